This design comes from an exercise in tuning for small area and a short achievable clock period on the open sky130 flow, not from production work.
At most, simulation tests tie the RTL to the original design; equivalence was not proved.
Order is by start time. A run may have started before the one above it ended, and the first run may already hold edits.
Not every run is shown, and edits may drop behaviour that the tests do not exercise.
No functional check of the RTL was part of runs 3 to 6, 8, 11, 13 and 15.
Power figures rest on the tool's default switching activity, not on a simulated workload.

<file path="design/flow/constraint.sdc">
create_clock -name core_clock -period 7.0 [get_ports {clk}]
set_input_delay 1.4000 -clock core_clock [delete_from_list [all_inputs] [get_ports {clk}]]
set_output_delay 1.4000 -clock core_clock [all_outputs]
set_load 0.01 [all_outputs]
</file>
<file path="design/flow/run.sh">
#!/bin/bash
# synth_recipe.tcl (not shown) runs the flow's synth.tcl, then flattens the netlist and writes it again
# the make line also repeats each setting of config.mk as NAME=value (left out here)
make -C /OpenROAD-flow-scripts/flow DESIGN_CONFIG=/design/flow/config.mk WORK_HOME=/design/flow/orfs CLKGATE_MAP_FILE= SYNTH_SCRIPT=/design/flow/synth_recipe.tcl finish
</file>
<file path="design/flow/config.mk">
export PLATFORM = sky130hd
export DESIGN_NAME = vector_alu
export DESIGN_NICKNAME = vector_alu
export VERILOG_FILES = /design/flow/design.v
export SDC_FILE = /design/flow/constraint.sdc
export NUM_CORES = 4
export LEC_CHECK = 0
export CAP_MARGIN = 20
export CORE_MARGIN = 2
export CORE_UTILIZATION = 40
export SLEW_MARGIN = 20
</file>
<file path="design/flow/design.v">
package pixel_alu_pkg;
	localparam int num_pixels    = 8;
	localparam int num_channels  = 3;
	localparam int channel_width = 8;
	localparam int pixel_width   = num_channels * channel_width;
	localparam int product_width = 2 * channel_width;
	localparam logic [2:0] chan_red   = 3'b100;
	localparam logic [2:0] chan_green = 3'b010;
	localparam logic [2:0] chan_blue  = 3'b001;
	localparam logic [1:0] op_add  = 2'd0;
	localparam logic [1:0] op_sub  = 2'd1;
	localparam logic [1:0] op_mul  = 2'd2;
	localparam logic [1:0] op_hold = 2'd3;	 
	function automatic logic is_onehot(input logic [2:0] sel);
		logic hit;
		case (sel)
			chan_red, chan_green, chan_blue: begin
				hit = 1'b1;
			end
			default: begin
				hit = 1'b0;
			end
		endcase
		is_onehot = hit;
	endfunction
	function automatic logic [7:0] get_channel(
		input logic [23:0] p,
		input logic [2:0]  sel
	);
		logic [7:0] value;
		case (sel)
			chan_red: begin
				value = p[23:16];
			end
			chan_green: begin
				value = p[15:8];
			end
			chan_blue: begin
				value = p[7:0];
			end
			default: begin
				value = '0;
			end
		endcase
		get_channel = value;
	endfunction
	function automatic logic [23:0] put_channel(
		input logic [23:0] p,
		input logic [2:0]  sel,
		input logic [7:0]  value
	);
		logic [23:0] merged;
		merged = p;
		case (sel)
			chan_red: begin
				merged[23:16] = value;
			end
			chan_green: begin
				merged[15:8] = value;
			end
			chan_blue: begin
				merged[7:0] = value;
			end
			default: begin
				merged = p;
			end
		endcase
		put_channel = merged;
	endfunction
endpackage
module pixel_lane (
	input  logic [23:0] pixel,
	input  logic [7:0]  scalar,
	input  logic [2:0]  channel,
	input  logic [1:0]  op,
	output logic [23:0] lane_pixel,
	output logic        lane_carry
);
	logic [7:0]   chan_in;	 
	logic         chan_valid;
	logic         active;
	logic [8:0]   sum;
	logic [8:0]   diff;
	logic [15:0]  product;
	logic [7:0]   add_val;
	logic [7:0]   sub_val;
	logic [7:0]   mul_val;
	logic         add_c;
	logic         sub_c;
	logic         mul_c;
	logic [7:0]   chan_out;
	logic         op_carry;
	logic [23:0]  merged;
	assign chan_valid = pixel_alu_pkg::is_onehot(channel);
	assign chan_in    = pixel_alu_pkg::get_channel(pixel, channel);
	assign sum     = {1'b0, chan_in} + {1'b0, scalar};
	assign diff    = {1'b0, chan_in} - {1'b0, scalar};
	assign product = {8'd0, chan_in} * {8'd0, scalar};
	assign add_val = sum[7:0];
	assign add_c   = sum[8];
	assign sub_val = diff[7:0];
	assign sub_c   = diff[8];	 
	assign mul_val = product[7:0];
	assign mul_c   = |product[15:8];	 
	always_comb begin
		case (op)
			pixel_alu_pkg::op_add: begin
				chan_out = add_val;
				op_carry = add_c;
			end
			pixel_alu_pkg::op_sub: begin
				chan_out = sub_val;
				op_carry = sub_c;
			end
			pixel_alu_pkg::op_mul: begin
				chan_out = mul_val;
				op_carry = mul_c;
			end
			default: begin	 
				chan_out = chan_in;
				op_carry = 1'b0;
			end
		endcase
	end
	assign active = chan_valid && (op != pixel_alu_pkg::op_hold);
	always_comb begin
		if (active) begin
			merged = pixel_alu_pkg::put_channel(pixel, channel, chan_out);
		end else begin
			merged = pixel;
		end
	end
	assign lane_pixel = merged;
	assign lane_carry = active & op_carry;
endmodule
module vector_alu (
	input  logic         clk,
	input  logic         reset,
	input  logic [191:0] pixels,	 
	input  logic [7:0]   scalar,
	input  logic [2:0]   channel,
	input  logic [1:0]   op,
	output logic [191:0] result,
	output logic [7:0]   carry_out
);
	logic [191:0] next_result;
	logic [7:0]   next_carry;
	genvar i;
	generate
		for (i = 0; i < 8; i++) begin : g_lane
			pixel_lane u_lane (
				.pixel      (pixels[24*i +: 24]),
				.scalar     (scalar),
				.channel    (channel),
				.op         (op),
				.lane_pixel (next_result[24*i +: 24]),
				.lane_carry (next_carry[i])
			);
		end
	endgenerate
	always_ff @(posedge clk) begin
		if (reset) begin
			result    <= '0;
			carry_out <= '0;
		end else begin
			result    <= next_result;
			carry_out <= next_carry;
		end
	end
endmodule
</file>
==> results of run 1 <==
metrics by stage:
step / power, uW / instance area (sq um)
6_report: 5560 / 38900
3_5_place_dp: 4390 / 38200
5_1_grt: 5930 / 38900
2_1_floorplan: 3040 / 30300
4_1_cts: 5540 / 38800
3_3_place_gp: 4380 / 38200
cells in the final DEF (no fill, tap or decap), types with 7 or more instances in the layout:
cell and n:
inv_1 633, fa_1 304, nand2b_1 19, o21ai_0 124, diode_2 7, or3_1 22, o211ai_1 7, buf_12 19
clkdlybuf4s50_1 398, xor2_1 24, o41ai_1 26, xnor2_1 54, o21bai_1 29, a22oi_1 78, dfxtp_1 200, and2_1 57
clkbuf_16 17, a21boi_0 11, buf_4 391, clkinv_8 7, nor2_1 579, nor3b_1 7, a21oi_1 238, nor2b_1 30
nand3b_1 22, and3_1 11, nand3_1 22, a31oi_1 14, nor3_1 71, nand2_1 263, o21ai_1 17, a211oi_1 152
a21o_1 38, o21a_1 33, mux2i_1 20, ha_1 432, o22ai_1 13
logic make-up after synthesis:
| logic type | Yosys count |
|---|---|
| compound gates | 871 |
| xor+xnor | 78 |
| fa+ha+maj | 736 |
| buf+inv | 814 |
| flops | 200 |
| mux | 24 |
| simple gates | 1144 |
registers in the layout, summed over array words and instances, names as in the netlist:
register   flops
carry_out      8
result       192
final cells by class:
| cell class | count | area (sq um) | share of cell area |
|---|---|---|---|
| Timing Repair Buffer | 815 | 7340 | 0.189 |
| Inverter | 642 | 2410 | 0.0619 |
| Multi-Input combinational cell | 2853 | 23300 | 0.599 |
| Sequential cell | 200 | 4000 | 0.103 |
| Clock buffer | 17 | 425 | 0.0109 |
| Tap cell | 969 | 1210 | 0.0312 |
| Antenna cell | 7 | 17.5 | 0.000450 |
| Clock inverter | 15 | 198 | 0.00508 |
worst max-delay path, delay by kind of cell:
family,cells,cell delay [ps]
AO/OA/AOI/OAI,7,1080
adder cells (fa/ha/maj),6,2210
buffers and inverters,8,1350
AND/OR/NAND/NOR,5,1090
cells in the mapped netlist (all sizes together) (5+ instances only):
cell / n
a2111oi: 11
a211oi: 153
a21boi: 12
a21o: 38
a21oi: 243
a22oi: 78
a31oi: 14
and2: 61
and3: 11
buf: 26
clkbuf: 146
dfxtp: 200
fa: 304
ha: 432
inv: 638
mux2i: 20
nand2: 267
nand2b: 19
nand3: 22
nand3b: 22
nor2: 580
nor2b: 32
nor3: 73
nor3b: 8
nor4: 10
o2111ai: 5
o211ai: 9
o21a: 33
o21ai: 141
o21bai: 29
o22ai: 13
o31ai: 5
o32a: 6
o41ai: 29
or2: 6
or3: 22
xnor2: 54
xor2: 24
power groups by stage:
stage | Sequential, uW | Combinational [uW] | Clock (uW)
detailed placement | 1270 | 3120 | 0
finish | 1240 | 3200 | 1120
global route | 1250 | 3510 | 1170
CTS | 1240 | 3150 | 1140
floorplan | 1310 | 1740 | 0
global placement | 1270 | 3110 | 0
final timing paths:
kind	slack, ps	depth (start not counted)	from	end
worst max-delay path	250	26	channel[2]	carry_out[7]
worst min-delay path	1330	2	reset	result[180]
metal layers:
metal,vias to the layer above,track usage,share of wire
met5,-,0,0.00010
met4,2,0.113,0.033
met3,192,0.0633,0.095
met2,1505,0.476,0.42
met1,14800,0.462,0.45
li1,14100,-,-
==> results.py, run 1 <==
metrics = {
    "status": {
        "status": "timing/DRC/antenna clean",
    },
    "final_layout": {
        "fin_nets": 5472,
        "instances_no_fill": 5518,
        "fin_util": 0.521,
        "area_delta_synth_final_pct": 28.4,
        "drive_above_1_share": 0.111,
        "fillCellCount": 7329,
    },
    "timing": {
        "max_freq_mhz": 148,
        "hold_violations": 0,
        "min_period_over_period": 0.964,
        "period_minus_slack_ps": 6750,
        "slew_viol_final": 0,
        "setup_ws_ps": 254,
        "relSlewSlack": 0.269,
        "rsz0062_at_grt": "no",
        "tightest_slew_ps": 1080,
        "setup_viol": 0,
        "fin_hold_ws_ps": 1330,
        "setup_tns_ps": 0,
    },
    "power_and_ir_drop": {
        "combPwrFrac": 0.575,
        "p_switching_uw": 2470,
        "peakVddDrop_v": 0.000198,
        "p_clk_frac": 0.201,
        "p_sw_frac": 0.443,
        "p_per_area_mw_per_mm2": 143,
        "intPower_uw": 3100,
        "seqPwrFrac": 0.224,
        "leakagePower_uw": 0.0189,
    },
    "synth": {
        "seq_area_frac_synth": 0.132,
        "syn-num-nets": 4810,
        "yosysWarnings": 2,
        "async_flop_share": 0,
        "synth_comb_area_leader": "adder cells",
        "ys.flop_type": "dfxtp_1",
        "synthCells": 3867,
        "yosys-top-cells-area": "fa_1 (20%), ha_1 (18%), dfxtp_1 (13%)",
        "syn_avg_cell_area_sq_um": 7.83,
        "synthAdderAreaFrac": 0.379,
        "muxShareOfSynthArea": 0.00809,
        "synth-seq-cells": 200,
        "synth.distinct_cells": 82,
        "synth_compound_area_frac": 0.192,
        "syn_area_sq_mm": 0.0303,
        "yosysTopAreaCellShare": 0.201,
        "synth_edf_count": 0,
        "synth_xor_area_frac": 0.0225,
        "synth_simple_gate_area_share": 0.165,
        "synth_top_area_cell": "fa_1",
    },
    "floorplan": {
        "placementRows": 100,
        "fp.coreArea_sq_mm": 0.0747,
        "die_w_um": 279,
        "dieArea_sq_mm": 0.0780,
        "ios": 407,
        "initial_core_util": 0.406,
        "die_h_um": 279,
    },
    "placed_design": {
        "place.detailed.instances": 5478,
        "portBuffers": 406,
        "globalplace.congestion": 0.945,
        "dp_hpwl_um": 101000,
        "dp_slack_ps": -235,
    },
    "global_routing": {
        "grt_pass1_vias": 29500,
        "grt_overflow": 0,
        "grt_pass1_wl_um": 187000,
        "grt_max_degree": 150,
        "track_usage": 0.321,
        "antenna_found_initial": 9,
    },
    "setup_path": {
        "cp_slowest_cell": "clkdlybuf4s50_1",
        "worstPathMaxFanout": 15,
        "crit_top_cell": "inv_1",
        "cp-end-kind": "flip-flop",
        "cpPeakStageDelay_ps": 600,
        "crit_arrival_ps": 7150,
        "cp.required_ps": 7400,
        "cp-start-kind": "primary input",
        "crit_type": "primary input to flip-flop",
    },
    "clock_tree": {
        "cts.sinks": 200,
        "cts_resized": 0,
        "cts_root_buffer": "clkbuf_16",
        "cts_buffer_depth": 2,
        "hold_buffers": 0,
        "post-cts-setup-buffers": 0,
        "clk_pin_slew_ps": 100,
        "htreeDepth": 4,
        "numCtsBuffers": 17,
        "cts_tree": "done",
    },
    "drt": {
        "drc": 0,
        "drtAntennaViolNets": 0,
        "initialDrtViolationCount": 2739,
        "wl_per_cell_um": 22.8,
        "dr_total_vias": 30600,
        "postRouteWirelength_um": 126000,
        "avgViaCountPerCell": 5.55,
        "dr.pass1.iters": 5,
    },
    "worst_hold_path": {
        "hold_path.class": "primary input to flip-flop",
    },
    "flow_run": {
        "drv_cap": 0,
    },
}
==> run 2: changes to the inputs <==
==> design/flow/design.v (replaced) <==
package pixel_alu_pkg;
	localparam logic [2:0] chan_red   = 3'b100;
	localparam logic [2:0] chan_green = 3'b010;
	localparam logic [2:0] chan_blue  = 3'b001;
	localparam logic [1:0] op_add  = 2'd0;
	localparam logic [1:0] op_sub  = 2'd1;
	localparam logic [1:0] op_mul  = 2'd2;
	localparam logic [1:0] op_hold = 2'd3;
	function automatic logic [8:0] mul_limit(input logic [7:0] s);
		logic [8:0] k;
		case (s)
			8'd0: k = 9'd256;
			8'd1: k = 9'd256;
			8'd2: k = 9'd128;
			8'd3: k = 9'd86;
			8'd4: k = 9'd64;
			8'd5: k = 9'd52;
			8'd6: k = 9'd43;
			8'd7: k = 9'd37;
			8'd8: k = 9'd32;
			8'd9: k = 9'd29;
			8'd10: k = 9'd26;
			8'd11: k = 9'd24;
			8'd12: k = 9'd22;
			8'd13: k = 9'd20;
			8'd14: k = 9'd19;
			8'd15: k = 9'd18;
			8'd16: k = 9'd16;
			8'd17: k = 9'd16;
			8'd18: k = 9'd15;
			8'd19: k = 9'd14;
			8'd20: k = 9'd13;
			8'd21: k = 9'd13;
			8'd22: k = 9'd12;
			8'd23: k = 9'd12;
			8'd24: k = 9'd11;
			8'd25: k = 9'd11;
			8'd26: k = 9'd10;
			8'd27: k = 9'd10;
			8'd28: k = 9'd10;
			8'd29: k = 9'd9;
			8'd30: k = 9'd9;
			8'd31: k = 9'd9;
			8'd32: k = 9'd8;
			8'd33: k = 9'd8;
			8'd34: k = 9'd8;
			8'd35: k = 9'd8;
			8'd36: k = 9'd8;
			8'd37: k = 9'd7;
			8'd38: k = 9'd7;
			8'd39: k = 9'd7;
			8'd40: k = 9'd7;
			8'd41: k = 9'd7;
			8'd42: k = 9'd7;
			8'd43: k = 9'd6;
			8'd44: k = 9'd6;
			8'd45: k = 9'd6;
			8'd46: k = 9'd6;
			8'd47: k = 9'd6;
			8'd48: k = 9'd6;
			8'd49: k = 9'd6;
			8'd50: k = 9'd6;
			8'd51: k = 9'd6;
			8'd52: k = 9'd5;
			8'd53: k = 9'd5;
			8'd54: k = 9'd5;
			8'd55: k = 9'd5;
			8'd56: k = 9'd5;
			8'd57: k = 9'd5;
			8'd58: k = 9'd5;
			8'd59: k = 9'd5;
			8'd60: k = 9'd5;
			8'd61: k = 9'd5;
			8'd62: k = 9'd5;
			8'd63: k = 9'd5;
			8'd64: k = 9'd4;
			8'd65: k = 9'd4;
			8'd66: k = 9'd4;
			8'd67: k = 9'd4;
			8'd68: k = 9'd4;
			8'd69: k = 9'd4;
			8'd70: k = 9'd4;
			8'd71: k = 9'd4;
			8'd72: k = 9'd4;
			8'd73: k = 9'd4;
			8'd74: k = 9'd4;
			8'd75: k = 9'd4;
			8'd76: k = 9'd4;
			8'd77: k = 9'd4;
			8'd78: k = 9'd4;
			8'd79: k = 9'd4;
			8'd80: k = 9'd4;
			8'd81: k = 9'd4;
			8'd82: k = 9'd4;
			8'd83: k = 9'd4;
			8'd84: k = 9'd4;
			8'd85: k = 9'd4;
			8'd86: k = 9'd3;
			8'd87: k = 9'd3;
			8'd88: k = 9'd3;
			8'd89: k = 9'd3;
			8'd90: k = 9'd3;
			8'd91: k = 9'd3;
			8'd92: k = 9'd3;
			8'd93: k = 9'd3;
			8'd94: k = 9'd3;
			8'd95: k = 9'd3;
			8'd96: k = 9'd3;
			8'd97: k = 9'd3;
			8'd98: k = 9'd3;
			8'd99: k = 9'd3;
			8'd100: k = 9'd3;
			8'd101: k = 9'd3;
			8'd102: k = 9'd3;
			8'd103: k = 9'd3;
			8'd104: k = 9'd3;
			8'd105: k = 9'd3;
			8'd106: k = 9'd3;
			8'd107: k = 9'd3;
			8'd108: k = 9'd3;
			8'd109: k = 9'd3;
			8'd110: k = 9'd3;
			8'd111: k = 9'd3;
			8'd112: k = 9'd3;
			8'd113: k = 9'd3;
			8'd114: k = 9'd3;
			8'd115: k = 9'd3;
			8'd116: k = 9'd3;
			8'd117: k = 9'd3;
			8'd118: k = 9'd3;
			8'd119: k = 9'd3;
			8'd120: k = 9'd3;
			8'd121: k = 9'd3;
			8'd122: k = 9'd3;
			8'd123: k = 9'd3;
			8'd124: k = 9'd3;
			8'd125: k = 9'd3;
			8'd126: k = 9'd3;
			8'd127: k = 9'd3;
			8'd128: k = 9'd2;
			8'd129: k = 9'd2;
			8'd130: k = 9'd2;
			8'd131: k = 9'd2;
			8'd132: k = 9'd2;
			8'd133: k = 9'd2;
			8'd134: k = 9'd2;
			8'd135: k = 9'd2;
			8'd136: k = 9'd2;
			8'd137: k = 9'd2;
			8'd138: k = 9'd2;
			8'd139: k = 9'd2;
			8'd140: k = 9'd2;
			8'd141: k = 9'd2;
			8'd142: k = 9'd2;
			8'd143: k = 9'd2;
			8'd144: k = 9'd2;
			8'd145: k = 9'd2;
			8'd146: k = 9'd2;
			8'd147: k = 9'd2;
			8'd148: k = 9'd2;
			8'd149: k = 9'd2;
			8'd150: k = 9'd2;
			8'd151: k = 9'd2;
			8'd152: k = 9'd2;
			8'd153: k = 9'd2;
			8'd154: k = 9'd2;
			8'd155: k = 9'd2;
			8'd156: k = 9'd2;
			8'd157: k = 9'd2;
			8'd158: k = 9'd2;
			8'd159: k = 9'd2;
			8'd160: k = 9'd2;
			8'd161: k = 9'd2;
			8'd162: k = 9'd2;
			8'd163: k = 9'd2;
			8'd164: k = 9'd2;
			8'd165: k = 9'd2;
			8'd166: k = 9'd2;
			8'd167: k = 9'd2;
			8'd168: k = 9'd2;
			8'd169: k = 9'd2;
			8'd170: k = 9'd2;
			8'd171: k = 9'd2;
			8'd172: k = 9'd2;
			8'd173: k = 9'd2;
			8'd174: k = 9'd2;
			8'd175: k = 9'd2;
			8'd176: k = 9'd2;
			8'd177: k = 9'd2;
			8'd178: k = 9'd2;
			8'd179: k = 9'd2;
			8'd180: k = 9'd2;
			8'd181: k = 9'd2;
			8'd182: k = 9'd2;
			8'd183: k = 9'd2;
			8'd184: k = 9'd2;
			8'd185: k = 9'd2;
			8'd186: k = 9'd2;
			8'd187: k = 9'd2;
			8'd188: k = 9'd2;
			8'd189: k = 9'd2;
			8'd190: k = 9'd2;
			8'd191: k = 9'd2;
			8'd192: k = 9'd2;
			8'd193: k = 9'd2;
			8'd194: k = 9'd2;
			8'd195: k = 9'd2;
			8'd196: k = 9'd2;
			8'd197: k = 9'd2;
			8'd198: k = 9'd2;
			8'd199: k = 9'd2;
			8'd200: k = 9'd2;
			8'd201: k = 9'd2;
			8'd202: k = 9'd2;
			8'd203: k = 9'd2;
			8'd204: k = 9'd2;
			8'd205: k = 9'd2;
			8'd206: k = 9'd2;
			8'd207: k = 9'd2;
			8'd208: k = 9'd2;
			8'd209: k = 9'd2;
			8'd210: k = 9'd2;
			8'd211: k = 9'd2;
			8'd212: k = 9'd2;
			8'd213: k = 9'd2;
			8'd214: k = 9'd2;
			8'd215: k = 9'd2;
			8'd216: k = 9'd2;
			8'd217: k = 9'd2;
			8'd218: k = 9'd2;
			8'd219: k = 9'd2;
			8'd220: k = 9'd2;
			8'd221: k = 9'd2;
			8'd222: k = 9'd2;
			8'd223: k = 9'd2;
			8'd224: k = 9'd2;
			8'd225: k = 9'd2;
			8'd226: k = 9'd2;
			8'd227: k = 9'd2;
			8'd228: k = 9'd2;
			8'd229: k = 9'd2;
			8'd230: k = 9'd2;
			8'd231: k = 9'd2;
			8'd232: k = 9'd2;
			8'd233: k = 9'd2;
			8'd234: k = 9'd2;
			8'd235: k = 9'd2;
			8'd236: k = 9'd2;
			8'd237: k = 9'd2;
			8'd238: k = 9'd2;
			8'd239: k = 9'd2;
			8'd240: k = 9'd2;
			8'd241: k = 9'd2;
			8'd242: k = 9'd2;
			8'd243: k = 9'd2;
			8'd244: k = 9'd2;
			8'd245: k = 9'd2;
			8'd246: k = 9'd2;
			8'd247: k = 9'd2;
			8'd248: k = 9'd2;
			8'd249: k = 9'd2;
			8'd250: k = 9'd2;
			8'd251: k = 9'd2;
			8'd252: k = 9'd2;
			8'd253: k = 9'd2;
			8'd254: k = 9'd2;
			8'd255: k = 9'd2;
			default: k = 9'd256;
		endcase
		mul_limit = k;
	endfunction
endpackage
module pixel_lane (
	input  logic [23:0] pixel,
	input  logic [2:0]  sel,	 
	input  logic [2:0]  keep,	 
	input  logic [2:0]  put,	 
	input  logic [7:0]  mul_m,
	input  logic [7:0]  add_a,
	input  logic [8:0]  limit,
	input  logic        carry_inv,
	output logic [23:0] lane_pixel,
	output logic        lane_carry
);
	logic [7:0] c;
	logic [7:0] v;
	assign c = ({8{sel[2]}} & pixel[23:16]) | ({8{sel[1]}} & pixel[15:8]) | ({8{sel[0]}} & pixel[7:0]);
	assign v = c * mul_m + add_a;
	assign lane_pixel[23:16] = ({8{keep[2]}} & pixel[23:16]) | ({8{put[2]}} & v);
	assign lane_pixel[15:8]  = ({8{keep[1]}} & pixel[15:8])  | ({8{put[1]}} & v);
	assign lane_pixel[7:0]   = ({8{keep[0]}} & pixel[7:0])   | ({8{put[0]}} & v);
	assign lane_carry = ({1'b0, c} >= limit) ^ carry_inv;
endmodule
module vector_alu (
	input  logic         clk,
	input  logic         reset,
	input  logic [191:0] pixels,	 
	input  logic [7:0]   scalar,
	input  logic [2:0]   channel,
	input  logic [1:0]   op,
	output logic [191:0] result,
	output logic [7:0]   carry_out
);
	logic [191:0] next_result;
	logic [7:0]   next_carry;
	logic [2:0] sel;
	logic [2:0] keep;
	logic [2:0] put;
	logic [7:0] mul_m;
	logic [7:0] add_a;
	logic [8:0] limit;
	logic       carry_inv;
	logic       active;
	assign sel[2] = (channel == pixel_alu_pkg::chan_red);
	assign sel[1] = (channel == pixel_alu_pkg::chan_green);
	assign sel[0] = (channel == pixel_alu_pkg::chan_blue);
	assign put  = reset ? 3'b000 : sel;
	assign keep = reset ? 3'b000 : ~sel;
	assign active = (sel != 3'b000) && (op != pixel_alu_pkg::op_hold) && !reset;
	always_comb begin
		mul_m     = 8'd1;
		add_a     = 8'd0;
		limit     = 9'd256;
		carry_inv = 1'b0;
		case (op)
			pixel_alu_pkg::op_add: begin
				add_a = scalar;
				limit = 9'd256 - {1'b0, scalar};
			end
			pixel_alu_pkg::op_sub: begin
				add_a     = 8'd0 - scalar;
				limit     = {1'b0, scalar};
				carry_inv = 1'b1;	 
			end
			pixel_alu_pkg::op_mul: begin
				mul_m = scalar;
				limit = pixel_alu_pkg::mul_limit(scalar);
			end
			default: begin
			end
		endcase
		if (!active) begin
			limit     = 9'd256;
			carry_inv = 1'b0;
		end
	end
	genvar i;
	generate
		for (i = 0; i < 8; i++) begin : g_lane
			pixel_lane u_lane (
				.pixel      (pixels[24*i +: 24]),
				.sel        (sel),
				.keep       (keep),
				.put        (put),
				.mul_m      (mul_m),
				.add_a      (add_a),
				.limit      (limit),
				.carry_inv  (carry_inv),
				.lane_pixel (next_result[24*i +: 24]),
				.lane_carry (next_carry[i])
			);
		end
	endgenerate
	always_ff @(posedge clk) begin
		result    <= next_result;
		carry_out <= next_carry;
	end
endmodule
==> results.py, run 2 <==
metrics = {
    "global_routing": {
        "track_usage": 0.319,
        "grt_max_degree": 100,
        "grt_pass1_wl_um": 118000,
        "grt_pass1_vias": 18900,
        "grt_overflow": 0,
        "antenna_found_initial": 5,
    },
    "timing": {
        "slew_viol_final": 0,
        "setup_tns_ps": 0,
        "period_minus_slack_ps": 6480,
        "max_freq_mhz": 154,
        "hold_violations": 0,
        "setup_viol": 0,
        "relSlewSlack": 0.279,
        "fin_hold_ws_ps": 1390,
        "rsz0062_at_grt": "no",
        "setup_ws_ps": 523,
        "min_period_over_period": 0.925,
        "tightest_slew_ps": 1080,
    },
    "clock_tree": {
        "post-cts-setup-buffers": 0,
        "cts.sinks": 200,
        "cts_buffer_depth": 2,
        "htreeDepth": 4,
        "clk_pin_slew_ps": 70,
        "cts_root_buffer": "clkbuf_16",
        "numCtsBuffers": 17,
        "hold_buffers": 0,
        "cts_tree": "done",
        "cts_resized": 0,
    },
    "setup_path": {
        "cp-start-kind": "primary input",
        "crit_type": "primary input to flip-flop",
        "cp.required_ps": 7360,
        "crit_arrival_ps": 6840,
        "cp-end-kind": "flip-flop",
        "worstPathMaxFanout": 28,
    },
    "floorplan": {
        "initial_core_util": 0.404,
        "placementRows": 80,
        "ios": 407,
        "dieArea_sq_mm": 0.0498,
        "fp.coreArea_sq_mm": 0.0475,
        "die_w_um": 223,
        "die_h_um": 223,
    },
    "drt": {
        "wl_per_cell_um": 23.3,
        "postRouteWirelength_um": 79600,
        "drtAntennaViolNets": 0,
        "avgViaCountPerCell": 5.50,
        "dr_total_vias": 18800,
        "dr.pass1.iters": 6,
        "drc": 0,
        "initialDrtViolationCount": 1578,
    },
    "synth": {
        "synth_top_area_cell": "dfxtp_1",
        "ys.flop_type": "dfxtp_1",
        "yosys-top-cells-area": "dfxtp_1 (21%), fa_1 (15%), ha_1 (14%)",
        "syn_area_sq_mm": 0.0192,
        "synth.distinct_cells": 54,
        "synth_edf_count": 0,
        "synth-seq-cells": 200,
        "synthTopCellsByCount": "nand2_1 (541), inv_1 (272), a21oi_1 (234), ha_1 (210), dfxtp_1 (200)",
        "syn-num-nets": 2960,
        "yosysTopAreaCellShare": 0.209,
        "yosysMostFrequentCell": "nand2_1",
        "synthCells": 2399,
        "yosysWarnings": 1,
        "seq_area_frac_synth": 0.209,
        "async_flop_share": 0,
        "syn_avg_cell_area_sq_um": 8.00,
    },
    "placed_design": {
        "portBuffers": 406,
        "dp_slack_ps": 47.6,
        "dp_hpwl_um": 60000,
        "globalplace.congestion": 0.924,
    },
    "final_layout": {
        "biggestRegsByFlops": "result (192), carry_out (8)",
        "fin_nets": 3342,
        "area_delta_synth_final_pct": 29.7,
        "largest-register": "result",
        "largest_reg_flops": 192,
        "layout_common_cells": "nand2_1 (540), clkdlybuf4s50_1 (402), inv_1 (272)",
        "fillCellCount": 4540,
        "drive_above_1_share": 0.0594,
        "fin_util": 0.524,
        "layout_commonest_cell": "nand2_1",
    },
    "power_and_ir_drop": {
        "leakagePower_uw": 0.0112,
        "p_per_area_mw_per_mm2": 156,
        "peakVddDrop_v": 0.000187,
    },
    "status": {
        "status": "timing/DRC/antenna clean",
    },
    "flow_run": {
        "drv_cap": 0,
    },
    "worst_hold_path": {
        "hold_path.class": "primary input to flip-flop",
    },
}
## run 2: changes by cell type after synthesis, moves of 62 or more
| cell | change |
|---|---|
| o21ai_0 | -79 |
| nor3_1 | -67 |
| nand2_1 | +274 |
| inv_1 | -366 |
| fa_1 | -160 |
| nor2_1 | -443 |
| clkbuf_1 | -62 |
| a211oi_1 | -126 |
| ha_1 | -222 |
## run 2: final timing paths
kind	startpoint	end	slack [ps]	depth (start not counted)
max	channel[2]	result[111]	520	21
min	reset	result[15]	1390	2
## run 2: critical path, stage by stage
cell	delay, ps
buf_2	150
nor2b_4	250
buf_4	470
a22oi_1	180
o21ai_0	480
buf_4	250
nand2_1	80
fa_1	460
fa_1	540
inv_1	50
fa_1	530
inv_1	50
fa_1	470
inv_1	40
ha_1	290
a21oi_1	220
xnor2_1	160
xnor2_1	150
xnor3_1	380
nand2_1	120
a21oi_1	80
## run 2: through the flow
step	total power, uW	cell area, sq um	instances
final	3880	24900	3413
after global routing	4070	24900	3413
after CTS	3890	24900	3409
after detailed placement	2830	24300	3377
after global placement	2820	24300	3377
after floorplan	2110	19200	2399
## run 2: cells by family after synthesis
logic type,synth area share
xor gates and xnor gates,0.0723
AOI/OAI and AO/OA,0.143
and+or+nand+nor,0.200
buffers and inverters,0.0850
DFF,0.209
muxes,0.00378
adders and majority gates,0.287
## run 2: metal layers
| layer | GRT usage | vias up | wire length, um |
|---|---|---|---|
| li1 | - | 8506 | - |
| met1 | 0.383 | 9133 | 30800 |
| met2 | 0.554 | 926 | 39200 |
| met3 | 0.0569 | 192 | 5900 |
| met4 | 0.152 | 0 | 3730 |
| met5 | 0 | - | 0 |
## run 2: report_power, final
part | leakage, uW | total (uW) | internal [uW] | switching, uW
Clock | 0.000279 | 1050 | 541 | 514
Combinational | 0.00927 | 1570 | 682 | 886
Sequential | 0.00166 | 1250 | 1220 | 33.3
Total | 0.0112 | 3880 | 2440 | 1430
## run 2: area by class of cell
type | instances | area, sq um | area share
inverters | 273 | 1020 | 0.0412
multi-input cells | 1788 | 13600 | 0.547
repair buffers | 501 | 4880 | 0.196
flip-flops and latches | 200 | 4000 | 0.161
diodes | 4 | 10.0 | 0.000402
clock inverters | 11 | 141 | 0.00568
clock buffers | 21 | 450 | 0.0181
well taps | 615 | 769 | 0.0309
==> run 3: changes to the inputs <==
--- a/design/flow/design.v
+++ b/design/flow/design.v
@@ -274,7 +274,9 @@
 	input  logic [23:0] pixel,
-	input  logic [2:0]  sel,	 
+	input  logic [2:0]  channel,	 
 	input  logic [2:0]  keep,	 
 	input  logic [2:0]  put,	 
-	input  logic [7:0]  mul_m,
+	input  logic [7:0]  mul_m,	 
+	input  logic [7:0]  mul_m3,	 
 	input  logic [7:0]  add_a,
+	input  logic        add_cin,
 	input  logic [8:0]  limit,
@@ -285,5 +287,76 @@
 	logic [7:0] c;
-	logic [7:0] v;
-	assign c = ({8{sel[2]}} & pixel[23:16]) | ({8{sel[1]}} & pixel[15:8]) | ({8{sel[0]}} & pixel[7:0]);
-	assign v = c * mul_m + add_a;
+	logic [7:0] m2;
+	logic [3:0] d1, d2, d3;	 
+	logic [7:0] pp0;
+	logic [5:0] pp1;
+	logic [3:0] pp2;
+	logic [1:0] pp3;
+	logic [7:0] row0, row1, v;
+	logic hs0;
+	logic hc0;
+	logic xs1;
+	logic hs2;
+	logic hc2;
+	logic fs3;
+	logic fc3;
+	logic fs4;
+	logic fc4;
+	logic xs5;
+	logic hs6;
+	logic hc6;
+	logic hs7;
+	logic hc7;
+	logic fs8;
+	logic fc8;
+	logic fs9;
+	logic fc9;
+	logic fs10;
+	logic fc10;
+	logic fs11;
+	logic fc11;
+	logic fs12;
+	logic fc12;
+	logic xs13;
+	assign c = ({8{channel[2]}} & pixel[23:16]) | ({8{channel[1]}} & pixel[15:8]) | ({8{channel[0]}} & pixel[7:0]);
+	assign m2 = {mul_m[6:0], 1'b0};
+	genvar j;
+	generate
+		for (j = 0; j < 4; j++) begin : g_digit
+			assign d1[j] = ~c[2*j+1] &  c[2*j];
+			assign d2[j] =  c[2*j+1] & ~c[2*j];
+			assign d3[j] =  c[2*j+1] &  c[2*j];
+		end
+	endgenerate
+	assign pp0 = ({8{d1[0]}} & mul_m[7:0]) | ({8{d2[0]}} & m2[7:0]) | ({8{d3[0]}} & mul_m3[7:0]);
+	assign pp1 = ({6{d1[1]}} & mul_m[5:0]) | ({6{d2[1]}} & m2[5:0]) | ({6{d3[1]}} & mul_m3[5:0]);
+	assign pp2 = ({4{d1[2]}} & mul_m[3:0]) | ({4{d2[2]}} & m2[3:0]) | ({4{d3[2]}} & mul_m3[3:0]);
+	assign pp3 = ({2{d1[3]}} & mul_m[1:0]) | ({2{d2[3]}} & m2[1:0]) | ({2{d3[3]}} & mul_m3[1:0]);
+	assign hs0 = pp0[6] ^ pp1[4];
+	assign hc0 = pp0[6] & pp1[4];
+	assign xs1 = pp0[7] ^ pp1[5] ^ pp2[3];
+	assign hs2 = pp0[4] ^ pp1[2];
+	assign hc2 = pp0[4] & pp1[2];
+	assign fs3 = pp0[5] ^ pp1[3] ^ pp2[1];
+	assign fc3 = (pp0[5] & pp1[3]) | (pp0[5] & pp2[1]) | (pp1[3] & pp2[1]);
+	assign fs4 = hs0 ^ pp2[2] ^ pp3[0];
+	assign fc4 = (hs0 & pp2[2]) | (hs0 & pp3[0]) | (pp2[2] & pp3[0]);
+	assign xs5 = xs1 ^ pp3[1] ^ add_a[7];
+	assign hs6 = pp0[0] ^ add_a[0];
+	assign hc6 = pp0[0] & add_a[0];
+	assign hs7 = pp0[1] ^ add_a[1];
+	assign hc7 = pp0[1] & add_a[1];
+	assign fs8 = pp0[2] ^ pp1[0] ^ add_a[2];
+	assign fc8 = (pp0[2] & pp1[0]) | (pp0[2] & add_a[2]) | (pp1[0] & add_a[2]);
+	assign fs9 = pp0[3] ^ pp1[1] ^ add_a[3];
+	assign fc9 = (pp0[3] & pp1[1]) | (pp0[3] & add_a[3]) | (pp1[1] & add_a[3]);
+	assign fs10 = hs2 ^ pp2[0] ^ add_a[4];
+	assign fc10 = (hs2 & pp2[0]) | (hs2 & add_a[4]) | (pp2[0] & add_a[4]);
+	assign fs11 = fs3 ^ add_a[5] ^ hc2;
+	assign fc11 = (fs3 & add_a[5]) | (fs3 & hc2) | (add_a[5] & hc2);
+	assign fs12 = fs4 ^ add_a[6] ^ fc3;
+	assign fc12 = (fs4 & add_a[6]) | (fs4 & fc3) | (add_a[6] & fc3);
+	assign xs13 = xs5 ^ hc0 ^ fc4;
+	assign row0 = {xs13, fs12, fs11, fs10, fs9, fs8, hs7, hs6};
+	assign row1 = {fc12, fc11, fc10, fc9, fc8, hc7, hc6, add_cin};
+	assign v = row0 + row1;
 	assign lane_pixel[23:16] = ({8{keep[2]}} & pixel[23:16]) | ({8{put[2]}} & v);
@@ -291,3 +364,10 @@
 	assign lane_pixel[7:0]   = ({8{keep[0]}} & pixel[7:0])   | ({8{put[0]}} & v);
-	assign lane_carry = ({1'b0, c} >= limit) ^ carry_inv;
+	logic [8:0] ge;
+	assign ge[0] = 1'b1;
+	generate
+		for (j = 0; j < 8; j++) begin : g_cmp
+			assign ge[j+1] = (c[j] & ~limit[j]) | ((c[j] | ~limit[j]) & ge[j]);
+		end
+	endgenerate
+	assign lane_carry = (ge[8] & ~limit[8]) ^ carry_inv;
 endmodule
@@ -309,3 +389,5 @@
 	logic [7:0] mul_m;
+	logic [7:0] mul_m3;
 	logic [7:0] add_a;
+	logic       add_cin;
 	logic [8:0] limit;
@@ -321,3 +403,5 @@
 		mul_m     = 8'd1;
+		mul_m3    = 8'd3;
 		add_a     = 8'd0;
+		add_cin   = 1'b0;
 		limit     = 9'd256;
@@ -330,3 +414,4 @@
 			pixel_alu_pkg::op_sub: begin
-				add_a     = 8'd0 - scalar;
+				add_a     = ~scalar;	 
+				add_cin   = 1'b1;
 				limit     = {1'b0, scalar};
@@ -335,3 +420,4 @@
 			pixel_alu_pkg::op_mul: begin
-				mul_m = scalar;
+				mul_m  = scalar;
+				mul_m3 = scalar + {scalar[6:0], 1'b0};
 				limit = pixel_alu_pkg::mul_limit(scalar);
@@ -351,3 +437,3 @@
 				.pixel      (pixels[24*i +: 24]),
-				.sel        (sel),
+				.channel    (channel),
 				.keep       (keep),
@@ -355,3 +441,5 @@
 				.mul_m      (mul_m),
+				.mul_m3     (mul_m3),
 				.add_a      (add_a),
+				.add_cin    (add_cin),
 				.limit      (limit),
--- a/design/flow/config.mk
+++ b/design/flow/config.mk
@@ -10,2 +10,3 @@
 export CORE_UTILIZATION = 40
+export SETUP_SLACK_MARGIN = 2.5
 export SLEW_MARGIN = 20
==> results.py, run 3 <==
metrics = {
    "placed_design": {
        "portBuffers": 406,
        "dp_hpwl_um": 60900,
        "placed_area_sq_mm": 0.0217,
        "globalplace.congestion": 0.952,
        "place.detailed.instances": 2843,
    },
    "setup_path": {
        "crit_chain": "buf_8, buf_12, ha_2, a21o_1, a21o_1, a21oi_1, nor2_1, nor2_2, xor2_4, buf_6, nor3_2, a21oi_1, o22ai_1, ha_1, inv_2, fa_1, inv_2, fa_2, ha_4, o21ai_0, nand2b_1, xnor2_1, xnor2_2, a22o_1",
        "worstPathMaxFanout": 4,
        "crit_arrival_ps": 5670,
        "cp_slowest_cell": "fa_2",
        "crit_type": "primary input to flip-flop",
        "cpPeakStageDelay_ps": 590,
        "cp.required_ps": 7370,
        "cp-start-kind": "primary input",
        "cp-end-kind": "flip-flop",
    },
    "floorplan": {
        "initial_core_util": 0.403,
        "die_w_um": 206,
        "fp.coreArea_sq_mm": 0.0406,
        "placementRows": 74,
        "die_h_um": 206,
        "dieArea_sq_mm": 0.0426,
        "ios": 407,
    },
    "timing": {
        "period_minus_slack_ps": 5300,
        "min_period_over_period": 0.757,
        "relSlewSlack": 0.298,
        "hold_violations": 0,
        "setup_tns_ps": 0,
        "fin_hold_ws_ps": 1230,
        "rsz0062_at_grt": "yes",
        "max_freq_mhz": 189,
        "setup_viol": 0,
        "tightest_slew_ps": 1050,
        "slew_viol_final": 0,
    },
    "final_layout": {
        "fillCellCount": 3579,
        "instances_no_fill": 2940,
        "largest_reg_flops": 192,
        "area_delta_synth_final_pct": 45.2,
        "largest-register": "result",
        "fin_area_sq_mm": 0.0238,
        "fin_nets": 2777,
        "drive_above_1_share": 0.168,
        "layout_commonest_cell": "clkdlybuf4s50_1",
        "biggestRegsByFlops": "result (192), carry_out (8)",
        "layout_common_cells": "clkdlybuf4s50_1 (395), dfxtp_1 (200), a22o_1 (155)",
    },
    "drt": {
        "initialDrtViolationCount": 2188,
        "avgViaCountPerCell": 6.30,
        "wl_per_cell_um": 28.1,
        "dr_total_vias": 18500,
        "dr.pass1.iters": 7,
        "postRouteWirelength_um": 82500,
        "drtAntennaViolNets": 0,
        "drc": 0,
    },
    "synth": {
        "synth-seq-cells": 200,
        "yosysMostFrequentCell": "dfxtp_1",
        "syn_area_sq_mm": 0.0164,
        "synth.distinct_cells": 83,
        "yosysTopAreaCellShare": 0.244,
        "yosys-top-cells-area": "dfxtp_1 (24%), ha_1 (8.5%), a22o_1 (8.3%)",
        "synth_edf_count": 0,
        "async_flop_share": 0,
        "syn-num-nets": 2355,
        "yosysWarnings": 1,
        "syn_avg_cell_area_sq_um": 8.31,
        "seq_area_frac_synth": 0.244,
        "synthTopCellsByCount": "dfxtp_1 (200), a21oi_1 (176), a22o_1 (156), nor2_1 (129), inv_1 (115)",
        "synth_top_area_cell": "dfxtp_1",
        "ys.flop_type": "dfxtp_1",
        "synthCells": 1972,
    },
    "global_routing": {
        "grt_max_degree": 65,
        "track_usage": 0.377,
        "grt_overflow": 0,
        "grt_pass1_wl_um": 118000,
        "antenna_found_initial": 9,
        "grt_pass1_vias": 17300,
    },
    "clock_tree": {
        "cts.sinks": 200,
        "cts_buffer_depth": 2,
        "cts_root_buffer": "clkbuf_16",
        "numCtsBuffers": 17,
        "hold_buffers": 0,
        "clk_pin_slew_ps": 80,
        "htreeDepth": 4,
        "cts_tree": "done",
    },
    "power_and_ir_drop": {
        "peakVddDrop_v": 0.000187,
        "p_per_area_mw_per_mm2": 225,
        "leakagePower_uw": 0.00964,
    },
    "worst_hold_path": {
        "hold_path.class": "primary input to flip-flop",
    },
    "flow_run": {
        "drv_cap": 0,
    },
    "status": {
        "status": "timing/DRC/antenna clean",
    },
}
==> run 3: changes by cell type after synthesis, moves of 52 or more <==
cell,delta
a222oi_1,+52
nor3_1,+66
nand2_1,-427
inv_1,-157
ha_1,-99
o22ai_1,+82
fa_1,-79
a22o_1,+156
a21oi_1,-58
==> run 3: routing by layer <==
metal | GRT usage | wire (um)
met5 | 0 | 82
met4 | 0.141 | 3130
met3 | 0.0889 | 9030
met2 | 0.580 | 36100
met1 | 0.512 | 34200
==> run 3: cells by family (layout without fill, tap and decap cells) <==
family / count (synthesis) / after routing / share of synthesized area
AOI/OAI and AO/OA: 754 / 754 / 0.328
and+or+nand+nor: 428 / 428 / 0.124
buffers and inverters: 287 / 722 / 0.0713
DFF: 200 / 200 / 0.244
adders and majority gates: 179 / 179 / 0.166
xor gates and xnor gates: 120 / 120 / 0.0642
muxes: 4 / 4 / 0.00252
other: 0 / 1 / 0
==> run 3: final cells by class <==
| type | instances | area (sq um) | share of cell area |
|---|---|---|---|
| clock buffer | 18 | 439 | 0.0185 |
| antenna | 1 | 2.50 | 0.000105 |
| sequential | 200 | 4000 | 0.168 |
| timing repair buffer | 573 | 5590 | 0.235 |
| tap | 532 | 666 | 0.0280 |
| clock inverter | 14 | 203 | 0.00852 |
| inverter | 117 | 462 | 0.0194 |
| multi-input combinational | 1485 | 12400 | 0.522 |
==> run 3: critical path: cells and delay by family <==
family | cells | cell delay [ps]
AO/OA/AOI/OAI | 7 | 1000
XOR/XNOR | 3 | 570
adder cells (fa/ha/maj) | 5 | 1860
buffers and inverters | 5 | 450
AND/OR/NAND/NOR | 4 | 390
==> run 3: final timing paths <==
kind                  startpoint    endpoint  slack (ps)  depth (start not counted)
worst max-delay path   scalar[1]  result[15]        1700                         24
worst min-delay path  pixels[91]  result[91]        1230                          2
==> run 3: where the power goes <==
group / switching, uW / leakage (uW) / internal, uW
clock: 508 / 0.000312 / 589
combinational: 1610 / 0.00766 / 1370
sequential: 36.2 / 0.00167 / 1250
total: 2150 / 0.00964 / 3210
==> run 3: stage by stage <==
step	total power [uW]	util	worst slack [ps]
finish	5360	0.585	1700
floorplan	2900	-	1600
detailed placement	3860	0.534	321
CTS	5230	0.575	1750
global placement	3820	0.533	408
global route	5590	0.585	1510
==> run 3: repair_timing <==
action	4_1_cts	5_1_grt
endpoints found under the hold margin	0	0
resized for setup	148	52
endpoints found under the setup margin	155	102
setup buffers	44	17
pin swaps	51	22
cloned	2	1
==> run 4: changes to the inputs <==
==> design/flow/flow/run.sh (new file) <==
#!/bin/bash
# The standard layout, with two changes: the port buffers are the smallest buffer
# (sky130_fd_sc_hd__buf_1) instead of the flow's default pick, and synthesis leaves the
# arithmetic to ABC instead of mapping it onto full- and half-adder cells.
set -euo pipefail
export BUFFER_PORTS_ARGS="-buffer_cell sky130_fd_sc_hd__buf_1"
export ADDER_MAP_FILE=
bash standard.sh > standard.log 2>&1
==> design/flow/standard.sh (new file) <==
#!/bin/bash
# synth_recipe.tcl (not shown) runs the flow's synth.tcl, then flattens the netlist and writes it again
# the make line also repeats each setting of config.mk as NAME=value (left out here)
make -C /OpenROAD-flow-scripts/flow DESIGN_CONFIG=/design/flow/config.mk WORK_HOME=/design/flow/orfs CLKGATE_MAP_FILE= SYNTH_SCRIPT=/design/flow/synth_recipe.tcl "${@:-finish}"
--- a/design/flow/config.mk
+++ b/design/flow/config.mk
@@ -10,3 +10,2 @@
 export CORE_UTILIZATION = 40
-export SETUP_SLACK_MARGIN = 2.5
 export SLEW_MARGIN = 20
removed: design/flow/run.sh
==> results.py, run 4 <==
metrics = {
    "power_and_ir_drop": {
        "combPwrFrac": 0.476,
        "p_clk_frac": 0.235,
        "seqPwrFrac": 0.289,
        "p_per_area_mw_per_mm2": 214,
        "p_switching_uw": 1990,
        "intPower_uw": 2440,
        "leakagePower_uw": 0.00731,
        "p_sw_frac": 0.450,
        "peakVddDrop_v": 0.000148,
    },
    "clock_tree": {
        "cts_buffer_depth": 2,
        "cts_root_buffer": "clkbuf_16",
        "cts_tree": "done",
        "cts_resized": 0,
        "post-cts-setup-buffers": 0,
        "hold_buffers": 0,
        "cts.sinks": 200,
        "htreeDepth": 4,
        "numCtsBuffers": 17,
        "clk_pin_slew_ps": 80,
    },
    "global_routing": {
        "grt_overflow": 0,
        "grt_pass1_vias": 20200,
        "grt_max_degree": 65,
        "grt_pass1_wl_um": 143000,
        "antenna_found_initial": 3,
        "track_usage": 0.417,
    },
    "final_layout": {
        "biggestRegsByFlops": "result (192), carry_out (8)",
        "area_delta_synth_final_pct": 15.9,
        "layout_commonest_cell": "buf_1",
        "fillCellCount": 4556,
        "drive_above_1_share": 0.0748,
        "fin_nets": 2975,
        "largest-register": "result",
        "layout_common_cells": "buf_1 (397), nand2_1 (347), dfxtp_1 (200)",
        "largest_reg_flops": 192,
        "fin_area_sq_mm": 0.0207,
    },
    "synth": {
        "synth.distinct_cells": 97,
        "synthCells": 2464,
        "yosysTopAreaCellShare": 0.224,
        "yosys-top-cells-area": "dfxtp_1 (22%), xnor2_1 (7.6%), nand2_1 (7.3%)",
        "syn-num-nets": 2671,
        "ys.flop_type": "dfxtp_1",
        "async_flop_share": 0,
        "synth-seq-cells": 200,
        "yosysWarnings": 1,
        "synth_edf_count": 0,
        "seq_area_frac_synth": 0.224,
        "syn_avg_cell_area_sq_um": 7.25,
        "synth_top_area_cell": "dfxtp_1",
        "synthTopCellsByCount": "nand2_1 (347), dfxtp_1 (200), o21ai_0 (191), nor2_1 (183), xnor2_1 (156)",
        "yosysMostFrequentCell": "nand2_1",
        "syn_area_sq_mm": 0.0179,
    },
    "drt": {
        "postRouteWirelength_um": 101000,
        "initialDrtViolationCount": 4138,
        "routed.top_layer": "met5",
        "avgViaCountPerCell": 6.83,
        "drt-met1-wl_um": 40100,
        "dr_total_vias": 23000,
        "met2WireLength_um": 41900,
        "dr.pass1.iters": 9,
        "drtAntennaViolNets": 0,
        "wl_per_cell_um": 29.9,
        "drc": 0,
        "dr_wl_met3_um": 12500,
    },
    "timing": {
        "relSlewSlack": 0.197,
        "slew_viol_final": 0,
        "setup_viol": 0,
        "max_freq_mhz": 184,
        "tightest_slew_ps": 1200,
        "hold_violations": 0,
        "period_minus_slack_ps": 5450,
        "rsz0062_at_grt": "no",
        "min_period_over_period": 0.778,
        "setup_tns_ps": 0,
    },
    "setup_path": {
        "cp-end-kind": "flip-flop",
        "crit_type": "primary input to flip-flop",
        "cp.required_ps": 7420,
        "worstPathMaxFanout": 34,
        "cp-start-kind": "primary input",
        "crit_arrival_ps": 5870,
    },
    "floorplan": {
        "dieArea_sq_mm": 0.0464,
        "die_w_um": 215,
        "ios": 407,
        "die_h_um": 215,
        "fp.coreArea_sq_mm": 0.0441,
        "placementRows": 77,
        "initial_core_util": 0.405,
    },
    "placed_design": {
        "globalplace.congestion": 1.03,
        "portBuffers": 406,
        "placed_area_sq_mm": 0.0201,
        "dp_hpwl_um": 75800,
    },
    "flow_run": {
        "drv_cap": 0,
    },
    "status": {
        "status": "timing/DRC/antenna clean",
    },
    "worst_hold_path": {
        "hold_path.class": "primary input to flip-flop",
    },
}
## run 4: final cells by class
class / count / area (sq um) / area share
inverter: 24 / 90.1 / 0.00435
multi-input combinational: 2005 / 12800 / 0.620
sequential: 200 / 4000 / 0.193
clock inverter: 15 / 198 / 0.00955
clock buffer: 17 / 425 / 0.0206
tap: 592 / 741 / 0.0358
timing repair buffer: 520 / 2410 / 0.116
antenna: 1 / 2.50 / 0.000121
## run 4: kinds of logic (layout without fill, tap and decap cells)
logic type,count (synthesis),in the layout,share of synthesized area
simple gates,823,823,0.212
flops,200,200,0.224
xor+xnor,194,194,0.0997
mux,14,14,0.00792
other cells,0,1,0
fa+ha+maj,28,28,0.0158
buf+inv,259,576,0.0611
compound gates,946,946,0.379
## run 4: critical path, stage by stage
cell	delay, ps
clkbuf_2	670
a21oi_1	280
a221oi_1	670
nor4_1	100
a221oi_1	820
nand3_1	150
a22oi_1	310
xnor2_1	120
or3_1	350
nand2_1	80
xor2_1	650
a22o_1	230
## run 4: through the flow
stage                     worst slack, ps  hold slack, ps  total power [uW]   util  instances
after floorplan                      2500            1510              2560      -       2464
after global placement               1150            1630              3290  0.455       3339
after detailed placement             1300            1630              3320  0.455       3339
after CTS                            1810            1140              4340  0.469       3371
after global routing                 1380            1180              4570  0.469       3373
final                                1550            1150              4430  0.469       3374
## run 4: per-layer routing
layer  vias to the layer above  track usage
li1                       9868            -
met1                     11100        0.566
met2                      1776        0.609
met3                       297       0.0904
met4                         4        0.236
met5                         -            0
## run 4: final timing paths
path	to	slack, ps	cells after the start	startpoint
worst max-delay path	result[134]	1550	12	scalar[1]
worst min-delay path	result[19]	1150	3	pixels[19]
## run 4: power by group through the flow
stage / clock network (uW) / logic [uW] / registers, uW
2_1_floorplan: 0 / 1220 / 1350
3_3_place_gp: 0 / 1990 / 1300
3_5_place_dp: 0 / 2020 / 1300
4_1_cts: 1040 / 2020 / 1280
5_1_grt: 1090 / 2200 / 1280
6_report: 1040 / 2110 / 1280
==> run 5: changes to the inputs <==
--- a/design/flow/design.v
+++ b/design/flow/design.v
@@ -275,11 +275,12 @@
 	input  logic [2:0]  channel,	 
-	input  logic [2:0]  keep,	 
-	input  logic [2:0]  put,	 
 	input  logic [7:0]  mul_m,	 
 	input  logic [7:0]  mul_m3,	 
-	input  logic [7:0]  add_a,
-	input  logic        add_cin,
+	input  logic [7:0]  base0,	 
+	input  logic [7:0]  base1,
+	input  logic [7:0]  base2,
+	input  logic [7:0]  base3,
 	input  logic [8:0]  limit,
 	input  logic        carry_inv,
-	output logic [23:0] lane_pixel,
+	output logic [7:0]  sum_row,	 
+	output logic [7:2]  carry_row,
 	output logic        lane_carry
@@ -293,3 +294,2 @@
 	logic [1:0] pp3;
-	logic [7:0] row0, row1, v;
 	logic hs0;
@@ -304,17 +304,2 @@
 	logic xs5;
-	logic hs6;
-	logic hc6;
-	logic hs7;
-	logic hc7;
-	logic fs8;
-	logic fc8;
-	logic fs9;
-	logic fc9;
-	logic fs10;
-	logic fc10;
-	logic fs11;
-	logic fc11;
-	logic fs12;
-	logic fc12;
-	logic xs13;
 	assign c = ({8{channel[2]}} & pixel[23:16]) | ({8{channel[1]}} & pixel[15:8]) | ({8{channel[0]}} & pixel[7:0]);
@@ -329,3 +314,3 @@
 	endgenerate
-	assign pp0 = ({8{d1[0]}} & mul_m[7:0]) | ({8{d2[0]}} & m2[7:0]) | ({8{d3[0]}} & mul_m3[7:0]);
+	assign pp0 = c[1] ? (c[0] ? base3 : base2) : (c[0] ? base1 : base0);
 	assign pp1 = ({6{d1[1]}} & mul_m[5:0]) | ({6{d2[1]}} & m2[5:0]) | ({6{d3[1]}} & mul_m3[5:0]);
@@ -342,24 +327,5 @@
 	assign fc4 = (hs0 & pp2[2]) | (hs0 & pp3[0]) | (pp2[2] & pp3[0]);
-	assign xs5 = xs1 ^ pp3[1] ^ add_a[7];
-	assign hs6 = pp0[0] ^ add_a[0];
-	assign hc6 = pp0[0] & add_a[0];
-	assign hs7 = pp0[1] ^ add_a[1];
-	assign hc7 = pp0[1] & add_a[1];
-	assign fs8 = pp0[2] ^ pp1[0] ^ add_a[2];
-	assign fc8 = (pp0[2] & pp1[0]) | (pp0[2] & add_a[2]) | (pp1[0] & add_a[2]);
-	assign fs9 = pp0[3] ^ pp1[1] ^ add_a[3];
-	assign fc9 = (pp0[3] & pp1[1]) | (pp0[3] & add_a[3]) | (pp1[1] & add_a[3]);
-	assign fs10 = hs2 ^ pp2[0] ^ add_a[4];
-	assign fc10 = (hs2 & pp2[0]) | (hs2 & add_a[4]) | (pp2[0] & add_a[4]);
-	assign fs11 = fs3 ^ add_a[5] ^ hc2;
-	assign fc11 = (fs3 & add_a[5]) | (fs3 & hc2) | (add_a[5] & hc2);
-	assign fs12 = fs4 ^ add_a[6] ^ fc3;
-	assign fc12 = (fs4 & add_a[6]) | (fs4 & fc3) | (add_a[6] & fc3);
-	assign xs13 = xs5 ^ hc0 ^ fc4;
-	assign row0 = {xs13, fs12, fs11, fs10, fs9, fs8, hs7, hs6};
-	assign row1 = {fc12, fc11, fc10, fc9, fc8, hc7, hc6, add_cin};
-	assign v = row0 + row1;
-	assign lane_pixel[23:16] = ({8{keep[2]}} & pixel[23:16]) | ({8{put[2]}} & v);
-	assign lane_pixel[15:8]  = ({8{keep[1]}} & pixel[15:8])  | ({8{put[1]}} & v);
-	assign lane_pixel[7:0]   = ({8{keep[0]}} & pixel[7:0])   | ({8{put[0]}} & v);
+	assign xs5 = xs1 ^ pp3[1] ^ hc0;
+	assign sum_row = {xs5, fs4, fs3, hs2, pp0[3], pp0[2], pp0[1], pp0[0]};
+	assign carry_row = {fc4, fc3, hc2, pp2[0], pp1[1], pp1[0]};
 	logic [8:0] ge;
@@ -373,2 +339,16 @@
 endmodule
+module pixel_merge (
+	input  logic [23:0] pixel,
+	input  logic [7:0]  sum_row,
+	input  logic [7:2]  carry_row,
+	input  logic [2:0]  keep,	 
+	input  logic [2:0]  put,	 
+	output logic [23:0] lane_pixel
+);
+	logic [7:0] v;
+	assign v = sum_row + {carry_row, 2'b00};
+	assign lane_pixel[23:16] = ({8{keep[2]}} & pixel[23:16]) | ({8{put[2]}} & v);
+	assign lane_pixel[15:8]  = ({8{keep[1]}} & pixel[15:8])  | ({8{put[1]}} & v);
+	assign lane_pixel[7:0]   = ({8{keep[0]}} & pixel[7:0])   | ({8{put[0]}} & v);
+endmodule
 module vector_alu (
@@ -383,4 +363,10 @@
 );
-	logic [191:0] next_result;
 	logic [7:0]   next_carry;
+	logic [63:0]  next_sum;		 
+	logic [47:0]  next_crow;	 
+	logic [191:0] pixels_q;
+	logic [63:0]  sum_q;
+	logic [47:0]  crow_q;
+	logic [2:0]   keep_q;
+	logic [2:0]   put_q;
 	logic [2:0] sel;
@@ -390,4 +376,5 @@
 	logic [7:0] mul_m3;
-	logic [7:0] add_a;
-	logic       add_cin;
+	logic [7:0] s_neg;
+	logic [7:0] s_x3;
+	logic [7:0] base0, base1, base2, base3;
 	logic [8:0] limit;
@@ -404,4 +391,2 @@
 		mul_m3    = 8'd3;
-		add_a     = 8'd0;
-		add_cin   = 1'b0;
 		limit     = 9'd256;
@@ -410,3 +395,2 @@
 			pixel_alu_pkg::op_add: begin
-				add_a = scalar;
 				limit = 9'd256 - {1'b0, scalar};
@@ -414,4 +398,2 @@
 			pixel_alu_pkg::op_sub: begin
-				add_a     = ~scalar;	 
-				add_cin   = 1'b1;
 				limit     = {1'b0, scalar};
@@ -421,3 +403,3 @@
 				mul_m  = scalar;
-				mul_m3 = scalar + {scalar[6:0], 1'b0};
+				mul_m3 = s_x3;
 				limit = pixel_alu_pkg::mul_limit(scalar);
@@ -432,2 +414,32 @@
 	end
+	assign s_neg = 8'd0 - scalar;
+	assign s_x3  = scalar + {scalar[6:0], 1'b0};
+	always_comb begin
+		case (op)
+			pixel_alu_pkg::op_add: begin
+				base0 = scalar;
+				base1 = scalar + 8'd1;
+				base2 = scalar + 8'd2;
+				base3 = scalar + 8'd3;
+			end
+			pixel_alu_pkg::op_sub: begin
+				base0 = s_neg;
+				base1 = 8'd1 - scalar;
+				base2 = 8'd2 - scalar;
+				base3 = 8'd3 - scalar;
+			end
+			pixel_alu_pkg::op_mul: begin
+				base0 = 8'd0;
+				base1 = scalar;
+				base2 = {scalar[6:0], 1'b0};
+				base3 = s_x3;
+			end
+			default: begin
+				base0 = 8'd0;
+				base1 = 8'd1;
+				base2 = 8'd2;
+				base3 = 8'd3;
+			end
+		endcase
+	end
 	genvar i;
@@ -438,13 +450,22 @@
 				.channel    (channel),
-				.keep       (keep),
-				.put        (put),
 				.mul_m      (mul_m),
 				.mul_m3     (mul_m3),
-				.add_a      (add_a),
-				.add_cin    (add_cin),
+				.base0      (base0),
+				.base1      (base1),
+				.base2      (base2),
+				.base3      (base3),
 				.limit      (limit),
 				.carry_inv  (carry_inv),
-				.lane_pixel (next_result[24*i +: 24]),
+				.sum_row    (next_sum[8*i +: 8]),
+				.carry_row  (next_crow[6*i +: 6]),
 				.lane_carry (next_carry[i])
 			);
+			pixel_merge u_merge (
+				.pixel      (pixels_q[24*i +: 24]),
+				.sum_row    (sum_q[8*i +: 8]),
+				.carry_row  (crow_q[6*i +: 6]),
+				.keep       (keep_q),
+				.put        (put_q),
+				.lane_pixel (result[24*i +: 24])
+			);
 		end
@@ -452,3 +473,7 @@
 	always_ff @(posedge clk) begin
-		result    <= next_result;
+		pixels_q  <= pixels;
+		sum_q     <= next_sum;
+		crow_q    <= next_crow;
+		keep_q    <= keep;
+		put_q     <= put;
 		carry_out <= next_carry;
--- a/design/flow/config.mk
+++ b/design/flow/config.mk
@@ -10,2 +10,3 @@
 export CORE_UTILIZATION = 40
+export SETUP_SLACK_MARGIN = 3.6
 export SLEW_MARGIN = 20
==> results.py, run 5 <==
metrics = {
    "synth": {
        "async_flop_share": 0,
        "synth_edf_count": 0,
        "synthCells": 2327,
        "synth-seq-cells": 318,
        "synth.distinct_cells": 79,
        "yosys-top-cells-area": "dfxtp_1 (34%), a22o_1 (9.0%), xnor2_1 (7.6%)",
        "syn_area_sq_mm": 0.0189,
        "seq_area_frac_synth": 0.337,
        "syn_avg_cell_area_sq_um": 8.11,
        "synth_top_area_cell": "dfxtp_1",
        "yosysTopAreaCellShare": 0.337,
        "ys.flop_type": "dfxtp_1",
        "yosysWarnings": 1,
        "synthTopCellsByCount": "dfxtp_1 (318), nand2_1 (279), o21ai_0 (201), a22o_1 (194), xnor2_1 (163)",
        "yosysMostFrequentCell": "dfxtp_1",
        "syn-num-nets": 2534,
    },
    "final_layout": {
        "instances_no_fill": 3354,
        "fillCellCount": 4381,
        "diodes": 0,
        "layout_commonest_cell": "buf_1",
        "area_delta_synth_final_pct": 30.1,
        "fin_nets": 2928,
        "drive_above_1_share": 0.196,
        "biggestRegsByFlops": "pixels_q (192), sum_q (64), crow_q (48)",
        "largest-register": "pixels_q",
        "largest_reg_flops": 192,
        "layout_common_cells": "buf_1 (324), dfxtp_1 (292), nand2_1 (265)",
    },
    "setup_path": {
        "worstPathMaxFanout": 3,
        "cp-end-kind": "primary output",
        "cp.required_ps": 5600,
        "cp-start-kind": "flip-flop",
        "crit_type": "flip-flop to primary output",
        "crit_arrival_ps": 2680,
    },
    "floorplan": {
        "ios": 407,
        "die_w_um": 221,
        "die_h_um": 221,
        "initial_core_util": 0.405,
        "fp.coreArea_sq_mm": 0.0466,
        "dieArea_sq_mm": 0.0489,
        "placementRows": 79,
    },
    "timing": {
        "tightest_slew_ps": 1270,
        "setup_tns_ps": 0,
        "period_minus_slack_ps": 4080,
        "hold_violations": 0,
        "slew_viol_final": 0,
        "rsz0062_at_grt": "yes",
        "max_freq_mhz": 245,
        "min_period_over_period": 0.582,
        "relSlewSlack": 0.152,
        "setup_viol": 0,
    },
    "power_and_ir_drop": {
        "intPower_uw": 4240,
        "peakVddDrop_v": 0.000224,
        "p_clk_frac": 0.294,
        "p_sw_frac": 0.358,
        "p_per_area_mw_per_mm2": 269,
        "combPwrFrac": 0.378,
        "p_switching_uw": 2360,
        "leakagePower_uw": 0.00919,
        "seqPwrFrac": 0.327,
    },
    "clock_tree": {
        "cts_buffer_depth": 3,
        "cts.sinks": 318,
        "clk_pin_slew_ps": 60,
        "htreeDepth": 2,
        "cts_tree": "done",
        "cts_root_buffer": "clkbuf_16",
        "numCtsBuffers": 36,
        "hold_buffers": 0,
    },
    "global_routing": {
        "grt_pass1_vias": 19200,
        "grt_pass1_wl_um": 123000,
        "grt_max_degree": 82,
        "antenna_found_initial": 2,
        "grt_overflow": 0,
        "track_usage": 0.325,
    },
    "status": {
        "status": "timing/DRC/antenna clean",
    },
    "drt": {
        "drtAntennaViolNets": 0,
        "postRouteWirelength_um": 86300,
        "dr.pass1.iters": 9,
        "wl_per_cell_um": 25.7,
        "dr_total_vias": 21000,
        "initialDrtViolationCount": 2639,
        "avgViaCountPerCell": 6.26,
        "drc": 0,
    },
    "placed_design": {
        "dp_hpwl_um": 57200,
        "portBuffers": 406,
        "place.detailed.instances": 3173,
        "globalplace.congestion": 0.952,
    },
    "worst_hold_path": {
        "hold_path.class": "primary input to flip-flop",
    },
    "flow_run": {
        "drv_cap": 0,
    },
}
==> run 5: routing by layer <==
layer / vias to the layer above / global-route usage / part of all wire
met1: 10100 / 0.440 / 0.41
li1: 9344 / - / -
met3: 238 / 0.0603 / 0.10
met4: 2 / 0.129 / 0.045
met5: - / 0 / 0.00012
met2: 1354 / 0.510 / 0.45
==> run 5: logic make-up after synthesis <==
| logic type | after synthesis | share of synthesized area |
|---|---|---|
| buffers and inverters | 251 | 0.0574 |
| XOR/XNOR | 204 | 0.0947 |
| AO/OA/AOI/OAI | 892 | 0.334 |
| multiplexers | 20 | 0.0107 |
| adder cells (fa/ha/maj) | 47 | 0.0251 |
| AND/OR/NAND/NOR | 595 | 0.140 |
| flip-flops | 318 | 0.337 |
==> run 5: through the flow <==
step	total power [uW]	setup WS, ps	area (sq um)	hold WS, ps	util
2_1_floorplan	3480	3450	19000	1430	-
3_3_place_gp	4080	2170	20800	1520	0.446
3_5_place_dp	4110	2060	20800	1520	0.446
4_1_cts	6420	2930	23600	943	0.507
5_1_grt	6840	2870	24500	955	0.527
6_report	6600	2920	24500	965	0.527
==> run 5: power groups by stage <==
stage          registers (uW)  logic (uW)  clock network (uW)
2_1_floorplan            2150        1330                   0
3_3_place_gp             2180        1900                   0
3_5_place_dp             2180        1930                   0
4_1_cts                  2150        2300                1960
5_1_grt                  2180        2620                2030
6_report                 2160        2500                1940
==> run 5: area by class of cell <==
class | instances | area, sq um | area share
clock buffers | 52 | 1070 | 0.0437
flip-flops and latches | 318 | 6410 | 0.261
inverters | 16 | 81.3 | 0.00331
repair buffers | 586 | 3620 | 0.147
well taps | 607 | 759 | 0.0309
multi-input cells | 1760 | 12500 | 0.507
repair inverters | 3 | 17.5 | 0.000714
clock inverters | 12 | 134 | 0.00545
==> run 5: critical path, stage by stage (launching register included) <==
cell and delay [ps]:
dfxtp_2 340, nor2_4 100, o21ai_2 70, maj3_2 350, maj3_2 350, maj3_2 360
xnor2_4 250, a22o_1 190, buf_2 130
==> run 5: worst paths after layout <==
check	from	cells after the start	slack [ps]	to
worst max-delay path	crow_q[43]	8	2920	result[175]
worst min-delay path	pixels[18]	1	970	pixels_q[18]
==> run 5: repair_timing <==
action                     in CTS  in global routing
setup endpoints to repair     255                154
cloned                          6                  8
pin swaps                      62                 70
setup buffers                  64                 39
gates resized for setup       275                117
==> run 6: changes to the inputs <==
--- a/design/flow/design.v
+++ b/design/flow/design.v
@@ -274,69 +274,2 @@
 	input  logic [23:0] pixel,
-	input  logic [2:0]  channel,	 
-	input  logic [7:0]  mul_m,	 
-	input  logic [7:0]  mul_m3,	 
-	input  logic [7:0]  base0,	 
-	input  logic [7:0]  base1,
-	input  logic [7:0]  base2,
-	input  logic [7:0]  base3,
-	input  logic [8:0]  limit,
-	input  logic        carry_inv,
-	output logic [7:0]  sum_row,	 
-	output logic [7:2]  carry_row,
-	output logic        lane_carry
-);
-	logic [7:0] c;
-	logic [7:0] m2;
-	logic [3:0] d1, d2, d3;	 
-	logic [7:0] pp0;
-	logic [5:0] pp1;
-	logic [3:0] pp2;
-	logic [1:0] pp3;
-	logic hs0;
-	logic hc0;
-	logic xs1;
-	logic hs2;
-	logic hc2;
-	logic fs3;
-	logic fc3;
-	logic fs4;
-	logic fc4;
-	logic xs5;
-	assign c = ({8{channel[2]}} & pixel[23:16]) | ({8{channel[1]}} & pixel[15:8]) | ({8{channel[0]}} & pixel[7:0]);
-	assign m2 = {mul_m[6:0], 1'b0};
-	genvar j;
-	generate
-		for (j = 0; j < 4; j++) begin : g_digit
-			assign d1[j] = ~c[2*j+1] &  c[2*j];
-			assign d2[j] =  c[2*j+1] & ~c[2*j];
-			assign d3[j] =  c[2*j+1] &  c[2*j];
-		end
-	endgenerate
-	assign pp0 = c[1] ? (c[0] ? base3 : base2) : (c[0] ? base1 : base0);
-	assign pp1 = ({6{d1[1]}} & mul_m[5:0]) | ({6{d2[1]}} & m2[5:0]) | ({6{d3[1]}} & mul_m3[5:0]);
-	assign pp2 = ({4{d1[2]}} & mul_m[3:0]) | ({4{d2[2]}} & m2[3:0]) | ({4{d3[2]}} & mul_m3[3:0]);
-	assign pp3 = ({2{d1[3]}} & mul_m[1:0]) | ({2{d2[3]}} & m2[1:0]) | ({2{d3[3]}} & mul_m3[1:0]);
-	assign hs0 = pp0[6] ^ pp1[4];
-	assign hc0 = pp0[6] & pp1[4];
-	assign xs1 = pp0[7] ^ pp1[5] ^ pp2[3];
-	assign hs2 = pp0[4] ^ pp1[2];
-	assign hc2 = pp0[4] & pp1[2];
-	assign fs3 = pp0[5] ^ pp1[3] ^ pp2[1];
-	assign fc3 = (pp0[5] & pp1[3]) | (pp0[5] & pp2[1]) | (pp1[3] & pp2[1]);
-	assign fs4 = hs0 ^ pp2[2] ^ pp3[0];
-	assign fc4 = (hs0 & pp2[2]) | (hs0 & pp3[0]) | (pp2[2] & pp3[0]);
-	assign xs5 = xs1 ^ pp3[1] ^ hc0;
-	assign sum_row = {xs5, fs4, fs3, hs2, pp0[3], pp0[2], pp0[1], pp0[0]};
-	assign carry_row = {fc4, fc3, hc2, pp2[0], pp1[1], pp1[0]};
-	logic [8:0] ge;
-	assign ge[0] = 1'b1;
-	generate
-		for (j = 0; j < 8; j++) begin : g_cmp
-			assign ge[j+1] = (c[j] & ~limit[j]) | ((c[j] | ~limit[j]) & ge[j]);
-		end
-	endgenerate
-	assign lane_carry = (ge[8] & ~limit[8]) ^ carry_inv;
-endmodule
-module pixel_merge (
-	input  logic [23:0] pixel,
 	input  logic [7:0]  sum_row,
@@ -444,21 +377,53 @@
 	end
-	genvar i;
+	genvar i, j;
 	generate
 		for (i = 0; i < 8; i++) begin : g_lane
+			logic [7:0] c;
+			logic [7:0] m2;
+			logic [3:0] d1, d2, d3;	 
+			logic [7:0] pp0;
+			logic [5:0] pp1;
+			logic [3:0] pp2;
+			logic [1:0] pp3;
+			logic [8:0] ge;
+			logic hs0;
+			logic hc0;
+			logic xs1;
+			logic hs2;
+			logic hc2;
+			logic fs3;
+			logic fc3;
+			logic fs4;
+			logic fc4;
+			logic xs5;
+			assign c = ({8{channel[2]}} & pixels[24*i+16 +: 8]) | ({8{channel[1]}} & pixels[24*i+8 +: 8])
+			         | ({8{channel[0]}} & pixels[24*i +: 8]);
+			assign m2 = {mul_m[6:0], 1'b0};
+			for (j = 0; j < 4; j++) begin : g_digit
+				assign d1[j] = ~c[2*j+1] &  c[2*j];
+				assign d2[j] =  c[2*j+1] & ~c[2*j];
+				assign d3[j] =  c[2*j+1] &  c[2*j];
+			end
+			assign pp0 = c[1] ? (c[0] ? base3 : base2) : (c[0] ? base1 : base0);
+			assign pp1 = ({6{d1[1]}} & mul_m[5:0]) | ({6{d2[1]}} & m2[5:0]) | ({6{d3[1]}} & mul_m3[5:0]);
+			assign pp2 = ({4{d1[2]}} & mul_m[3:0]) | ({4{d2[2]}} & m2[3:0]) | ({4{d3[2]}} & mul_m3[3:0]);
+			assign pp3 = ({2{d1[3]}} & mul_m[1:0]) | ({2{d2[3]}} & m2[1:0]) | ({2{d3[3]}} & mul_m3[1:0]);
+			assign hs0 = pp0[6] ^ pp1[4];
+			assign hc0 = pp0[6] & pp1[4];
+			assign xs1 = pp0[7] ^ pp1[5] ^ pp2[3];
+			assign hs2 = pp0[4] ^ pp1[2];
+			assign hc2 = pp0[4] & pp1[2];
+			assign fs3 = pp0[5] ^ pp1[3] ^ pp2[1];
+			assign fc3 = (pp0[5] & pp1[3]) | (pp0[5] & pp2[1]) | (pp1[3] & pp2[1]);
+			assign fs4 = hs0 ^ pp2[2] ^ pp3[0];
+			assign fc4 = (hs0 & pp2[2]) | (hs0 & pp3[0]) | (pp2[2] & pp3[0]);
+			assign xs5 = xs1 ^ pp3[1] ^ hc0;
+			assign next_sum[8*i +: 8] = {xs5, fs4, fs3, hs2, pp0[3], pp0[2], pp0[1], pp0[0]};
+			assign next_crow[6*i +: 6] = {fc4, fc3, hc2, pp2[0], pp1[1], pp1[0]};
+			assign ge[0] = 1'b1;
+			for (j = 0; j < 8; j++) begin : g_cmp
+				assign ge[j+1] = (c[j] & ~limit[j]) | ((c[j] | ~limit[j]) & ge[j]);
+			end
+			assign next_carry[i] = (ge[8] & ~limit[8]) ^ carry_inv;
 			pixel_lane u_lane (
-				.pixel      (pixels[24*i +: 24]),
-				.channel    (channel),
-				.mul_m      (mul_m),
-				.mul_m3     (mul_m3),
-				.base0      (base0),
-				.base1      (base1),
-				.base2      (base2),
-				.base3      (base3),
-				.limit      (limit),
-				.carry_inv  (carry_inv),
-				.sum_row    (next_sum[8*i +: 8]),
-				.carry_row  (next_crow[6*i +: 6]),
-				.lane_carry (next_carry[i])
-			);
-			pixel_merge u_merge (
 				.pixel      (pixels_q[24*i +: 24]),
--- a/design/flow/config.mk
+++ b/design/flow/config.mk
@@ -10,3 +10,3 @@
 export CORE_UTILIZATION = 40
-export SETUP_SLACK_MARGIN = 3.6
 export SLEW_MARGIN = 20
+export SYNTH_HIERARCHICAL = 1
==> results.py, run 6 <==
metrics = {
    "drt": {
        "dr_total_vias": 22000,
        "avgViaCountPerCell": 6.30,
        "dr.pass1.iters": 9,
        "wl_per_cell_um": 24.7,
        "postRouteWirelength_um": 86100,
        "drc": 0,
        "initialDrtViolationCount": 3026,
        "drtAntennaViolNets": 0,
    },
    "placed_design": {
        "dp_hpwl_um": 57600,
        "globalplace.congestion": 0.993,
        "place.detailed.instances": 3423,
        "portBuffers": 406,
    },
    "timing": {
        "min_period_over_period": 0.698,
        "rsz0062_at_grt": "no",
        "max_freq_mhz": 205,
        "period_minus_slack_ps": 4890,
        "hold_violations": 0,
        "tightest_slew_ps": 1370,
        "relSlewSlack": 0.0863,
        "setup_tns_ps": 0,
        "slew_viol_final": 0,
        "setup_viol": 0,
    },
    "final_layout": {
        "area_delta_synth_final_pct": 16.2,
        "drive_above_1_share": 0.103,
        "layout_common_cells": "buf_1 (396), dfxtp_1 (312), nand2_1 (311)",
        "fin_nets": 3001,
        "biggestRegsByFlops": "pixels_q (192), sum_q (64), crow_q (48)",
        "largest-register": "pixels_q",
        "layout_commonest_cell": "buf_1",
        "fin_util": 0.469,
        "instances_no_fill": 3489,
        "largest_reg_flops": 192,
        "diodes": 0,
    },
    "floorplan": {
        "die_w_um": 229,
        "fp.coreArea_sq_mm": 0.0500,
        "ios": 407,
        "die_h_um": 229,
        "placementRows": 82,
        "dieArea_sq_mm": 0.0522,
        "initial_core_util": 0.404,
    },
    "setup_path": {
        "crit_arrival_ps": 5320,
        "cp-end-kind": "flip-flop",
        "crit_type": "primary input to flip-flop",
        "cp.required_ps": 7430,
        "worstPathMaxFanout": 26,
        "cp-start-kind": "primary input",
    },
    "synth": {
        "yosys-top-cells-area": "dfxtp_1 (32%), a22o_1 (6.6%), xnor2_1 (6.4%)",
        "syn_avg_cell_area_sq_um": 8.01,
        "async_flop_share": 0,
        "synthTopCellsByCount": "dfxtp_1 (318), nand2_1 (311), o21ai_0 (199), nor2_1 (179), clkbuf_1 (170)",
        "yosysTopAreaCellShare": 0.316,
        "yosysWarnings": 7,
        "ys.flop_type": "dfxtp_1",
        "synth_top_area_cell": "dfxtp_1",
        "synthCells": 2517,
        "syn-num-nets": 2724,
        "seq_area_frac_synth": 0.316,
        "synth_edf_count": 0,
        "syn_area_sq_mm": 0.0202,
        "yosysMostFrequentCell": "dfxtp_1",
        "synth.distinct_cells": 88,
        "synth-seq-cells": 318,
    },
    "global_routing": {
        "grt_max_degree": 65,
        "antenna_found_initial": 2,
        "grt_pass1_wl_um": 126000,
        "grt_overflow": 0,
        "grt_pass1_vias": 20700,
        "track_usage": 0.312,
    },
    "clock_tree": {
        "clk_pin_slew_ps": 60,
        "cts_buffer_depth": 3,
        "cts_root_buffer": "clkbuf_16",
        "cts.sinks": 318,
        "htreeDepth": 2,
        "post-cts-setup-buffers": 0,
        "cts_resized": 0,
        "hold_buffers": 0,
        "numCtsBuffers": 38,
        "cts_tree": "done",
    },
    "power_and_ir_drop": {
        "intPower_uw": 3920,
        "p_per_area_mw_per_mm2": 265,
        "p_switching_uw": 2300,
        "p_clk_frac": 0.318,
        "peakVddDrop_v": 0.000167,
        "combPwrFrac": 0.328,
        "seqPwrFrac": 0.354,
        "p_sw_frac": 0.371,
        "leakagePower_uw": 0.00856,
    },
    "status": {
        "status": "timing/DRC/antenna clean",
    },
    "worst_hold_path": {
        "hold_path.class": "primary input to flip-flop",
    },
    "flow_run": {
        "drv_cap": 0,
    },
}
## run 6: changes by cell type in the layout (fill, tap and decap cells not counted), moves of 45 or more
cell / before / now
nand3_1: 17 / 62
buf_4: 128 / 78
and3_1: 2 / 49
buf_1: 324 / 396
nor2_1: 128 / 178
nand2_1: 265 / 311
buf_2: 53 / 4
## run 6: layer usage
layer / routed length (um) / global-route usage / vias up / share of wire
met2: 38100 / 0.486 / 1379 / 0.44
met5: 0 / 0 / - / 0
li1: - / - / 9921 / -
met4: 4740 / 0.167 / 0 / 0.055
met1: 34500 / 0.403 / 10400 / 0.40
met3: 8730 / 0.0684 / 271 / 0.10
## run 6: path summary, 6_finish.rpt
check         from            end  slack [ps]  cells past startpoint
max      scalar[1]     crow_q[10]        2110                     10
min    pixels[167]  pixels_q[167]         970                      1
## run 6: power by group through the flow
stage	logic (uW)	clock network, uW	registers [uW]
4_1_cts	2000	2010	2200
5_1_grt	2190	2070	2230
3_3_place_gp	1950	0	2230
2_1_floorplan	1440	0	2170
6_report	2040	1980	2200
3_5_place_dp	1990	0	2240
## run 6: area by class of cell
cell class                      count  area [sq um]
Clock buffer                       52          1090
Fill cell                        5005         26500
Sequential cell                   318          6390
Tap cell                          672           841
Clock inverter                     11           124
Timing Repair Buffer              488          2150
Multi-Input combinational cell   1933         12800
Inverter                           15          56.3
## run 6: per-stage QoR
step	area, sq um	power, uW	hold WS, ps	setup slack, ps
2_1_floorplan	20200	3610	1430	3120
3_3_place_gp	22200	4180	1520	1690
3_5_place_dp	22200	4230	1520	1820
4_1_cts	23400	6200	939	2390
5_1_grt	23400	6490	955	2120
6_report	23400	6220	965	2110
## run 6: cells by family (layout without fill, tap and decap cells)
| logic type | after synthesis | count (layout) | share of synthesized area |
|---|---|---|---|
| AOI/OAI and AO/OA | 938 | 938 | 0.349 |
| and+or+nand+nor | 760 | 760 | 0.175 |
| DFF | 318 | 318 | 0.316 |
| buffers and inverters | 266 | 566 | 0.0544 |
| xor gates and xnor gates | 192 | 192 | 0.0838 |
| adders and majority gates | 29 | 29 | 0.0150 |
| muxes | 14 | 14 | 0.00726 |
## run 6: critical path, stage by stage
cell	delay [ps]
clkbuf_2	450
inv_1	690
o2bb2ai_2	210
xnor2_2	760
xnor2_1	160
a22oi_2	860
nand2_1	120
o211ai_1	120
o21ai_0	160
maj3_1	380
## run 6: per-module statistics from Yosys (local to each module, per instance)
module | area, sq um | flops+latches | copies in the design
pixel_lane | 552 | 0 | 8
vector_alu | 15700 | 318 | 1
==> run 7: changes to the inputs <==
--- a/design/flow/design.v
+++ b/design/flow/design.v
@@ -274,10 +274,61 @@
 	input  logic [23:0] pixel,
-	input  logic [7:0]  sum_row,
-	input  logic [7:2]  carry_row,
+	input  logic [2:0]  channel,	 
 	input  logic [2:0]  keep,	 
 	input  logic [2:0]  put,	 
-	output logic [23:0] lane_pixel
+	input  logic [7:0]  mul_m,	 
+	input  logic [7:0]  mul_m3,	 
+	input  logic [7:0]  base0,	 
+	input  logic [7:0]  base1,
+	input  logic [7:0]  base2,
+	input  logic [7:0]  base3,
+	input  logic [8:0]  limit,
+	input  logic        carry_inv,
+	output logic [23:0] lane_pixel,
+	output logic        lane_carry
 );
-	logic [7:0] v;
-	assign v = sum_row + {carry_row, 2'b00};
+	logic [7:0] c;
+	logic [7:0] m2;
+	logic [3:0] d1, d2, d3;	 
+	logic [7:0] pp0;
+	logic [5:0] pp1;
+	logic [3:0] pp2;
+	logic [1:0] pp3;
+	logic [7:0] row0, row1, v;
+	logic hs0;
+	logic hc0;
+	logic xs1;
+	logic hs2;
+	logic hc2;
+	logic fs3;
+	logic fc3;
+	logic fs4;
+	logic fc4;
+	logic xs5;
+	assign c = ({8{channel[2]}} & pixel[23:16]) | ({8{channel[1]}} & pixel[15:8]) | ({8{channel[0]}} & pixel[7:0]);
+	assign m2 = {mul_m[6:0], 1'b0};
+	genvar j;
+	generate
+		for (j = 0; j < 4; j++) begin : g_digit
+			assign d1[j] = ~c[2*j+1] &  c[2*j];
+			assign d2[j] =  c[2*j+1] & ~c[2*j];
+			assign d3[j] =  c[2*j+1] &  c[2*j];
+		end
+	endgenerate
+	assign pp0 = c[1] ? (c[0] ? base3 : base2) : (c[0] ? base1 : base0);
+	assign pp1 = ({6{d1[1]}} & mul_m[5:0]) | ({6{d2[1]}} & m2[5:0]) | ({6{d3[1]}} & mul_m3[5:0]);
+	assign pp2 = ({4{d1[2]}} & mul_m[3:0]) | ({4{d2[2]}} & m2[3:0]) | ({4{d3[2]}} & mul_m3[3:0]);
+	assign pp3 = ({2{d1[3]}} & mul_m[1:0]) | ({2{d2[3]}} & m2[1:0]) | ({2{d3[3]}} & mul_m3[1:0]);
+	assign hs0 = pp0[6] ^ pp1[4];
+	assign hc0 = pp0[6] & pp1[4];
+	assign xs1 = pp0[7] ^ pp1[5] ^ pp2[3];
+	assign hs2 = pp0[4] ^ pp1[2];
+	assign hc2 = pp0[4] & pp1[2];
+	assign fs3 = pp0[5] ^ pp1[3] ^ pp2[1];
+	assign fc3 = (pp0[5] & pp1[3]) | (pp0[5] & pp2[1]) | (pp1[3] & pp2[1]);
+	assign fs4 = hs0 ^ pp2[2] ^ pp3[0];
+	assign fc4 = (hs0 & pp2[2]) | (hs0 & pp3[0]) | (pp2[2] & pp3[0]);
+	assign xs5 = xs1 ^ pp3[1] ^ hc0;
+	assign row0 = {xs5, fs4, fs3, hs2, pp0[3], pp0[2], pp0[1], pp0[0]};
+	assign row1 = {fc4, fc3, hc2, pp2[0], pp1[1], pp1[0], 1'b0, 1'b0};
+	assign v = row0 + row1;
 	assign lane_pixel[23:16] = ({8{keep[2]}} & pixel[23:16]) | ({8{put[2]}} & v);
@@ -285,2 +336,10 @@
 	assign lane_pixel[7:0]   = ({8{keep[0]}} & pixel[7:0])   | ({8{put[0]}} & v);
+	logic [8:0] ge;
+	assign ge[0] = 1'b1;
+	generate
+		for (j = 0; j < 8; j++) begin : g_cmp
+			assign ge[j+1] = (c[j] & ~limit[j]) | ((c[j] | ~limit[j]) & ge[j]);
+		end
+	endgenerate
+	assign lane_carry = (ge[8] & ~limit[8]) ^ carry_inv;
 endmodule
@@ -296,10 +355,4 @@
 );
+	logic [191:0] next_result;
 	logic [7:0]   next_carry;
-	logic [63:0]  next_sum;		 
-	logic [47:0]  next_crow;	 
-	logic [191:0] pixels_q;
-	logic [63:0]  sum_q;
-	logic [47:0]  crow_q;
-	logic [2:0]   keep_q;
-	logic [2:0]   put_q;
 	logic [2:0] sel;
@@ -377,59 +430,20 @@
 	end
-	genvar i, j;
+	genvar i;
 	generate
 		for (i = 0; i < 8; i++) begin : g_lane
-			logic [7:0] c;
-			logic [7:0] m2;
-			logic [3:0] d1, d2, d3;	 
-			logic [7:0] pp0;
-			logic [5:0] pp1;
-			logic [3:0] pp2;
-			logic [1:0] pp3;
-			logic [8:0] ge;
-			logic hs0;
-			logic hc0;
-			logic xs1;
-			logic hs2;
-			logic hc2;
-			logic fs3;
-			logic fc3;
-			logic fs4;
-			logic fc4;
-			logic xs5;
-			assign c = ({8{channel[2]}} & pixels[24*i+16 +: 8]) | ({8{channel[1]}} & pixels[24*i+8 +: 8])
-			         | ({8{channel[0]}} & pixels[24*i +: 8]);
-			assign m2 = {mul_m[6:0], 1'b0};
-			for (j = 0; j < 4; j++) begin : g_digit
-				assign d1[j] = ~c[2*j+1] &  c[2*j];
-				assign d2[j] =  c[2*j+1] & ~c[2*j];
-				assign d3[j] =  c[2*j+1] &  c[2*j];
-			end
-			assign pp0 = c[1] ? (c[0] ? base3 : base2) : (c[0] ? base1 : base0);
-			assign pp1 = ({6{d1[1]}} & mul_m[5:0]) | ({6{d2[1]}} & m2[5:0]) | ({6{d3[1]}} & mul_m3[5:0]);
-			assign pp2 = ({4{d1[2]}} & mul_m[3:0]) | ({4{d2[2]}} & m2[3:0]) | ({4{d3[2]}} & mul_m3[3:0]);
-			assign pp3 = ({2{d1[3]}} & mul_m[1:0]) | ({2{d2[3]}} & m2[1:0]) | ({2{d3[3]}} & mul_m3[1:0]);
-			assign hs0 = pp0[6] ^ pp1[4];
-			assign hc0 = pp0[6] & pp1[4];
-			assign xs1 = pp0[7] ^ pp1[5] ^ pp2[3];
-			assign hs2 = pp0[4] ^ pp1[2];
-			assign hc2 = pp0[4] & pp1[2];
-			assign fs3 = pp0[5] ^ pp1[3] ^ pp2[1];
-			assign fc3 = (pp0[5] & pp1[3]) | (pp0[5] & pp2[1]) | (pp1[3] & pp2[1]);
-			assign fs4 = hs0 ^ pp2[2] ^ pp3[0];
-			assign fc4 = (hs0 & pp2[2]) | (hs0 & pp3[0]) | (pp2[2] & pp3[0]);
-			assign xs5 = xs1 ^ pp3[1] ^ hc0;
-			assign next_sum[8*i +: 8] = {xs5, fs4, fs3, hs2, pp0[3], pp0[2], pp0[1], pp0[0]};
-			assign next_crow[6*i +: 6] = {fc4, fc3, hc2, pp2[0], pp1[1], pp1[0]};
-			assign ge[0] = 1'b1;
-			for (j = 0; j < 8; j++) begin : g_cmp
-				assign ge[j+1] = (c[j] & ~limit[j]) | ((c[j] | ~limit[j]) & ge[j]);
-			end
-			assign next_carry[i] = (ge[8] & ~limit[8]) ^ carry_inv;
 			pixel_lane u_lane (
-				.pixel      (pixels_q[24*i +: 24]),
-				.sum_row    (sum_q[8*i +: 8]),
-				.carry_row  (crow_q[6*i +: 6]),
-				.keep       (keep_q),
-				.put        (put_q),
-				.lane_pixel (result[24*i +: 24])
+				.pixel      (pixels[24*i +: 24]),
+				.channel    (channel),
+				.keep       (keep),
+				.put        (put),
+				.mul_m      (mul_m),
+				.mul_m3     (mul_m3),
+				.base0      (base0),
+				.base1      (base1),
+				.base2      (base2),
+				.base3      (base3),
+				.limit      (limit),
+				.carry_inv  (carry_inv),
+				.lane_pixel (next_result[24*i +: 24]),
+				.lane_carry (next_carry[i])
 			);
@@ -438,7 +452,3 @@
 	always_ff @(posedge clk) begin
-		pixels_q  <= pixels;
-		sum_q     <= next_sum;
-		crow_q    <= next_crow;
-		keep_q    <= keep;
-		put_q     <= put;
+		result    <= next_result;
 		carry_out <= next_carry;
--- a/design/flow/config.mk
+++ b/design/flow/config.mk
@@ -10,3 +10,3 @@
 export CORE_UTILIZATION = 40
+export SETUP_SLACK_MARGIN = 2.8
 export SLEW_MARGIN = 20
-export SYNTH_HIERARCHICAL = 1
==> results.py, run 7 <==
metrics = {
    "drt": {
        "initialDrtViolationCount": 2803,
        "dr.pass1.iters": 9,
        "postRouteWirelength_um": 87800,
        "wl_per_cell_um": 25.6,
        "drc": 0,
        "avgViaCountPerCell": 6.36,
        "drtAntennaViolNets": 0,
        "dr_total_vias": 21900,
    },
    "floorplan": {
        "initial_core_util": 0.404,
        "die_w_um": 212,
        "ios": 407,
        "die_h_um": 212,
        "fp.coreArea_sq_mm": 0.0430,
        "dieArea_sq_mm": 0.0451,
        "placementRows": 76,
    },
    "synth": {
        "yosysWarnings": 1,
        "synthCells": 2395,
        "synth_top_area_cell": "dfxtp_1",
        "async_flop_share": 0,
        "ys.flop_type": "dfxtp_1",
        "synthTopCellsByCount": "nand2_1 (381), o21ai_0 (218), dfxtp_1 (200), nor2_1 (195), xnor2_1 (144)",
        "syn_avg_cell_area_sq_um": 7.24,
        "yosys-top-cells-area": "dfxtp_1 (23%), nand2_1 (8.2%), xnor2_1 (7.3%)",
        "syn_area_sq_mm": 0.0174,
        "yosysMostFrequentCell": "nand2_1",
        "seq_area_frac_synth": 0.231,
        "synth_edf_count": 0,
        "yosysTopAreaCellShare": 0.231,
        "syn-num-nets": 2602,
        "synth-seq-cells": 200,
        "synth.distinct_cells": 102,
    },
    "setup_path": {
        "cp-end-kind": "flip-flop",
        "crit_arrival_ps": 4760,
        "crit_family": "compound AO/OA/AOI/OAI gates",
        "crit_chain": "buf_8, a22oi_1, nand2_1, a21oi_2, nor4_2, o21a_1, maj3_2, or3_4, a32o_1, nand4_1, xnor2_2, buf_6, o21ai_1",
        "worstPathMaxFanout": 23,
        "cp.required_ps": 7350,
        "cp_slowest_cell": "a21oi_2",
        "crit_type": "primary input to flip-flop",
        "cp-start-kind": "primary input",
        "cpPeakStageDelay_ps": 550,
        "cp_num_buf_inv": 2,
        "cp.depth": 13,
    },
    "global_routing": {
        "grt_overflow": 0,
        "grt_pass1_wl_um": 125000,
        "grt_max_degree": 65,
        "track_usage": 0.368,
        "antenna_found_initial": 2,
        "grt_pass1_vias": 20300,
    },
    "final_layout": {
        "layout_commonest_cell": "buf_1",
        "fin_nets": 3045,
        "drive_above_1_share": 0.202,
        "instances_no_fill": 3437,
        "fillCellCount": 4260,
        "area_delta_synth_final_pct": 32.5,
        "largest_reg_flops": 192,
        "largest-register": "result",
        "layout_common_cells": "buf_1 (394), nand2_1 (357), dfxtp_1 (200)",
        "biggestRegsByFlops": "result (192), carry_out (8)",
    },
    "timing": {
        "relSlewSlack": 0.261,
        "min_period_over_period": 0.630,
        "max_freq_mhz": 227,
        "tightest_slew_ps": 1110,
        "setup_ws_ps": 2590,
        "setup_viol": 0,
        "setup_tns_ps": 0,
        "slew_viol_final": 0,
        "hold_violations": 0,
        "rsz0062_at_grt": "yes",
        "period_minus_slack_ps": 4410,
    },
    "worst_hold_path": {
        "min_path_cells": 3,
        "hold_path.class": "primary input to flip-flop",
    },
    "clock_tree": {
        "hold_buffers": 0,
        "cts_buffer_depth": 2,
        "cts_tree": "done",
        "htreeDepth": 4,
        "clk_pin_slew_ps": 80,
        "numCtsBuffers": 17,
        "cts_root_buffer": "clkbuf_16",
        "cts.sinks": 200,
    },
    "power_and_ir_drop": {
        "leakagePower_uw": 0.00839,
        "p_per_area_mw_per_mm2": 212,
        "peakVddDrop_v": 0.000167,
    },
    "flow_run": {
        "drv_cap": 0,
    },
    "placed_design": {
        "place.detailed.instances": 3272,
        "dp_hpwl_um": 62100,
        "portBuffers": 406,
        "dp_slack_ps": 1400,
        "globalplace.congestion": 1.03,
    },
    "status": {
        "status": "timing/DRC/antenna clean",
    },
}
==> run 7: cell type report <==
class	instances	area, sq um	area share
multi-input combinational	1951	13500	0.586
sequential	200	4000	0.174
antenna	1	2.50	0.000109
tap	585	732	0.0318
timing repair buffer	640	4010	0.174
clock buffer	17	425	0.0185
inverter	27	118	0.00512
timing repair inverter	1	5.00	0.000218
clock inverter	15	230	0.0100
==> run 7: per-layer routing <==
layer / vias up / share of wire / global-route usage
met5: - / 0.00015 / 0
met4: 2 / 0.071 / 0.236
met3: 327 / 0.10 / 0.0809
met2: 1357 / 0.44 / 0.585
met1: 10400 / 0.38 / 0.451
li1: 9744 / - / -
==> run 7: report_power, final <==
part	switching [uW]	internal [uW]
logic	1540	985
clock network	495	585
registers	27.9	1240
total	2070	2810
==> run 7: worst paths after layout <==
kind | end | from | slack, ps
min | result[111] | pixels[111] | 1160
max | result[47] | channel[2] | 2590
==> run 7: repair_timing <==
item | 4_1_cts | 5_1_grt
setup buffers | 56 | 60
cloned | 11 | 5
resized for setup | 172 | 136
pin swaps | 35 | 52
setup endpoints to repair | 110 | 65
==> run 7: stage by stage <==
stage               utilization  hold WS, ps  instance area [sq um]  total power, uW
floorplan                     -         1510                  17600             2710
global placement          0.459         1620                  19700             3400
detailed placement        0.459         1630                  19700             3430
CTS                       0.508         1140                  21800             4670
global route              0.535         1150                  23000             5080
finish                    0.535         1160                  23000             4880
==> run 7: kinds of logic (layout without fill, tap and decap cells) <==
group | count (synthesis) | in the layout | synth area share
and+or+nand+nor | 833 | 833 | 0.218
adders and majority gates | 36 | 36 | 0.0216
xor gates and xnor gates | 188 | 188 | 0.0988
muxes | 19 | 19 | 0.0118
AOI/OAI and AO/OA | 875 | 875 | 0.356
other | 0 | 1 | 0
buffers and inverters | 244 | 700 | 0.0636
DFF | 200 | 200 | 0.231
==> run 8: changes to the inputs <==
==> design/flow/design.v: back to that of run 6 <==
--- a/design/flow/config.mk
+++ b/design/flow/config.mk
@@ -10,3 +10,5 @@
 export CORE_UTILIZATION = 40
-export SETUP_SLACK_MARGIN = 2.8
+export CTS_BUF_LIST = sky130_fd_sc_hd__clkbuf_4 sky130_fd_sc_hd__clkbuf_8
+export SETUP_SLACK_MARGIN = 3.3
 export SLEW_MARGIN = 20
+export SYNTH_HIERARCHICAL = 1
==> results.py, run 8 <==
metrics = {
    "power_and_ir_drop": {
        "intPower_uw": 3960,
        "p_per_area_mw_per_mm2": 258,
        "peakVddDrop_v": 0.000134,
        "seqPwrFrac": 0.349,
        "p_sw_frac": 0.378,
        "p_switching_uw": 2410,
        "combPwrFrac": 0.341,
        "leakagePower_uw": 0.00907,
        "p_clk_frac": 0.310,
    },
    "global_routing": {
        "grt_max_degree": 53,
        "track_usage": 0.331,
        "antenna_found_initial": 2,
        "grt_pass1_vias": 21000,
        "grt_overflow": 0,
        "grt_pass1_wl_um": 132000,
    },
    "worst_hold_path": {
        "hold_start": "pixels[175]",
        "min_path_cells": 1,
        "min_to": "pixels_q[175]",
        "hold_path.class": "primary input to flip-flop",
    },
    "drt": {
        "dr_wl_met3_um": 9740,
        "dr.pass1.iters": 7,
        "wl_per_cell_um": 25.7,
        "met2WireLength_um": 40300,
        "dr_total_vias": 22500,
        "initialDrtViolationCount": 3099,
        "drc": 0,
        "postRouteWirelength_um": 91900,
        "drtAntennaViolNets": 0,
        "drt-met1-wl_um": 37000,
        "routed.top_layer": "met4",
        "avgViaCountPerCell": 6.29,
    },
    "timing": {
        "rsz0062_at_grt": "yes",
        "slew_viol_final": 0,
        "min_period_over_period": 0.524,
        "tightest_slew_ps": 1210,
        "max_freq_mhz": 273,
        "setup_ws_ps": 3330,
        "setup_viol": 0,
        "relSlewSlack": 0.185,
        "period_minus_slack_ps": 3670,
        "setup_tns_ps": 0,
        "hold_violations": 0,
    },
    "synth": {
        "synthTopCellsByCount": "dfxtp_1 (318), nand2_1 (311), o21ai_0 (199), nor2_1 (179), clkbuf_1 (170)",
        "yosysTopAreaCellShare": 0.316,
        "yosys-top-cells-area": "dfxtp_1 (32%), a22o_1 (6.6%), xnor2_1 (6.4%)",
        "synthCells": 2517,
        "yosysWarnings": 7,
        "synth_top_area_cell": "dfxtp_1",
        "synth_edf_count": 0,
        "syn_area_sq_mm": 0.0202,
        "syn_avg_cell_area_sq_um": 8.01,
        "synth-seq-cells": 318,
        "synth.distinct_cells": 88,
        "async_flop_share": 0,
        "seq_area_frac_synth": 0.316,
        "syn-num-nets": 2724,
        "ys.flop_type": "dfxtp_1",
        "yosysMostFrequentCell": "dfxtp_1",
    },
    "placed_design": {
        "dp_slack_ps": 1810,
        "portBuffers": 406,
        "globalplace.congestion": 0.966,
        "dp_hpwl_um": 58300,
    },
    "clock_tree": {
        "cts.sinks": 318,
        "cts_tree": "done",
        "cts_buffer_depth": 3,
        "htreeDepth": 2,
        "cts_root_buffer": "clkbuf_8",
        "numCtsBuffers": 58,
        "hold_buffers": 0,
        "clk_pin_slew_ps": 70,
    },
    "setup_path": {
        "cp_slowest_cell": "and2_1",
        "crit_arrival_ps": 4170,
        "worstPathMaxFanout": 42,
        "cp-start-kind": "primary input",
        "cp-end-kind": "flip-flop",
        "crit_type": "primary input to flip-flop",
        "cpPeakStageDelay_ps": 600,
        "crit_chain": "clkbuf_8, buf_4, a22oi_1, and2_1, nand2_1, maj3_2, maj3_2, a21oi_1, a211oi_1, xor2_1",
        "cp.required_ps": 7500,
        "crit_top_cell": "maj3_2",
    },
    "floorplan": {
        "placementRows": 82,
        "initial_core_util": 0.404,
        "fp.coreArea_sq_mm": 0.0500,
        "dieArea_sq_mm": 0.0522,
        "die_h_um": 229,
        "ios": 407,
        "die_w_um": 229,
    },
    "final_layout": {
        "drive_above_1_share": 0.152,
        "biggestRegsByFlops": "pixels_q (192), sum_q (64), crow_q (48)",
        "layout_common_cells": "buf_1 (393), nand2_1 (309), dfxtp_1 (293)",
        "layout_commonest_cell": "buf_1",
        "fillCellCount": 5021,
        "largest_reg_flops": 192,
        "multi_input_area_sq_mm": 0.0131,
        "seq_area_sq_mm": 0.00641,
        "largest-register": "pixels_q",
        "area_delta_synth_final_pct": 22.3,
        "fin_nets": 3067,
    },
    "flow_run": {
        "drv_cap": 0,
    },
    "status": {
        "status": "timing/DRC/antenna clean",
    },
}
## run 8: cell count changes after synthesis, sizes merged, moves of 30 or more
cell and change:
dfxtp +118, a211o +30, a22o +44, clkbuf +48, nand2 -72, and3 +44
## run 8: worst max-delay path: cells and delay by family
family	cells	cell delay, ps
compound gates	3	540
xor+xnor	1	180
simple gates	2	730
fa+ha+maj	2	640
buf+inv	2	640
## run 8: cell families after synthesis
| kind of cell | share of synthesized area |
|---|---|
| mux | 0.00726 |
| flops | 0.316 |
| xor+xnor | 0.0838 |
| buf+inv | 0.0544 |
| fa+ha+maj | 0.0150 |
| simple gates | 0.175 |
| compound gates | 0.349 |
## run 8: routing by layer
metal	track usage	vias to the layer above
met5	0	-
met4	0.161	0
met3	0.0711	278
met2	0.516	1382
met1	0.432	10800
li1	-	10100
## run 8: layout make-up
class                           count  share of cell area
Multi-Input combinational cell   1936               0.533
Timing Repair Buffer              531               0.118
Clock inverter                     18             0.00726
Inverter                           15             0.00279
Antenna cell                        2            0.000203
Tap cell                          672              0.0341
Clock buffer                       89              0.0449
Sequential cell                   318               0.260
## run 8: worst max-delay path by stage
| stage | depth (start not counted) | to | start | slack [ps] |
|---|---|---|---|---|
| 5_1_grt | 10 | carry_out[2] | channel[2] | 3140 |
| 2_1_floorplan | 12 | carry_out[1] | scalar[6] | 3260 |
| 6_report | 10 | carry_out[2] | channel[2] | 3330 |
| 4_1_cts | 6 | result[191] | sum_q[58] | 3270 |
| 3_5_place_dp | 11 | carry_out[6] | scalar[0] | 1810 |
| 3_3_place_gp | 11 | crow_q[40] | scalar[0] | 1880 |
## run 8: timing repair
action                                  CTS  global route
setup buffers                            33            15
endpoints found under the setup margin  201            93
pin swaps                                12            12
resized for setup                        56            74
gates cloned                              1             4
## run 8: power by group through the flow
stage	clock network (uW)	logic, uW	registers [uW]
6_report	1970	2170	2220
4_1_cts	2000	2070	2210
2_1_floorplan	0	1440	2170
5_1_grt	2090	2310	2240
3_5_place_dp	0	1980	2250
3_3_place_gp	0	1950	2240
## run 8: through the flow
| step | total power (uW) | hold slack, ps | instance area, sq um | utilization | std cells |
|---|---|---|---|---|---|
| floorplan | 3610 | 1430 | 20300 | - | 2517 |
| global placement | 4190 | 1520 | 22200 | 0.445 | 3415 |
| detailed placement | 4230 | 1520 | 22200 | 0.445 | 3416 |
| CTS | 6280 | 807 | 24200 | 0.485 | 3557 |
| global route | 6640 | 831 | 24700 | 0.494 | 3580 |
| finish | 6360 | 849 | 24700 | 0.494 | 3581 |
## run 8: per-module statistics from Yosys, one instance, submodules excluded
module / flip-flops and latches / times used / cell area (sq um) / cells
pixel_lane: 0 / 8 / 552 / 73
vector_alu: 318 / 1 / 15700 / 1933
==> run 9: changes to the inputs <==
--- a/design/flow/design.v
+++ b/design/flow/design.v
@@ -275,3 +275,4 @@
 	input  logic [7:0]  sum_row,
-	input  logic [7:2]  carry_row,
+	input  logic [7:4]  carry_row,
+	input  logic        carry_in,	 
 	input  logic [2:0]  keep,	 
@@ -281,3 +282,3 @@
 	logic [7:0] v;
-	assign v = sum_row + {carry_row, 2'b00};
+	assign v = {sum_row[7:4] + carry_row + {3'b000, carry_in}, sum_row[3:0]};
 	assign lane_pixel[23:16] = ({8{keep[2]}} & pixel[23:16]) | ({8{put[2]}} & v);
@@ -298,6 +299,8 @@
 	logic [63:0]  next_sum;		 
-	logic [47:0]  next_crow;	 
+	logic [31:0]  next_crow;	 
+	logic [7:0]   next_c4;
 	logic [191:0] pixels_q;
 	logic [63:0]  sum_q;
-	logic [47:0]  crow_q;
+	logic [31:0]  crow_q;
+	logic [7:0]   c4_q;
 	logic [2:0]   keep_q;
@@ -398,2 +401,6 @@
 			logic xs5;
+			logic hs6;
+			logic hc6;
+			logic fs7;
+			logic fc7;
 			assign c = ({8{channel[2]}} & pixels[24*i+16 +: 8]) | ({8{channel[1]}} & pixels[24*i+8 +: 8])
@@ -420,4 +427,9 @@
 			assign xs5 = xs1 ^ pp3[1] ^ hc0;
-			assign next_sum[8*i +: 8] = {xs5, fs4, fs3, hs2, pp0[3], pp0[2], pp0[1], pp0[0]};
-			assign next_crow[6*i +: 6] = {fc4, fc3, hc2, pp2[0], pp1[1], pp1[0]};
+			assign hs6 = pp0[2] ^ pp1[0];
+			assign hc6 = pp0[2] & pp1[0];
+			assign fs7 = pp0[3] ^ pp1[1] ^ hc6;
+			assign fc7 = (pp0[3] & pp1[1]) | (pp0[3] & hc6) | (pp1[1] & hc6);
+			assign next_sum[8*i +: 8] = {xs5, fs4, fs3, hs2, fs7, hs6, pp0[1], pp0[0]};
+			assign next_crow[4*i +: 4] = {fc4, fc3, hc2, pp2[0]};
+			assign next_c4[i] = fc7;
 			assign ge[0] = 1'b1;
@@ -430,3 +442,4 @@
 				.sum_row    (sum_q[8*i +: 8]),
-				.carry_row  (crow_q[6*i +: 6]),
+				.carry_row  (crow_q[4*i +: 4]),
+				.carry_in   (c4_q[i]),
 				.keep       (keep_q),
@@ -441,2 +454,3 @@
 		crow_q    <= next_crow;
+		c4_q      <= next_c4;
 		keep_q    <= keep;
==> design/flow/flow/run.sh (replaced) <==
#!/bin/bash
# The standard layout, with three changes: the port buffers are the smallest buffer
# (sky130_fd_sc_hd__buf_1) instead of the flow's default pick; synthesis leaves the
# arithmetic to ABC instead of mapping it onto full- and half-adder cells; and clock tree
# synthesis builds larger sink clusters without dummy loads.
set -euo pipefail
export BUFFER_PORTS_ARGS="-buffer_cell sky130_fd_sc_hd__buf_1"
export ADDER_MAP_FILE=
export CTS_ARGS="-sink_clustering_enable -repair_clock_nets -dont_use_dummy_load -sink_clustering_size 30 -sink_clustering_max_diameter 80 -buf_list {sky130_fd_sc_hd__clkbuf_8 sky130_fd_sc_hd__clkbuf_16}"
bash standard.sh > standard.log 2>&1
--- a/design/flow/config.mk
+++ b/design/flow/config.mk
@@ -10,4 +10,3 @@
 export CORE_UTILIZATION = 40
-export CTS_BUF_LIST = sky130_fd_sc_hd__clkbuf_4 sky130_fd_sc_hd__clkbuf_8
-export SETUP_SLACK_MARGIN = 3.3
+export SETUP_SLACK_MARGIN = 3.5
 export SLEW_MARGIN = 20
==> results.py, run 9 <==
metrics = {
    "status": {
        "status": "timing/DRC/antenna clean",
    },
    "global_routing": {
        "grt_overflow": 0,
        "antenna_found_initial": 1,
        "grt_pass1_vias": 19500,
        "met1_usage": 0.414,
        "use_met3": 0.0760,
        "grt_max_degree": 68,
        "track_usage": 0.324,
        "busiest_layer": "met2",
        "grt_pass1_wl_um": 123000,
        "use_met2": 0.505,
    },
    "power_and_ir_drop": {
        "leakagePower_uw": 0.00860,
        "peakVddDrop_v": 0.000150,
        "p_per_area_mw_per_mm2": 232,
        "combPwrFrac": 0.402,
        "intPower_uw": 3380,
        "p_clk_frac": 0.198,
        "seqPwrFrac": 0.400,
        "p_sw_frac": 0.381,
        "power_uw": 5450,
        "p_switching_uw": 2080,
    },
    "final_layout": {
        "seq_area_sq_mm": 0.00625,
        "biggestRegsByFlops": "pixels_q (192), sum_q (64), crow_q (32)",
        "largest-register": "pixels_q",
        "largest_reg_flops": 192,
        "fin_nets": 2917,
        "area_delta_synth_final_pct": 23.5,
        "drive_above_1_share": 0.158,
        "layout_common_cells": "buf_1 (375), dfxtp_1 (285), nand2_1 (255)",
        "fillCellCount": 4568,
        "diodes": 0,
        "multi_input_area_sq_mm": 0.0125,
        "layout_commonest_cell": "buf_1",
        "instances_no_fill": 3315,
    },
    "drt": {
        "wl_per_cell_um": 25.9,
        "dr.pass1.iters": 6,
        "drtAntennaViolNets": 0,
        "dr_total_vias": 21000,
        "drc": 0,
        "initialDrtViolationCount": 2502,
        "avgViaCountPerCell": 6.34,
        "postRouteWirelength_um": 86000,
    },
    "synth": {
        "yosys-top-cells-area": "dfxtp_1 (33%), a22o_1 (9.2%), xnor2_1 (6.7%)",
        "synth_top_area_cell": "dfxtp_1",
        "synth_compound_area_frac": 0.344,
        "synth_edf_count": 0,
        "synth_simple_gate_area_share": 0.145,
        "syn_avg_cell_area_sq_um": 8.03,
        "seq_area_frac_synth": 0.326,
        "synth.distinct_cells": 93,
        "synth_comb_area_leader": "compound AO/OA/AOI/OAI gates",
        "yosysMostFrequentCell": "dfxtp_1",
        "synthAdderAreaFrac": 0.0267,
        "syn_area_sq_mm": 0.0190,
        "synthTopCellsByCount": "dfxtp_1 (310), nand2_1 (268), a22o_1 (200), o21ai_0 (195), clkbuf_1 (167)",
        "async_flop_share": 0,
        "synthCells": 2371,
        "yosysWarnings": 7,
        "syn-num-nets": 2578,
        "synth_xor_area_frac": 0.0924,
        "ys.flop_type": "dfxtp_1",
        "synth-seq-cells": 310,
        "muxShareOfSynthArea": 0.00637,
        "yosysTopAreaCellShare": 0.326,
    },
    "setup_path": {
        "cp-start-kind": "flip-flop",
        "crit_start": "c4_q[7]",
        "cpPeakStageDelay_ps": 370,
        "cp_num_buf_inv": 1,
        "cp-end-kind": "primary output",
        "crit_chain": "maj3_2, maj3_2, xor2_4, a22o_1, clkbuf_2",
        "crit_arrival_ps": 2160,
        "cp_slowest_cell": "maj3_2",
        "crit_top_cell": "maj3_2",
        "cp.required_ps": 5600,
        "worstPathMaxFanout": 3,
        "crit_type": "flip-flop to primary output",
        "crit_family": "adder cells",
    },
    "placed_design": {
        "place.detailed.instances": 3181,
        "dp_hpwl_um": 55300,
        "portBuffers": 406,
        "globalplace.congestion": 0.987,
    },
    "floorplan": {
        "placementRows": 79,
        "dieArea_sq_mm": 0.0494,
        "die_w_um": 222,
        "fp.coreArea_sq_mm": 0.0468,
        "die_h_um": 222,
        "ios": 407,
        "initial_core_util": 0.407,
    },
    "clock_tree": {
        "htreeDepth": 1,
        "clk_pin_slew_ps": 120,
        "cts_tree": "done",
        "hold_buffers": 0,
        "cts_buffer_depth": 3,
        "cts_root_buffer": "clkbuf_16",
        "cts.sinks": 310,
        "numCtsBuffers": 19,
    },
    "flow_run": {
        "drv_cap": 0,
    },
    "timing": {
        "tightest_slew_ps": 1110,
        "relSlewSlack": 0.263,
        "max_freq_mhz": 281,
        "min_period_over_period": 0.508,
        "period_minus_slack_ps": 3560,
        "hold_violations": 0,
        "rsz0062_at_grt": "yes",
        "setup_tns_ps": 0,
        "setup_viol": 0,
        "slew_viol_final": 0,
    },
    "worst_hold_path": {
        "hold_start": "pixels[180]",
        "hold_path.class": "primary input to flip-flop",
    },
}
run 9: cell type report:
| type | instances | share of cell area |
|---|---|---|
| sequential | 310 | 0.266 |
| multi-input combinational | 1786 | 0.531 |
| timing repair buffer | 576 | 0.147 |
| clock buffer | 19 | 0.0202 |
| inverter | 17 | 0.00367 |
| tap | 607 | 0.0323 |
run 9: worst paths after layout:
| path | to | slack (ps) | cells past startpoint |
|---|---|---|---|
| max | result[182] | 3440 | 5 |
| min | pixels_q[180] | 940 | 1 |
run 9: power groups by stage:
stage | sequential, uW | combinational, uW | clock [uW]
after CTS | 2170 | 1990 | 1100
after global placement | 2200 | 1830 | 0
after floorplan | 2140 | 1330 | 0
after detailed placement | 2210 | 1850 | 0
final | 2180 | 2190 | 1080
after global routing | 2210 | 2330 | 1150
run 9: Yosys stat by module (local to each module, per instance):
module,flops+latches,cell area [sq um]
pixel_lane,0,349
vector_alu,310,16200
run 9: metrics by stage:
| step | utilization | area (sq um) | setup slack (ps) | hold slack, ps |
|---|---|---|---|---|
| floorplan | - | 19100 | 3340 | 1430 |
| global placement | 0.446 | 20800 | 1800 | 1520 |
| detailed placement | 0.446 | 20800 | 1710 | 1520 |
| CTS | 0.480 | 22400 | 3410 | 931 |
| global route | 0.503 | 23500 | 3410 | 933 |
| finish | 0.503 | 23500 | 3440 | 938 |
run 9: metal layers:
metal / vias to the layer above / routed length, um
met4: 2 / 4970
met1: 10000 / 34200
met5: - / 13
li1: 9443 / -
met3: 266 / 8950
met2: 1273 / 37900
run 9: kinds of logic (layout without fill, tap and decap cells):
family                     Yosys count  after routing
AOI/OAI and AO/OA                  911            911
and+or+nand+nor                    614            615
DFF                                310            310
buffers and inverters              276            612
xor gates and xnor gates           200            200
adders and majority gates           48             48
muxes                               12             12
run 9: what timing repair did:
item / in CTS / in global routing
gates resized for setup: 123 / 142
endpoints found under the setup margin: 164 / 104
endpoints found under the hold margin: 0 / 0
pin swaps: 21 / 60
cloned: 5 / 7
setup buffers: 45 / 57
==> run 10: changes to the inputs <==
==> design/flow/flow/run.sh (replaced) <==
#!/bin/bash
# The standard layout, with two changes: the port buffers are the smallest buffer
# (sky130_fd_sc_hd__buf_1) instead of the flow's default pick, and synthesis leaves the
# arithmetic to ABC instead of mapping it onto full- and half-adder cells.
set -euo pipefail
export BUFFER_PORTS_ARGS="-buffer_cell sky130_fd_sc_hd__buf_1"
export ADDER_MAP_FILE=
bash standard.sh > standard.log 2>&1
--- a/design/flow/config.mk
+++ b/design/flow/config.mk
@@ -10,3 +10,6 @@
 export CORE_UTILIZATION = 40
-export SETUP_SLACK_MARGIN = 3.5
+export CTS_BUF_LIST = sky130_fd_sc_hd__clkbuf_8 sky130_fd_sc_hd__clkbuf_16
+export CTS_CLUSTER_DIAMETER = 80
+export CTS_CLUSTER_SIZE = 30
+export SETUP_SLACK_MARGIN = 3.4
 export SLEW_MARGIN = 20
==> results.py, run 10 <==
metrics = {
    "timing": {
        "setup_tns_ps": 0,
        "hold_violations": 0,
        "slew_viol_final": 0,
        "max_freq_mhz": 281,
        "setup_viol": 0,
        "setup_ws_ps": 3440,
        "fin_hold_ws_ps": 928,
        "min_period_over_period": 0.509,
        "relSlewSlack": 0.163,
        "period_minus_slack_ps": 3560,
        "tightest_slew_ps": 1260,
        "rsz0062_at_grt": "yes",
    },
    "setup_path": {
        "worstPathMaxFanout": 3,
        "crit_family": "adder cells",
        "crit_type": "flip-flop to primary output",
        "cp_slowest_cell": "maj3_2",
        "cp.required_ps": 5600,
        "crit_chain": "maj3_2, maj3_2, xor2_4, a22o_1, clkbuf_2",
        "crit_arrival_ps": 2160,
        "cp-start-kind": "flip-flop",
        "crit_start": "c4_q[0]",
        "cp-end-kind": "primary output",
        "cp_num_buf_inv": 1,
        "crit_top_cell": "maj3_2",
        "cpPeakStageDelay_ps": 360,
    },
    "synth": {
        "async_flop_share": 0,
        "yosysWarnings": 7,
        "yosys-top-cells-area": "dfxtp_1 (33%), a22o_1 (9.2%), xnor2_1 (6.7%)",
        "synth_edf_count": 0,
        "yosysTopAreaCellShare": 0.326,
        "synth_top_area_cell": "dfxtp_1",
        "synthCells": 2371,
        "syn_avg_cell_area_sq_um": 8.03,
        "yosysMostFrequentCell": "dfxtp_1",
        "seq_area_frac_synth": 0.326,
        "synth-seq-cells": 310,
        "syn_area_sq_mm": 0.0190,
        "syn-num-nets": 2578,
        "synthTopCellsByCount": "dfxtp_1 (310), nand2_1 (268), a22o_1 (200), o21ai_0 (195), clkbuf_1 (167)",
        "ys.flop_type": "dfxtp_1",
        "synth.distinct_cells": 93,
    },
    "placed_design": {
        "portBuffers": 406,
        "dp_slack_ps": 1560,
        "globalplace.congestion": 0.940,
        "dp_hpwl_um": 53800,
    },
    "power_and_ir_drop": {
        "leakagePower_uw": 0.00813,
        "peakVddDrop_v": 0.000160,
        "p_per_area_mw_per_mm2": 251,
        "power_uw": 5680,
    },
    "worst_hold_path": {
        "hold_start": "pixels[169]",
        "hold_path.class": "primary input to flip-flop",
    },
    "global_routing": {
        "grt_max_degree": 78,
        "grt_pass1_vias": 19300,
        "grt_overflow": 0,
        "grt_pass1_wl_um": 120000,
        "antenna_found_initial": 2,
        "track_usage": 0.314,
    },
    "final_layout": {
        "biggestRegsByFlops": "pixels_q (192), sum_q (64), crow_q (32)",
        "fillCellCount": 4627,
        "fin_nets": 2847,
        "layout_commonest_cell": "buf_1",
        "largest-register": "pixels_q",
        "area_delta_synth_final_pct": 19.0,
        "diodes": 0,
        "largest_reg_flops": 192,
        "layout_common_cells": "buf_1 (393), dfxtp_1 (302), nand2_1 (261)",
        "drive_above_1_share": 0.110,
    },
    "clock_tree": {
        "htreeDepth": 1,
        "clk_pin_slew_ps": 100,
        "cts_root_buffer": "clkbuf_16",
        "hold_buffers": 0,
        "cts_tree": "done",
        "numCtsBuffers": 22,
        "cts_buffer_depth": 3,
        "cts.sinks": 310,
    },
    "floorplan": {
        "die_h_um": 222,
        "fp.coreArea_sq_mm": 0.0468,
        "placementRows": 79,
        "die_w_um": 222,
        "ios": 407,
        "dieArea_sq_mm": 0.0494,
        "initial_core_util": 0.407,
    },
    "drt": {
        "avgViaCountPerCell": 6.34,
        "drtAntennaViolNets": 0,
        "initialDrtViolationCount": 2543,
        "wl_per_cell_um": 25.3,
        "postRouteWirelength_um": 82600,
        "drc": 0,
        "dr_total_vias": 20700,
        "dr.pass1.iters": 8,
    },
    "flow_run": {
        "drv_cap": 0,
    },
    "status": {
        "status": "timing/DRC/antenna clean",
    },
}
[run 10: cell counts after synthesis]
No cell type changed its count.
[run 10: cell type report]
class | count | area (sq um) | area share
Multi-Input combinational cell | 1786 | 12200 | 0.539
Sequential cell | 310 | 6230 | 0.275
Timing Repair Buffer | 503 | 2540 | 0.112
Tap cell | 607 | 759 | 0.0335
Clock buffer | 22 | 551 | 0.0243
Clock inverter | 18 | 292 | 0.0129
Inverter | 17 | 77.6 | 0.00342
[run 10: per-module statistics from Yosys, one instance, submodules excluded]
module / flip-flops and latches / cells inside / area (sq um) / times used
pixel_lane: 0 / 43 / 349 / 8
vector_alu: 310 / 2027 / 16200 / 1
[run 10: timing repair]
item / 4_1_cts / 5_1_grt
resized for setup: 73 / 56
cloned: 1 / 0
pin swaps: 16 / 12
setup buffers: 34 / 13
endpoints found under the setup margin: 109 / 86
[run 10: path summary, 6_finish.rpt]
| kind | to | slack [ps] | depth (start not counted) |
|---|---|---|---|
| worst min-delay path | pixels_q[169] | 930 | 1 |
| worst max-delay path | result[6] | 3440 | 5 |
[run 10: cells by family (layout without fill, tap and decap cells)]
family,after synthesis,in the layout,share of synthesized area
flops,310,310,0.326
buf+inv,276,560,0.0593
fa+ha+maj,48,48,0.0267
simple gates,614,614,0.145
mux,12,12,0.00637
xor+xnor,200,200,0.0924
compound gates,911,912,0.344
[run 10: through the flow]
stage               cell area [sq um]  instances   util
floorplan                       19100       2371      -
global placement                20800       3175  0.445
detailed placement              20800       3175  0.445
CTS                             22300       3250  0.478
global route                    22700       3263  0.485
finish                          22700       3263  0.485
[run 10: layer usage]
metal | vias to the layer above | track usage | share of wire
met5 | - | 0 | 0
met2 | 1152 | 0.497 | 0.45
met4 | 0 | 0.151 | 0.047
met3 | 212 | 0.0583 | 0.099
met1 | 10000 | 0.411 | 0.41
li1 | 9303 | - | -
[run 10: power breakdown]
part / internal, uW / switching, uW
sequential: 1990 / 194
combinational: 797 / 1230
clock: 656 / 817
total: 3440 / 2240
==> run 11: changes to the inputs <==
--- a/design/flow/design.v
+++ b/design/flow/design.v
@@ -287,2 +287,77 @@
 endmodule
+module alu_operands (
+	input  logic [7:0] scalar,
+	input  logic [1:0] op,
+	output logic [7:0] mul_m,
+	output logic [7:0] mul_m3,
+	output logic [7:0] base0,
+	output logic [7:0] base1,
+	output logic [7:0] base2,
+	output logic [7:0] base3
+);
+	logic [7:0] s_x3;
+	assign s_x3 = scalar + {scalar[6:0], 1'b0};
+	always_comb begin
+		mul_m  = 8'd1;
+		mul_m3 = 8'd3;
+		base0  = 8'd0;
+		base1  = 8'd1;
+		base2  = 8'd2;
+		base3  = 8'd3;
+		case (op)
+			pixel_alu_pkg::op_add: begin
+				base0 = scalar;
+				base1 = scalar + 8'd1;
+				base2 = scalar + 8'd2;
+				base3 = scalar + 8'd3;
+			end
+			pixel_alu_pkg::op_sub: begin
+				base0 = 8'd0 - scalar;
+				base1 = 8'd1 - scalar;
+				base2 = 8'd2 - scalar;
+				base3 = 8'd3 - scalar;
+			end
+			pixel_alu_pkg::op_mul: begin
+				mul_m  = scalar;
+				mul_m3 = s_x3;
+				base0  = 8'd0;
+				base1  = scalar;
+				base2  = {scalar[6:0], 1'b0};
+				base3  = s_x3;
+			end
+			default: begin
+			end
+		endcase
+	end
+endmodule
+module alu_limit (
+	input  logic [7:0] scalar,
+	input  logic [1:0] op,
+	input  logic       active,
+	output logic [8:0] limit,
+	output logic       carry_inv
+);
+	always_comb begin
+		limit     = 9'd256;
+		carry_inv = 1'b0;
+		case (op)
+			pixel_alu_pkg::op_add: begin
+				limit = 9'd256 - {1'b0, scalar};
+			end
+			pixel_alu_pkg::op_sub: begin
+				limit     = {1'b0, scalar};
+				carry_inv = 1'b1;	 
+			end
+			pixel_alu_pkg::op_mul: begin
+				limit = pixel_alu_pkg::mul_limit(scalar);
+			end
+			default: begin
+			end
+		endcase
+		if (!active) begin
+			limit     = 9'd256;
+			carry_inv = 1'b0;
+		end
+	end
+endmodule
 module vector_alu (
@@ -312,4 +387,2 @@
 	logic [7:0] mul_m3;
-	logic [7:0] s_neg;
-	logic [7:0] s_x3;
 	logic [7:0] base0, base1, base2, base3;
@@ -324,58 +397,19 @@
 	assign active = (sel != 3'b000) && (op != pixel_alu_pkg::op_hold) && !reset;
-	always_comb begin
-		mul_m     = 8'd1;
-		mul_m3    = 8'd3;
-		limit     = 9'd256;
-		carry_inv = 1'b0;
-		case (op)
-			pixel_alu_pkg::op_add: begin
-				limit = 9'd256 - {1'b0, scalar};
-			end
-			pixel_alu_pkg::op_sub: begin
-				limit     = {1'b0, scalar};
-				carry_inv = 1'b1;	 
-			end
-			pixel_alu_pkg::op_mul: begin
-				mul_m  = scalar;
-				mul_m3 = s_x3;
-				limit = pixel_alu_pkg::mul_limit(scalar);
-			end
-			default: begin
-			end
-		endcase
-		if (!active) begin
-			limit     = 9'd256;
-			carry_inv = 1'b0;
-		end
-	end
-	assign s_neg = 8'd0 - scalar;
-	assign s_x3  = scalar + {scalar[6:0], 1'b0};
-	always_comb begin
-		case (op)
-			pixel_alu_pkg::op_add: begin
-				base0 = scalar;
-				base1 = scalar + 8'd1;
-				base2 = scalar + 8'd2;
-				base3 = scalar + 8'd3;
-			end
-			pixel_alu_pkg::op_sub: begin
-				base0 = s_neg;
-				base1 = 8'd1 - scalar;
-				base2 = 8'd2 - scalar;
-				base3 = 8'd3 - scalar;
-			end
-			pixel_alu_pkg::op_mul: begin
-				base0 = 8'd0;
-				base1 = scalar;
-				base2 = {scalar[6:0], 1'b0};
-				base3 = s_x3;
-			end
-			default: begin
-				base0 = 8'd0;
-				base1 = 8'd1;
-				base2 = 8'd2;
-				base3 = 8'd3;
-			end
-		endcase
-	end
+	alu_operands u_operands (
+		.scalar (scalar),
+		.op     (op),
+		.mul_m  (mul_m),
+		.mul_m3 (mul_m3),
+		.base0  (base0),
+		.base1  (base1),
+		.base2  (base2),
+		.base3  (base3)
+	);
+	alu_limit u_limit (
+		.scalar    (scalar),
+		.op        (op),
+		.active    (active),
+		.limit     (limit),
+		.carry_inv (carry_inv)
+	);
 	genvar i, j;
==> results.py, run 11 <==
metrics = {
    "setup_path": {
        "cp_num_buf_inv": 3,
        "crit_chain": "buf_4, buf_8, clkinv_1, xnor2_1, nor2_1, mux2i_1, mux2i_1, and2_1, nor2_1",
        "crit_type": "primary input to flip-flop",
        "crit_family": "simple AND/OR/NAND/NOR gates",
        "cp.required_ps": 7440,
        "cp.depth": 9,
        "cp-end-kind": "flip-flop",
        "worstPathMaxFanout": 20,
        "cp-start-kind": "primary input",
        "cpPeakStageDelay_ps": 920,
        "cp_slowest_cell": "nor2_1",
        "crit_arrival_ps": 4080,
    },
    "placed_design": {
        "portBuffers": 406,
        "dp_hpwl_um": 47900,
        "place.detailed.instances": 2995,
        "globalplace.congestion": 0.929,
        "placed_area_sq_mm": 0.0209,
    },
    "timing": {
        "min_period_over_period": 0.519,
        "max_freq_mhz": 275,
        "setup_viol": 0,
        "slew_viol_final": 0,
        "relSlewSlack": 0.185,
        "hold_violations": 0,
        "setup_tns_ps": 0,
        "period_minus_slack_ps": 3640,
        "tightest_slew_ps": 1220,
        "rsz0062_at_grt": "yes",
    },
    "worst_hold_path": {
        "min_path_cells": 1,
        "hold_path.class": "primary input to flip-flop",
    },
    "floorplan": {
        "dieArea_sq_mm": 0.0485,
        "initial_core_util": 0.403,
        "die_w_um": 220,
        "placementRows": 79,
        "ios": 407,
        "fp.coreArea_sq_mm": 0.0464,
        "die_h_um": 220,
    },
    "drt": {
        "initialDrtViolationCount": 2081,
        "drc": 0,
        "postRouteWirelength_um": 73300,
        "dr_total_vias": 18900,
        "wl_per_cell_um": 23.6,
        "drtAntennaViolNets": 0,
        "dr.pass1.iters": 7,
        "avgViaCountPerCell": 6.10,
    },
    "clock_tree": {
        "cts_root_buffer": "clkbuf_16",
        "cts_buffer_depth": 3,
        "numCtsBuffers": 19,
        "cts_tree": "done",
        "clk_pin_slew_ps": 110,
        "hold_buffers": 0,
        "cts.sinks": 310,
        "htreeDepth": 1,
    },
    "global_routing": {
        "grt_pass1_vias": 17100,
        "grt_max_degree": 65,
        "antenna_found_initial": 0,
        "grt_pass1_wl_um": 103000,
        "track_usage": 0.275,
        "grt_overflow": 0,
    },
    "power_and_ir_drop": {
        "peakVddDrop_v": 0.000200,
        "leakagePower_uw": 0.00877,
        "p_per_area_mw_per_mm2": 235,
    },
    "status": {
        "status": "timing/DRC/antenna clean",
    },
    "final_layout": {
        "layout_commonest_cell": "buf_1",
        "instances_no_fill": 3108,
        "layout_common_cells": "buf_1 (391), dfxtp_1 (300), a22o_1 (202)",
        "largest-register": "pixels_q",
        "fin_util": 0.499,
        "drive_above_1_share": 0.148,
        "biggestRegsByFlops": "pixels_q (192), sum_q (64), crow_q (32)",
        "area_delta_synth_final_pct": 23.8,
        "fin_nets": 2696,
        "diodes": 0,
        "largest_reg_flops": 192,
        "fin_area_sq_mm": 0.0231,
    },
    "synth": {
        "synthCells": 2126,
        "syn_area_sq_mm": 0.0187,
        "syn-num-nets": 2333,
        "yosysWarnings": 9,
        "syn_avg_cell_area_sq_um": 8.79,
    },
    "flow_run": {
        "drv_cap": 0,
    },
}
[run 11: per-stage QoR]
stage               hold slack [ps]  power [uW]  setup slack (ps)
floorplan                      1430        3400              2800
global placement               1520        3920              1860
detailed placement             1520        3970              1750
CTS                             947        5330              3370
global route                    948        5680              3280
finish                          963        5430              3360
[run 11: layout make-up]
class                      instances  area (sq um)
fill                            4447         23200
multi-input combinational       1564         12200
sequential                       310          6220
timing repair buffer             577          3210
tap                              607           759
clock buffer                      20           489
clock inverter                    13           225
inverter                          17          83.8
[run 11: path summary, 6_finish.rpt]
| check | from | end |
|---|---|---|
| setup / recovery | scalar[4] | sum_q[52] |
| hold / removal | pixels[152] | pixels_q[152] |
[run 11: per-layer routing]
layer  vias to the layer above  global-route usage  wire length, um
met3                       142              0.0382             6770
met4                         0              0.0935             2310
li1                       8666                   -                -
met1                      9139               0.368            30300
met2                      1000               0.456            33900
met5                         -             0.00202                0
[run 11: timing repair]
action,CTS,global route
gates cloned,3,6
gates resized for setup,91,104
endpoints found under the setup margin,110,90
pin swaps,15,24
setup buffers,20,47
[run 11: where the power goes]
| group | internal, uW | switching (uW) | total [uW] |
|---|---|---|---|
| clock | 602 | 710 | 1310 |
| sequential | 1990 | 149 | 2140 |
| combinational | 813 | 1160 | 1980 |
==> run 12: changes to the inputs <==
==> design/flow/design.v: back to that of run 9 <==
==> design/flow/flow/run.sh (replaced) <==
#!/bin/bash
# The standard layout, with three changes: the port buffers are the smallest buffer
# (sky130_fd_sc_hd__buf_1) instead of the flow's default pick; synthesis leaves the
# arithmetic to ABC instead of mapping it onto full- and half-adder cells; and clock tree
# synthesis builds larger sink clusters without dummy loads.
set -euo pipefail
export BUFFER_PORTS_ARGS="-buffer_cell sky130_fd_sc_hd__buf_1"
export ADDER_MAP_FILE=
export CTS_ARGS="-sink_clustering_enable -repair_clock_nets -dont_use_dummy_load -sink_clustering_size 30 -sink_clustering_max_diameter 80 -buf_list {sky130_fd_sc_hd__clkbuf_8 sky130_fd_sc_hd__clkbuf_16}"
bash standard.sh > standard.log 2>&1
--- a/design/flow/config.mk
+++ b/design/flow/config.mk
@@ -10,5 +10,2 @@
 export CORE_UTILIZATION = 40
-export CTS_BUF_LIST = sky130_fd_sc_hd__clkbuf_8 sky130_fd_sc_hd__clkbuf_16
-export CTS_CLUSTER_DIAMETER = 80
-export CTS_CLUSTER_SIZE = 30
 export SETUP_SLACK_MARGIN = 3.4
==> results.py, run 12 <==
metrics = {
    "status": {
        "status": "timing/DRC/antenna clean",
    },
    "setup_path": {
        "cp_slowest_cell": "o41ai_2",
        "worstPathMaxFanout": 43,
        "cp_num_buf_inv": 3,
        "crit_type": "primary input to flip-flop",
        "cp-end-kind": "flip-flop",
        "cp-start-kind": "primary input",
        "crit_chain": "clkbuf_8, buf_8, o21bai_1, xnor2_1, o32ai_4, o21ai_4, inv_1, o211ai_1, a21oi_1, o41ai_2, xnor2_1",
        "crit_top_cell": "xnor2_1",
        "cp.required_ps": 7390,
        "cpPeakStageDelay_ps": 400,
        "crit_arrival_ps": 3950,
        "crit_family": "compound AO/OA/AOI/OAI gates",
    },
    "synth": {
        "ys.flop_type": "dfxtp_1",
        "yosysTopAreaCellShare": 0.326,
        "synth_top_area_cell": "dfxtp_1",
        "synthTopCellsByCount": "dfxtp_1 (310), nand2_1 (268), a22o_1 (200), o21ai_0 (195), clkbuf_1 (167)",
        "seq_area_frac_synth": 0.326,
        "yosysMostFrequentCell": "dfxtp_1",
        "syn_area_sq_mm": 0.0190,
        "async_flop_share": 0,
        "yosysWarnings": 7,
        "syn-num-nets": 2578,
        "yosys-top-cells-area": "dfxtp_1 (33%), a22o_1 (9.2%), xnor2_1 (6.7%)",
        "syn_avg_cell_area_sq_um": 8.03,
        "synth_edf_count": 0,
        "synth.distinct_cells": 93,
        "synthCells": 2371,
        "synth-seq-cells": 310,
    },
    "global_routing": {
        "grt_overflow": 0,
        "track_usage": 0.314,
        "grt_pass1_vias": 19300,
        "grt_pass1_wl_um": 119000,
        "antenna_found_initial": 2,
        "grt_max_degree": 78,
    },
    "clock_tree": {
        "cts_buffer_depth": 3,
        "clk_pin_slew_ps": 100,
        "htreeDepth": 1,
        "numCtsBuffers": 22,
        "cts_tree": "done",
        "cts_root_buffer": "clkbuf_16",
        "cts.sinks": 310,
    },
    "timing": {
        "tightest_slew_ps": 1280,
        "relSlewSlack": 0.144,
        "min_period_over_period": 0.509,
        "slew_viol_final": 0,
        "max_freq_mhz": 280,
        "rsz0062_at_grt": "yes",
        "hold_violations": 0,
        "setup_viol": 0,
        "setup_tns_ps": 0,
        "period_minus_slack_ps": 3570,
    },
    "floorplan": {
        "placementRows": 79,
        "die_w_um": 222,
        "ios": 407,
        "die_h_um": 222,
        "initial_core_util": 0.407,
        "fp.coreArea_sq_mm": 0.0468,
        "dieArea_sq_mm": 0.0494,
    },
    "drt": {
        "drtAntennaViolNets": 0,
        "initialDrtViolationCount": 2700,
        "dr.pass1.iters": 6,
        "avgViaCountPerCell": 6.40,
        "drc": 0,
        "wl_per_cell_um": 25.5,
        "postRouteWirelength_um": 83100,
        "dr_total_vias": 20800,
    },
    "final_layout": {
        "seq_area_sq_mm": 0.00623,
        "multi_input_area_sq_mm": 0.0122,
        "layout_commonest_cell": "buf_1",
        "largest_reg_flops": 192,
        "fin_nets": 2856,
        "layout_common_cells": "buf_1 (395), dfxtp_1 (304), nand2_1 (259)",
        "fillCellCount": 4640,
        "biggestRegsByFlops": "pixels_q (192), sum_q (64), crow_q (32)",
        "drive_above_1_share": 0.106,
        "largest-register": "pixels_q",
        "area_delta_synth_final_pct": 18.0,
    },
    "placed_design": {
        "portBuffers": 406,
        "globalplace.congestion": 0.940,
        "dp_hpwl_um": 53800,
    },
    "power_and_ir_drop": {
        "peakVddDrop_v": 0.000156,
        "power_uw": 5370,
        "p_per_area_mw_per_mm2": 239,
        "leakagePower_uw": 0.00804,
    },
    "worst_hold_path": {
        "hold_path.class": "primary input to flip-flop",
    },
    "flow_run": {
        "drv_cap": 0,
    },
}
[run 12: changes by cell type in the layout (fill, tap and decap cells not counted), sizes merged, moves of 32 or more]
cell,previous run,this run
nor2b,54,16
mux2i,178,11
o211ai,9,63
a22oi,13,57
nand2,141,268
nor3,14,90
a211oi,68,34
a21oi,86,118
buf,565,506
o21ai,112,209
a222oi,64,30
[run 12: kinds of logic (layout without fill, tap and decap cells)]
group,Yosys count,in the layout,share of synthesized area
mux,12,12,0.00637
other cells,0,1,0
simple gates,614,614,0.145
fa+ha+maj,48,48,0.0267
xor+xnor,200,200,0.0924
buf+inv,276,551,0.0593
flops,310,310,0.326
compound gates,911,912,0.344
[run 12: worst paths after layout]
kind	endpoint	slack [ps]	from	cells after the start
min	pixels_q[16]	930	pixels[16]	1
max	carry_out[0]	3430	scalar[1]	11
[run 12: final cells by class]
type,count,area share
timing repair buffer,512,0.117
clock buffer,22,0.0245
antenna,1,0.000111
tap,607,0.0338
sequential,310,0.277
multi-input combinational,1786,0.544
inverter,17,0.00345
[run 12: layer usage]
layer | share of wire | vias up | track usage
met5 | 0 | - | 0
met3 | 0.10 | 224 | 0.0577
met2 | 0.44 | 1204 | 0.494
li1 | - | 9318 | -
met4 | 0.050 | 0 | 0.150
met1 | 0.41 | 10100 | 0.413
[run 12: where the power goes]
part / switching [uW] / internal (uW)
clock: 619 / 556
combinational: 1220 / 789
sequential: 192 / 1990
total: 2030 / 3340
[run 12: Yosys stat by module (local to each module, per instance)]
module,copies in the design,flip-flops and latches,area [sq um]
pixel_lane,8,0,349
vector_alu,1,310,16200
[run 12: per-stage QoR]
step                      std cells  cell area (sq um)   util  hold WS [ps]  setup slack [ps]
after floorplan                2371              19100      -          1430              3340
after global placement         3175              20800  0.445          1520              1530
after detailed placement       3175              20800  0.445          1520              1560
after CTS                      3233              22000  0.471           917              3370
after global routing           3254              22500  0.480           918              3350
final                          3255              22500  0.481           934              3430
[run 12: repair_timing]
item,4_1_cts,5_1_grt
gates cloned,2,1
setup buffers,34,20
setup endpoints to repair,99,93
pin swaps,14,9
hold buffers,0,0
resized for setup,73,56
==> run 13: changes to the inputs <==
--- a/design/flow/design.v
+++ b/design/flow/design.v
@@ -310,4 +310,5 @@
 	logic [2:0] put;
-	logic [7:0] mul_m;
-	logic [7:0] mul_m3;
+	logic [7:0] mul_m;	 
+	logic [7:0] mul_m3;	 
+	logic       mul;	 
 	logic [7:0] s_neg;
@@ -325,4 +326,2 @@
 	always_comb begin
-		mul_m     = 8'd1;
-		mul_m3    = 8'd3;
 		limit     = 9'd256;
@@ -338,4 +337,2 @@
 			pixel_alu_pkg::op_mul: begin
-				mul_m  = scalar;
-				mul_m3 = s_x3;
 				limit = pixel_alu_pkg::mul_limit(scalar);
@@ -352,2 +349,5 @@
 	assign s_x3  = scalar + {scalar[6:0], 1'b0};
+	assign mul_m  = scalar;
+	assign mul_m3 = s_x3;
+	assign mul    = (op == pixel_alu_pkg::op_mul);
 	always_comb begin
@@ -414,5 +414,8 @@
 			assign pp0 = c[1] ? (c[0] ? base3 : base2) : (c[0] ? base1 : base0);
-			assign pp1 = ({6{d1[1]}} & mul_m[5:0]) | ({6{d2[1]}} & m2[5:0]) | ({6{d3[1]}} & mul_m3[5:0]);
-			assign pp2 = ({4{d1[2]}} & mul_m[3:0]) | ({4{d2[2]}} & m2[3:0]) | ({4{d3[2]}} & mul_m3[3:0]);
-			assign pp3 = ({2{d1[3]}} & mul_m[1:0]) | ({2{d2[3]}} & m2[1:0]) | ({2{d3[3]}} & mul_m3[1:0]);
+			assign pp1 = ({6{mul & d1[1]}} & mul_m[5:0]) | ({6{mul & d2[1]}} & m2[5:0]) | ({6{mul & d3[1]}} & mul_m3[5:0])
+			           | {4'd0, ~mul & c[3], ~mul & c[2]};
+			assign pp2 = ({4{mul & d1[2]}} & mul_m[3:0]) | ({4{mul & d2[2]}} & m2[3:0]) | ({4{mul & d3[2]}} & mul_m3[3:0])
+			           | {2'd0, ~mul & c[5], ~mul & c[4]};
+			assign pp3 = ({2{mul & d1[3]}} & mul_m[1:0]) | ({2{mul & d2[3]}} & m2[1:0]) | ({2{mul & d3[3]}} & mul_m3[1:0])
+			           | {~mul & c[7], ~mul & c[6]};
 			assign hs0 = pp0[6] ^ pp1[4];
==> results.py, run 13 <==
metrics = {
    "floorplan": {
        "placementRows": 78,
        "ios": 407,
        "dieArea_sq_mm": 0.0481,
        "die_h_um": 219,
        "die_w_um": 219,
        "fp.coreArea_sq_mm": 0.0456,
        "initial_core_util": 0.407,
    },
    "synth": {
        "synth_edf_count": 0,
        "synthCells": 2306,
        "async_flop_share": 0,
        "yosysWarnings": 7,
        "synth-seq-cells": 310,
        "seq_area_frac_synth": 0.334,
        "syn-num-nets": 2513,
        "ys.flop_type": "dfxtp_1",
        "yosysMostFrequentCell": "dfxtp_1",
        "yosys-top-cells-area": "dfxtp_1 (33%), a22o_1 (9.5%), xnor2_1 (5.8%)",
        "synth_top_area_cell": "dfxtp_1",
        "synthTopCellsByCount": "dfxtp_1 (310), nand2_1 (282), a22o_1 (202), nor2_1 (198), a21oi_1 (159)",
        "synth.distinct_cells": 83,
        "syn_avg_cell_area_sq_um": 8.05,
        "yosysTopAreaCellShare": 0.334,
        "syn_area_sq_mm": 0.0186,
    },
    "setup_path": {
        "cp.required_ps": 7390,
        "crit_type": "primary input to flip-flop",
        "crit_chain": "buf_6, clkbuf_16, or4_4, nand3_1, o311ai_2, o21a_4, a2bb2o_1, a21oi_1, o211ai_2, a31oi_1, nor2_1, o31ai_1",
        "cpPeakStageDelay_ps": 600,
        "worstPathMaxFanout": 18,
        "cp-start-kind": "primary input",
        "cp_slowest_cell": "or4_4",
        "crit_arrival_ps": 4050,
        "cp-end-kind": "flip-flop",
    },
    "power_and_ir_drop": {
        "leakagePower_uw": 0.00841,
        "peakVddDrop_v": 0.000141,
        "p_per_area_mw_per_mm2": 228,
    },
    "clock_tree": {
        "cts.sinks": 310,
        "cts_root_buffer": "clkbuf_16",
        "cts_buffer_depth": 3,
        "numCtsBuffers": 21,
        "clk_pin_slew_ps": 110,
        "htreeDepth": 1,
        "cts_tree": "done",
    },
    "final_layout": {
        "layout_commonest_cell": "buf_1",
        "biggestRegsByFlops": "pixels_q (192), sum_q (64), crow_q (32)",
        "layout_common_cells": "buf_1 (392), dfxtp_1 (304), nand2_1 (277)",
        "diodes": 0,
        "largest_reg_flops": 192,
        "fin_nets": 2840,
        "drive_above_1_share": 0.123,
        "fin_util": 0.494,
        "largest-register": "pixels_q",
        "area_delta_synth_final_pct": 21.4,
        "fillCellCount": 4475,
        "fin_area_sq_mm": 0.0225,
    },
    "drt": {
        "postRouteWirelength_um": 82000,
        "dr.pass1.iters": 8,
        "routed.top_layer": "met4",
        "dr_wl_met3_um": 8270,
        "drc": 0,
        "dr_total_vias": 20300,
        "wl_per_cell_um": 25.4,
        "initialDrtViolationCount": 2370,
        "met2WireLength_um": 36300,
        "drtAntennaViolNets": 0,
        "avgViaCountPerCell": 6.29,
        "drt-met1-wl_um": 33700,
    },
    "timing": {
        "relSlewSlack": 0.242,
        "setup_viol": 0,
        "tightest_slew_ps": 1140,
        "period_minus_slack_ps": 3660,
        "setup_tns_ps": 0,
        "rsz0062_at_grt": "yes",
        "hold_violations": 0,
        "slew_viol_final": 0,
        "max_freq_mhz": 273,
        "min_period_over_period": 0.523,
    },
    "placed_design": {
        "portBuffers": 406,
        "placed_area_sq_mm": 0.0204,
        "globalplace.congestion": 0.955,
        "dp_hpwl_um": 52800,
    },
    "worst_hold_path": {
        "hold_path.class": "primary input to flip-flop",
    },
    "global_routing": {
        "grt_overflow": 0,
        "grt_pass1_wl_um": 116000,
        "grt_pass1_vias": 18900,
        "track_usage": 0.316,
        "antenna_found_initial": 0,
        "grt_max_degree": 65,
    },
    "status": {
        "status": "timing/DRC/antenna clean",
    },
    "flow_run": {
        "drv_cap": 0,
    },
}
run 13: worst max-delay path: cells and delay by family:
kind / cells / cell delay, ps
AO/OA/AOI/OAI: 7 / 1490
buffers and inverters: 2 / 340
AND/OR/NAND/NOR: 3 / 790
run 13: where the power goes:
part | switching (uW) | internal (uW) | total, uW
clock network | 596 | 532 | 1130
logic | 1140 | 743 | 1880
registers | 171 | 1970 | 2140
run 13: layout make-up:
cell class	count	area (sq um)	area share
multi-input cells	1761	11900	0.526
flip-flops and latches	310	6230	0.277
repair buffers	530	3110	0.138
well taps	600	751	0.0333
clock buffers	21	526	0.0233
inverters	8	46.3	0.00206
repair inverters	1	5.00	0.000222
run 13: final timing paths:
check	startpoint	endpoint	slack, ps	cells after the start
worst min-delay path	pixels[9]	pixels_q[9]	950	1
worst max-delay path	scalar[1]	carry_out[2]	3340	12
run 13: timing repair:
item / CTS / global route
pin swaps: 9 / 25
resized for setup: 106 / 88
setup buffers: 17 / 30
endpoints found under the setup margin: 98 / 95
gates cloned: 6 / 12
hold buffers: 0 / 0
run 13: stage by stage:
stage | total power, uW | hold slack, ps | instances | setup slack [ps]
final | 5140 | 945 | 3231 | 3340
after CTS | 5030 | 930 | 3188 | 3330
after floorplan | 3300 | 1430 | 2306 | 3280
after global placement | 3820 | 1520 | 3143 | 1900
after detailed placement | 3860 | 1520 | 3144 | 1900
after global routing | 5390 | 926 | 3231 | 3250
run 13: layer usage:
layer,vias to the layer above,track usage
li1,9121,-
met1,9833,0.420
met2,1169,0.496
met3,194,0.0574
met4,0,0.143
met5,-,0
run 13: cells by family after synthesis:
| kind of cell | synth area share |
|---|---|
| AO/OA/AOI/OAI | 0.331 |
| AND/OR/NAND/NOR | 0.153 |
| flip-flops | 0.334 |
| buffers and inverters | 0.0568 |
| XOR/XNOR | 0.0876 |
| adder cells (fa/ha/maj) | 0.0353 |
| multiplexers | 0.00223 |
run 13: Yosys stat by module (local to each module, per instance):
module,area (sq um),cells,flip-flops and latches
pixel_lane,349,43,0
vector_alu,15800,1962,310
==> run 14: changes to the inputs <==
--- a/design/flow/design.v
+++ b/design/flow/design.v
@@ -310,5 +310,4 @@
 	logic [2:0] put;
-	logic [7:0] mul_m;	 
-	logic [7:0] mul_m3;	 
-	logic       mul;	 
+	logic [7:0] mul_m;
+	logic [7:0] mul_m3;
 	logic [7:0] s_neg;
@@ -326,2 +325,4 @@
 	always_comb begin
+		mul_m     = 8'd1;
+		mul_m3    = 8'd3;
 		limit     = 9'd256;
@@ -337,2 +338,4 @@
 			pixel_alu_pkg::op_mul: begin
+				mul_m  = scalar;
+				mul_m3 = s_x3;
 				limit = pixel_alu_pkg::mul_limit(scalar);
@@ -349,5 +352,2 @@
 	assign s_x3  = scalar + {scalar[6:0], 1'b0};
-	assign mul_m  = scalar;
-	assign mul_m3 = s_x3;
-	assign mul    = (op == pixel_alu_pkg::op_mul);
 	always_comb begin
@@ -414,8 +414,5 @@
 			assign pp0 = c[1] ? (c[0] ? base3 : base2) : (c[0] ? base1 : base0);
-			assign pp1 = ({6{mul & d1[1]}} & mul_m[5:0]) | ({6{mul & d2[1]}} & m2[5:0]) | ({6{mul & d3[1]}} & mul_m3[5:0])
-			           | {4'd0, ~mul & c[3], ~mul & c[2]};
-			assign pp2 = ({4{mul & d1[2]}} & mul_m[3:0]) | ({4{mul & d2[2]}} & m2[3:0]) | ({4{mul & d3[2]}} & mul_m3[3:0])
-			           | {2'd0, ~mul & c[5], ~mul & c[4]};
-			assign pp3 = ({2{mul & d1[3]}} & mul_m[1:0]) | ({2{mul & d2[3]}} & m2[1:0]) | ({2{mul & d3[3]}} & mul_m3[1:0])
-			           | {~mul & c[7], ~mul & c[6]};
+			assign pp1 = ({6{d1[1]}} & mul_m[5:0]) | ({6{d2[1]}} & m2[5:0]) | ({6{d3[1]}} & mul_m3[5:0]);
+			assign pp2 = ({4{d1[2]}} & mul_m[3:0]) | ({4{d2[2]}} & m2[3:0]) | ({4{d3[2]}} & mul_m3[3:0]);
+			assign pp3 = ({2{d1[3]}} & mul_m[1:0]) | ({2{d2[3]}} & m2[1:0]) | ({2{d3[3]}} & mul_m3[1:0]);
 			assign hs0 = pp0[6] ^ pp1[4];
==> design/flow/flow/run.sh (replaced) <==
#!/bin/bash
# The standard layout, with two changes: the port buffers are the smallest buffer
# (sky130_fd_sc_hd__buf_1) instead of the flow's default pick, and synthesis leaves the
# arithmetic to ABC instead of mapping it onto full- and half-adder cells.
set -euo pipefail
export BUFFER_PORTS_ARGS="-buffer_cell sky130_fd_sc_hd__buf_1"
export ADDER_MAP_FILE=
bash standard.sh > standard.log 2>&1
--- a/design/flow/config.mk
+++ b/design/flow/config.mk
@@ -7,7 +7,10 @@
 export LEC_CHECK = 0
-export CAP_MARGIN = 20
+export CAP_MARGIN = 0
 export CORE_MARGIN = 2
 export CORE_UTILIZATION = 40
+export CTS_BUF_LIST = sky130_fd_sc_hd__clkbuf_8 sky130_fd_sc_hd__clkbuf_16
+export CTS_CLUSTER_DIAMETER = 80
+export CTS_CLUSTER_SIZE = 30
 export SETUP_SLACK_MARGIN = 3.4
-export SLEW_MARGIN = 20
+export SLEW_MARGIN = 0
 export SYNTH_HIERARCHICAL = 1
==> results.py, run 14 <==
metrics = {
    "synth": {
        "synth.distinct_cells": 93,
        "yosys-top-cells-area": "dfxtp_1 (33%), a22o_1 (9.2%), xnor2_1 (6.7%)",
        "yosysTopAreaCellShare": 0.326,
        "synth_comb_area_leader": "compound AO/OA/AOI/OAI gates",
        "syn_area_sq_mm": 0.0190,
        "synthCells": 2371,
        "async_flop_share": 0,
        "yosysWarnings": 7,
        "seq_area_frac_synth": 0.326,
        "synth_xor_area_frac": 0.0924,
        "synthTopCellsByCount": "dfxtp_1 (310), nand2_1 (268), a22o_1 (200), o21ai_0 (195), clkbuf_1 (167)",
        "synth-seq-cells": 310,
        "yosysMostFrequentCell": "dfxtp_1",
        "syn-num-nets": 2578,
        "muxShareOfSynthArea": 0.00637,
        "synthAdderAreaFrac": 0.0267,
        "synth_top_area_cell": "dfxtp_1",
        "ys.flop_type": "dfxtp_1",
        "syn_avg_cell_area_sq_um": 8.03,
        "synth_simple_gate_area_share": 0.145,
        "synth_compound_area_frac": 0.344,
        "synth_edf_count": 0,
    },
    "global_routing": {
        "grt_pass1_wl_um": 119000,
        "grt_pass1_vias": 19200,
        "track_usage": 0.311,
        "grt_overflow": 0,
        "antenna_found_initial": 3,
        "grt_max_degree": 78,
    },
    "timing": {
        "hold_violations": 0,
        "relSlewSlack": 0.178,
        "rsz0062_at_grt": "yes",
        "tightest_slew_ps": 1230,
        "min_period_over_period": 0.517,
        "period_minus_slack_ps": 3620,
        "setup_viol": 0,
        "setup_tns_ps": 0,
        "slew_viol_final": 0,
        "setup_ws_ps": 3380,
        "max_freq_mhz": 276,
    },
    "clock_tree": {
        "cts_tree": "done",
        "cts_buffer_depth": 3,
        "cts.sinks": 310,
        "clk_pin_slew_ps": 110,
        "numCtsBuffers": 19,
        "cts_root_buffer": "clkbuf_16",
        "htreeDepth": 1,
    },
    "status": {
        "status": "timing/DRC/antenna clean",
    },
    "placed_design": {
        "dp_hpwl_um": 53700,
        "portBuffers": 406,
        "dp_slack_ps": 1580,
        "globalplace.congestion": 0.940,
    },
    "setup_path": {
        "crit_type": "flip-flop to primary output",
        "crit_arrival_ps": 2220,
        "cp-start-kind": "flip-flop",
        "cp-end-kind": "primary output",
        "cp.required_ps": 5600,
        "worstPathMaxFanout": 3,
    },
    "worst_hold_path": {
        "hold_path.class": "primary input to flip-flop",
        "min_path_cells": 1,
    },
    "final_layout": {
        "largest_reg_flops": 192,
        "drive_above_1_share": 0.107,
        "biggestRegsByFlops": "pixels_q (192), sum_q (64), crow_q (32)",
        "area_delta_synth_final_pct": 18.5,
        "layout_commonest_cell": "buf_1",
        "layout_common_cells": "buf_1 (395), dfxtp_1 (304), nand2_1 (260)",
        "largest-register": "pixels_q",
        "fin_nets": 2842,
    },
    "drt": {
        "wl_per_cell_um": 25.2,
        "initialDrtViolationCount": 2376,
        "postRouteWirelength_um": 82100,
        "drc": 0,
        "dr_total_vias": 20600,
        "avgViaCountPerCell": 6.34,
        "drtAntennaViolNets": 0,
        "dr.pass1.iters": 9,
    },
    "power_and_ir_drop": {
        "peakVddDrop_v": 0.000143,
        "leakagePower_uw": 0.00806,
        "p_per_area_mw_per_mm2": 246,
    },
    "floorplan": {
        "fp.coreArea_sq_mm": 0.0468,
        "die_h_um": 222,
        "die_w_um": 222,
        "ios": 407,
        "initial_core_util": 0.407,
        "dieArea_sq_mm": 0.0494,
        "placementRows": 79,
    },
    "flow_run": {
        "drv_cap": 0,
    },
}
## run 14: where the power goes
part,internal (uW),switching [uW]
Sequential,1990,194
Combinational,795,1230
Clock,596,746
Total,3380,2170
## run 14: critical path: stages (launching register included)
cell and delay, ps:
dfxtp_1 380, xor2_1 420, a32oi_1 240, xnor2_2 280
a22o_1 170, buf_1 170
## run 14: routing by layer
layer / GRT usage / part of all wire
met3: 0.0579 / 0.10
met1: 0.409 / 0.40
met2: 0.496 / 0.45
met4: 0.141 / 0.047
met5: 0 / 0.00016
## run 14: area by class of cell
type / instances / area, sq um
inverter: 17 / 77.6
sequential: 310 / 6230
multi-input combinational: 1786 / 12200
antenna: 1 / 2.50
clock buffer: 19 / 475
fill: 4605 / 24200
clock inverter: 15 / 239
tap: 607 / 759
timing repair buffer: 501 / 2560
## run 14: worst paths after layout
check                       start             to  slack, ps
worst min-delay path  pixels[120]  pixels_q[120]        950
worst max-delay path   crow_q[22]    result[135]       3380
## run 14: through the flow
stage | total power, uW | utilization | area [sq um] | hold slack (ps) | cells
after CTS | 5460 | 0.474 | 22200 | 926 | 3242
after global placement | 4020 | 0.445 | 20800 | 1520 | 3175
final | 5550 | 0.483 | 22600 | 951 | 3256
after global routing | 5810 | 0.483 | 22600 | 928 | 3255
after detailed placement | 4060 | 0.445 | 20800 | 1520 | 3175
after floorplan | 3460 | - | 19100 | 1430 | 2371
## run 14: what timing repair did
| item | CTS | global route |
|---|---|---|
| setup buffers | 32 | 13 |
| hold buffers | 0 | 0 |
| resized for setup | 71 | 54 |
| cloned | 1 | 0 |
| pin swaps | 14 | 10 |
| endpoints found under the setup margin | 101 | 86 |
## run 14: cell families after synthesis
kind of cell / Yosys count
AOI/OAI and AO/OA: 911
and+or+nand+nor: 614
DFF: 310
buffers and inverters: 276
xor gates and xnor gates: 200
adders and majority gates: 48
muxes: 12
## run 14: per-module statistics from Yosys, one instance, submodules excluded
module      flops+latches  cells
vector_alu            310   2027
pixel_lane              0     43
==> run 15: changes to the inputs <==
--- a/design/flow/design.v
+++ b/design/flow/design.v
@@ -310,4 +310,5 @@
 	logic [2:0] put;
-	logic [7:0] mul_m;
-	logic [7:0] mul_m3;
+	logic [7:0] mul_m;	 
+	logic [7:0] mul_m3;	 
+	logic       mul;	 
 	logic [7:0] s_neg;
@@ -325,4 +326,2 @@
 	always_comb begin
-		mul_m     = 8'd1;
-		mul_m3    = 8'd3;
 		limit     = 9'd256;
@@ -338,4 +337,2 @@
 			pixel_alu_pkg::op_mul: begin
-				mul_m  = scalar;
-				mul_m3 = s_x3;
 				limit = pixel_alu_pkg::mul_limit(scalar);
@@ -352,2 +349,5 @@
 	assign s_x3  = scalar + {scalar[6:0], 1'b0};
+	assign mul_m  = scalar;
+	assign mul_m3 = s_x3;
+	assign mul    = (op == pixel_alu_pkg::op_mul);
 	always_comb begin
@@ -414,5 +414,8 @@
 			assign pp0 = c[1] ? (c[0] ? base3 : base2) : (c[0] ? base1 : base0);
-			assign pp1 = ({6{d1[1]}} & mul_m[5:0]) | ({6{d2[1]}} & m2[5:0]) | ({6{d3[1]}} & mul_m3[5:0]);
-			assign pp2 = ({4{d1[2]}} & mul_m[3:0]) | ({4{d2[2]}} & m2[3:0]) | ({4{d3[2]}} & mul_m3[3:0]);
-			assign pp3 = ({2{d1[3]}} & mul_m[1:0]) | ({2{d2[3]}} & m2[1:0]) | ({2{d3[3]}} & mul_m3[1:0]);
+			assign pp1 = ({6{mul & d1[1]}} & mul_m[5:0]) | ({6{mul & d2[1]}} & m2[5:0]) | ({6{mul & d3[1]}} & mul_m3[5:0])
+			           | {4'd0, ~mul & c[3], ~mul & c[2]};
+			assign pp2 = ({4{mul & d1[2]}} & mul_m[3:0]) | ({4{mul & d2[2]}} & m2[3:0]) | ({4{mul & d3[2]}} & mul_m3[3:0])
+			           | {2'd0, ~mul & c[5], ~mul & c[4]};
+			assign pp3 = ({2{mul & d1[3]}} & mul_m[1:0]) | ({2{mul & d2[3]}} & m2[1:0]) | ({2{mul & d3[3]}} & mul_m3[1:0])
+			           | {~mul & c[7], ~mul & c[6]};
 			assign hs0 = pp0[6] ^ pp1[4];
--- a/design/flow/config.mk
+++ b/design/flow/config.mk
@@ -7,3 +7,3 @@
 export LEC_CHECK = 0
-export CAP_MARGIN = 0
+export CAP_MARGIN = 20
 export CORE_MARGIN = 2
@@ -14,3 +14,3 @@
 export SETUP_SLACK_MARGIN = 3.4
-export SLEW_MARGIN = 0
+export SLEW_MARGIN = 20
 export SYNTH_HIERARCHICAL = 1
==> results.py, run 15 <==
metrics = {
    "global_routing": {
        "grt_overflow": 0,
        "track_usage": 0.316,
        "grt_pass1_vias": 18900,
        "antenna_found_initial": 0,
        "grt_pass1_wl_um": 116000,
        "grt_max_degree": 65,
    },
    "final_layout": {
        "multi_input_area_sq_mm": 0.0118,
        "fin_area_sq_mm": 0.0227,
        "biggestRegsByFlops": "pixels_q (192), sum_q (64), crow_q (32)",
        "fin_nets": 2837,
        "diodes": 0,
        "instances_no_fill": 3243,
        "drive_above_1_share": 0.124,
        "layout_commonest_cell": "buf_1",
        "largest-register": "pixels_q",
        "seq_area_sq_mm": 0.00623,
        "largest_reg_flops": 192,
        "area_delta_synth_final_pct": 22.3,
        "fillCellCount": 4443,
        "layout_common_cells": "buf_1 (392), dfxtp_1 (304), nand2_1 (278)",
    },
    "drt": {
        "dr.pass1.iters": 8,
        "wl_per_cell_um": 25.2,
        "avgViaCountPerCell": 6.30,
        "postRouteWirelength_um": 81900,
        "drc": 0,
        "initialDrtViolationCount": 2165,
        "drtAntennaViolNets": 0,
        "dr_total_vias": 20400,
    },
    "placed_design": {
        "globalplace.congestion": 0.955,
        "dp_hpwl_um": 52800,
        "place.detailed.instances": 3144,
        "portBuffers": 406,
        "placed_area_sq_mm": 0.0204,
    },
    "timing": {
        "slew_viol_final": 0,
        "relSlewSlack": 0.199,
        "tightest_slew_ps": 1200,
        "min_period_over_period": 0.518,
        "max_freq_mhz": 276,
        "rsz0062_at_grt": "yes",
        "setup_tns_ps": 0,
        "fin_hold_ws_ps": 938,
        "period_minus_slack_ps": 3620,
        "hold_violations": 0,
        "setup_viol": 0,
    },
    "setup_path": {
        "cp_slowest_cell": "dfxtp_1",
        "crit_type": "flip-flop to primary output",
        "cp-end-kind": "primary output",
        "cp_num_buf_inv": 1,
        "crit_family": "adder cells",
        "cp.required_ps": 5600,
        "cpPeakStageDelay_ps": 350,
        "cp-start-kind": "flip-flop",
        "crit_arrival_ps": 2220,
        "crit_chain": "maj3_2, maj3_2, xor2_2, a22o_1, buf_1",
        "worstPathMaxFanout": 3,
        "crit_top_cell": "maj3_2",
    },
    "power_and_ir_drop": {
        "p_per_area_mw_per_mm2": 239,
        "peakVddDrop_v": 0.000148,
        "seqPwrFrac": 0.393,
        "p_clk_frac": 0.260,
        "combPwrFrac": 0.347,
        "p_sw_frac": 0.385,
        "power_uw": 5430,
        "p_switching_uw": 2090,
        "leakagePower_uw": 0.00849,
        "intPower_uw": 3340,
    },
    "synth": {
        "ys.flop_type": "dfxtp_1",
        "yosys-top-cells-area": "dfxtp_1 (33%), a22o_1 (9.5%), xnor2_1 (5.8%)",
        "synth_compound_area_frac": 0.331,
        "synthTopCellsByCount": "dfxtp_1 (310), nand2_1 (282), a22o_1 (202), nor2_1 (198), a21oi_1 (159)",
        "syn_avg_cell_area_sq_um": 8.05,
        "seq_area_frac_synth": 0.334,
        "async_flop_share": 0,
        "synth_edf_count": 0,
        "syn_area_sq_mm": 0.0186,
        "synth_top_area_cell": "dfxtp_1",
        "synth_comb_area_leader": "compound AO/OA/AOI/OAI gates",
        "synth.distinct_cells": 83,
        "synthAdderAreaFrac": 0.0353,
        "muxShareOfSynthArea": 0.00223,
        "synth-seq-cells": 310,
        "syn-num-nets": 2513,
        "yosysMostFrequentCell": "dfxtp_1",
        "synthCells": 2306,
        "yosysTopAreaCellShare": 0.334,
        "synth_simple_gate_area_share": 0.153,
        "synth_xor_area_frac": 0.0876,
        "yosysWarnings": 7,
    },
    "clock_tree": {
        "clk_pin_slew_ps": 110,
        "htreeDepth": 1,
        "cts.sinks": 310,
        "cts_tree": "done",
        "numCtsBuffers": 21,
        "cts_buffer_depth": 3,
        "hold_buffers": 0,
        "cts_root_buffer": "clkbuf_16",
    },
    "flow_run": {
        "drv_cap": 0,
    },
    "status": {
        "status": "timing/DRC/antenna clean",
    },
    "worst_hold_path": {
        "min_to": "pixels_q[45]",
        "hold_start": "pixels[45]",
        "min_path_cells": 1,
        "hold_path.class": "primary input to flip-flop",
    },
    "floorplan": {
        "die_h_um": 219,
        "placementRows": 78,
        "dieArea_sq_mm": 0.0481,
        "initial_core_util": 0.407,
        "ios": 407,
        "fp.coreArea_sq_mm": 0.0456,
        "die_w_um": 219,
    },
}
==> run 15: changes by cell type after synthesis, moves of 24 or more <==
cell / delta
nor3_1: -70
nor2_1: +70
xnor2_1: -24
a21oi_1: +44
clkbuf_1: -24
o21ai_0: -70
==> run 15: worst max-delay path by stage <==
| stage | start | end | slack (ps) | cells past startpoint |
|---|---|---|---|---|
| after CTS | scalar[1] | carry_out[2] | 3340 | 12 |
| final | c4_q[2] | result[62] | 3380 | 5 |
| after global routing | channel[1] | carry_out[2] | 3270 | 13 |
| after floorplan | scalar[1] | carry_out[1] | 3280 | 12 |
| after global placement | scalar[1] | carry_out[2] | 1900 | 12 |
| after detailed placement | scalar[1] | carry_out[2] | 1900 | 12 |
==> run 15: through the flow <==
| stage | setup slack [ps] | util |
|---|---|---|
| after detailed placement | 1900 | 0.448 |
| final | 3380 | 0.498 |
| after global placement | 1900 | 0.447 |
| after CTS | 3340 | 0.479 |
| after floorplan | 3280 | - |
| after global routing | 3270 | 0.498 |
==> run 15: cell families (layout without fill, tap and decap cells) <==
family | Yosys count | in the layout
compound gates | 863 | 864
simple gates | 647 | 648
flops | 310 | 310
buf+inv | 237 | 572
xor+xnor | 184 | 184
fa+ha+maj | 61 | 61
mux | 4 | 4
==> run 15: power by group through the flow <==
stage	Combinational (uW)	Clock (uW)	Sequential [uW]
6_report	1880	1410	2140
2_1_floorplan	1200	0	2100
5_1_grt	2020	1500	2160
3_5_place_dp	1680	0	2170
3_3_place_gp	1660	0	2170
4_1_cts	1750	1430	2130
==> run 15: layer usage <==
metal / track usage / vias up / routed length [um]
li1: - / 9123 / -
met1: 0.419 / 9904 / 33400
met2: 0.500 / 1186 / 36200
met3: 0.0588 / 203 / 8510
met4: 0.136 / 0 / 3750
met5: 0 / - / 0
==> run 15: modules after synthesis, one instance, submodules excluded <==
module	flip-flops and latches	cells inside	times used	area, sq um
pixel_lane	0	43	8	349
vector_alu	310	1962	1	15800
==> run 15: timing repair <==
item / in CTS / in global routing
endpoints found under the setup margin: 100 / 100
resized for setup: 95 / 86
cloned: 5 / 13
pin swaps: 8 / 18
endpoints found under the hold margin: 0 / 0
setup buffers: 18 / 26
==> run 15: layout make-up <==
class / instances / share of cell area
Multi-Input combinational cell: 1761 / 0.521
Sequential cell: 310 / 0.275
Timing Repair Buffer: 527 / 0.135
Tap cell: 600 / 0.0331
Clock buffer: 21 / 0.0232
Clock inverter: 15 / 0.0114
Inverter: 8 / 0.00193
Timing Repair inverter: 1 / 0.000221
==> run 16: changes to the inputs <==
--- a/design/flow/design.v
+++ b/design/flow/design.v
@@ -310,5 +310,4 @@
 	logic [2:0] put;
-	logic [7:0] mul_m;	 
-	logic [7:0] mul_m3;	 
-	logic       mul;	 
+	logic [7:0] mul_m;
+	logic [7:0] mul_m3;
 	logic [7:0] s_neg;
@@ -326,2 +325,4 @@
 	always_comb begin
+		mul_m     = 8'd1;
+		mul_m3    = 8'd3;
 		limit     = 9'd256;
@@ -337,2 +338,4 @@
 			pixel_alu_pkg::op_mul: begin
+				mul_m  = scalar;
+				mul_m3 = s_x3;
 				limit = pixel_alu_pkg::mul_limit(scalar);
@@ -349,5 +352,2 @@
 	assign s_x3  = scalar + {scalar[6:0], 1'b0};
-	assign mul_m  = scalar;
-	assign mul_m3 = s_x3;
-	assign mul    = (op == pixel_alu_pkg::op_mul);
 	always_comb begin
@@ -414,8 +414,5 @@
 			assign pp0 = c[1] ? (c[0] ? base3 : base2) : (c[0] ? base1 : base0);
-			assign pp1 = ({6{mul & d1[1]}} & mul_m[5:0]) | ({6{mul & d2[1]}} & m2[5:0]) | ({6{mul & d3[1]}} & mul_m3[5:0])
-			           | {4'd0, ~mul & c[3], ~mul & c[2]};
-			assign pp2 = ({4{mul & d1[2]}} & mul_m[3:0]) | ({4{mul & d2[2]}} & m2[3:0]) | ({4{mul & d3[2]}} & mul_m3[3:0])
-			           | {2'd0, ~mul & c[5], ~mul & c[4]};
-			assign pp3 = ({2{mul & d1[3]}} & mul_m[1:0]) | ({2{mul & d2[3]}} & m2[1:0]) | ({2{mul & d3[3]}} & mul_m3[1:0])
-			           | {~mul & c[7], ~mul & c[6]};
+			assign pp1 = ({6{d1[1]}} & mul_m[5:0]) | ({6{d2[1]}} & m2[5:0]) | ({6{d3[1]}} & mul_m3[5:0]);
+			assign pp2 = ({4{d1[2]}} & mul_m[3:0]) | ({4{d2[2]}} & m2[3:0]) | ({4{d3[2]}} & mul_m3[3:0]);
+			assign pp3 = ({2{d1[3]}} & mul_m[1:0]) | ({2{d2[3]}} & m2[1:0]) | ({2{d3[3]}} & mul_m3[1:0]);
 			assign hs0 = pp0[6] ^ pp1[4];
--- a/design/flow/config.mk
+++ b/design/flow/config.mk
@@ -13,3 +13,3 @@
 export CTS_CLUSTER_SIZE = 30
-export SETUP_SLACK_MARGIN = 3.4
+export SETUP_SLACK_MARGIN = 3.3
 export SLEW_MARGIN = 20
==> results.py, run 16 <==
metrics = {
    "floorplan": {
        "fp.coreArea_sq_mm": 0.0468,
        "die_w_um": 222,
        "dieArea_sq_mm": 0.0494,
        "ios": 407,
        "die_h_um": 222,
        "initial_core_util": 0.407,
        "placementRows": 79,
    },
    "power_and_ir_drop": {
        "p_sw_frac": 0.392,
        "seqPwrFrac": 0.395,
        "intPower_uw": 3370,
        "peakVddDrop_v": 0.000153,
        "leakagePower_uw": 0.00800,
        "p_clk_frac": 0.252,
        "combPwrFrac": 0.353,
        "p_per_area_mw_per_mm2": 248,
        "p_switching_uw": 2170,
    },
    "global_routing": {
        "grt_pass1_vias": 19200,
        "antenna_found_initial": 1,
        "grt_max_degree": 65,
        "grt_pass1_wl_um": 119000,
        "grt_overflow": 0,
        "track_usage": 0.312,
    },
    "drt": {
        "drc": 0,
        "drtAntennaViolNets": 0,
        "initialDrtViolationCount": 2243,
        "dr.pass1.iters": 6,
        "dr_total_vias": 20600,
        "postRouteWirelength_um": 81000,
        "wl_per_cell_um": 24.9,
        "avgViaCountPerCell": 6.33,
    },
    "setup_path": {
        "cp-start-kind": "primary input",
        "crit_start": "channel[0]",
        "crit_type": "primary input to flip-flop",
        "worstPathMaxFanout": 32,
        "cp-end-kind": "flip-flop",
        "cp.required_ps": 7410,
        "crit_arrival_ps": 4060,
    },
    "synth": {
        "synthCells": 2371,
        "synth.distinct_cells": 93,
        "synth_edf_count": 0,
        "ys.flop_type": "dfxtp_1",
        "synth-seq-cells": 310,
        "syn_avg_cell_area_sq_um": 8.03,
        "async_flop_share": 0,
        "seq_area_frac_synth": 0.326,
        "yosysWarnings": 7,
        "yosysTopAreaCellShare": 0.326,
        "syn-num-nets": 2578,
        "yosys-top-cells-area": "dfxtp_1 (33%), a22o_1 (9.2%), xnor2_1 (6.7%)",
        "synth_top_area_cell": "dfxtp_1",
        "yosysMostFrequentCell": "dfxtp_1",
        "syn_area_sq_mm": 0.0190,
        "synthTopCellsByCount": "dfxtp_1 (310), nand2_1 (268), a22o_1 (200), o21ai_0 (195), clkbuf_1 (167)",
    },
    "final_layout": {
        "largest-register": "pixels_q",
        "fin_nets": 2837,
        "multi_input_area_sq_mm": 0.0120,
        "fillCellCount": 4662,
        "layout_commonest_cell": "buf_1",
        "biggestRegsByFlops": "pixels_q (192), sum_q (64), crow_q (32)",
        "largest_reg_flops": 192,
        "seq_area_sq_mm": 0.00623,
        "drive_above_1_share": 0.0968,
        "layout_common_cells": "buf_1 (395), dfxtp_1 (304), nand2_1 (262)",
        "area_delta_synth_final_pct": 17.0,
    },
    "placed_design": {
        "globalplace.congestion": 0.986,
        "dp_slack_ps": 1860,
        "portBuffers": 406,
        "dp_hpwl_um": 53900,
    },
    "timing": {
        "period_minus_slack_ps": 3650,
        "setup_tns_ps": 0,
        "hold_violations": 0,
        "slew_viol_final": 0,
        "max_freq_mhz": 274,
        "min_period_over_period": 0.522,
        "relSlewSlack": 0.189,
        "setup_ws_ps": 3350,
        "tightest_slew_ps": 1220,
        "rsz0062_at_grt": "yes",
        "setup_viol": 0,
    },
    "status": {
        "status": "timing/DRC/antenna clean",
    },
    "worst_hold_path": {
        "hold_start": "pixels[72]",
        "hold_path.class": "primary input to flip-flop",
        "min_to": "pixels_q[72]",
        "min_path_cells": 1,
    },
    "clock_tree": {
        "cts.sinks": 310,
        "htreeDepth": 1,
        "numCtsBuffers": 21,
        "cts_root_buffer": "clkbuf_16",
        "cts_tree": "done",
        "clk_pin_slew_ps": 110,
        "cts_buffer_depth": 3,
    },
    "flow_run": {
        "drv_cap": 0,
    },
}
[run 16: power groups by stage]
stage	sequential [uW]	combinational (uW)	clock (uW)
after detailed placement	2220	1840	0
final	2190	1950	1400
after floorplan	2140	1320	0
after global placement	2210	1810	0
after global routing	2210	2090	1500
after CTS	2180	1890	1430
[run 16: kinds of logic (layout without fill, tap and decap cells)]
| group | after synthesis | count (layout) | synth area share |
|---|---|---|---|
| and+or+nand+nor | 614 | 614 | 0.145 |
| other | 0 | 2 | 0 |
| muxes | 12 | 12 | 0.00637 |
| buffers and inverters | 276 | 549 | 0.0593 |
| AOI/OAI and AO/OA | 911 | 911 | 0.344 |
| DFF | 310 | 310 | 0.326 |
| adders and majority gates | 48 | 48 | 0.0267 |
| xor gates and xnor gates | 200 | 200 | 0.0924 |
[run 16: area by class of cell]
type,count,area share
diodes,2,0.000225
clock inverters,16,0.0112
repair buffers,495,0.107
inverters,17,0.00326
clock buffers,21,0.0236
well taps,607,0.0341
flip-flops and latches,310,0.279
multi-input cells,1785,0.541
[run 16: per-layer routing]
layer	vias up	wire (um)	global-route usage	part of all wire
met2	1185	36700	0.496	0.45
met4	2	3480	0.138	0.043
met1	9883	32500	0.410	0.40
met5	-	13	0	0.00016
li1	9305	-	-	-
met3	210	8330	0.0596	0.10
[run 16: worst max-delay path by stage]
stage / endpoint / slack (ps) / cells after the start
final: carry_out[0] / 3350 / 11
after global routing: crow_q[11] / 3240 / 9
after CTS: carry_out[7] / 3280 / 11
after detailed placement: crow_q[26] / 1860 / 11
after global placement: crow_q[26] / 1860 / 12
after floorplan: carry_out[0] / 3340 / 11
[run 16: metrics by stage]
| step | power (uW) | utilization | hold slack [ps] | instance area (sq um) | std cells |
|---|---|---|---|---|---|
| 3_5_place_dp | 4070 | 0.445 | 1520 | 20800 | 3179 |
| 3_3_place_gp | 4020 | 0.445 | 1520 | 20800 | 3178 |
| 4_1_cts | 5500 | 0.469 | 926 | 21900 | 3237 |
| 6_report | 5530 | 0.477 | 954 | 22300 | 3253 |
| 5_1_grt | 5800 | 0.477 | 933 | 22300 | 3251 |
| 2_1_floorplan | 3460 | - | 1430 | 19000 | 2371 |
[run 16: worst max-delay path: stages]
cell and delay (ps):
clkbuf_4 440, xor2_1 210, o211ai_2 590, a21oi_1 150, a21oi_1 170, buf_4 240, o21ai_0 100, a22oi_1 200
a21oi_1 70, o41ai_2 380, xnor2_1 100
[run 16: modules after synthesis, one instance, submodules excluded]
module      copies in the design  cells  area (sq um)
vector_alu                     1   2027         16200
pixel_lane                     8     43           349
[run 16: timing repair]
item                                    in CTS  in global routing
gates resized for setup                     44                 53
setup buffers                               21                 13
pin swaps                                   10                  8
endpoints found under the setup margin      89                 77
hold buffers                                 0                  0
cloned                                       0                  0

re-timing with driven ports:
In the flow no input, the clock included, has a driving cell. The finished layouts below were timed again as built, in two steps. Step 1 assumes that a clkbuf_16 drives the clock port and a buf_2 every other input. Step 2 also shifts input and output timing later by t, the mid clock arrival at the registers, as if the neighbouring blocks saw the same clock. Slacks: ideal / step 1 / step 2; pairs: ideal / step 1.
run | t, ns | setup slack, ns | clock arrival spread, ns
run 1 | 0.565 | 0.254 / 0.277 / -0.287 | 0.028 / 0.027
run 2 | 0.575 | 0.523 / 0.562 / -0.012 | 0.026 / 0.027
run 3 | 0.526 | 1.699 / 1.717 / 1.191 | 0.021 / 0.022
run 4 | 0.533 | 1.552 / 1.592 / 1.059 | 0.022 / 0.022
run 5 | 0.601 | 2.925 / 2.872 / 3.053 | 0.026 / 0.025
run 6 | 0.607 | 2.112 / 2.142 / 1.535 | 0.024 / 0.024
run 7 | 0.516 | 2.589 / 2.558 / 2.042 | 0.017 / 0.017
run 8 | 0.711 | 3.331 / 3.310 / 2.647 | 0.042 / 0.042
run 9 | 0.576 | 3.441 / 3.384 / 2.902 | 0.110 / 0.111
run 10 | 0.612 | 3.440 / 3.384 / 2.872 | 0.057 / 0.056
run 11 | 0.585 | 3.364 / 3.314 / 2.729 | 0.039 / 0.039
run 12 | 0.590 | 3.434 / 3.380 / 2.871 | 0.104 / 0.103
run 13 | 0.591 | 3.340 / 3.277 / 2.686 | 0.068 / 0.068
run 14 | 0.600 | 3.378 / 3.323 / 2.820 | 0.036 / 0.036
run 15 | 0.609 | 3.377 / 3.322 / 2.740 | 0.041 / 0.041
run 16 | 0.607 | 3.346 / 3.310 / 2.773 | 0.024 / 0.025
Met with ideal ports but missed after step 2: setup timing in run 1 and run 2. For run 8, which loses most, drivers alone change the setup slack by -0.021 ns; drivers and shift together by -0.684 ns.
